This design comes from an exercise in tuning for small area, a short achievable clock period and few clock cycles per item on the open sky130 flow, not from production work. Where RTL was checked, it was by simulation tests only, not by an equivalence proof against the original. The runs stand in the order in which they began. Some may have run side by side, so a run need not build on the results above it, and the first need not be the original design. The series may have gaps, and a smaller design here may also do less where the tests do not look. No functional check of the RTL was part of runs 6 and 7.

===== flow/design.v =====
package axi4_lite_pkg;
  localparam logic [1:0] RESP_OKAY   = 2'b00;
  localparam logic [1:0] RESP_SLVERR = 2'b10;
endpackage
module axi4_lite_wr_join #(
  parameter int ADDRESS_WIDTH = 32,
  parameter int DATA_WIDTH    = 32,
  parameter int IDX_W         = 5
) (
  input  logic                      clk,
  input  logic                      rst,
  input  logic [IDX_W-1:0]          i_awidx,
  input  logic                      i_awok,
  input  logic                      i_awvalid,
  input  logic [DATA_WIDTH-1:0]     i_wdata,
  input  logic [DATA_WIDTH/8-1:0]   i_wstrb,
  input  logic                      i_wvalid,
  input  logic                      i_room,
  output logic                      o_awready,
  output logic                      o_wready,
  output logic                      o_join,
  output logic                      o_join_ok,
  output logic                      o_commit,
  output logic [IDX_W-1:0]          o_idx,
  output logic                      o_ok,
  output logic [DATA_WIDTH-1:0]     o_data,
  output logic [DATA_WIDTH/8-1:0]   o_strb
);
  logic r_aw_full, r_w_full;
  logic w_aw_hs, w_w_hs;
  logic w_aw_full_n, w_w_full_n;
  assign w_aw_hs  = i_awvalid && o_awready;
  assign w_w_hs   = i_wvalid && o_wready;
  assign o_commit = r_aw_full && r_w_full;
  assign w_aw_full_n = w_aw_hs || (r_aw_full && !o_commit);
  assign w_w_full_n  = w_w_hs  || (r_w_full  && !o_commit);
  assign o_join      = w_aw_full_n && w_w_full_n;
  assign o_join_ok   = w_aw_hs ? i_awok : o_ok;
  always_ff @(posedge clk or posedge rst) begin
    if (rst) begin
      r_aw_full <= 1'b0;
      r_w_full  <= 1'b0;
      o_awready <= 1'b0;
      o_wready  <= 1'b0;
      o_idx     <= '0;
      o_ok      <= 1'b0;
      o_data    <= '0;
      o_strb    <= '0;
    end else begin
      r_aw_full <= w_aw_full_n;
      r_w_full  <= w_w_full_n;
      o_awready <= (!w_aw_full_n || w_w_full_n) && i_room;
      o_wready  <= (!w_w_full_n || w_aw_full_n) && i_room;
      if (w_aw_hs) begin
        o_idx <= i_awidx;
        o_ok  <= i_awok;
      end
      if (w_w_hs) begin
        o_data <= i_wdata;
        o_strb <= i_wstrb;
      end
    end
  end
endmodule
import axi4_lite_pkg::*;
module axi4_lite_regfile #(
  parameter int ADDRESS_WIDTH = 32,
  parameter int DATA_WIDTH    = 32,
  parameter int DATA_DEPTH    = 32,
  parameter logic [ADDRESS_WIDTH-1:0] BASE_ADDR = '0
) (
  input  logic                       ACLK,
  input  logic                       ARESET,
  input  logic [ADDRESS_WIDTH-1:0]   S_AXI_AWADDR,
  input  logic                       S_AXI_AWVALID,
  output logic                       S_AXI_AWREADY,
  input  logic [DATA_WIDTH-1:0]      S_AXI_WDATA,
  input  logic [DATA_WIDTH/8-1:0]    S_AXI_WSTRB,
  input  logic                       S_AXI_WVALID,
  output logic                       S_AXI_WREADY,
  output logic [1:0]                 S_AXI_BRESP,
  output logic                       S_AXI_BVALID,
  input  logic                       S_AXI_BREADY,
  input  logic [ADDRESS_WIDTH-1:0]   S_AXI_ARADDR,
  input  logic                       S_AXI_ARVALID,
  output logic                       S_AXI_ARREADY,
  output logic [DATA_WIDTH-1:0]      S_AXI_RDATA,
  output logic [1:0]                 S_AXI_RRESP,
  output logic                       S_AXI_RVALID,
  input  logic                       S_AXI_RREADY
);
  localparam int STRB_W     = DATA_WIDTH / 8;
  localparam int BYTE_SHIFT = $clog2(STRB_W);
  localparam int IDX_W      = $clog2(DATA_DEPTH);
  localparam logic [ADDRESS_WIDTH-1:0] DEPTH_A = ADDRESS_WIDTH'(DATA_DEPTH);
  function automatic logic addr_in_range(input logic [ADDRESS_WIDTH-1:0] addr);
    logic [ADDRESS_WIDTH:0] off;
    off = {1'b0, addr} - {1'b0, BASE_ADDR};
    addr_in_range = !off[ADDRESS_WIDTH] && ((off[ADDRESS_WIDTH-1:0] >> BYTE_SHIFT) < DEPTH_A);
  endfunction
  function automatic logic [IDX_W-1:0] addr_index(input logic [ADDRESS_WIDTH-1:0] addr);
    logic [ADDRESS_WIDTH-1:0] word;
    word = (addr - BASE_ADDR) >> BYTE_SHIFT;
    addr_index = word[IDX_W-1:0];
  endfunction
  logic [DATA_WIDTH-1:0] r_mem [DATA_DEPTH];
  logic              w_room;
  logic              w_join;
  logic              w_join_ok;
  logic              w_commit;
  logic [IDX_W-1:0]  w_wr_idx;
  logic              w_wr_ok;
  logic [DATA_WIDTH-1:0] w_wr_data;
  logic [STRB_W-1:0] w_wr_strb;
  axi4_lite_wr_join #(
    .ADDRESS_WIDTH (ADDRESS_WIDTH),
    .DATA_WIDTH    (DATA_WIDTH),
    .IDX_W         (IDX_W)
  ) u_wr_join (
    .clk       (ACLK),
    .rst       (ARESET),
    .i_awidx   (addr_index(S_AXI_AWADDR)),
    .i_awok    (addr_in_range(S_AXI_AWADDR)),
    .i_awvalid (S_AXI_AWVALID),
    .i_wdata   (S_AXI_WDATA),
    .i_wstrb   (S_AXI_WSTRB),
    .i_wvalid  (S_AXI_WVALID),
    .i_room    (w_room),
    .o_awready (S_AXI_AWREADY),
    .o_wready  (S_AXI_WREADY),
    .o_join    (w_join),
    .o_join_ok (w_join_ok),
    .o_commit  (w_commit),
    .o_idx     (w_wr_idx),
    .o_ok      (w_wr_ok),
    .o_data    (w_wr_data),
    .o_strb    (w_wr_strb)
  );
  always_ff @(posedge ACLK or posedge ARESET) begin
    if (ARESET) begin
      for (int i = 0; i < DATA_DEPTH; i++) r_mem[i] <= '0;
    end else if (w_commit && w_wr_ok) begin
      for (int b = 0; b < STRB_W; b++) begin
        if (w_wr_strb[b]) r_mem[w_wr_idx][8*b +: 8] <= w_wr_data[8*b +: 8];
      end
    end
  end
  logic r_bvalid, r_bok;
  logic r_b1_valid, r_b1_ok;
  logic w_bh_v, w_bh_ok, w_b1_v, w_b1_ok;
  always_comb begin
    w_bh_v  = r_bvalid;
    w_bh_ok = r_bok;
    w_b1_v  = r_b1_valid;
    w_b1_ok = r_b1_ok;
    if (r_bvalid && S_AXI_BREADY) begin
      w_bh_v  = r_b1_valid;
      w_bh_ok = r_b1_ok;
      w_b1_v  = 1'b0;
    end
    if (w_join) begin
      if (!w_bh_v) begin
        w_bh_v  = 1'b1;
        w_bh_ok = w_join_ok;
      end else begin
        w_b1_v  = 1'b1;
        w_b1_ok = w_join_ok;
      end
    end
  end
  assign w_room = !w_b1_v;
  always_ff @(posedge ACLK or posedge ARESET) begin
    if (ARESET) begin
      r_bvalid   <= 1'b0;
      r_bok      <= 1'b0;
      r_b1_valid <= 1'b0;
      r_b1_ok    <= 1'b0;
    end else begin
      r_bvalid   <= w_bh_v;
      r_bok      <= w_bh_ok;
      r_b1_valid <= w_b1_v;
      r_b1_ok    <= w_b1_ok;
    end
  end
  assign S_AXI_BVALID = r_bvalid;
  assign S_AXI_BRESP  = r_bok ? RESP_OKAY : RESP_SLVERR;
  logic              r_arready;
  logic              r_q0_v, r_q0_ok, r_q1_v, r_q1_ok;
  logic [IDX_W-1:0]  r_q0_idx, r_q1_idx;
  logic              r_rvalid;
  logic [DATA_WIDTH-1:0] r_rdata;
  logic              r_rok;
  logic              w_ar_hs, w_out_free, w_load;
  logic              w_ar_ok;
  logic [IDX_W-1:0]  w_ar_idx;
  logic              w_q0_v, w_q1_v;
  assign w_ar_hs    = S_AXI_ARVALID && r_arready;
  assign w_ar_ok    = addr_in_range(S_AXI_ARADDR);
  assign w_ar_idx   = addr_index(S_AXI_ARADDR);
  assign w_out_free = !r_rvalid || S_AXI_RREADY;
  assign w_load     = w_out_free && r_q0_v;
  always_comb begin
    w_q0_v = r_q0_v;
    w_q1_v = r_q1_v;
    if (w_load) begin
      w_q0_v = r_q1_v;
      w_q1_v = 1'b0;
    end
    if (w_ar_hs) begin
      if (!w_q0_v) w_q0_v = 1'b1;
      else         w_q1_v = 1'b1;
    end
  end
  always_ff @(posedge ACLK or posedge ARESET) begin
    if (ARESET) begin
      r_arready <= 1'b0;
      r_q0_v    <= 1'b0;
      r_q0_ok   <= 1'b0;
      r_q0_idx  <= '0;
      r_q1_v    <= 1'b0;
      r_q1_ok   <= 1'b0;
      r_q1_idx  <= '0;
    end else begin
      r_arready <= !w_q1_v;
      r_q0_v    <= w_q0_v;
      r_q1_v    <= w_q1_v;
      if (w_load) begin
        if (r_q1_v) begin
          r_q0_ok  <= r_q1_ok;
          r_q0_idx <= r_q1_idx;
        end else begin
          r_q0_ok  <= w_ar_ok;
          r_q0_idx <= w_ar_idx;
        end
      end else if (!r_q0_v) begin
        r_q0_ok  <= w_ar_ok;
        r_q0_idx <= w_ar_idx;
      end
      if (w_ar_hs && (r_q1_v || (r_q0_v && !w_load))) begin
        r_q1_ok  <= w_ar_ok;
        r_q1_idx <= w_ar_idx;
      end
    end
  end
  always_ff @(posedge ACLK or posedge ARESET) begin
    if (ARESET) begin
      r_rvalid <= 1'b0;
      r_rdata  <= '0;
      r_rok    <= 1'b0;
    end else if (w_out_free) begin
      r_rvalid <= r_q0_v;
      r_rdata  <= r_q0_ok ? r_mem[r_q0_idx] : '0;
      r_rok    <= r_q0_ok;
    end
  end
  assign S_AXI_ARREADY = r_arready;
  assign S_AXI_RVALID  = r_rvalid;
  assign S_AXI_RDATA   = r_rdata;
  assign S_AXI_RRESP   = r_rok ? RESP_OKAY : RESP_SLVERR;
endmodule

===== flow/run.sh =====
#!/bin/bash
# synth_recipe.tcl (not shown) runs the flow's synth.tcl, then flattens the netlist and writes it again
# the make line also repeats each setting of config.mk as NAME=value (left out here)
make -C /OpenROAD-flow-scripts/flow DESIGN_CONFIG=/design/flow/config.mk WORK_HOME=/design/flow/orfs CLKGATE_MAP_FILE= SYNTH_SCRIPT=/design/flow/synth_recipe.tcl finish

===== flow/config.mk =====
export PLATFORM = sky130hd
export DESIGN_NAME = axi4_lite_regfile
export DESIGN_NICKNAME = axi4_lite_regfile
export VERILOG_FILES = /design/flow/design.v
export SDC_FILE = /design/flow/constraint.sdc
export NUM_CORES = 4
export LEC_CHECK = 0
export CAP_MARGIN = 20
export CORE_MARGIN = 2
export CORE_UTILIZATION = 40
export SLEW_MARGIN = 20

===== flow/constraint.sdc =====
create_clock -name core_clock -period 5.0 [get_ports {ACLK}]
set_input_delay 1.0000 -clock core_clock [delete_from_list [all_inputs] [get_ports {ACLK}]]
set_output_delay 1.0000 -clock core_clock [all_outputs]
set_load 0.01 [all_outputs]

==> impl_metrics.toml, run 1 <==
[floorplan]
die_h_um = 354
initial_utilization_pct = 40.2
die_w_um = 354
die-area_um2 = 125000
num_rows = 128
ios = 148
fp.coreArea_um2 = 122000

[routing]
vias = 33900
viasPerCell = 6.14
drtIter0Drc = 3787
wl_per_cell_um = 31.3
postRouteAntennaNets = 0
drc = 0
drt_wl_total_um = 173000
drt_first_pass_iters = 6

[critical_path]
r2r-start = "r_q0_idx[3]"
start_kind = "register"
crit_required_ns = 5.56
endpoint_kind = "register"
rrSetupSlack_ns = 1.25
arrival_ns = 4.32
worst_r2r_endpoint = "r_rdata[30]"
worst-setup-path-type = "reg -> reg"
critPathMaxFanout = 17
rr_worst_depth = 8

[sta]
tightest_slew_ns = 1.18
fin_skew_ns = 0.0300
slew_headroom_pct = 21.0
setup_viol = 0
finalWorstSetupSlack_ns = 1.25
slew_viol_final = 0
finalCriticalPeriod_ns = 3.75
finalHoldViolCount = 0
fmaxAchievable_mhz = 266
post-route-period-util_pct = 75.1
timing.setup.tns_ns = 0
rsz0062_at_grt = "no"

[final_layout]
layout-drive-gt1-share_pct = 36.0
synthToLayoutAreaGrowth_pct = 14.9
final_cell_mix = "1107 x dfrtp_1, 1052 x mux2_2, 372 x a22oi_1"
nets = 3914
layout_commonest_cell = "dfrtp_1"
n_antenna_cell = 0

[global_routing]
grt_start_max_net_pins = 155
grtUsageTotal_pct = 27.2
grt_pass1_wl_um = 247000
overflow = 0
antenna_found_initial = 5
grt_pass1_vias = 33700

[place]
portBuffers = 141
dp_slack_ns = 1.43
dp_hpwl_um = 107000
gp_congestion = 0.918

[clock_tree]
cts_tree = "built"
hold_buffers = 0
postCtsSetupBuffers = 0
clk_pin_slew_ns = 0.06
clk_root_buffer_cell = "clkbuf_16"
clock_latency_ns = 0.72
cts_buffer_depth = 3
post_cts_resize_count = 0
clkSinkCount = 1123
h-tree-depth = 3
numCtsBuffers = 117

[logic_synthesis]
postSynthAreaPerCell_um2 = 13.2
ys.warnings.count = 3
synth-seq-cells = 1123
syn_inst = 3708
synth_ff_type = "dfrtp_1"
syn_area_um2 = 49000
synth-seq-area-share_pct = 57.4
synth_edf_count = 0
yosysUniqueCellTypes = 63
postSynth.asyncResetShare_pct = 100

[worst_hold_path]
min_to = "r_rok"
hold_path.class = "reg -> reg"
holdPathStages = 1
min_from = "r_rok"

[run_status]
status = "complete, no violations"

[run]
drv_cap = 0
## through the flow
stage          util, %  std cells  cell area (um2)  hold WS (ns)
6_report          46.2       5522            56300         0.482
3_5_place_dp      43.1       5311            52500         0.475
4_1_cts           46.2       5520            56200         0.488
3_3_place_gp      43.1       5309            52500         0.468
2_1_floorplan        -       3709            49000         0.450
5_1_grt           46.2       5522            56300         0.502
## worst max-delay path by stage
stage                start     endpoint  cells after the start
3_3_place_gp   r_q0_idx[2]  r_rdata[28]                      7
5_1_grt        r_q0_idx[3]  r_rdata[30]                      8
4_1_cts        r_q0_idx[2]  r_rdata[28]                      7
6_report       r_q0_idx[3]  r_rdata[30]                      8
3_5_place_dp   r_q0_idx[2]  r_rdata[28]                      7
2_1_floorplan       ARESET    r_arready                      1
## state kept, by name (all words and copies together) (netlist names), 4 cells and up
register,cells
r_rdata,32
r_mem,1024
r_q0_idx,5
u_wr_join.o_data,32
r_q1_idx,5
u_wr_join.o_idx,5
u_wr_join.o_strb,4
## cells by family (layout without fill, tap and decap cells)
logic type | after synthesis | in the layout | synth area share [%]
and+or+nand+nor | 672 | 672 | 7.03
other | 1 | 2 | 0.00765
buffers and inverters | 260 | 448 | 2.27
muxes | 1079 | 1079 | 24.8
AOI/OAI and AO/OA | 573 | 573 | 8.54
DFF | 1123 | 1123 | 57.4
## critical path: stages (launching register included)
cell,delay (ns)
dfrtp_1,0.81
buf_4,0.33
nor3b_2,0.17
buf_4,0.31
and3_1,0.20
a2111oi_0,0.70
nand4_1,0.39
nor4_1,0.56
o21ai_1,0.13
## layout make-up
type / count / area [um2]
Fill cell: 11100 / 65400
Inverter: 7 / 30.0
Multi-Input combinational cell: 2326 / 20000
Sequential cell: 1123 / 28100
Tap cell: 1625 / 2030
Clock inverter: 29 / 263
Timing Repair Buffer: 232 / 2350
Clock buffer: 180 / 3460
## Yosys cell counts (all sizes together) (32+ instances only)
| library cell | count | share of area [%] |
|---|---|---|
| a2111oi | 34 | 0.66 |
| nand3 | 53 | 0.55 |
| mux2 | 1073 | 25 |
| nor2 | 84 | 0.74 |
| a21oi | 32 | 0.33 |
| a22oi | 372 | 5.7 |
| nand4 | 68 | 0.87 |
| dfrtp | 1123 | 57 |
| and3 | 108 | 1.4 |
| clkbuf | 171 | 1.3 |
| nand2 | 240 | 1.9 |
| o21ai | 59 | 0.60 |
| buf | 82 | 0.90 |
## per-layer routing
| metal | part of all wire [%] | GRT usage, % | wire [um] | vias to the layer above |
|---|---|---|---|---|
| met3 | 8.2 | 6.55 | 14200 | 423 |
| li1 | - | - | - | 14000 |
| met5 | 0.0064 | 0 | 11 | - |
| met1 | 42 | 36.9 | 72900 | 18000 |
| met2 | 45 | 41.6 | 77600 | 1471 |
| met4 | 4.9 | 12.2 | 8460 | 2 |
Testbench counts, summed over its fixed seeds: cycles 4,345, items 8,000.
Power of run 1 is not shown: the default activity estimate is doubtful for this run.
==> run 2, diff against run 1 <==
--- a/flow/config.mk
+++ b/flow/config.mk
@@ -7,2 +7,3 @@
 export LEC_CHECK = 0
+export ABC_CLOCK_PERIOD_IN_PS = 2500
 export CAP_MARGIN = 20
@@ -10,2 +11,3 @@
 export CORE_UTILIZATION = 40
+export SETUP_SLACK_MARGIN = 2.5
 export SLEW_MARGIN = 20
==> run 2 against run 1 <==
  * Still clean
  * Synthesized area did not move
  * Cell count grew 3.2%
  * Synthesized cell count unchanged
  * Count of clock-buffer cells in the layout stayed put
  * Register-to-register slack gained 0.98 ns
  * Cell area grew 6.6%
  * First-iteration DRC count is 2.8% higher
  * Routed wire length increased by 4.1%
  * Clock skew grew 0.0075 ns
  * Highest routed layer unchanged
==> impl_metrics.toml, run 2 <==
[run_status]
status = "complete, no violations"

[place]
dp_hpwl_um = 107000
portBuffers = 141
dp_slack_ns = 1.43
gp_congestion = 0.918

[logic_synthesis]
synth_comb_area_leader = "multiplexers"
synthSimpleGateAreaFrac_pct = 7.03
syn_inst = 3708
postSynthAreaPerCell_um2 = 13.2
synth_compound_area_share_pct = 8.54
synth_common_cells = "1123 x dfrtp_1, 1052 x mux2_2, 372 x a22oi_1"
synth_xor_area_share_pct = 0
synth_most_common_cell = "dfrtp_1"
synth_mux_area_share_pct = 24.8
yosysUniqueCellTypes = 63
synth-seq-cells = 1123
synth_edf_count = 0
syn_area_um2 = 49000
yosys.area.top_type = "dfrtp_1"
postSynth.asyncResetShare_pct = 100
synth-seq-area-share_pct = 57.4
yosys-top-cells-area = "dfrtp_1 57%, mux2_2 24%, a22oi_1 5.7%, nand2_1 1.8%, and3_1 1.4%"
synthAdderAreaFrac_pct = 0
synth_ff_type = "dfrtp_1"
ys.warnings.count = 3
yosysTopAreaCellShare_pct = 57.4

[routing]
drc = 0
postRouteAntennaNets = 0
drtIter0Drc = 3894
wl_per_cell_um = 31.6
drt_first_pass_iters = 6
viasPerCell = 6.19
vias = 35300
drt_wl_total_um = 180000

[final_layout]
largest_reg_flops = 1024
nets = 4092
nFillCells = 10600
synthToLayoutAreaGrowth_pct = 22.5
layout_commonest_cell = "dfrtp_1"
multi_input_area_um2 = 21700
seq_area_um2 = 28100
final_cell_mix = "1094 x dfrtp_1, 1052 x mux2_2, 365 x a22oi_1"
largest-register = "r_mem"
final_util_pct = 49.3
layout-drive-gt1-share_pct = 45.2
reg_top3 = "r_mem (1024), r_rdata (32), u_wr_join.o_data (32)"

[sta]
slew_viol_final = 0
finalCriticalPeriod_ns = 2.77
post-route-period-util_pct = 55.5
finalWorstSetupSlack_ns = 2.23
rsz0062_at_grt = "yes"
fin_skew_ns = 0.0375
timing.setup.tns_ns = 0
whs_ns = 0.482
setup_viol = 0
slew_headroom_pct = 20.8
finalHoldViolCount = 0
fmaxAchievable_mhz = 360
tightest_slew_ns = 1.19

[floorplan]
initial_utilization_pct = 40.2
num_rows = 128
ios = 148
die-area_um2 = 125000
die_h_um = 354
die_w_um = 354
fp.coreArea_um2 = 122000

[run]
drv_cap = 0

[global_routing]
top_usage_layer = "met2"
antenna_found_initial = 5
grt_use_met1_pct = 37.5
use_met3_pct = 6.97
overflow = 0
grtUsageTotal_pct = 27.8
grt_pass1_vias = 34500
use_met2_pct = 42.6
grt_pass1_wl_um = 252000
grt_start_max_net_pins = 155

[clock_tree]
cts_tree = "built"
hold_buffers = 0
clock_latency_ns = 0.73
numCtsBuffers = 117
cts_buffer_depth = 3
clk_pin_slew_ns = 0.06
h-tree-depth = 3
clk_root_buffer_cell = "clkbuf_16"
clkSinkCount = 1123

[critical_path]
crit_path_cell_trace = "inv_1 > nor2_1 > nand2_1 > nor2_2 > nand2_2 > mux2_2"
arrival_ns = 3.35
critPathMaxFanout = 8
rr_worst_depth = 6
crit_required_ns = 5.58
cp_slowest_cell = "dfrtp_1"
start_kind = "register"
worst-setup-path-type = "reg -> reg"
slowest_delay_ns = 0.59
endpoint_kind = "register"

[worst_hold_path]
hold_path.class = "reg -> reg"
holdPathStages = 1
-- run 2: repair_timing --
item | 4_1_cts | 5_1_grt
setup buffers | 127 | 49
pin swaps | 52 | 61
gates resized for setup | 335 | 176
gates cloned | 1 | 3
endpoints found under the setup margin | 1021 | 1014
-- run 2: routing by layer --
metal | part of all wire (%) | up-vias
met1 | 41 | 18700
met4 | 5.3 | 2
met2 | 45 | 1736
met5 | 0.010 | -
li1 | - | 14400
met3 | 9.0 | 517
-- run 2: worst max-delay path, delay by kind of cell, from the launching register on --
| kind | cells | cell delay, ns |
|---|---|---|
| buffers and inverters | 1 | 0.15 |
| flip-flops | 1 | 0.59 |
| multiplexers | 1 | 0.45 |
| AND/OR/NAND/NOR | 4 | 1.44 |
-- run 2: area by class of cell --
| class | instances | share of cell area [%] |
|---|---|---|
| Inverter | 7 | 0.0501 |
| Antenna cell | 1 | 0.00417 |
| Sequential cell | 1123 | 46.9 |
| Clock inverter | 29 | 0.438 |
| Timing Repair Buffer | 409 | 7.19 |
| Multi-Input combinational cell | 2327 | 36.2 |
| Clock buffer | 180 | 5.76 |
| Tap cell | 1625 | 3.39 |
-- run 2: metrics by stage --
step | instance area (um2) | instances
3_3_place_gp | 52500 | 5309
6_report | 60000 | 5701
3_5_place_dp | 52500 | 5311
5_1_grt | 60000 | 5701
2_1_floorplan | 49000 | 3709
4_1_cts | 58600 | 5648
-- run 2: path summary, 6_finish.rpt --
path	startpoint	end	slack, ns
max	u_wr_join.o_idx[4]	r_mem[24][19]	2.23
max reg2reg	u_wr_join.o_idx[4]	r_mem[24][19]	2.23
min	r_rok	r_rok	0.48
min in group asynchronous	ARESET	r_mem[9][31]	0.77
min reg2reg	r_rok	r_rok	0.48
max in group asynchronous	ARESET	u_wr_join.o_data[6]	2.86
-- run 2: cells by family after synthesis --
| kind of cell | count (synthesis) |
|---|---|
| other | 1 |
| and+or+nand+nor | 672 |
| buffers and inverters | 260 |
| DFF | 1123 |
| AOI/OAI and AO/OA | 573 |
| muxes | 1079 |
Power of run 2 is not shown: the default activity estimate is doubtful for this run.
==> run 3, diff against run 2 <==
--- a/flow/config.mk
+++ b/flow/config.mk
@@ -11,3 +11,3 @@
 export CORE_UTILIZATION = 40
-export SETUP_SLACK_MARGIN = 2.5
+export SETUP_SLACK_MARGIN = 3.0
 export SLEW_MARGIN = 20
==> run 3 against run 2 <==
  * Still clean
  * Critical path depth up 3
  * Cell area grew 10%
  * Non-clock buffer count up 268
  * Fmax is 4.0% higher
  * Core utilization is 5.1 points higher
  * Synthesized cell count unchanged
  * Global-route usage increased by 3.6 points
  * Die area is the same
==> impl_metrics.toml, run 3 <==
[run_status]
status = "complete, no violations"

[final_layout]
final_cell_mix = "1089 x dfrtp_1, 991 x mux2_2, 321 x a22oi_1"
layout-drive-gt1-share_pct = 52.9
largest_reg_flops = 1024
finalInstanceArea_um2 = 66200
reg_top3 = "r_mem (1024), r_rdata (32), u_wr_join.o_data (32)"
nets = 4367
largest-register = "r_mem"
synthToLayoutAreaGrowth_pct = 35.1
layout_commonest_cell = "dfrtp_1"
final_util_pct = 54.4
fin_cells = 5988

[place]
portBuffers = 141
dp_hpwl_um = 109000
gp_congestion = 0.938
placedCellCount = 5333
dpl-instance-area_um2 = 52700

[logic_synthesis]
syn_inst = 3708
synth_common_cells = "1123 x dfrtp_1, 1052 x mux2_2, 372 x a22oi_1"
yosysUniqueCellTypes = 63
synth_edf_count = 0
yosys.area.top_type = "dfrtp_1"
synth_ff_type = "dfrtp_1"
ys.warnings.count = 3
synth-seq-area-share_pct = 57.4
postSynthAreaPerCell_um2 = 13.2
synth-seq-cells = 1123
syn_area_um2 = 49000
yosysTopAreaCellShare_pct = 57.4
synth_most_common_cell = "dfrtp_1"
yosys-top-cells-area = "dfrtp_1 57%, mux2_2 24%, a22oi_1 5.7%, nand2_1 1.8%, and3_1 1.4%"
postSynth.asyncResetShare_pct = 100

[critical_path]
arrival_ns = 3.32
crit_required_ns = 5.65
endpoint_kind = "register"
rrSetupSlack_ns = 2.33
critPathMaxFanout = 7
start_kind = "register"
worst-setup-path-type = "reg -> reg"

[sta]
rsz0062_at_grt = "yes"
finalCriticalPeriod_ns = 2.67
post-route-period-util_pct = 53.4
timing.setup.tns_ns = 0
fin_skew_ns = 0.0458
tightest_slew_ns = 1.21
setup_viol = 0
slew_viol_final = 0
slew_headroom_pct = 19.6
fmaxAchievable_mhz = 375
finalHoldViolCount = 0

[global_routing]
grtUsageTotal_pct = 31.5
grt_pass1_wl_um = 282000
grt_start_max_net_pins = 107
antenna_found_initial = 14
grt_pass1_vias = 37500
overflow = 0

[clock_tree]
cts_tree = "built"
clkSinkCount = 1123
clk_pin_slew_ns = 0.06
clk_root_buffer_cell = "clkbuf_16"
numCtsBuffers = 118
clock_latency_ns = 0.75
cts_buffer_depth = 3
h-tree-depth = 3

[routing]
drc = 0
drt_first_pass_iters = 6
viasPerCell = 6.50
drtIter0Drc = 4702
wl_per_cell_um = 35.7
postRouteAntennaNets = 0
drt_wl_total_um = 214000
vias = 38900

[floorplan]
die-area_um2 = 125000
fp.coreArea_um2 = 122000
initial_utilization_pct = 40.2
num_rows = 128
ios = 148
die_w_um = 354
die_h_um = 354

[run]
drv_cap = 0

[worst_hold_path]
hold_path.class = "reg -> reg"
-- run 3: layout make-up --
class,instances,area [um2]
Antenna cell,12,30.0
Clock buffer,178,3490
Clock inverter,33,329
Fill cell,9682,55600
Inverter,7,30.0
Multi-Input combinational cell,2332,24400
Sequential cell,1123,28200
Tap cell,1625,2030
Timing Repair Buffer,677,7720
Timing Repair inverter,1,5.00
-- run 3: worst max-delay path, stage by stage (launching register included) --
cell and delay [ns]:
dfrtp_4 0.58, buf_12 0.20, buf_12 0.15, buf_4 0.20, or2_2 0.39, nor3_2 0.59
a211oi_1 0.12, nand4_1 0.16, nor3_1 0.05, a22oi_1 0.13
-- run 3: final timing paths --
check / cells after the start / endpoint / startpoint
setup / recovery: 9 / r_rdata[11] / r_q0_idx[3]
hold / removal: 1 / r_rok / r_rok
setup reg to reg: 9 / r_rdata[11] / r_q0_idx[3]
hold reg to reg: 1 / r_rok / r_rok
max in group asynchronous: 4 / u_wr_join.o_data[11] / ARESET
min in group asynchronous: 2 / r_mem[15][29] / ARESET
-- run 3: kinds of logic (layout without fill, tap and decap cells) --
kind of cell           count (synthesis)  after routing  share of synthesized area, %
muxes                               1079           1079                          24.8
and+or+nand+nor                      672            678                          7.03
DFF                                 1123           1123                          57.4
other                                  1             14                       0.00765
AOI/OAI and AO/OA                    573            573                          8.54
buffers and inverters                260            896                          2.27
-- run 3: stage by stage --
stage / hold slack (ns) / setup slack (ns)
2_1_floorplan: 0.449 / -11.50
3_3_place_gp: 0.466 / 1.31
3_5_place_dp: 0.471 / 1.32
4_1_cts: 0.484 / 2.54
5_1_grt: 0.505 / 2.36
6_report: 0.483 / 2.33
-- run 3: what timing repair did --
action                                  in CTS  in global routing
endpoints found under the setup margin    1140               1097
cloned                                      16                  1
pin swaps                                  193                152
resized for setup                         1027                293
setup buffers                              301                114
hold buffers                                 0                  0
-- run 3: routing by layer --
layer / track usage (%) / vias to the layer above / share of wire (%)
li1: - / 15000 / -
met1: 40.1 / 20100 / 37
met2: 46.0 / 2781 / 42
met3: 11.6 / 1073 / 13
met4: 17.9 / 18 / 8.4
met5: 1.43 / - / 0.26
Power of run 3 is not shown: the default activity estimate is doubtful for this run.
==> run 4, diff against run 3 <==
--- a/flow/design.v
+++ b/flow/design.v
@@ -5,5 +5,4 @@
 module axi4_lite_wr_join #(
-  parameter int ADDRESS_WIDTH = 32,
-  parameter int DATA_WIDTH    = 32,
-  parameter int IDX_W         = 5
+  parameter int DATA_WIDTH = 32,
+  parameter int DEPTH      = 32
 ) (
@@ -11,3 +10,3 @@
   input  logic                      rst,
-  input  logic [IDX_W-1:0]          i_awidx,
+  input  logic [DEPTH-1:0]          i_awsel,
   input  logic                      i_awok,
@@ -22,5 +21,3 @@
   output logic                      o_join_ok,
-  output logic                      o_commit,
-  output logic [IDX_W-1:0]          o_idx,
-  output logic                      o_ok,
+  output logic [DEPTH-1:0]          o_sel,
   output logic [DATA_WIDTH-1:0]     o_data,
@@ -28,4 +25,4 @@
 );
-  logic r_aw_full, r_w_full;
-  logic w_aw_hs, w_w_hs;
+  logic r_aw_full, r_w_full, r_aw_ok;
+  logic w_aw_hs, w_w_hs, w_commit;
   logic w_aw_full_n, w_w_full_n;
@@ -33,7 +30,7 @@
   assign w_w_hs   = i_wvalid && o_wready;
-  assign o_commit = r_aw_full && r_w_full;
-  assign w_aw_full_n = w_aw_hs || (r_aw_full && !o_commit);
-  assign w_w_full_n  = w_w_hs  || (r_w_full  && !o_commit);
+  assign w_commit = r_aw_full && r_w_full;
+  assign w_aw_full_n = w_aw_hs || (r_aw_full && !w_commit);
+  assign w_w_full_n  = w_w_hs  || (r_w_full  && !w_commit);
   assign o_join      = w_aw_full_n && w_w_full_n;
-  assign o_join_ok   = w_aw_hs ? i_awok : o_ok;
+  assign o_join_ok   = w_aw_hs ? i_awok : r_aw_ok;
   always_ff @(posedge clk or posedge rst) begin
@@ -42,6 +39,6 @@
       r_w_full  <= 1'b0;
+      r_aw_ok   <= 1'b0;
       o_awready <= 1'b0;
       o_wready  <= 1'b0;
-      o_idx     <= '0;
-      o_ok      <= 1'b0;
+      o_sel     <= '0;
       o_data    <= '0;
@@ -54,8 +51,12 @@
       if (w_aw_hs) begin
-        o_idx <= i_awidx;
-        o_ok  <= i_awok;
+        r_aw_ok <= i_awok;
+        o_sel   <= i_awsel;
+      end else if (w_commit) begin
+        o_sel   <= '0;
       end
       if (w_w_hs) begin
-        o_data <= i_wdata;
-        o_strb <= i_wstrb;
+        o_data  <= i_wdata;
+        o_strb  <= i_wstrb;
+      end else if (w_commit) begin
+        o_strb  <= '0;
       end
@@ -106,14 +107,14 @@
   logic [DATA_WIDTH-1:0] r_mem [DATA_DEPTH];
-  logic              w_room;
-  logic              w_join;
-  logic              w_join_ok;
-  logic              w_commit;
-  logic [IDX_W-1:0]  w_wr_idx;
-  logic              w_wr_ok;
+  function automatic logic [DATA_DEPTH-1:0] word_onehot(input logic ok, input logic [IDX_W-1:0] idx);
+    for (int i = 0; i < DATA_DEPTH; i++) word_onehot[i] = ok && (idx == IDX_W'(i));
+  endfunction
+  logic                  w_room;
+  logic                  w_join;
+  logic                  w_join_ok;
+  logic [DATA_DEPTH-1:0] w_wr_sel;
   logic [DATA_WIDTH-1:0] w_wr_data;
-  logic [STRB_W-1:0] w_wr_strb;
+  logic [STRB_W-1:0]     w_wr_strb;
   axi4_lite_wr_join #(
-    .ADDRESS_WIDTH (ADDRESS_WIDTH),
-    .DATA_WIDTH    (DATA_WIDTH),
-    .IDX_W         (IDX_W)
+    .DATA_WIDTH (DATA_WIDTH),
+    .DEPTH      (DATA_DEPTH)
   ) u_wr_join (
@@ -121,3 +122,3 @@
     .rst       (ARESET),
-    .i_awidx   (addr_index(S_AXI_AWADDR)),
+    .i_awsel   (word_onehot(addr_in_range(S_AXI_AWADDR), addr_index(S_AXI_AWADDR))),
     .i_awok    (addr_in_range(S_AXI_AWADDR)),
@@ -132,5 +133,3 @@
     .o_join_ok (w_join_ok),
-    .o_commit  (w_commit),
-    .o_idx     (w_wr_idx),
-    .o_ok      (w_wr_ok),
+    .o_sel     (w_wr_sel),
     .o_data    (w_wr_data),
@@ -141,5 +140,7 @@
       for (int i = 0; i < DATA_DEPTH; i++) r_mem[i] <= '0;
-    end else if (w_commit && w_wr_ok) begin
-      for (int b = 0; b < STRB_W; b++) begin
-        if (w_wr_strb[b]) r_mem[w_wr_idx][8*b +: 8] <= w_wr_data[8*b +: 8];
+    end else begin
+      for (int i = 0; i < DATA_DEPTH; i++) begin
+        for (int b = 0; b < STRB_W; b++) begin
+          if (w_wr_sel[i] && w_wr_strb[b]) r_mem[i][8*b +: 8] <= w_wr_data[8*b +: 8];
+        end
       end
@@ -188,3 +189,4 @@
   logic              r_q0_v, r_q0_ok, r_q1_v, r_q1_ok;
-  logic [IDX_W-1:0]  r_q0_idx, r_q1_idx;
+  logic [IDX_W-1:0]  r_q1_idx;
+  logic [DATA_DEPTH-1:0] r_q0_sel;    
   logic              r_rvalid;
@@ -201,2 +203,8 @@
   assign w_load     = w_out_free && r_q0_v;
+  logic [DATA_WIDTH-1:0] w_rd_word;
+  always_comb begin
+    w_rd_word = '0;
+    for (int i = 0; i < DATA_DEPTH; i++)
+      w_rd_word = w_rd_word | ({DATA_WIDTH{r_q0_sel[i]}} & r_mem[i]);
+  end
   always_comb begin
@@ -218,3 +226,3 @@
       r_q0_ok   <= 1'b0;
-      r_q0_idx  <= '0;
+      r_q0_sel  <= '0;
       r_q1_v    <= 1'b0;
@@ -229,6 +237,6 @@
           r_q0_ok  <= r_q1_ok;
-          r_q0_idx <= r_q1_idx;
+          r_q0_sel <= word_onehot(r_q1_ok, r_q1_idx);
         end else begin
           r_q0_ok  <= w_ar_ok;
-          r_q0_idx <= w_ar_idx;
+          r_q0_sel <= word_onehot(w_ar_ok, w_ar_idx);
         end
@@ -236,3 +244,3 @@
         r_q0_ok  <= w_ar_ok;
-        r_q0_idx <= w_ar_idx;
+        r_q0_sel <= word_onehot(w_ar_ok, w_ar_idx);
       end
@@ -251,3 +259,3 @@
       r_rvalid <= r_q0_v;
-      r_rdata  <= r_q0_ok ? r_mem[r_q0_idx] : '0;
+      r_rdata  <= w_rd_word;
       r_rok    <= r_q0_ok;
--- a/flow/config.mk
+++ b/flow/config.mk
@@ -11,3 +11,3 @@
 export CORE_UTILIZATION = 40
-export SETUP_SLACK_MARGIN = 3.0
+export SETUP_SLACK_MARGIN = 3.2
 export SLEW_MARGIN = 20
==> run 4 against run 3 <==
  * Sequential share of layout area rose by 4.7 points
  * Largest cell class unchanged
  * Count of clock-buffer cells in the layout up 21
  * Critical path type is now reg -> out
  * Clock skew shrank 0.014 ns
  * Via count decreased by 6.0%
  * Non-clock buffer count decreased by 216
  * Core utilization shrank 3.9 points
  * Worst setup slack better by 0.23 ns
  * Routed wire length decreased by 8.1%
  * Cell count decreased by 3.1%
  * Global-route usage fell by 1.2 points
  * Sequential cell count grew 54
  * Highest routed layer unchanged
  * First-iteration DRC count down 7.1%
==> impl_metrics.toml, run 4 <==
[final_layout]
synthToLayoutAreaGrowth_pct = 24.7
largest-register = "r_mem"
final_cell_mix = "1124 x dfrtp_1, 1032 x mux2_2, 298 x a22oi_1"
largest_reg_flops = 1024
layout-drive-gt1-share_pct = 48.2
nets = 4175
layout_commonest_cell = "dfrtp_1"

[clock_tree]
hold_buffers = 0
cts_buffer_depth = 3
h-tree-depth = 4
numCtsBuffers = 130
clk_root_buffer_cell = "clkbuf_16"
clk_pin_slew_ns = 0.06
cts_tree = "built"
clock_latency_ns = 0.75
clkSinkCount = 1177

[critical_path]
worst_r2r_endpoint = "r_rdata[20]"
rr_worst_depth = 6
crit_required_ns = 4.00
cp_num_buf_inv = 1
start_kind = "register"
worst-setup-path-type = "reg -> out"
cp_slowest_cell = "dfrtp_2"
rrSetupSlack_ns = 3.02
endpoint_kind = "primary output"
crit_family = "flip-flops"
crit_path_cell_trace = "buf_6"
critPathMaxFanout = 2
r2r-start = "r_q0_sel[3]"
arrival_ns = 1.43
slowest_delay_ns = 0.51

[logic_synthesis]
postSynth.asyncResetShare_pct = 100
yosysUniqueCellTypes = 57
yosys.area.top_type = "dfrtp_1"
ys.warnings.count = 3
yosysTopAreaCellShare_pct = 58.7
syn_inst = 3749
synth-seq-cells = 1177
synth_most_common_cell = "dfrtp_1"
synth_ff_type = "dfrtp_1"
synth_common_cells = "1177 x dfrtp_1, 1032 x mux2_2, 420 x a22oi_1"
synth_edf_count = 0
yosys-top-cells-area = "dfrtp_1 59%, mux2_2 23%, a22oi_1 6.3%, nand2_1 2.4%, clkbuf_1 1.4%"
postSynthAreaPerCell_um2 = 13.4
syn_area_um2 = 50200
synth-seq-area-share_pct = 58.7

[routing]
drc = 0
vias = 36600
wl_per_cell_um = 33.9
drt_first_pass_iters = 6
drt_wl_total_um = 197000
postRouteAntennaNets = 0
drtIter0Drc = 4369
viasPerCell = 6.31

[global_routing]
grtUsageTotal_pct = 30.3
overflow = 0
antenna_found_initial = 6
grt_pass1_wl_um = 274000
grt_pass1_vias = 36000
grt_start_max_net_pins = 112

[floorplan]
die_h_um = 358
initial_utilization_pct = 40.4
num_rows = 129
die_w_um = 358
ios = 148
fp.coreArea_um2 = 124000
die-area_um2 = 128000

[sta]
fin_skew_ns = 0.0315
whs_ns = 0.504
slew_headroom_pct = 22.2
slew_viol_final = 0
fmaxAchievable_mhz = 411
timing.setup.tns_ns = 0
post-route-period-util_pct = 48.7
finalHoldViolCount = 0
finalCriticalPeriod_ns = 2.43
setup_viol = 0
rsz0062_at_grt = "yes"
tightest_slew_ns = 1.17

[worst_hold_path]
hold_path.class = "reg -> reg"
min_from = "r_mem[28][18]"
holdPathStages = 1
min_to = "r_mem[28][18]"

[place]
dp_hpwl_um = 107000
gp_congestion = 0.852
portBuffers = 141

[run]
drv_cap = 0

[run_status]
status = "complete, no violations"
## run 4: how the worst max path moves through the flow
stage                             from             end  depth (start not counted)
after floorplan                 ARESET       r_arready                          1
after global routing        r_rdata[9]  S_AXI_RDATA[9]                          1
final                       r_rdata[9]  S_AXI_RDATA[9]                          1
after global placement    S_AXI_RREADY     r_rdata[26]                          6
after CTS                   r_rdata[9]  S_AXI_RDATA[9]                          1
after detailed placement  S_AXI_RREADY     r_rdata[26]                          6
## run 4: kinds of logic after synthesis
logic type | after synthesis | share of synthesized area, %
flip-flops | 1177 | 58.7
multiplexers | 1032 | 23.2
AO/OA/AOI/OAI | 629 | 9.78
AND/OR/NAND/NOR | 621 | 6.05
buffers and inverters | 288 | 2.31
adder cells (fa/ha/maj) | 1 | 0.0199
other | 1 | 0.00747
## run 4: layer usage
metal	vias to the layer above	global-route usage (%)	share of wire (%)
li1	14700	-	-
met3	537	7.62	9.3
met2	1972	45.8	45
met5	-	0	0.017
met4	4	15.1	5.4
met1	19400	40.5	41
## run 4: repair_timing
action,in CTS,in global routing
setup endpoints to repair,2060,401
setup buffers,185,31
pin swaps,113,106
resized for setup,735,185
gates cloned,20,4
## run 4: per-stage QoR
| step | std cells | instance area (um2) | setup WS, ns | utilization [%] |
|---|---|---|---|---|
| floorplan | 3750 | 50300 | -12.25 | - |
| global placement | 5332 | 53400 | 1.58 | 43.1 |
| detailed placement | 5332 | 53400 | 1.56 | 43.1 |
| CTS | 5766 | 61500 | 2.55 | 49.6 |
| global route | 5803 | 62600 | 2.53 | 50.4 |
| finish | 5804 | 62600 | 2.57 | 50.4 |
## run 4: worst register-to-register path, cell delays in order, from the launching register on
cell	delay [ns]
dfrtp_4	0.54
buf_12	0.17
buf_12	0.15
a22oi_2	0.17
nand4_1	0.14
or4_4	0.54
o22a_1	0.17
## run 4: cell type report
cell class,instances,area [um2]
Sequential cell,1177,29600
Timing Repair inverter,1,5.00
Inverter,9,37.5
Antenna cell,2,5.00
Multi-Input combinational cell,2288,21000
Timing Repair Buffer,461,5600
Clock buffer,199,3920
Tap cell,1637,2050
Fill cell,10600,61500
Clock inverter,30,362
Testbench counts for the RTL of run 4, summed over its fixed seeds: cycles 4,345, items 8,000.
Power of run 4 is not shown: the default activity estimate is doubtful for this run.
==> run 5, diff against run 4 <==
--- a/flow/config.mk
+++ b/flow/config.mk
@@ -11,3 +11,3 @@
 export CORE_UTILIZATION = 40
-export SETUP_SLACK_MARGIN = 3.2
+export SETUP_SLACK_MARGIN = 2.7
 export SLEW_MARGIN = 20
==> run 5 against run 4 <==
  * Still clean
  * Worst setup slack gained 0.057 ns
  * Hold slack lost 0.00073 ns
  * Routed wire length fell by 8.5%
  * Cell area fell by 7.3%
==> impl_metrics.toml, run 5 <==
[run_status]
status = "complete, no violations"

[final_layout]
largest_reg_flops = 1024
final_util_pct = 46.7
layout_commonest_cell = "dfrtp_1"
layout-drive-gt1-share_pct = 37.9
synthToLayoutAreaGrowth_pct = 15.5
final_cell_mix = "1121 x dfrtp_1, 1032 x mux2_2, 420 x a22oi_1"
nets = 3970
largest-register = "r_mem"

[floorplan]
fp.coreArea_um2 = 124000
die_h_um = 358
die-area_um2 = 128000
initial_utilization_pct = 40.4
die_w_um = 358
num_rows = 129
ios = 148

[logic_synthesis]
yosysUniqueCellTypes = 57
synth_common_cells = "1177 x dfrtp_1, 1032 x mux2_2, 420 x a22oi_1"
synth-seq-area-share_pct = 58.7
synth_ff_type = "dfrtp_1"
postSynthAreaPerCell_um2 = 13.4
yosys.area.top_type = "dfrtp_1"
synth_edf_count = 0
synth-seq-cells = 1177
syn_area_um2 = 50200
yosys-top-cells-area = "dfrtp_1 59%, mux2_2 23%, a22oi_1 6.3%, nand2_1 2.4%, clkbuf_1 1.4%"
syn_inst = 3749
postSynth.asyncResetShare_pct = 100
ys.warnings.count = 3
synth_most_common_cell = "dfrtp_1"
yosysTopAreaCellShare_pct = 58.7

[place]
portBuffers = 141
gp_congestion = 0.872
dp_hpwl_um = 107000

[sta]
rsz0062_at_grt = "yes"
fmaxAchievable_mhz = 421
post-route-period-util_pct = 47.5
fin_skew_ns = 0.0286
setup_viol = 0
finalHoldViolCount = 0
finalCriticalPeriod_ns = 2.38
slew_headroom_pct = 22.7
timing.setup.tns_ns = 0
tightest_slew_ns = 1.16
slew_viol_final = 0

[critical_path]
worst-setup-path-type = "reg -> out"
crit_required_ns = 4.00
crit_family = "flip-flops"
crit_path_cell_trace = "clkbuf_2"
endpoint_kind = "primary output"
slowest_delay_ns = 0.47
start_kind = "register"
critPathMaxFanout = 2
cp_slowest_cell = "dfrtp_2"
arrival_ns = 1.38
cp_num_buf_inv = 1

[clock_tree]
numCtsBuffers = 120
hold_buffers = 0
cts_buffer_depth = 3
cts_tree = "built"
clock_latency_ns = 0.72
clkSinkCount = 1177
h-tree-depth = 3
clk_pin_slew_ns = 0.06
clk_root_buffer_cell = "clkbuf_16"

[routing]
drtIter0Drc = 3810
top_layer = "met5"
dr_wl_met2_um = 81600
vias = 34700
viasPerCell = 6.19
drt_wl_total_um = 180000
postRouteAntennaNets = 0
met1_length_um = 75200
drt_first_pass_iters = 7
wl_per_cell_um = 32.1
drc = 0
wl_met3_um = 15400

[global_routing]
antenna_found_initial = 8
grt_start_max_net_pins = 129
grtUsageTotal_pct = 28.0
overflow = 0
grt_pass1_vias = 34400
grt_pass1_wl_um = 257000

[run]
drv_cap = 0

[worst_hold_path]
hold_path.class = "reg -> reg"
-- run 5: changes by cell type in the layout (fill, tap and decap cells not counted), sizes merged --
cell           delta
and2              +1
buf             -197
bufbuf            -5
bufinv            +3
clkbuf           -28
clkdlybuf4s15    -11
clkdlybuf4s50    +58
clkinv            +5
diode             +2
dlygate4sd2      -19
dlymetal6s2s      -7
inv               -5
nand2b            -1
-- run 5: worst paths after layout --
path / to / slack, ns / start / cells after the start
max: S_AXI_RDATA[10] / 2.62 / r_rdata[10] / 1
min: r_rok / 0.50 / r_q0_ok / 2
max reg2reg: r_rdata[4] / 2.68 / r_q0_sel[10] / 5
min reg2reg: r_rok / 0.50 / r_q0_ok / 2
max in group asynchronous: r_rdata[12] / 3.20 / ARESET / 5
min in group asynchronous: r_mem[23][31] / 0.52 / ARESET / 2
-- run 5: repair_timing --
action / 4_1_cts / 5_1_grt
hold endpoints to repair: 0 / 0
gates cloned: 3 / 0
gates resized for setup: 245 / 29
pin swaps: 3 / 3
setup buffers: 33 / 24
endpoints found under the setup margin: 736 / 96
-- run 5: final cells by class --
type	count	area [um2]
clock inverter	34	395
sequential	1177	29600
timing repair buffer	267	2590
tap	1637	2050
antenna	4	10.0
inverter	9	37.5
fill	11000	66100
multi-input combinational	2288	19700
clock buffer	184	3610
-- run 5: cells by family after synthesis --
| kind of cell | Yosys count | synth area share (%) |
|---|---|---|
| flip-flops | 1177 | 58.7 |
| multiplexers | 1032 | 23.2 |
| AO/OA/AOI/OAI | 629 | 9.78 |
| AND/OR/NAND/NOR | 621 | 6.05 |
| buffers and inverters | 288 | 2.31 |
| adder cells (fa/ha/maj) | 1 | 0.0199 |
| other | 1 | 0.00747 |
-- run 5: stage by stage --
| stage | hold slack [ns] | setup WS, ns | area (um2) | cells |
|---|---|---|---|---|
| floorplan | 0.450 | -12.25 | 50200 | 3750 |
| finish | 0.503 | 2.62 | 58000 | 5600 |
| global placement | 0.486 | 1.59 | 53200 | 5316 |
| detailed placement | 0.492 | 1.56 | 53200 | 5316 |
| global route | 0.501 | 2.60 | 58000 | 5599 |
| CTS | 0.506 | 2.46 | 57600 | 5570 |
-- run 5: per-layer routing --
metal,vias up,GRT usage [%]
li1,14200,-
met1,18600,38.6
met2,1531,43.0
met3,348,6.28
met4,4,10.8
met5,-,0
Power of run 5 is not shown: the default activity estimate is doubtful for this run.
==> run 6, diff against run 5 <==
--- a/flow/design.v
+++ b/flow/design.v
@@ -63,2 +63,15 @@
     end
+  end
+endmodule
+module axi4_lite_lane (
+  input  logic       clk,
+  input  logic       rst,
+  input  logic       i_en,
+  input  logic       i_en_n,
+  input  logic [7:0] i_d,
+  output logic [7:0] o_q
+);
+  always_ff @(posedge clk or posedge rst) begin
+    if (rst) o_q <= '0;
+    else     o_q <= ({8{i_en}} & i_d) | ({8{i_en_n}} & o_q);
   end
@@ -137,11 +150,14 @@
   );
-  always_ff @(posedge ACLK or posedge ARESET) begin
-    if (ARESET) begin
-      for (int i = 0; i < DATA_DEPTH; i++) r_mem[i] <= '0;
-    end else begin
-      for (int i = 0; i < DATA_DEPTH; i++) begin
-        for (int b = 0; b < STRB_W; b++) begin
-          if (w_wr_sel[i] && w_wr_strb[b]) r_mem[i][8*b +: 8] <= w_wr_data[8*b +: 8];
-        end
-      end
+  for (genvar gi = 0; gi < DATA_DEPTH; gi++) begin : g_word
+    for (genvar gb = 0; gb < STRB_W; gb++) begin : g_byte
+      logic w_en;
+      assign w_en = w_wr_sel[gi] && w_wr_strb[gb];
+      axi4_lite_lane u_lane (
+        .clk    (ACLK),
+        .rst    (ARESET),
+        .i_en   (w_en),
+        .i_en_n (!w_en),
+        .i_d    (w_wr_data[8*gb +: 8]),
+        .o_q    (r_mem[gi][8*gb +: 8])
+      );
     end
--- a/flow/config.mk
+++ b/flow/config.mk
@@ -13 +13,2 @@
 export SLEW_MARGIN = 20
+export SYNTH_HIERARCHICAL = 1
==> run 6 against run 5 <==
  * Still clean on timing, DRC and antenna
  * Global-route usage up 2.1 points
  * Sequential cell count unchanged
  * First-iteration DRC count up 62%
  * Worst setup slack better by 0.013 ns
  * Sequential share of layout area up 1.6 points
  * Via count up 12%
  * Core utilization down 1.8 points
  * Count of clock-buffer cells in the layout down 10
  * Cell count up 4.4%
  * Hold slack worse by 0.13 ns
  * Critical path type is now reg -> reg
  * Largest cell class unchanged
  * Highest routed layer unchanged
==> impl_metrics.toml, run 6 <==
[run_status]
status = "complete, no violations"

[logic_synthesis]
syn_area_um2 = 50200
synth_ff_type = "dfrtp_1"
synth-seq-area-share_pct = 58.6
yosysUniqueCellTypes = 66
yosysTopAreaCellShare_pct = 58.6
synth_most_common_cell = "dfrtp_1"
synth-seq-cells = 1177
ys.warnings.count = 10
yosys-top-cells-area = "dfrtp_1 59%, a22o_1 19%, a22oi_1 6.1%, buf_6 3.0%, nand2_1 2.4%"
synth_edf_count = 0
yosys.area.top_type = "dfrtp_1"
synth_common_cells = "1177 x dfrtp_1, 1088 x a22o_1, 408 x a22oi_1"
postSynthAreaPerCell_um2 = 12.2
postSynth.asyncResetShare_pct = 100
syn_inst = 4130

[final_layout]
nets = 4206
layout-drive-gt1-share_pct = 11.0
synthToLayoutAreaGrowth_pct = 12.0
largest-register = "g_word.g_byte.u_lane.o_q"
largest_reg_flops = 1024
layout_commonest_cell = "dfrtp_1"
final_cell_mix = "1132 x dfrtp_1, 1088 x a22o_1, 390 x a22oi_1"
nFillCells = 11300

[floorplan]
num_rows = 130
die_w_um = 358
die-area_um2 = 128000
die_h_um = 358
ios = 148
initial_utilization_pct = 40.2
fp.coreArea_um2 = 125000

[critical_path]
slowest_delay_ns = 1.14
crit_start = "u_wr_join.o_sel[13]"
start_kind = "register"
endpoint_kind = "register"
arrival_ns = 3.03
rr_worst_depth = 3
crit_required_ns = 5.66
r2r-start = "u_wr_join.o_sel[13]"
rrSetupSlack_ns = 2.64
crit_path_cell_trace = "nand2_1 > inv_1 > a22o_1"
cp_num_buf_inv = 1
critPathMaxFanout = 9
worst-setup-path-type = "reg -> reg"
cp_slowest_cell = "dfrtp_1"
crit_family = "flip-flops"
path_depth = 3

[sta]
slew_headroom_pct = 20.4
fin_skew_ns = 0.0427
setup_viol = 0
timing.setup.tns_ns = 0
slew_viol_final = 0
rsz0062_at_grt = "yes"
post-route-period-util_pct = 47.3
tightest_slew_ns = 1.19
fmaxAchievable_mhz = 423
finalCriticalPeriod_ns = 2.36
finalHoldViolCount = 0

[global_routing]
grt_start_max_net_pins = 98
grtUsageTotal_pct = 30.1
grt_pass1_wl_um = 281000
grt_pass1_vias = 38400
overflow = 0
antenna_found_initial = 12

[place]
dp_hpwl_um = 127000
gp_congestion = 0.937
portBuffers = 141

[worst_hold_path]
hold_path.class = "in -> async"

[clock_tree]
h-tree-depth = 3
clock_latency_ns = 0.76
clkSinkCount = 1177
numCtsBuffers = 121
clk_root_buffer_cell = "clkbuf_16"
cts_buffer_depth = 3
cts_tree = "built"
clk_pin_slew_ns = 0.06

[routing]
drc = 0
drt_wl_total_um = 195000
vias = 39000
drt_first_pass_iters = 7
postRouteAntennaNets = 0
viasPerCell = 6.67
wl_per_cell_um = 33.4
drtIter0Drc = 6185

[run]
drv_cap = 0
==> run 6: cell count changes after synthesis, moves of 16 or more <==
cell	previous run	this run
a22o_1	39	1088
mux2_2	1032	5
inv_1	9	267
buf_6	0	133
buf_2	49	171
clkbuf_1	185	86
buf_1	41	11
nor2_1	49	74
nor2b_1	17	1
==> run 6: path summary, 6_finish.rpt <==
path,endpoint
setup reg to reg,g_word[13].g_byte[0].u_lane.o_q[2]
max in group asynchronous,r_q0_sel[26]
setup / recovery,g_word[13].g_byte[0].u_lane.o_q[2]
min in group core_clock,u_wr_join.o_data[13]
hold / removal,g_word[6].g_byte[3].u_lane.o_q[0]
hold reg to reg,u_wr_join.o_data[13]
==> run 6: timing repair <==
action                                  in CTS  in global routing
endpoints found under the setup margin     104                107
gates cloned                                 2                  0
hold endpoints to repair                     0                  0
hold buffers                                 0                  0
setup buffers                               24                 11
pin swaps                                    4                  3
resized for setup                          205                 40
==> run 6: per-module statistics from Yosys (local to each module, per instance), excerpt <==
module | flip-flops and latches | cell area, um2 | cells
axi4_lite_lane | 8 | 290 | 19
axi4_lite_regfile | 80 | 10300 | 1460
==> run 6: cells by family after synthesis <==
kind of cell               synth area share, %
AOI/OAI and AO/OA                         27.7
adders and majority gates               0.0424
buffers and inverters                     7.47
DFF                                       58.6
muxes                                    0.132
other                                  0.00747
and+or+nand+nor                           6.00
==> run 6: area by class of cell <==
cell class | instances | area, um2 | share of cell area (%)
clock inverter | 48 | 598 | 1.06
timing repair buffer | 248 | 2250 | 3.99
multi-input combinational | 2283 | 17200 | 30.5
inverter | 268 | 1010 | 1.80
antenna | 1 | 2.50 | 0.00445
sequential | 1177 | 29600 | 52.6
tap | 1650 | 2060 | 3.67
clock buffer | 174 | 3580 | 6.37
==> run 6: per-stage QoR <==
step,hold slack [ns],util (%),instances,setup WS [ns],instance area (um2)
floorplan,0.455,-,4131,2.72,50200
global placement,0.461,41.2,5588,1.55,51600
detailed placement,0.464,41.2,5589,1.51,51600
CTS,0.389,44.7,5837,2.62,55900
global route,0.418,45.0,5848,2.65,56200
finish,0.368,45.0,5849,2.64,56200
==> run 6: layer usage <==
layer	track usage, %	vias up	routed length, um
met5	0	-	111
met4	16.7	18	12300
met3	7.65	570	23400
met2	43.0	2814	82800
met1	41.6	20000	76500
li1	-	15600	-
Power of run 6 is not shown: the default activity estimate is doubtful for this run.
==> run 7, diff against run 6 <==
--- a/flow/design.v
+++ b/flow/design.v
@@ -63,15 +63,2 @@
     end
-  end
-endmodule
-module axi4_lite_lane (
-  input  logic       clk,
-  input  logic       rst,
-  input  logic       i_en,
-  input  logic       i_en_n,
-  input  logic [7:0] i_d,
-  output logic [7:0] o_q
-);
-  always_ff @(posedge clk or posedge rst) begin
-    if (rst) o_q <= '0;
-    else     o_q <= ({8{i_en}} & i_d) | ({8{i_en_n}} & o_q);
   end
@@ -150,14 +137,11 @@
   );
-  for (genvar gi = 0; gi < DATA_DEPTH; gi++) begin : g_word
-    for (genvar gb = 0; gb < STRB_W; gb++) begin : g_byte
-      logic w_en;
-      assign w_en = w_wr_sel[gi] && w_wr_strb[gb];
-      axi4_lite_lane u_lane (
-        .clk    (ACLK),
-        .rst    (ARESET),
-        .i_en   (w_en),
-        .i_en_n (!w_en),
-        .i_d    (w_wr_data[8*gb +: 8]),
-        .o_q    (r_mem[gi][8*gb +: 8])
-      );
+  always_ff @(posedge ACLK or posedge ARESET) begin
+    if (ARESET) begin
+      for (int i = 0; i < DATA_DEPTH; i++) r_mem[i] <= '0;
+    end else begin
+      for (int i = 0; i < DATA_DEPTH; i++) begin
+        for (int b = 0; b < STRB_W; b++) begin
+          if (w_wr_sel[i] && w_wr_strb[b]) r_mem[i][8*b +: 8] <= w_wr_data[8*b +: 8];
+        end
+      end
     end
@@ -203,18 +187,18 @@
   assign S_AXI_BRESP  = r_bok ? RESP_OKAY : RESP_SLVERR;
-  logic              r_arready;
-  logic              r_q0_v, r_q0_ok, r_q1_v, r_q1_ok;
-  logic [IDX_W-1:0]  r_q1_idx;
-  logic [DATA_DEPTH-1:0] r_q0_sel;    
-  logic              r_rvalid;
+  logic                  r_arready;
+  logic                  r_s_v, r_s_ok;
+  logic [IDX_W-1:0]      r_s_idx;
+  logic                  r_rvalid;
   logic [DATA_WIDTH-1:0] r_rdata;
-  logic              r_rok;
-  logic              w_ar_hs, w_out_free, w_load;
-  logic              w_ar_ok;
-  logic [IDX_W-1:0]  w_ar_idx;
-  logic              w_q0_v, w_q1_v;
+  logic                  r_rok;
+  logic                  w_ar_hs, w_out_free, w_load;
+  logic                  w_src_ok;
+  logic [IDX_W-1:0]      w_src_idx;
+  logic                  w_s_v;
   assign w_ar_hs    = S_AXI_ARVALID && r_arready;
-  assign w_ar_ok    = addr_in_range(S_AXI_ARADDR);
-  assign w_ar_idx   = addr_index(S_AXI_ARADDR);
   assign w_out_free = !r_rvalid || S_AXI_RREADY;
-  assign w_load     = w_out_free && r_q0_v;
+  assign w_load     = w_out_free && (r_s_v || w_ar_hs);
+  assign w_src_ok   = r_s_v ? r_s_ok  : addr_in_range(S_AXI_ARADDR);
+  assign w_src_idx  = r_s_v ? r_s_idx : addr_index(S_AXI_ARADDR);
+  logic [DATA_DEPTH-1:0] w_rd_sel;
   logic [DATA_WIDTH-1:0] w_rd_word;
@@ -222,17 +206,8 @@
     w_rd_word = '0;
-    for (int i = 0; i < DATA_DEPTH; i++)
-      w_rd_word = w_rd_word | ({DATA_WIDTH{r_q0_sel[i]}} & r_mem[i]);
-  end
-  always_comb begin
-    w_q0_v = r_q0_v;
-    w_q1_v = r_q1_v;
-    if (w_load) begin
-      w_q0_v = r_q1_v;
-      w_q1_v = 1'b0;
-    end
-    if (w_ar_hs) begin
-      if (!w_q0_v) w_q0_v = 1'b1;
-      else         w_q1_v = 1'b1;
-    end
-  end
+    for (int i = 0; i < DATA_DEPTH; i++) begin
+      w_rd_sel[i] = w_src_ok && (w_src_idx == IDX_W'(i));
+      w_rd_word   = w_rd_word | ({DATA_WIDTH{w_rd_sel[i]}} & r_mem[i]);
+    end
+  end
+  assign w_s_v = w_out_free ? (r_s_v && w_ar_hs) : (r_s_v || w_ar_hs);
   always_ff @(posedge ACLK or posedge ARESET) begin
@@ -240,27 +215,11 @@
       r_arready <= 1'b0;
-      r_q0_v    <= 1'b0;
-      r_q0_ok   <= 1'b0;
-      r_q0_sel  <= '0;
-      r_q1_v    <= 1'b0;
-      r_q1_ok   <= 1'b0;
-      r_q1_idx  <= '0;
-    end else begin
-      r_arready <= !w_q1_v;
-      r_q0_v    <= w_q0_v;
-      r_q1_v    <= w_q1_v;
-      if (w_load) begin
-        if (r_q1_v) begin
-          r_q0_ok  <= r_q1_ok;
-          r_q0_sel <= word_onehot(r_q1_ok, r_q1_idx);
-        end else begin
-          r_q0_ok  <= w_ar_ok;
-          r_q0_sel <= word_onehot(w_ar_ok, w_ar_idx);
-        end
-      end else if (!r_q0_v) begin
-        r_q0_ok  <= w_ar_ok;
-        r_q0_sel <= word_onehot(w_ar_ok, w_ar_idx);
-      end
-      if (w_ar_hs && (r_q1_v || (r_q0_v && !w_load))) begin
-        r_q1_ok  <= w_ar_ok;
-        r_q1_idx <= w_ar_idx;
+      r_s_v     <= 1'b0;
+      r_s_ok    <= 1'b0;
+      r_s_idx   <= '0;
+    end else begin
+      r_arready <= !w_s_v;
+      r_s_v     <= w_s_v;
+      if (w_ar_hs) begin
+        r_s_ok  <= addr_in_range(S_AXI_ARADDR);
+        r_s_idx <= addr_index(S_AXI_ARADDR);
       end
@@ -274,5 +233,5 @@
     end else if (w_out_free) begin
-      r_rvalid <= r_q0_v;
+      r_rvalid <= w_load;
       r_rdata  <= w_rd_word;
-      r_rok    <= r_q0_ok;
+      r_rok    <= w_src_ok;
     end
--- a/flow/config.mk
+++ b/flow/config.mk
@@ -11,4 +11,5 @@
 export CORE_UTILIZATION = 40
+export CTS_CLUSTER_DIAMETER = 100
+export CTS_CLUSTER_SIZE = 30
 export SETUP_SLACK_MARGIN = 2.7
 export SLEW_MARGIN = 20
-export SYNTH_HIERARCHICAL = 1
==> run 7 against run 6 <==
  * Still clean on timing, DRC and antenna
  * Hold slack improved by 0.12 ns
  * Synthesized area decreased by 0.93%
  * Critical path depth increased by 8
  * Global-route usage decreased by 2.4 points
  * Synthesized cell count decreased by 11%
  * Sequential cell count decreased by 34
  * Cell area increased by 1.7%
  * Non-clock buffer count increased by 159
  * Routed wire length decreased by 7.6%
  * Clock skew decreased by 0.011 ns
  * First-iteration DRC count decreased by 24%
  * Count of clock-buffer cells in the layout decreased by 122
  * Critical endpoint is now r_rdata[15]
==> impl_metrics.toml, run 7 <==
[run_status]
status = "complete, no violations"

[critical_path]
start_kind = "input pin"
critPathMaxFanout = 15
rr_worst_depth = 12
endpoint_kind = "register"
r2r-start = "r_s_v"
rrSetupSlack_ns = 2.14
arrival_ns = 3.45
worst_r2r_endpoint = "r_rdata[20]"
worst-setup-path-type = "in -> reg"
crit_required_ns = 5.56

[global_routing]
grtUsageTotal_pct = 27.6
overflow = 0
grt_pass1_wl_um = 255000
grt_pass1_vias = 34300
grt_start_max_net_pins = 143
antenna_found_initial = 6

[logic_synthesis]
synth_ff_type = "dfrtp_1"
synth-seq-area-share_pct = 57.5
syn_area_um2 = 49800
postSynthAreaPerCell_um2 = 13.5
syn_inst = 3696
synth_edf_count = 0
synth_most_common_cell = "dfrtp_1"
yosysTopAreaCellShare_pct = 57.5
yosys-top-cells-area = "dfrtp_1 57%, mux2_2 24%, a22oi_1 2.9%, a222oi_1 2.1%, nand2_1 1.9%"
yosysUniqueCellTypes = 72
ys.warnings.count = 3
synth-seq-cells = 1143
synth_common_cells = "1143 x dfrtp_1, 1065 x mux2_2, 247 x nand2_1"
postSynth.asyncResetShare_pct = 100
yosys.area.top_type = "dfrtp_1"

[clock_tree]
cts_tree = "built"
h-tree-depth = 2
hold_buffers = 0
clock_latency_ns = 0.68
numCtsBuffers = 47
clkSinkCount = 1143
clk_pin_slew_ns = 0.12
clk_root_buffer_cell = "clkbuf_16"
cts_buffer_depth = 3

[floorplan]
num_rows = 129
fp.coreArea_um2 = 124000
ios = 148
initial_utilization_pct = 40.2
die_h_um = 357
die-area_um2 = 127000
die_w_um = 357

[routing]
vias = 35100
drt_first_pass_iters = 6
drtIter0Drc = 4670
drt_wl_total_um = 180000
viasPerCell = 6.37
postRouteAntennaNets = 0
drc = 0
wl_per_cell_um = 32.8

[final_layout]
largest_reg_flops = 1024
nets = 3958
synthToLayoutAreaGrowth_pct = 14.9
final_cell_mix = "1114 x dfrtp_1, 1065 x mux2_2, 234 x nand2_1"
finalInstanceArea_um2 = 57200
layout_commonest_cell = "dfrtp_1"
layout-drive-gt1-share_pct = 41.7
largest-register = "r_mem"

[sta]
finalWorstSetupSlack_ns = 2.11
slew_headroom_pct = 22.9
finalHoldViolCount = 0
rsz0062_at_grt = "yes"
fmaxAchievable_mhz = 346
post-route-period-util_pct = 57.8
setup_viol = 0
tightest_slew_ns = 1.16
timing.setup.tns_ns = 0
finalCriticalPeriod_ns = 2.89
fin_skew_ns = 0.0319
slew_viol_final = 0

[place]
dp_hpwl_um = 104000
portBuffers = 141
gp_congestion = 0.872
dp_slack_ns = 0.750
dpl-instance-area_um2 = 53400

[worst_hold_path]
min_from = "r_s_ok"
hold_path.class = "reg -> reg"
holdPathStages = 2
min_to = "r_s_ok"

[run]
drv_cap = 0
run 7: layer usage:
layer	GRT usage [%]	vias up	wire [um]
met5	0	-	46
met4	8.28	8	6540
met3	5.69	334	17100
met2	42.5	1756	80700
met1	39.4	18800	76100
li1	-	14200	-
run 7: how the worst max path moves through the flow:
stage / from / end / slack, ns
2_1_floorplan: ARESET / r_arready / -11.78
3_5_place_dp: S_AXI_ARADDR[5] / r_rdata[31] / 0.75
5_1_grt: r_s_v / r_rdata[21] / 2.05
3_3_place_gp: S_AXI_ARADDR[5] / r_rdata[31] / 0.77
4_1_cts: r_s_v / r_rdata[18] / 2.13
6_report: S_AXI_ARADDR[5] / r_rdata[15] / 2.11
run 7: worst max-delay path, cell delays in order:
cell           delay, ns
dlygate4sd2_1       0.34
or3b_4              0.34
a22oi_2             0.10
buf_4               0.19
buf_12              0.17
buf_12              0.17
a221oi_1            0.29
nor2_1              0.07
or4_1               0.42
a221oi_2            0.25
a21oi_1             0.09
run 7: cells by family after synthesis:
kind of cell,count (synthesis),share of synthesized area (%)
AO/OA/AOI/OAI,709,11.2
buffers and inverters,313,2.82
flip-flops,1143,57.5
multiplexers,1077,24.4
other,1,0.00754
AND/OR/NAND/NOR,453,4.11
run 7: final cells by class:
| cell class | count | area (um2) |
|---|---|---|
| clock inverters | 11 | 141 |
| multi-input cells | 2242 | 20400 |
| repair buffers | 407 | 4640 |
| inverters | 10 | 41.3 |
| well taps | 1637 | 2050 |
| fillers | 11200 | 66500 |
| diodes | 1 | 2.50 |
| flip-flops and latches | 1143 | 28600 |
| clock buffers | 52 | 1250 |
run 7: metrics by stage:
step	util (%)	hold WS, ns	cells
after global routing	46.2	0.523	5502
final	46.2	0.489	5503
after global placement	43.2	0.464	5293
after detailed placement	43.2	0.461	5294
after floorplan	-	0.443	3697
after CTS	46.0	0.492	5483
run 7: what timing repair did:
item	in CTS	in global routing
pin swaps	98	45
gates cloned	18	3
gates resized for setup	369	74
endpoints found under the setup margin	615	310
setup buffers	108	15
Power of run 7 is not shown: the default activity estimate is doubtful for this run.
==> run 8, diff against run 7 <==
--- a/flow/design.v
+++ b/flow/design.v
@@ -6,3 +6,4 @@
   parameter int DATA_WIDTH = 32,
-  parameter int DEPTH      = 32
+  parameter int DEPTH      = 32,
+  parameter int IDX_W      = 5
 ) (
@@ -10,3 +11,3 @@
   input  logic                      rst,
-  input  logic [DEPTH-1:0]          i_awsel,
+  input  logic [IDX_W-1:0]          i_awidx,
   input  logic                      i_awok,
@@ -25,3 +26,8 @@
 );
+  localparam int LO_W = 2;
+  localparam int HI_W = IDX_W - LO_W;
   logic r_aw_full, r_w_full, r_aw_ok;
+  logic [(1<<HI_W)-1:0]     r_hi;
+  logic [(1<<LO_W)-1:0]     r_lo;
+  logic [DATA_WIDTH/8-1:0]  r_strb;
   logic w_aw_hs, w_w_hs, w_commit;
@@ -35,2 +41,6 @@
   assign o_join_ok   = w_aw_hs ? i_awok : r_aw_ok;
+  always_comb begin
+    for (int i = 0; i < DEPTH; i++)
+      o_sel[i] = r_hi[i >> LO_W] && r_lo[i % (1 << LO_W)];
+  end
   always_ff @(posedge clk or posedge rst) begin
@@ -40,6 +50,8 @@
       r_aw_ok   <= 1'b0;
+      r_hi      <= '0;
+      r_lo      <= '0;
       o_awready <= 1'b0;
       o_wready  <= 1'b0;
-      o_sel     <= '0;
       o_data    <= '0;
+      r_strb    <= '0;
       o_strb    <= '0;
@@ -52,5 +64,4 @@
         r_aw_ok <= i_awok;
-        o_sel   <= i_awsel;
-      end else if (w_commit) begin
-        o_sel   <= '0;
+        for (int h = 0; h < (1 << HI_W); h++) r_hi[h] <= i_awok && (i_awidx[IDX_W-1:LO_W] == HI_W'(h));
+        for (int l = 0; l < (1 << LO_W); l++) r_lo[l] <= (i_awidx[LO_W-1:0] == LO_W'(l));
       end
@@ -58,7 +69,19 @@
         o_data  <= i_wdata;
-        o_strb  <= i_wstrb;
-      end else if (w_commit) begin
-        o_strb  <= '0;
-      end
-    end
+        r_strb  <= i_wstrb;
+      end
+      o_strb <= o_join ? (w_w_hs ? i_wstrb : r_strb) : '0;
+    end
+  end
+endmodule
+module axi4_lite_lane (
+  input  logic       clk,
+  input  logic       rst,
+  input  logic       i_en,
+  input  logic       i_en_n,
+  input  logic [7:0] i_d,
+  output logic [7:0] o_q
+);
+  always_ff @(posedge clk or posedge rst) begin
+    if (rst) o_q <= '0;
+    else     o_q <= ({8{i_en}} & i_d) | ({8{i_en_n}} & o_q);
   end
@@ -118,3 +141,4 @@
     .DATA_WIDTH (DATA_WIDTH),
-    .DEPTH      (DATA_DEPTH)
+    .DEPTH      (DATA_DEPTH),
+    .IDX_W      (IDX_W)
   ) u_wr_join (
@@ -122,3 +146,3 @@
     .rst       (ARESET),
-    .i_awsel   (word_onehot(addr_in_range(S_AXI_AWADDR), addr_index(S_AXI_AWADDR))),
+    .i_awidx   (addr_index(S_AXI_AWADDR)),
     .i_awok    (addr_in_range(S_AXI_AWADDR)),
@@ -137,11 +161,14 @@
   );
-  always_ff @(posedge ACLK or posedge ARESET) begin
-    if (ARESET) begin
-      for (int i = 0; i < DATA_DEPTH; i++) r_mem[i] <= '0;
-    end else begin
-      for (int i = 0; i < DATA_DEPTH; i++) begin
-        for (int b = 0; b < STRB_W; b++) begin
-          if (w_wr_sel[i] && w_wr_strb[b]) r_mem[i][8*b +: 8] <= w_wr_data[8*b +: 8];
-        end
-      end
+  for (genvar gi = 0; gi < DATA_DEPTH; gi++) begin : g_word
+    for (genvar gb = 0; gb < STRB_W; gb++) begin : g_byte
+      logic w_en;
+      assign w_en = w_wr_sel[gi] && w_wr_strb[gb];
+      axi4_lite_lane u_lane (
+        .clk    (ACLK),
+        .rst    (ARESET),
+        .i_en   (w_en),
+        .i_en_n (!w_en),
+        .i_d    (w_wr_data[8*gb +: 8]),
+        .o_q    (r_mem[gi][8*gb +: 8])
+      );
     end
@@ -187,18 +214,18 @@
   assign S_AXI_BRESP  = r_bok ? RESP_OKAY : RESP_SLVERR;
-  logic                  r_arready;
-  logic                  r_s_v, r_s_ok;
-  logic [IDX_W-1:0]      r_s_idx;
-  logic                  r_rvalid;
+  logic              r_arready;
+  logic              r_q0_v, r_q0_ok, r_q1_v, r_q1_ok;
+  logic [IDX_W-1:0]  r_q1_idx;
+  logic [DATA_DEPTH-1:0] r_q0_sel;    
+  logic              r_rvalid;
   logic [DATA_WIDTH-1:0] r_rdata;
-  logic                  r_rok;
-  logic                  w_ar_hs, w_out_free, w_load;
-  logic                  w_src_ok;
-  logic [IDX_W-1:0]      w_src_idx;
-  logic                  w_s_v;
+  logic              r_rok;
+  logic              w_ar_hs, w_out_free, w_load;
+  logic              w_ar_ok;
+  logic [IDX_W-1:0]  w_ar_idx;
+  logic              w_q0_v, w_q1_v;
   assign w_ar_hs    = S_AXI_ARVALID && r_arready;
+  assign w_ar_ok    = addr_in_range(S_AXI_ARADDR);
+  assign w_ar_idx   = addr_index(S_AXI_ARADDR);
   assign w_out_free = !r_rvalid || S_AXI_RREADY;
-  assign w_load     = w_out_free && (r_s_v || w_ar_hs);
-  assign w_src_ok   = r_s_v ? r_s_ok  : addr_in_range(S_AXI_ARADDR);
-  assign w_src_idx  = r_s_v ? r_s_idx : addr_index(S_AXI_ARADDR);
-  logic [DATA_DEPTH-1:0] w_rd_sel;
+  assign w_load     = w_out_free && r_q0_v;
   logic [DATA_WIDTH-1:0] w_rd_word;
@@ -206,8 +233,17 @@
     w_rd_word = '0;
-    for (int i = 0; i < DATA_DEPTH; i++) begin
-      w_rd_sel[i] = w_src_ok && (w_src_idx == IDX_W'(i));
-      w_rd_word   = w_rd_word | ({DATA_WIDTH{w_rd_sel[i]}} & r_mem[i]);
-    end
-  end
-  assign w_s_v = w_out_free ? (r_s_v && w_ar_hs) : (r_s_v || w_ar_hs);
+    for (int i = 0; i < DATA_DEPTH; i++)
+      w_rd_word = w_rd_word | ({DATA_WIDTH{r_q0_sel[i]}} & r_mem[i]);
+  end
+  always_comb begin
+    w_q0_v = r_q0_v;
+    w_q1_v = r_q1_v;
+    if (w_load) begin
+      w_q0_v = r_q1_v;
+      w_q1_v = 1'b0;
+    end
+    if (w_ar_hs) begin
+      if (!w_q0_v) w_q0_v = 1'b1;
+      else         w_q1_v = 1'b1;
+    end
+  end
   always_ff @(posedge ACLK or posedge ARESET) begin
@@ -215,11 +251,27 @@
       r_arready <= 1'b0;
-      r_s_v     <= 1'b0;
-      r_s_ok    <= 1'b0;
-      r_s_idx   <= '0;
+      r_q0_v    <= 1'b0;
+      r_q0_ok   <= 1'b0;
+      r_q0_sel  <= '0;
+      r_q1_v    <= 1'b0;
+      r_q1_ok   <= 1'b0;
+      r_q1_idx  <= '0;
     end else begin
-      r_arready <= !w_s_v;
-      r_s_v     <= w_s_v;
-      if (w_ar_hs) begin
-        r_s_ok  <= addr_in_range(S_AXI_ARADDR);
-        r_s_idx <= addr_index(S_AXI_ARADDR);
+      r_arready <= !w_q1_v;
+      r_q0_v    <= w_q0_v;
+      r_q1_v    <= w_q1_v;
+      if (w_load) begin
+        if (r_q1_v) begin
+          r_q0_ok  <= r_q1_ok;
+          r_q0_sel <= word_onehot(r_q1_ok, r_q1_idx);
+        end else begin
+          r_q0_ok  <= w_ar_ok;
+          r_q0_sel <= word_onehot(w_ar_ok, w_ar_idx);
+        end
+      end else if (!r_q0_v) begin
+        r_q0_ok  <= w_ar_ok;
+        r_q0_sel <= word_onehot(w_ar_ok, w_ar_idx);
+      end
+      if (w_ar_hs && (r_q1_v || (r_q0_v && !w_load))) begin
+        r_q1_ok  <= w_ar_ok;
+        r_q1_idx <= w_ar_idx;
       end
@@ -233,5 +285,5 @@
     end else if (w_out_free) begin
-      r_rvalid <= w_load;
+      r_rvalid <= r_q0_v;
       r_rdata  <= w_rd_word;
-      r_rok    <= w_src_ok;
+      r_rok    <= r_q0_ok;
     end
--- a/flow/config.mk
+++ b/flow/config.mk
@@ -12,4 +12,5 @@
 export CTS_CLUSTER_DIAMETER = 100
-export CTS_CLUSTER_SIZE = 30
+export CTS_CLUSTER_SIZE = 25
 export SETUP_SLACK_MARGIN = 2.7
 export SLEW_MARGIN = 20
+export SYNTH_HIERARCHICAL = 1
==> run 8 against run 7 <==
  * Die area down 0.50%
  * Synthesized area down 0.50%
  * Cell count up 1.3%
  * Cell area down 7.5%
  * Critical endpoint is now r_rdata[9]
==> impl_metrics.toml, run 8 <==
[final_layout]
nFillCells = 11500
final_cell_mix = "1123 x dfrtp_1, 1034 x a22o_1, 423 x a22oi_1"
layout-drive-gt1-share_pct = 9.48
largest-register = "g_word.g_byte.u_lane.o_q"
largest_reg_flops = 1024
nets = 4020
layout_commonest_cell = "dfrtp_1"
multi_input_area_um2 = 17100
synthToLayoutAreaGrowth_pct = 6.80
seq_area_um2 = 29100

[clock_tree]
clkSinkCount = 1161
h-tree-depth = 2
numCtsBuffers = 53
cts_tree = "built"
clock_latency_ns = 0.72
clk_root_buffer_cell = "clkbuf_16"
cts_buffer_depth = 3
clk_pin_slew_ns = 0.10
hold_buffers = 0

[critical_path]
worst-setup-path-type = "reg -> reg"
endpoint_kind = "register"
rrSetupSlack_ns = 2.58
start_kind = "register"
crit_required_ns = 5.60
r2r-start = "r_q0_sel[12]"
rr_worst_depth = 5
arrival_ns = 3.02
critPathMaxFanout = 16
worst_r2r_endpoint = "r_rdata[9]"

[routing]
drtIter0Drc = 6077
postRouteAntennaNets = 0
wl_per_cell_um = 34.0
drt_first_pass_iters = 8
vias = 37600
drt_wl_total_um = 190000
drc = 0
viasPerCell = 6.75

[place]
portBuffers = 141
dp_hpwl_um = 124000
gp_congestion = 0.941

[global_routing]
grt_pass1_wl_um = 270000
grt_start_max_net_pins = 77
grt_pass1_vias = 35900
overflow = 0
grtUsageTotal_pct = 29.2
antenna_found_initial = 9

[floorplan]
num_rows = 129
fp.coreArea_um2 = 123000
initial_utilization_pct = 40.1
die-area_um2 = 127000
ios = 148
die_h_um = 356
die_w_um = 356

[logic_synthesis]
ys.warnings.count = 10
syn_inst = 4020
syn_area_um2 = 49500
yosys.area.top_type = "dfrtp_1"
synth-seq-area-share_pct = 58.7
synth_edf_count = 0
yosysTopAreaCellShare_pct = 58.7
yosysUniqueCellTypes = 55
synth-seq-cells = 1161
synth_most_common_cell = "dfrtp_1"
postSynth.asyncResetShare_pct = 100
synth_ff_type = "dfrtp_1"
postSynthAreaPerCell_um2 = 12.3
yosys-top-cells-area = "dfrtp_1 59%, a22o_1 18%, a22oi_1 6.5%, buf_6 2.9%, inv_1 2.0%"
synth_common_cells = "1161 x dfrtp_1, 1034 x a22o_1, 430 x a22oi_1"

[sta]
setup_viol = 0
tightest_slew_ns = 1.01
finalHoldViolCount = 0
slew_headroom_pct = 32.4
post-route-period-util_pct = 48.4
fin_skew_ns = 0.0291
fmaxAchievable_mhz = 414
finalCriticalPeriod_ns = 2.42
timing.setup.tns_ns = 0
slew_viol_final = 0
rsz0062_at_grt = "yes"
whs_ns = 0.396

[run]
drv_cap = 0

[worst_hold_path]
hold_path.class = "in -> async"

[run_status]
status = "complete, no violations"
run 8: changes by cell type after synthesis, moves of 54 or more:
cell,before,now
buf_6,6,128
inv_1,10,266
buf_2,78,132
a222oi_1,102,32
mux2_2,1065,9
a22o_1,79,1034
a221oi_1,74,9
a22oi_1,191,430
nand4_1,13,91
nand2_1,247,169
run 8: per-module statistics from Yosys, one instance, submodules excluded, excerpt:
module,copies in the design,cells
axi4_lite_lane,128,19
axi4_lite_regfile,1,1405
run 8: what timing repair did:
action | CTS | global route
resized for setup | 220 | 33
endpoints found under the setup margin | 163 | 286
pin swaps | 2 | 6
setup buffers | 30 | 7
cloned | 1 | 1
run 8: cell families (layout without fill, tap and decap cells):
logic type / count (synthesis) / in the layout / synth area share [%]
AO/OA/AOI/OAI: 1646 / 1646 / 27.4
multiplexers: 44 / 44 / 1.26
other: 1 / 11 / 0.00758
AND/OR/NAND/NOR: 485 / 487 / 5.01
adder cells (fa/ha/maj): 2 / 2 / 0.0455
flip-flops: 1161 / 1161 / 58.7
buffers and inverters: 681 / 584 / 7.55
run 8: stage by stage:
stage	util, %	std cells	area, um2	setup WS (ns)
global placement	41.2	5456	50800	1.27
global route	42.9	5563	52800	2.63
finish	42.9	5572	52900	2.58
floorplan	-	4021	49500	2.68
detailed placement	41.2	5456	50800	1.34
CTS	42.7	5555	52600	2.64
run 8: worst max-delay path, cell delays in order, from the launching register on:
cell and delay (ns):
dfrtp_2 0.56, buf_4 0.31, a22oi_1 0.61, nand4_1 0.31
nor4_2 0.38, a21oi_1 0.13
run 8: worst max path at each step:
stage	to	startpoint	cells past startpoint
after floorplan	r_q0_sel[1]	S_AXI_ARADDR[20]	5
after global placement	r_q0_sel[3]	S_AXI_RREADY	7
after detailed placement	r_q1_idx[3]	S_AXI_RREADY	5
after CTS	S_AXI_RDATA[0]	r_rdata[0]	1
after global routing	S_AXI_RDATA[0]	r_rdata[0]	1
final	r_rdata[9]	r_q0_sel[12]	5
run 8: layer usage:
metal  vias to the layer above  track usage (%)  routed length [um]
met5                         -                0                  74
met4                        10             11.3                8670
met3                       440             7.48               23200
met2                      2620             41.6               79500
met1                     19500             42.6               78100
li1                      15000                -                   -
run 8: cell type report:
type | instances | share of cell area, %
well taps | 1637 | 3.87
diodes | 9 | 0.0426
clock inverters | 6 | 0.142
repair buffers | 250 | 4.04
inverters | 266 | 1.90
clock buffers | 62 | 2.59
multi-input cells | 2181 | 32.3
flip-flops and latches | 1161 | 55.1
Testbench counts for the RTL of run 8, summed over its fixed seeds: cycles 4,345, items 8,000.
Power of run 8 is not shown: the default activity estimate is doubtful for this run.
==> run 9, diff against run 8 <==
--- a/flow/config.mk
+++ b/flow/config.mk
@@ -13,3 +13,3 @@
 export CTS_CLUSTER_SIZE = 25
-export SETUP_SLACK_MARGIN = 2.7
+export SETUP_SLACK_MARGIN = 2.5
 export SLEW_MARGIN = 20
==> run 9 against run 8 <==
  * Synthesized cell count is the same
  * Hold slack gained 0.026 ns
  * Cell count shrank 0.83%
  * Via count shrank 0.61%
  * Count of clock-buffer cells in the layout shrank 1
  * First-iteration DRC count shrank 3.8%
==> impl_metrics.toml, run 9 <==
[run_status]
status = "complete, no violations"

[floorplan]
fp.coreArea_um2 = 123000
num_rows = 129
ios = 148
initial_utilization_pct = 40.1
die-area_um2 = 127000
die_w_um = 356
die_h_um = 356

[global_routing]
antenna_found_initial = 10
grt_start_max_net_pins = 66
grtUsageTotal_pct = 29.0
grt_pass1_vias = 36000
overflow = 0
grt_pass1_wl_um = 268000

[routing]
drt_wl_total_um = 187000
drtIter0Drc = 5845
vias = 37400
viasPerCell = 6.76
drt_first_pass_iters = 8
drc = 0
postRouteAntennaNets = 0
wl_per_cell_um = 33.9

[critical_path]
slowest_delay_ns = 0.80
endpoint_kind = "register"
worst-setup-path-type = "reg -> reg"
cp_slowest_cell = "dfrtp_2"
start_kind = "register"
arrival_ns = 3.09
critPathMaxFanout = 33
crit_required_ns = 5.55
crit_path_cell_trace = "a22oi_1 > nand4_1 > nor4_1 > a21oi_1"

[place]
portBuffers = 141
placedCellCount = 5449
gp_congestion = 0.942
dp_hpwl_um = 123000

[sta]
slew_headroom_pct = 22.7
finalCriticalPeriod_ns = 2.55
fin_skew_ns = 0.0249
timing.setup.tns_ns = 0
rsz0062_at_grt = "yes"
tightest_slew_ns = 1.16
post-route-period-util_pct = 51.0
fmaxAchievable_mhz = 392
finalHoldViolCount = 0
slew_viol_final = 0
setup_viol = 0

[logic_synthesis]
yosysUniqueCellTypes = 55
ys.warnings.count = 10
synth-seq-cells = 1161
yosys.area.top_type = "dfrtp_1"
synth_common_cells = "1161 x dfrtp_1, 1034 x a22o_1, 430 x a22oi_1"
synth_most_common_cell = "dfrtp_1"
syn_inst = 4020
syn_area_um2 = 49500
yosys-top-cells-area = "dfrtp_1 59%, a22o_1 18%, a22oi_1 6.5%, buf_6 2.9%, inv_1 2.0%"
synth-seq-area-share_pct = 58.7
synth_ff_type = "dfrtp_1"
postSynthAreaPerCell_um2 = 12.3
yosysTopAreaCellShare_pct = 58.7
synth_edf_count = 0
postSynth.asyncResetShare_pct = 100

[final_layout]
nFillCells = 11600
layout_commonest_cell = "dfrtp_1"
final_cell_mix = "1126 x dfrtp_1, 1034 x a22o_1, 427 x a22oi_1"
fin_cells = 5526
nets = 3977
largest-register = "g_word.g_byte.u_lane.o_q"
synthToLayoutAreaGrowth_pct = 5.77
layout-drive-gt1-share_pct = 6.65
largest_reg_flops = 1024

[clock_tree]
clkSinkCount = 1161
clock_latency_ns = 0.69
clk_pin_slew_ns = 0.10
cts_tree = "built"
clk_root_buffer_cell = "clkbuf_16"
numCtsBuffers = 53
h-tree-depth = 2
cts_buffer_depth = 3

[run]
drv_cap = 0

[worst_hold_path]
hold_path.class = "in -> async"
## run 9: cell counts after synthesis
No cell type changed its count.
## run 9: worst paths after layout
kind | slack, ns | to | cells after the start | startpoint
setup reg to reg | 2.45 | r_rdata[27] | 4 | r_q0_sel[15]
hold / removal | 0.42 | g_word[6].g_byte[1].u_lane.o_q[2] | 2 | ARESET
max in group asynchronous | 2.98 | g_word[28].g_byte[3].u_lane.o_q[1] | 4 | ARESET
hold reg to reg | 0.50 | g_word[22].g_byte[3].u_lane.o_q[0] | 1 | g_word[22].g_byte[3].u_lane.o_q[0]
min in group core_clock | 0.50 | g_word[22].g_byte[3].u_lane.o_q[0] | 1 | g_word[22].g_byte[3].u_lane.o_q[0]
setup / recovery | 2.45 | r_rdata[27] | 4 | r_q0_sel[15]
## run 9: cell families (layout without fill, tap and decap cells)
group	Yosys count	count (layout)	share of synthesized area, %
flip-flops	1161	1161	58.7
adder cells (fa/ha/maj)	2	2	0.0455
AO/OA/AOI/OAI	1646	1646	27.4
AND/OR/NAND/NOR	485	485	5.01
other	1	11	0.00758
multiplexers	44	44	1.26
buffers and inverters	681	540	7.55
## run 9: routing by layer
metal / up-vias / wire length (um) / share of wire [%] / global-route usage, %
met5: - / 132 / 0.070 / 0
met3: 460 / 23400 / 12 / 8.56
met4: 20 / 9020 / 4.8 / 12.3
li1: 14900 / - / - / -
met1: 19400 / 76700 / 41 / 41.2
met2: 2621 / 78100 / 42 / 41.0
## run 9: repair_timing
item / in CTS / in global routing
hold buffers: 0 / 0
pin swaps: 1 / 1
setup endpoints to repair: 81 / 44
hold endpoints to repair: 0 / 0
gates resized for setup: 53 / 22
setup buffers: 3 / 0
## run 9: critical path, delay by kind of cell (launching register included)
family / cells / cell delay [ns]
and+or+nand+nor: 2 / 0.91
DFF: 1 / 0.80
AOI/OAI and AO/OA: 2 / 0.67
## run 9: area by class of cell
cell class	instances	area [um2]	share of cell area, %
Antenna cell	9	22.5	0.0430
Clock buffer	61	1370	2.61
Clock inverter	4	45.0	0.0860
Inverter	266	1000	1.92
Multi-Input combinational cell	2179	16900	32.2
Sequential cell	1161	29100	55.6
Tap cell	1637	2050	3.91
Timing Repair Buffer	209	1900	3.63
## run 9: per-module statistics from Yosys, one instance, submodules excluded, a selection
module             cells  times used  flops+latches  cell area [um2]
axi4_lite_regfile   1405           1             80             9800
axi4_lite_lane        19         128              8              290
## run 9: metrics by stage
step	hold slack (ns)	util [%]	setup slack [ns]	instance area (um2)
2_1_floorplan	0.451	-	2.60	49500
5_1_grt	0.460	42.4	2.47	52300
6_report	0.422	42.5	2.45	52400
3_5_place_dp	0.477	41.2	1.65	50800
3_3_place_gp	0.479	41.2	1.63	50800
4_1_cts	0.409	42.4	2.50	52200
Power of run 9 is not shown: the default activity estimate is doubtful for this run.
==> run 10, diff against run 9 <==
--- a/flow/config.mk
+++ b/flow/config.mk
@@ -10,6 +10,6 @@
 export CORE_MARGIN = 2
-export CORE_UTILIZATION = 40
+export CORE_UTILIZATION = 65
 export CTS_CLUSTER_DIAMETER = 100
 export CTS_CLUSTER_SIZE = 25
-export SETUP_SLACK_MARGIN = 2.5
+export SETUP_SLACK_MARGIN = 2.7
 export SLEW_MARGIN = 20
==> run 10 against run 9 <==
  * Still clean on timing, DRC and antenna
  * Sequential share of layout area is 0.81 points higher
  * Worst setup slack better by 0.19 ns
  * Sequential cell count stayed put
  * Largest cell class unchanged
==> impl_metrics.toml, run 10 <==
[floorplan]
die-area_um2 = 78400
die_h_um = 280
initial_utilization_pct = 65.4
fp.coreArea_um2 = 75700
die_w_um = 280
num_rows = 101
ios = 148

[global_routing]
grt_start_max_net_pins = 81
overflow = 0
antenna_found_initial = 9
grt_pass1_wl_um = 262000
grtUsageTotal_pct = 46.3
grt_pass1_vias = 37300

[final_layout]
largest_reg_flops = 1024
largest-register = "g_word.g_byte.u_lane.o_q"
layout_commonest_cell = "dfrtp_1"
synthToLayoutAreaGrowth_pct = 4.26
final_cell_mix = "1122 x dfrtp_1, 1034 x a22o_1, 422 x a22oi_1"
nFillCells = 5499
layout-drive-gt1-share_pct = 8.38
nets = 3987
final_util_pct = 68.2
finalInstanceArea_um2 = 51600

[clock_tree]
cts_buffer_depth = 3
cts_tree = "built"
clock_latency_ns = 0.66
clkSinkCount = 1161
clk_pin_slew_ns = 0.10
numCtsBuffers = 52
h-tree-depth = 2
hold_buffers = 0
clk_root_buffer_cell = "clkbuf_16"

[sta]
post-route-period-util_pct = 47.1
slew_headroom_pct = 30.6
setup_viol = 0
timing.setup.tns_ns = 0
fmaxAchievable_mhz = 425
tightest_slew_ns = 1.04
fin_skew_ns = 0.0313
finalHoldViolCount = 0
finalCriticalPeriod_ns = 2.36
slew_viol_final = 0
rsz0062_at_grt = "yes"

[logic_synthesis]
syn_area_um2 = 49500
yosys.area.top_type = "dfrtp_1"
postSynth.asyncResetShare_pct = 100
postSynthAreaPerCell_um2 = 12.3
synth_common_cells = "1161 x dfrtp_1, 1034 x a22o_1, 430 x a22oi_1"
synth-seq-cells = 1161
yosysUniqueCellTypes = 55
ys.warnings.count = 10
syn_inst = 4020
yosysTopAreaCellShare_pct = 58.7
synth_edf_count = 0
synth_most_common_cell = "dfrtp_1"
synth-seq-area-share_pct = 58.7
synth_ff_type = "dfrtp_1"
yosys-top-cells-area = "dfrtp_1 59%, a22o_1 18%, a22oi_1 6.5%, buf_6 2.9%, inv_1 2.0%"

[routing]
drt_wl_total_um = 183000
postRouteAntennaNets = 0
vias = 38900
wl_per_cell_um = 37.4
drt_first_pass_iters = 9
drtIter0Drc = 6739
drc = 0
viasPerCell = 7.96

[critical_path]
crit_required_ns = 5.53
arrival_ns = 2.88
endpoint_kind = "register"
worst_r2r_endpoint = "r_rdata[26]"
slowest_delay_ns = 0.60
critPathMaxFanout = 24
r2r-start = "r_q0_sel[24]"
start_kind = "register"
rrSetupSlack_ns = 2.64
worst-setup-path-type = "reg -> reg"
rr_worst_depth = 5
crit_path_cell_trace = "buf_6 > a22oi_1 > nand4_1 > nor4_2 > a21oi_1"
cp_slowest_cell = "dfrtp_1"

[place]
dpl-instance-area_um2 = 49900
gp_congestion = 1.03
dp_hpwl_um = 119000
portBuffers = 141

[run]
drv_cap = 0

[run_status]
status = "complete, no violations"

[worst_hold_path]
hold_path.class = "in -> async"
==> run 10: cell counts after synthesis <==
No cell type changed its count.
==> run 10: final cells by class <==
cell class / instances / area, um2 / share of cell area, %
Timing Repair Buffer: 218 / 1860 / 3.60
Antenna cell: 11 / 27.5 / 0.0533
Multi-Input combinational cell: 2181 / 17000 / 33.0
Inverter: 266 / 1010 / 1.95
Clock buffer: 63 / 1360 / 2.64
Tap cell: 978 / 1220 / 2.37
Clock inverter: 1 / 16.3 / 0.0315
Sequential cell: 1161 / 29100 / 56.4
==> run 10: kinds of logic (layout without fill, tap and decap cells) <==
kind of cell,count (synthesis),count (layout),share of synthesized area [%]
buf+inv,681,548,7.55
mux,44,44,1.26
simple gates,485,487,5.01
compound gates,1646,1646,27.4
other cells,1,13,0.00758
fa+ha+maj,2,2,0.0455
flops,1161,1161,58.7
==> run 10: worst max path at each step <==
stage	start	end	slack (ns)	depth (start not counted)
3_5_place_dp	S_AXI_RREADY	r_q0_sel[2]	1.44	5
5_1_grt	u_wr_join.r_lo[1]	g_word[21].g_byte[2].u_lane.o_q[7]	2.66	4
4_1_cts	r_rdata[1]	S_AXI_RDATA[1]	2.70	1
2_1_floorplan	S_AXI_ARADDR[20]	r_q0_sel[1]	2.68	5
3_3_place_gp	S_AXI_RREADY	r_q0_sel[2]	1.50	5
6_report	r_q0_sel[24]	r_rdata[26]	2.64	5
==> run 10: per-module statistics from Yosys, one instance, submodules excluded, excerpt <==
module,area [um2],flops+latches
axi4_lite_regfile,9800,80
axi4_lite_lane,290,8
==> run 10: repair_timing <==
action,CTS,global route
setup buffers,19,3
endpoints found under the setup margin,147,215
gates resized for setup,186,38
pin swaps,4,1
cloned,2,0
==> run 10: per-stage QoR <==
stage	cells	setup slack (ns)	hold slack, ns
global placement	4780	1.50	0.479
detailed placement	4780	1.44	0.479
global route	4868	2.66	0.503
floorplan	4021	2.68	0.451
CTS	4865	2.70	0.484
finish	4879	2.64	0.485
==> run 10: layer usage <==
layer | up-vias | part of all wire, % | track usage [%]
met2 | 3606 | 42 | 65.3
met4 | 14 | 6.3 | 23.1
met1 | 19600 | 36 | 63.4
met5 | - | 0.073 | 0
li1 | 14900 | - | -
met3 | 729 | 16 | 17.0
==> run 10: worst max-delay path, delay by kind of cell, from the launching register on <==
| kind | cells | cell delay [ns] |
|---|---|---|
| AND/OR/NAND/NOR | 2 | 0.69 |
| flip-flops | 1 | 0.60 |
| AO/OA/AOI/OAI | 2 | 0.60 |
| buffers and inverters | 1 | 0.32 |
Power of run 10 is not shown: the default activity estimate is doubtful for this run.
==> run 11, diff against run 10 <==
--- a/flow/design.v
+++ b/flow/design.v
@@ -75,13 +75,27 @@
 endmodule
-module axi4_lite_lane (
-  input  logic       clk,
-  input  logic       rst,
-  input  logic       i_en,
-  input  logic       i_en_n,
-  input  logic [7:0] i_d,
-  output logic [7:0] o_q
+module axi4_lite_mem #(
+  parameter int DATA_WIDTH = 32,
+  parameter int DEPTH      = 32
+) (
+  input  logic                          clk,
+  input  logic                          rst,
+  input  logic [DEPTH*DATA_WIDTH/8-1:0] i_en,
+  input  logic [DEPTH*DATA_WIDTH/8-1:0] i_en_n,
+  input  logic [DATA_WIDTH-1:0]         i_d,
+  output logic [DEPTH*DATA_WIDTH-1:0]   o_mem
 );
+  localparam int STRB_W = DATA_WIDTH / 8;
+  logic [DATA_WIDTH-1:0] r_q [DEPTH];
   always_ff @(posedge clk or posedge rst) begin
-    if (rst) o_q <= '0;
-    else     o_q <= ({8{i_en}} & i_d) | ({8{i_en_n}} & o_q);
+    if (rst) begin
+      for (int w = 0; w < DEPTH; w++) r_q[w] <= '0;
+    end else begin
+      for (int w = 0; w < DEPTH; w++)
+        for (int b = 0; b < STRB_W; b++)
+          r_q[w][8*b +: 8] <= ({8{i_en[w*STRB_W+b]}} & i_d[8*b +: 8])
+                            | ({8{i_en_n[w*STRB_W+b]}} & r_q[w][8*b +: 8]);
+    end
+  end
+  always_comb begin
+    for (int w = 0; w < DEPTH; w++) o_mem[w*DATA_WIDTH +: DATA_WIDTH] = r_q[w];
   end
@@ -161,16 +175,21 @@
   );
-  for (genvar gi = 0; gi < DATA_DEPTH; gi++) begin : g_word
-    for (genvar gb = 0; gb < STRB_W; gb++) begin : g_byte
-      logic w_en;
-      assign w_en = w_wr_sel[gi] && w_wr_strb[gb];
-      axi4_lite_lane u_lane (
-        .clk    (ACLK),
-        .rst    (ARESET),
-        .i_en   (w_en),
-        .i_en_n (!w_en),
-        .i_d    (w_wr_data[8*gb +: 8]),
-        .o_q    (r_mem[gi][8*gb +: 8])
-      );
+  logic [DATA_DEPTH*STRB_W-1:0]     w_mem_en;
+  logic [DATA_DEPTH*DATA_WIDTH-1:0] w_mem_q;
+  always_comb begin
+    for (int i = 0; i < DATA_DEPTH; i++) begin
+      for (int b = 0; b < STRB_W; b++) w_mem_en[i*STRB_W+b] = w_wr_sel[i] && w_wr_strb[b];
+      r_mem[i] = w_mem_q[i*DATA_WIDTH +: DATA_WIDTH];
     end
   end
+  axi4_lite_mem #(
+    .DATA_WIDTH (DATA_WIDTH),
+    .DEPTH      (DATA_DEPTH)
+  ) u_mem (
+    .clk    (ACLK),
+    .rst    (ARESET),
+    .i_en   (w_mem_en),
+    .i_en_n (~w_mem_en),
+    .i_d    (w_wr_data),
+    .o_mem  (w_mem_q)
+  );
   logic r_bvalid, r_bok;
==> run 11 against run 10 <==
  * Fmax is 1.4% lower
  * Critical path type unchanged
  * Critical endpoint is now u_mem.r_q[14][7]
  * Synthesized area is 0.80% lower
  * Still clean on timing, DRC and antenna
  * Count of clock-buffer cells in the layout stayed put
==> impl_metrics.toml, run 11 <==
[run_status]
status = "complete, no violations"

[clock_tree]
clk_root_buffer_cell = "clkbuf_16"
clkSinkCount = 1161
h-tree-depth = 2
numCtsBuffers = 52
clk_pin_slew_ns = 0.10
clock_latency_ns = 0.67
cts_tree = "built"
cts_buffer_depth = 3

[floorplan]
die_h_um = 279
die-area_um2 = 77800
num_rows = 100
ios = 148
initial_utilization_pct = 65.9
die_w_um = 279
fp.coreArea_um2 = 74600

[routing]
drc = 0
viasPerCell = 8.06
drtIter0Drc = 6864
vias = 38700
wl_per_cell_um = 37.6
postRouteAntennaNets = 0
drt_wl_total_um = 180000
drt_first_pass_iters = 6

[logic_synthesis]
yosysTopAreaCellShare_pct = 59.2
synth-seq-cells = 1161
yosys.area.top_type = "dfrtp_1"
syn_area_um2 = 49100
postSynthAreaPerCell_um2 = 12.4
synth_most_common_cell = "dfrtp_1"
synth_ff_type = "dfrtp_1"
synth_edf_count = 0
synth_common_cells = "1161 x dfrtp_1, 1041 x a22o_1, 389 x a22oi_1"
syn_inst = 3959
yosysUniqueCellTypes = 54
yosys-top-cells-area = "dfrtp_1 59%, a22o_1 19%, a22oi_1 5.9%, buf_6 2.3%, nand2_1 2.0%"
postSynth.asyncResetShare_pct = 100
ys.warnings.count = 11
synth-seq-area-share_pct = 59.2

[worst_hold_path]
hold_path.class = "reg -> reg"

[sta]
slew_headroom_pct = 32.4
slew_viol_final = 0
post-route-period-util_pct = 47.8
fmaxAchievable_mhz = 419
rsz0062_at_grt = "yes"
fin_skew_ns = 0.0300
setup_viol = 0
finalCriticalPeriod_ns = 2.39
timing.setup.tns_ns = 0
finalHoldViolCount = 0
tightest_slew_ns = 1.01

[critical_path]
worst-setup-path-type = "reg -> reg"
rrSetupSlack_ns = 2.61
crit_required_ns = 5.60
cp_slowest_cell = "and2_1"
slowest_delay_ns = 0.57
arrival_ns = 2.99
critPathMaxFanout = 9
crit_path_cell_trace = "and2_1 > nand2_1 > inv_1 > a22o_1"
start_kind = "register"
endpoint_kind = "register"

[run]
drv_cap = 0

[final_layout]
synthToLayoutAreaGrowth_pct = 5.44
nets = 3923
final_cell_mix = "1124 x dfrtp_1, 1041 x a22o_1, 376 x a22oi_1"
layout-drive-gt1-share_pct = 10.1
seq_area_um2 = 29100
largest-register = "u_mem.r_q"
largest_reg_flops = 1024
nFillCells = 5233
multi_input_area_um2 = 17000
layout_commonest_cell = "dfrtp_1"

[place]
portBuffers = 141
dp_hpwl_um = 114000
gp_congestion = 1.00

[global_routing]
antenna_found_initial = 8
grt_start_max_net_pins = 97
grt_pass1_wl_um = 262000
overflow = 0
grt_pass1_vias = 38000
grtUsageTotal_pct = 46.1
[run 11: changes by cell type after synthesis, sizes merged, moves of 34 or more]
cell and change:
inv -127, a21oi -65, nor4 -34, clkbuf -77, nor2 -50, buf +147, nand2 +96, a22oi -41
[run 11: worst max-delay path: cells and delay by family (launching register included)]
| kind | cells | cell delay, ns |
|---|---|---|
| DFF | 1 | 0.48 |
| AOI/OAI and AO/OA | 1 | 0.24 |
| and+or+nand+nor | 2 | 1.06 |
| buffers and inverters | 1 | 0.53 |
[run 11: kinds of logic after synthesis]
logic type      count (synthesis)  synth area share [%]
other cells                     1               0.00764
mux                            44                  1.27
buf+inv                       624                  6.66
flops                        1161                  59.2
compound gates               1603                  27.7
fa+ha+maj                       2                0.0459
simple gates                  524                  5.21
[run 11: stage by stage]
step / setup slack, ns / hold WS [ns] / utilization [%] / instance area [um2] / std cells
floorplan: -10.11 / 0.445 / - / 49100 / 3960
global placement: 1.57 / 0.471 / 67.0 / 50000 / 4686
detailed placement: 1.53 / 0.478 / 67.0 / 50000 / 4686
CTS: 2.70 / 0.509 / 69.1 / 51600 / 4780
global route: 2.57 / 0.517 / 69.4 / 51800 / 4795
finish: 2.61 / 0.506 / 69.4 / 51800 / 4799
[run 11: routing by layer]
metal | wire length, um | GRT usage, % | up-vias
li1 | - | - | 14800
met1 | 65200 | 63.0 | 19700
met2 | 76600 | 65.3 | 3565
met3 | 26000 | 14.7 | 676
met4 | 12600 | 27.0 | 8
met5 | 56 | 0 | -
[run 11: final timing paths]
check | depth (start not counted) | startpoint | end
setup / recovery | 4 | u_wr_join.r_hi[3] | u_mem.r_q[14][7]
hold / removal | 1 | u_mem.r_q[27][14] | u_mem.r_q[27][14]
setup reg to reg | 4 | u_wr_join.r_hi[3] | u_mem.r_q[14][7]
hold reg to reg | 1 | u_mem.r_q[27][14] | u_mem.r_q[27][14]
max in group asynchronous | 3 | ARESET | u_wr_join.o_data[3]
min in group asynchronous | 2 | ARESET | u_mem.r_q[4][16]
[run 11: final cells by class]
type                            instances  area share [%]
Antenna cell                            4          0.0193
Clock buffer                           63            2.63
Clock inverter                          1          0.0314
Inverter                              139            1.07
Multi-Input combinational cell       2178            32.7
Sequential cell                      1161            56.3
Tap cell                              969            2.34
Timing Repair Buffer                  282            4.87
Timing Repair inverter                  2          0.0193
[run 11: timing repair]
action,4_1_cts,5_1_grt
resized for setup,206,41
pin swaps,2,3
cloned,3,2
setup endpoints to repair,298,274
setup buffers,27,13
hold buffers,0,0
Testbench counts for the RTL of run 11, summed over its fixed seeds: cycles 4,345, items 8,000.
Power of run 11 is not shown: the default activity estimate is doubtful for this run.
==> run 12, diff against run 11 <==
--- a/flow/design.v
+++ b/flow/design.v
@@ -144,5 +144,2 @@
   logic [DATA_WIDTH-1:0] r_mem [DATA_DEPTH];
-  function automatic logic [DATA_DEPTH-1:0] word_onehot(input logic ok, input logic [IDX_W-1:0] idx);
-    for (int i = 0; i < DATA_DEPTH; i++) word_onehot[i] = ok && (idx == IDX_W'(i));
-  endfunction
   logic                  w_room;
@@ -233,2 +230,4 @@
   assign S_AXI_BRESP  = r_bok ? RESP_OKAY : RESP_SLVERR;
+  localparam int RD_SLICES = 2;
+  localparam int SLICE_W   = DATA_WIDTH / RD_SLICES;
   logic              r_arready;
@@ -236,5 +235,3 @@
   logic [IDX_W-1:0]  r_q1_idx;
-  logic [DATA_DEPTH-1:0] r_q0_sel;    
   logic              r_rvalid;
-  logic [DATA_WIDTH-1:0] r_rdata;
   logic              r_rok;
@@ -244,2 +241,5 @@
   logic              w_q0_v, w_q1_v;
+  logic              w_sel_load, w_sel_ok;
+  logic [IDX_W-1:0]  w_sel_idx;
+  logic [DATA_WIDTH-1:0] w_rdata;
   assign w_ar_hs    = S_AXI_ARVALID && r_arready;
@@ -249,8 +249,5 @@
   assign w_load     = w_out_free && r_q0_v;
-  logic [DATA_WIDTH-1:0] w_rd_word;
-  always_comb begin
-    w_rd_word = '0;
-    for (int i = 0; i < DATA_DEPTH; i++)
-      w_rd_word = w_rd_word | ({DATA_WIDTH{r_q0_sel[i]}} & r_mem[i]);
-  end
+  assign w_sel_load = w_load || !r_q0_v;
+  assign w_sel_ok   = (w_load && r_q1_v) ? r_q1_ok  : w_ar_ok;
+  assign w_sel_idx  = (w_load && r_q1_v) ? r_q1_idx : w_ar_idx;
   always_comb begin
@@ -272,3 +269,2 @@
       r_q0_ok   <= 1'b0;
-      r_q0_sel  <= '0;
       r_q1_v    <= 1'b0;
@@ -280,14 +276,3 @@
       r_q1_v    <= w_q1_v;
-      if (w_load) begin
-        if (r_q1_v) begin
-          r_q0_ok  <= r_q1_ok;
-          r_q0_sel <= word_onehot(r_q1_ok, r_q1_idx);
-        end else begin
-          r_q0_ok  <= w_ar_ok;
-          r_q0_sel <= word_onehot(w_ar_ok, w_ar_idx);
-        end
-      end else if (!r_q0_v) begin
-        r_q0_ok  <= w_ar_ok;
-        r_q0_sel <= word_onehot(w_ar_ok, w_ar_idx);
-      end
+      if (w_sel_load) r_q0_ok <= w_sel_ok;
       if (w_ar_hs && (r_q1_v || (r_q0_v && !w_load))) begin
@@ -298,2 +283,22 @@
   end
+  for (genvar gs = 0; gs < RD_SLICES; gs++) begin : g_rd
+    logic [DATA_DEPTH*SLICE_W-1:0] w_words;
+    always_comb begin
+      for (int i = 0; i < DATA_DEPTH; i++) w_words[i*SLICE_W +: SLICE_W] = r_mem[i][gs*SLICE_W +: SLICE_W];
+    end
+    axi4_lite_rd_slice #(
+      .W     (SLICE_W),
+      .DEPTH (DATA_DEPTH),
+      .IDX_W (IDX_W)
+    ) u_slice (
+      .clk        (ACLK),
+      .rst        (ARESET),
+      .i_sel_load (w_sel_load),
+      .i_sel_ok   (w_sel_ok),
+      .i_sel_idx  (w_sel_idx),
+      .i_out_free (w_out_free),
+      .i_words    (w_words),
+      .o_rdata    (w_rdata[gs*SLICE_W +: SLICE_W])
+    );
+  end
   always_ff @(posedge ACLK or posedge ARESET) begin
@@ -301,3 +306,2 @@
       r_rvalid <= 1'b0;
-      r_rdata  <= '0;
       r_rok    <= 1'b0;
@@ -305,3 +309,2 @@
       r_rvalid <= r_q0_v;
-      r_rdata  <= w_rd_word;
       r_rok    <= r_q0_ok;
@@ -311,4 +314,62 @@
   assign S_AXI_RVALID  = r_rvalid;
-  assign S_AXI_RDATA   = r_rdata;
+  assign S_AXI_RDATA   = w_rdata;
   assign S_AXI_RRESP   = r_rok ? RESP_OKAY : RESP_SLVERR;
 endmodule
+module axi4_lite_rd_slice #(
+  parameter int W     = 16,
+  parameter int DEPTH = 32,
+  parameter int IDX_W = 5
+) (
+  input  logic               clk,
+  input  logic               rst,
+  input  logic               i_sel_load,
+  input  logic               i_sel_ok,
+  input  logic [IDX_W-1:0]   i_sel_idx,
+  input  logic               i_out_free,
+  input  logic [DEPTH*W-1:0] i_words,
+  output logic [W-1:0]       o_rdata
+);
+  localparam int LO_W = 2;
+  localparam int HI_W = IDX_W - LO_W;
+  logic [(1<<HI_W)-1:0] r_hi;
+  logic [(1<<LO_W)-1:0] r_lo;
+  logic [DEPTH-1:0]     w_sel;
+  logic [W-1:0]         w_word;
+  always_comb begin
+    for (int i = 0; i < DEPTH; i++) w_sel[i] = r_hi[i >> LO_W] && r_lo[i % (1 << LO_W)];
+  end
+  axi4_lite_rd_or #(
+    .W     (W),
+    .DEPTH (DEPTH)
+  ) u_or (
+    .i_sel   (w_sel),
+    .i_words (i_words),
+    .o_word  (w_word)
+  );
+  always_ff @(posedge clk or posedge rst) begin
+    if (rst) begin
+      r_hi    <= '0;
+      r_lo    <= '0;
+      o_rdata <= '0;
+    end else begin
+      if (i_sel_load) begin
+        for (int h = 0; h < (1 << HI_W); h++) r_hi[h] <= i_sel_ok && (i_sel_idx[IDX_W-1:LO_W] == HI_W'(h));
+        for (int l = 0; l < (1 << LO_W); l++) r_lo[l] <= (i_sel_idx[LO_W-1:0] == LO_W'(l));
+      end
+      if (i_out_free) o_rdata <= w_word;
+    end
+  end
+endmodule
+module axi4_lite_rd_or #(
+  parameter int W     = 16,
+  parameter int DEPTH = 32
+) (
+  input  logic [DEPTH-1:0]   i_sel,
+  input  logic [DEPTH*W-1:0] i_words,
+  output logic [W-1:0]       o_word
+);
+  always_comb begin
+    o_word = '0;
+    for (int i = 0; i < DEPTH; i++) o_word = o_word | ({W{i_sel[i]}} & i_words[i*W +: W]);
+  end
+endmodule
--- a/flow/config.mk
+++ b/flow/config.mk
@@ -13,3 +13,3 @@
 export CTS_CLUSTER_SIZE = 25
-export SETUP_SLACK_MARGIN = 2.7
+export SETUP_SLACK_MARGIN = 2.9
 export SLEW_MARGIN = 20
==> run 12 against run 11 <==
  * Still clean on timing, DRC and antenna
  * Core utilization grew 2.7 points
  * Non-clock buffer count increased by 47
  * Sequential cell count down 8
  * Hold slack improved by 0.0023 ns
  * Critical path type unchanged
  * Critical endpoint is now g_rd[1].u_slice.o_rdata[14]
  * Largest cell class unchanged
==> impl_metrics.toml, run 12 <==
[clock_tree]
numCtsBuffers = 52
h-tree-depth = 2
clock_latency_ns = 0.66
hold_buffers = 0
cts_tree = "built"
clk_root_buffer_cell = "clkbuf_16"
cts_buffer_depth = 3
clkSinkCount = 1153
clk_pin_slew_ns = 0.10

[final_layout]
final_cell_mix = "1104 x dfrtp_1, 1011 x a22o_1, 266 x a22oi_2"
synthToLayoutAreaGrowth_pct = 9.93
seq_area_um2 = 28900
multi_input_area_um2 = 19200
nets = 3978
nFillCells = 5130
largest_reg_flops = 1024
reg_top3 = "u_mem.r_q (1024), g_rd.u_slice.o_rdata (32), u_wr_join.o_data (32)"
layout_commonest_cell = "dfrtp_1"
largest-register = "u_mem.r_q"
layout-drive-gt1-share_pct = 22.8

[logic_synthesis]
syn_inst = 3961
synth_common_cells = "1153 x dfrtp_1, 1011 x a22o_1, 512 x a22oi_1"
syn_area_um2 = 49800
yosys-top-cells-area = "dfrtp_1 58%, a22o_1 18%, a22oi_1 7.7%, buf_6 3.5%, nand4_1 1.7%"
yosysTopAreaCellShare_pct = 57.9
synth-seq-area-share_pct = 57.9
synth_ff_type = "dfrtp_1"
postSynthAreaPerCell_um2 = 12.6
ys.warnings.count = 13
yosys.area.top_type = "dfrtp_1"
synth-seq-cells = 1153
synth_most_common_cell = "dfrtp_1"
yosysUniqueCellTypes = 55
postSynth.asyncResetShare_pct = 100
synth_edf_count = 0

[routing]
wl_per_cell_um = 33.6
viasPerCell = 7.50
drtIter0Drc = 4970
vias = 36900
drc = 0
drt_first_pass_iters = 6
postRouteAntennaNets = 0
drt_wl_total_um = 165000

[floorplan]
ios = 148
initial_utilization_pct = 65.6
num_rows = 101
fp.coreArea_um2 = 75900
die_w_um = 281
die-area_um2 = 78900
die_h_um = 281

[sta]
rsz0062_at_grt = "yes"
tightest_slew_ns = 1.02
finalCriticalPeriod_ns = 2.34
fmaxAchievable_mhz = 427
fin_skew_ns = 0.0222
finalHoldViolCount = 0
setup_viol = 0
slew_headroom_pct = 32.2
timing.setup.tns_ns = 0
finalWorstSetupSlack_ns = 2.66
post-route-period-util_pct = 46.9
slew_viol_final = 0

[place]
gp_congestion = 0.916
portBuffers = 141
dp_slack_ns = 1.62
dp_hpwl_um = 99600

[critical_path]
crit_required_ns = 5.55
worst-setup-path-type = "reg -> reg"
r2r-start = "g_rd[1].u_slice.r_hi[3]"
crit_start = "g_rd[1].u_slice.r_hi[3]"
endpoint_kind = "register"
start_kind = "register"
arrival_ns = 2.90
critPathMaxFanout = 7

[global_routing]
overflow = 0
grtUsageTotal_pct = 41.2
grt_start_max_net_pins = 136
grt_pass1_wl_um = 240000
grt_pass1_vias = 36400
antenna_found_initial = 8

[worst_hold_path]
hold_path.class = "reg -> reg"
min_from = "u_mem.r_q[29][14]"

[run]
drv_cap = 0

[run_status]
status = "complete, no violations"
run 12: cell types whose count changed after synthesis, moves of 32 or more:
cell,before,now
a222oi_1,32,0
nand2_1,265,153
and2_1,34,91
a22oi_1,389,512
nand4_1,70,135
buf_6,99,154
nand3_1,72,4
run 12: area by class of cell:
type | count | area share (%)
Multi-Input combinational cell | 2184 | 35.0
Timing Repair inverter | 3 | 0.0320
Sequential cell | 1153 | 52.8
Clock inverter | 3 | 0.0685
Inverter | 148 | 1.05
Tap cell | 1030 | 2.35
Timing Repair Buffer | 329 | 6.14
Antenna cell | 7 | 0.0320
Clock buffer | 65 | 2.52
run 12: cell families (layout without fill, tap and decap cells):
| family | after synthesis | count (layout) | synth area share, % |
|---|---|---|---|
| compound gates | 1586 | 1586 | 26.6 |
| fa+ha+maj | 2 | 2 | 0.0452 |
| buf+inv | 656 | 548 | 7.76 |
| flops | 1153 | 1153 | 57.9 |
| mux | 86 | 87 | 2.34 |
| other cells | 1 | 9 | 0.00753 |
| simple gates | 477 | 507 | 5.29 |
run 12: final timing paths:
check	slack, ns	depth (start not counted)	endpoint
max in group asynchronous	3.05	5	u_mem.r_q[19][29]
setup / recovery	2.66	6	g_rd[1].u_slice.o_rdata[14]
setup reg to reg	2.66	6	g_rd[1].u_slice.o_rdata[14]
min in group asynchronous	1.07	2	u_mem.r_q[20][17]
hold reg to reg	0.51	1	u_mem.r_q[29][14]
hold / removal	0.51	1	u_mem.r_q[29][14]
run 12: layer usage:
metal	vias up	GRT usage [%]	routed length [um]
li1	14800	-	-
met1	18900	53.5	59700
met2	2490	62.2	73800
met3	650	9.44	16800
met4	6	28.4	14800
met5	-	0	132
run 12: worst max-delay path: stages, from the launching register on:
cell and delay (ns):
dfrtp_2 0.51, buf_6 0.15, and2_4 0.19, a22oi_2 0.27, nand4_1 0.24, or4_4 0.59
mux2_4 0.27
run 12: what timing repair did:
| action | 4_1_cts | 5_1_grt |
|---|---|---|
| setup endpoints to repair | 556 | 522 |
| pin swaps | 137 | 93 |
| cloned | 32 | 7 |
| gates resized for setup | 661 | 108 |
| setup buffers | 112 | 36 |
run 12: stage by stage:
step	hold WS, ns	util (%)	area, um2	instances
detailed placement	0.476	65.5	49800	4660
global route	0.516	72.1	54800	4915
floorplan	0.443	-	49900	3962
finish	0.509	72.1	54800	4922
global placement	0.461	65.5	49800	4660
CTS	0.508	71.0	53900	4872
Testbench counts for the RTL of run 12, summed over its fixed seeds: cycles 4,345, items 8,000.
Power of run 12 is not shown: the default activity estimate is doubtful for this run.
==> run 13, diff against run 12 <==
==> flow/design.v: back to that of run 8 <==
==> run 13 against run 12 <==
  * Register-to-register slack improved by 0.15 ns
  * Global-route usage rose by 5.3 points
  * Fmax rose by 2.2%
  * Hold slack got worse by 0.055 ns
  * Still clean
==> impl_metrics.toml, run 13 <==
[routing]
drt_wl_total_um = 184000
drc = 0
drtIter0Drc = 6690
vias = 39100
viasPerCell = 7.94
wl_per_cell_um = 37.5
drt_first_pass_iters = 9
postRouteAntennaNets = 0

[sta]
fin_skew_ns = 0.0317
slew_headroom_pct = 25.8
post-route-period-util_pct = 45.8
whs_ns = 0.453
finalCriticalPeriod_ns = 2.29
finalHoldViolCount = 0
timing.setup.tns_ns = 0
setup_viol = 0
fmaxAchievable_mhz = 436
rsz0062_at_grt = "yes"
tightest_slew_ns = 1.11
slew_viol_final = 0

[critical_path]
start_kind = "register"
crit_path_cell_trace = "buf_2"
worst-setup-path-type = "reg -> out"
slowest_delay_ns = 0.46
endpoint_kind = "primary output"
cp_num_buf_inv = 1
cp_slowest_cell = "dfrtp_2"
critPathMaxFanout = 2
crit_required_ns = 4.00
arrival_ns = 1.29
crit_family = "flip-flops"

[clock_tree]
clock_latency_ns = 0.68
clk_root_buffer_cell = "clkbuf_16"
h-tree-depth = 2
cts_tree = "built"
clk_pin_slew_ns = 0.11
hold_buffers = 0
numCtsBuffers = 52
clkSinkCount = 1161
cts_buffer_depth = 3

[logic_synthesis]
yosysUniqueCellTypes = 55
synth_xor_area_share_pct = 0
synth_mux_area_share_pct = 1.26
synth_comb_area_leader = "compound AO/OA/AOI/OAI gates"
synthSimpleGateAreaFrac_pct = 5.01
synth_most_common_cell = "dfrtp_1"
yosys-top-cells-area = "dfrtp_1 59%, a22o_1 18%, a22oi_1 6.5%, buf_6 2.9%, inv_1 2.0%"
synth_edf_count = 0
yosysTopAreaCellShare_pct = 58.7
synth_ff_type = "dfrtp_1"
yosys.area.top_type = "dfrtp_1"
synth_common_cells = "1161 x dfrtp_1, 1034 x a22o_1, 430 x a22oi_1"
synth-seq-cells = 1161
syn_inst = 4020
ys.warnings.count = 10
synthAdderAreaFrac_pct = 0.0455
synth-seq-area-share_pct = 58.7
postSynth.asyncResetShare_pct = 100
synth_compound_area_share_pct = 27.4
postSynthAreaPerCell_um2 = 12.3
syn_area_um2 = 49500

[final_layout]
final_util_pct = 69.3
layout-drive-gt1-share_pct = 10.6
nFillCells = 5334
largest_reg_flops = 1024
synthToLayoutAreaGrowth_pct = 5.92
largest-register = "g_word.g_byte.u_lane.o_q"
final_cell_mix = "1115 x dfrtp_1, 1034 x a22o_1, 406 x a22oi_1"
layout_commonest_cell = "dfrtp_1"
nets = 4015
fin_cells = 4919

[floorplan]
die_w_um = 280
die-area_um2 = 78400
initial_utilization_pct = 65.4
ios = 148
fp.coreArea_um2 = 75700
num_rows = 101
die_h_um = 280

[global_routing]
grt_start_max_net_pins = 73
grt_pass1_wl_um = 263000
overflow = 0
antenna_found_initial = 10
grtUsageTotal_pct = 46.5
grt_pass1_vias = 37400

[place]
gp_congestion = 1.04
placedCellCount = 4781
portBuffers = 141
dp_hpwl_um = 120000

[worst_hold_path]
hold_path.class = "in -> async"

[run_status]
status = "complete, no violations"

[run]
drv_cap = 0
[run 13: changes by cell type after synthesis, moves of 31 or more]
cell,before,now
nor2_1,14,60
buf_1,224,5
nand4_1,135,91
or4_1,32,1
nor4_1,9,41
a21oi_1,1,67
clkbuf_1,34,145
a22oi_1,512,430
a222oi_1,0,32
inv_1,148,266
buf_2,50,132
nand3_1,4,46
and2_1,91,33
[run 13: through the flow]
step                      cell area [um2]  worst slack (ns)
final                               52400              2.71
after global routing                52400              2.67
after detailed placement            49900              1.75
after global placement              49900              1.81
after floorplan                     49600              2.68
after CTS                           51900              2.69
[run 13: cell families (layout without fill, tap and decap cells)]
family / count (synthesis) / in the layout
AO/OA/AOI/OAI: 1646 / 1646
flip-flops: 1161 / 1161
buffers and inverters: 681 / 577
AND/OR/NAND/NOR: 485 / 488
multiplexers: 44 / 44
adder cells (fa/ha/maj): 2 / 2
other: 1 / 23
[run 13: repair_timing]
| action | CTS | global route |
|---|---|---|
| gates cloned | 2 | 1 |
| endpoints found under the setup margin | 438 | 319 |
| setup buffers | 26 | 22 |
| resized for setup | 277 | 86 |
| pin swaps | 15 | 20 |
[run 13: per-layer routing]
metal | vias up | track usage (%) | part of all wire, %
met2 | 3662 | 63.4 | 41
li1 | 15000 | - | -
met4 | 10 | 26.1 | 6.7
met1 | 19700 | 63.7 | 36
met5 | - | 0 | 0.035
met3 | 727 | 18.3 | 16
[run 13: Yosys stat by module, one instance, submodules excluded, a selection]
module             times used  flops+latches  cells inside
axi4_lite_regfile           1             80          1405
axi4_lite_lane            128              8            19
[run 13: final timing paths]
kind / startpoint / to / slack (ns) / cells past startpoint
max: r_rdata[0] / S_AXI_RDATA[0] / 2.71 / 1
min reg2reg: u_wr_join.r_strb[3] / u_wr_join.r_strb[3] / 0.50 / 1
min: ARESET / g_word[23].g_byte[1].u_lane.o_q[4] / 0.45 / 2
max in group asynchronous: ARESET / g_word[30].g_byte[0].u_lane.o_q[6] / 3.13 / 4
max reg2reg: u_wr_join.r_lo[3] / g_word[27].g_byte[3].u_lane.o_q[5] / 2.81 / 4
min in group core_clock: u_wr_join.r_strb[3] / u_wr_join.r_strb[3] / 0.50 / 1
[run 13: final cells by class]
| cell class | count | area, um2 | area share, % |
|---|---|---|---|
| diodes | 21 | 52.6 | 0.100 |
| clock buffers | 63 | 1360 | 2.60 |
| clock inverters | 3 | 33.8 | 0.0644 |
| inverters | 266 | 1010 | 1.92 |
| multi-input cells | 2182 | 17400 | 33.1 |
| flip-flops and latches | 1161 | 29200 | 55.6 |
| well taps | 978 | 1220 | 2.33 |
| repair buffers | 245 | 2240 | 4.27 |
Testbench counts for the RTL of run 13, summed over its fixed seeds: cycles 4,345, items 8,000.
Power of run 13 is not shown: the default activity estimate is doubtful for this run.
==> run 14, diff against run 13 <==
--- a/flow/config.mk
+++ b/flow/config.mk
@@ -10,6 +10,6 @@
 export CORE_MARGIN = 2
-export CORE_UTILIZATION = 65
+export CORE_UTILIZATION = 75
 export CTS_CLUSTER_DIAMETER = 100
 export CTS_CLUSTER_SIZE = 25
-export SETUP_SLACK_MARGIN = 2.9
+export SETUP_SLACK_MARGIN = 3.0
 export SLEW_MARGIN = 20
==> run 14 against run 13 <==
  * Still clean
  * Synthesized area did not move
  * Cell area is 0.32% higher
  * Via count up 3.4%
  * Sequential cell count is the same
  * Core utilization grew 11 points
  * Critical endpoint is now S_AXI_RDATA[20]
  * Cell count is 2.1% lower
==> impl_metrics.toml, run 14 <==
[final_layout]
fin_cells = 4818
largest-register = "g_word.g_byte.u_lane.o_q"
layout_commonest_cell = "dfrtp_1"
layout-drive-gt1-share_pct = 12.0
nets = 4031
synthToLayoutAreaGrowth_pct = 6.26
final_cell_mix = "1109 x dfrtp_1, 1033 x a22o_1, 396 x a22oi_1"
largest_reg_flops = 1024
nFillCells = 3737
finalInstanceArea_um2 = 52600

[clock_tree]
cts_tree = "built"
clock_latency_ns = 0.68
h-tree-depth = 2
numCtsBuffers = 52
clk_pin_slew_ns = 0.10
clkSinkCount = 1161
hold_buffers = 0
cts_buffer_depth = 3
clk_root_buffer_cell = "clkbuf_16"

[sta]
rsz0062_at_grt = "yes"
timing.setup.tns_ns = 0
finalCriticalPeriod_ns = 2.28
slew_viol_final = 0
finalHoldViolCount = 0
fmaxAchievable_mhz = 438
setup_viol = 0
fin_skew_ns = 0.0293
tightest_slew_ns = 1.05
slew_headroom_pct = 30.3
post-route-period-util_pct = 45.7

[critical_path]
crit_path_cell_trace = "buf_2"
rr_worst_depth = 4
slowest_delay_ns = 0.46
endpoint_kind = "primary output"
crit_required_ns = 4.00
arrival_ns = 1.28
crit_family = "flip-flops"
cp_slowest_cell = "dfrtp_1"
worst_r2r_endpoint = "g_word[18].g_byte[3].u_lane.o_q[2]"
rrSetupSlack_ns = 2.85
start_kind = "register"
worst-setup-path-type = "reg -> out"
cp_num_buf_inv = 1
critPathMaxFanout = 2
r2r-start = "u_wr_join.r_lo[2]"

[logic_synthesis]
postSynth.asyncResetShare_pct = 100
synth_comb_area_leader = "compound AO/OA/AOI/OAI gates"
synth_common_cells = "1161 x dfrtp_1, 1034 x a22o_1, 430 x a22oi_1"
synth_mux_area_share_pct = 1.26
yosysUniqueCellTypes = 55
synth_most_common_cell = "dfrtp_1"
yosys-top-cells-area = "dfrtp_1 59%, a22o_1 18%, a22oi_1 6.5%, buf_6 2.9%, inv_1 2.0%"
syn_area_um2 = 49500
synthSimpleGateAreaFrac_pct = 5.01
synth-seq-area-share_pct = 58.7
synth_edf_count = 0
postSynthAreaPerCell_um2 = 12.3
yosys.area.top_type = "dfrtp_1"
yosysTopAreaCellShare_pct = 58.7
syn_inst = 4020
synth_ff_type = "dfrtp_1"
ys.warnings.count = 10
synth_xor_area_share_pct = 0
synth_compound_area_share_pct = 27.4
synth-seq-cells = 1161
synthAdderAreaFrac_pct = 0.0455

[routing]
postRouteAntennaNets = 0
drt_first_pass_iters = 9
wl_per_cell_um = 38.1
drc = 0
viasPerCell = 8.38
drtIter0Drc = 8014
drt_wl_total_um = 184000
vias = 40400

[run]
drv_cap = 0

[global_routing]
antenna_found_initial = 16
grt_start_max_net_pins = 61
overflow = 0
grtUsageTotal_pct = 53.6
grt_pass1_vias = 38600
grt_pass1_wl_um = 263000

[place]
dpl-instance-area_um2 = 49800
dp_hpwl_um = 118000
gp_congestion = 1.05
portBuffers = 141
placedCellCount = 4663

[floorplan]
die_w_um = 261
die_h_um = 261
num_rows = 94
fp.coreArea_um2 = 65500
ios = 148
initial_utilization_pct = 75.6
die-area_um2 = 68100

[worst_hold_path]
hold_path.class = "in -> async"

[run_status]
status = "complete, no violations"
-- run 14: cell counts after synthesis --
No cell type changed its count.
-- run 14: area by class of cell --
class	instances	area, um2	share of cell area, %
clock inverters	1	16.3	0.0309
multi-input cells	2182	17500	33.3
repair buffers	261	2390	4.55
clock buffers	61	1360	2.58
diodes	22	55.1	0.105
flip-flops and latches	1161	29200	55.4
inverters	266	1010	1.92
well taps	864	1080	2.06
-- run 14: timing repair --
action                     in CTS  in global routing
gates resized for setup       325                130
pin swaps                      28                 50
gates cloned                    3                  1
setup endpoints to repair     568                357
setup buffers                  46                 21
-- run 14: metrics by stage --
stage | hold slack [ns] | worst slack, ns | util, %
finish | 0.508 | 2.72 | 80.3
global route | 0.519 | 2.72 | 80.2
CTS | 0.507 | 2.71 | 79.2
detailed placement | 0.479 | 1.58 | 76.0
global placement | 0.475 | 1.61 | 76.0
floorplan | 0.451 | 2.68 | -
-- run 14: worst max path at each step --
stage | startpoint | endpoint | slack [ns] | depth (start not counted)
2_1_floorplan | S_AXI_ARADDR[20] | r_q0_sel[1] | 2.68 | 5
3_3_place_gp | S_AXI_AWADDR[19] | u_wr_join.r_hi[6] | 1.61 | 6
3_5_place_dp | S_AXI_AWADDR[14] | u_wr_join.r_hi[7] | 1.58 | 6
4_1_cts | r_rdata[20] | S_AXI_RDATA[20] | 2.71 | 1
5_1_grt | r_rdata[20] | S_AXI_RDATA[20] | 2.72 | 1
6_report | r_rdata[20] | S_AXI_RDATA[20] | 2.72 | 1
-- run 14: cells by family after synthesis --
group                      count (synthesis)
DFF                                     1161
AOI/OAI and AO/OA                       1646
other                                      1
adders and majority gates                  2
and+or+nand+nor                          485
muxes                                     44
buffers and inverters                    681
-- run 14: per-layer routing --
layer	vias up	part of all wire, %	track usage (%)
met5	-	0.035	0.347
met4	12	8.6	33.8
met3	1150	18	24.1
met2	4359	40	72.9
met1	19800	33	70.5
li1	15000	-	-
-- run 14: per-module statistics from Yosys (local to each module, per instance), a selection --
| module | cells inside | flops+latches |
|---|---|---|
| axi4_lite_regfile | 1405 | 80 |
| axi4_lite_lane | 19 | 8 |
Power of run 14 is not shown: the default activity estimate is doubtful for this run.
==> run 15, diff against run 14 <==
--- a/flow/config.mk
+++ b/flow/config.mk
@@ -10,6 +10,6 @@
 export CORE_MARGIN = 2
-export CORE_UTILIZATION = 75
+export CORE_UTILIZATION = 65
 export CTS_CLUSTER_DIAMETER = 100
 export CTS_CLUSTER_SIZE = 25
-export SETUP_SLACK_MARGIN = 3.0
+export SETUP_SLACK_MARGIN = 3.1
 export SLEW_MARGIN = 20
==> run 15 against run 14 <==
  * Sequential share of layout area is 0.83 points lower
  * Die area grew 15%
  * Register-to-register slack barely moved
  * Synthesized cell count unchanged
  * Highest routed layer unchanged
==> impl_metrics.toml, run 15 <==
[run_status]
status = "complete, no violations"

[clock_tree]
cts_buffer_depth = 3
clock_latency_ns = 0.68
cts_tree = "built"
hold_buffers = 0
clk_root_buffer_cell = "clkbuf_16"
clkSinkCount = 1161
clk_pin_slew_ns = 0.10
numCtsBuffers = 52
h-tree-depth = 2

[global_routing]
overflow = 0
grt_pass1_wl_um = 265000
use_met2_pct = 65.1
grt_start_max_net_pins = 47
use_met3_pct = 17.6
grt_pass1_vias = 37500
grt_use_met1_pct = 64.2
top_usage_layer = "met2"
antenna_found_initial = 13
grtUsageTotal_pct = 46.7

[routing]
drt_wl_total_um = 186000
postRouteAntennaNets = 0
viasPerCell = 7.94
drt_first_pass_iters = 9
drc = 0
drtIter0Drc = 6889
vias = 39300
wl_per_cell_um = 37.6

[sta]
slew_viol_final = 0
finalHoldViolCount = 0
slew_headroom_pct = 28.9
post-route-period-util_pct = 46.0
finalCriticalPeriod_ns = 2.30
rsz0062_at_grt = "yes"
fmaxAchievable_mhz = 435
timing.setup.tns_ns = 0
whs_ns = 0.491
tightest_slew_ns = 1.07
fin_skew_ns = 0.0262
setup_viol = 0
finalWorstSetupSlack_ns = 2.70

[critical_path]
worst_r2r_endpoint = "r_rdata[6]"
worst-setup-path-type = "reg -> out"
path_depth = 1
crit_required_ns = 4.00
cp_slowest_cell = "dfrtp_1"
crit_path_cell_trace = "buf_2"
slowest_delay_ns = 0.45
cp_num_buf_inv = 1
arrival_ns = 1.30
rr_worst_depth = 10
endpoint_kind = "primary output"
crit_family = "flip-flops"
start_kind = "register"
rrSetupSlack_ns = 2.84
critPathMaxFanout = 2
r2r-start = "r_rvalid"

[floorplan]
die_w_um = 280
die-area_um2 = 78400
initial_utilization_pct = 65.4
fp.coreArea_um2 = 75700
die_h_um = 280
ios = 148
num_rows = 101

[logic_synthesis]
synth_common_cells = "1161 x dfrtp_1, 1034 x a22o_1, 430 x a22oi_1"
synth_most_common_cell = "dfrtp_1"
synth_compound_area_share_pct = 27.4
synthSimpleGateAreaFrac_pct = 5.01
synth-seq-area-share_pct = 58.7
synth_comb_area_leader = "compound AO/OA/AOI/OAI gates"
synth_edf_count = 0
yosysTopAreaCellShare_pct = 58.7
yosys-top-cells-area = "dfrtp_1 59%, a22o_1 18%, a22oi_1 6.5%, buf_6 2.9%, inv_1 2.0%"
syn_inst = 4020
postSynth.asyncResetShare_pct = 100
synth_mux_area_share_pct = 1.26
synth_xor_area_share_pct = 0
synth_ff_type = "dfrtp_1"
synthAdderAreaFrac_pct = 0.0455
postSynthAreaPerCell_um2 = 12.3
ys.warnings.count = 10
syn_area_um2 = 49500
yosys.area.top_type = "dfrtp_1"
yosysUniqueCellTypes = 55
synth-seq-cells = 1161

[place]
gp_congestion = 1.03
dp_slack_ns = 1.59
portBuffers = 141
placedCellCount = 4784
dp_hpwl_um = 120000

[final_layout]
fin_cells = 4956
layout_commonest_cell = "dfrtp_1"
nets = 4068
largest-register = "g_word.g_byte.u_lane.o_q"
synthToLayoutAreaGrowth_pct = 7.91
largest_reg_flops = 1024
final_cell_mix = "1112 x dfrtp_1, 1034 x a22o_1, 397 x a22oi_1"
layout-drive-gt1-share_pct = 14.2

[run]
drv_cap = 0

[worst_hold_path]
hold_path.class = "in -> async"
-- run 15: cell types whose count changed in the layout (fill, tap and decap cells not counted), moves of 9 or more --
cell	previous run	this run
buf_4	89	109
and2_4	8	21
buf_6	25	44
o21ai_0	20	10
dlymetal6s2s_1	25	16
diode_2	22	7
a21oi_1	62	51
-- run 15: what timing repair did --
action,CTS,global route
setup buffers,68,27
endpoints found under the setup margin,1076,476
pin swaps,51,67
gates cloned,3,2
gates resized for setup,442,147
-- run 15: layout make-up --
type / instances / area (um2)
Antenna cell: 7 / 17.5
Clock buffer: 61 / 1360
Clock inverter: 3 / 33.8
Fill cell: 5345 / 22300
Inverter: 266 / 1010
Multi-Input combinational cell: 2183 / 17900
Sequential cell: 1161 / 29200
Tap cell: 978 / 1220
Timing Repair Buffer: 297 / 2730
-- run 15: through the flow --
stage / utilization (%) / area (um2)
finish: 70.6 / 53400
global route: 70.5 / 53400
CTS: 69.6 / 52600
detailed placement: 66.0 / 50000
global placement: 66.0 / 50000
floorplan: - / 49600
-- run 15: worst max-delay path by stage --
stage,slack (ns),from,end
final,2.70,r_rdata[18],S_AXI_RDATA[18]
after floorplan,2.68,S_AXI_ARADDR[20],r_q0_sel[1]
after global routing,2.70,r_rdata[18],S_AXI_RDATA[18]
after CTS,2.69,r_rdata[18],S_AXI_RDATA[18]
after detailed placement,1.59,S_AXI_RREADY,r_q0_sel[2]
after global placement,1.62,S_AXI_RREADY,r_q0_sel[2]
-- run 15: modules after synthesis (local to each module, per instance), excerpt --
module	cells inside	flops+latches
axi4_lite_regfile	1405	80
axi4_lite_lane	19	8
-- run 15: metal layers --
layer | up-vias | routed length [um]
met4 | 30 | 12500
met2 | 3703 | 77000
met3 | 789 | 30300
met1 | 19700 | 66400
li1 | 15100 | -
met5 | - | 206
-- run 15: cell families (layout without fill, tap and decap cells) --
logic type | count (synthesis) | after routing
AO/OA/AOI/OAI | 1646 | 1646
adder cells (fa/ha/maj) | 2 | 2
buffers and inverters | 681 | 627
flip-flops | 1161 | 1161
multiplexers | 44 | 44
other | 1 | 9
AND/OR/NAND/NOR | 485 | 489
Power of run 15 is not shown: the default activity estimate is doubtful for this run.
==> run 16, diff against run 15 <==
--- a/flow/config.mk
+++ b/flow/config.mk
@@ -13,3 +13,3 @@
 export CTS_CLUSTER_SIZE = 25
-export SETUP_SLACK_MARGIN = 3.1
+export SETUP_SLACK_MARGIN = 2.8
 export SLEW_MARGIN = 20
==> run 16 against run 15 <==
  * Sequential cell count is the same
  * Worst setup slack lost 0.0019 ns
  * Hold slack lost 0.082 ns
  * Register-to-register slack lost 0.12 ns
  * Clock skew grew 0.0041 ns
  * First-iteration DRC count shrank 0.30%
  * Critical path depth is the same
  * Routed wire length shrank 1.5%
  * Largest cell class unchanged
  * Sequential share of layout area grew 1.5 points
==> impl_metrics.toml, run 16 <==
[run_status]
status = "complete, no violations"

[routing]
drtIter0Drc = 6868
vias = 38900
drc = 0
postRouteAntennaNets = 0
wl_per_cell_um = 37.5
drt_wl_total_um = 184000
drt_first_pass_iters = 8
viasPerCell = 7.95

[logic_synthesis]
syn_area_um2 = 49500
postSynthAreaPerCell_um2 = 12.3
yosys-top-cells-area = "dfrtp_1 59%, a22o_1 18%, a22oi_1 6.5%, buf_6 2.9%, inv_1 2.0%"
syn_inst = 4020
yosysUniqueCellTypes = 55
synth_most_common_cell = "dfrtp_1"
synth_edf_count = 0
postSynth.asyncResetShare_pct = 100
yosysTopAreaCellShare_pct = 58.7
synth_common_cells = "1161 x dfrtp_1, 1034 x a22o_1, 430 x a22oi_1"
yosys.area.top_type = "dfrtp_1"
synth-seq-cells = 1161
ys.warnings.count = 10
synth_ff_type = "dfrtp_1"
synth-seq-area-share_pct = 58.7

[floorplan]
fp.coreArea_um2 = 75700
die-area_um2 = 78400
ios = 148
die_h_um = 280
initial_utilization_pct = 65.4
die_w_um = 280
num_rows = 101

[sta]
slew_viol_final = 0
finalHoldViolCount = 0
fin_skew_ns = 0.0303
rsz0062_at_grt = "yes"
setup_viol = 0
post-route-period-util_pct = 46.1
timing.setup.tns_ns = 0
finalCriticalPeriod_ns = 2.30
slew_headroom_pct = 27.2
fmaxAchievable_mhz = 434
tightest_slew_ns = 1.09

[place]
placedCellCount = 4780
portBuffers = 141
gp_congestion = 1.03
dp_hpwl_um = 120000

[critical_path]
worst-setup-path-type = "reg -> out"
crit_required_ns = 4.00
endpoint_kind = "primary output"
cp_num_buf_inv = 1
arrival_ns = 1.30
cp_slowest_cell = "dfrtp_1"
critPathMaxFanout = 2
slowest_delay_ns = 0.46
crit_family = "flip-flops"
start_kind = "register"
crit_path_cell_trace = "buf_2"

[clock_tree]
clkSinkCount = 1161
clk_pin_slew_ns = 0.10
numCtsBuffers = 52
h-tree-depth = 2
hold_buffers = 0
clk_root_buffer_cell = "clkbuf_16"
clock_latency_ns = 0.67
cts_buffer_depth = 3
cts_tree = "built"

[global_routing]
grt_pass1_vias = 37400
overflow = 0
grtUsageTotal_pct = 46.5
grt_start_max_net_pins = 56
grt_pass1_wl_um = 263000
antenna_found_initial = 7

[final_layout]
layout_commonest_cell = "dfrtp_1"
synthToLayoutAreaGrowth_pct = 4.96
fin_cells = 4892
final_cell_mix = "1114 x dfrtp_1, 1034 x a22o_1, 420 x a22oi_1"
layout-drive-gt1-share_pct = 9.46
nets = 3998
largest_reg_flops = 1024
largest-register = "g_word.g_byte.u_lane.o_q"

[run]
drv_cap = 0

[worst_hold_path]
hold_path.class = "in -> async"
## run 16: cells by family after synthesis
group | synth area share (%)
muxes | 1.26
DFF | 58.7
AOI/OAI and AO/OA | 27.4
buffers and inverters | 7.55
and+or+nand+nor | 5.01
adders and majority gates | 0.0455
other | 0.00758
## run 16: modules after synthesis, one instance, submodules excluded, a selection
module             flip-flops and latches  copies in the design  area, um2  cells inside
axi4_lite_lane                          8                   128        290            19
axi4_lite_regfile                      80                     1       9800          1405
## run 16: through the flow
| stage | hold slack, ns | instance area (um2) | worst slack (ns) | utilization [%] |
|---|---|---|---|---|
| final | 0.409 | 52000 | 2.70 | 68.6 |
| after CTS | 0.413 | 51500 | 2.70 | 68.0 |
| after detailed placement | 0.479 | 49900 | 1.58 | 65.9 |
| after global routing | 0.459 | 51900 | 2.70 | 68.6 |
| after global placement | 0.479 | 49900 | 1.63 | 65.9 |
| after floorplan | 0.451 | 49500 | 2.68 | - |
## run 16: final timing paths
check / cells after the start / to / startpoint / slack [ns]
setup reg to reg: 5 / r_rdata[21] / r_q0_sel[25] / 2.72
hold reg to reg: 1 / r_q0_ok / r_q0_ok / 0.51
setup / recovery: 1 / S_AXI_RDATA[0] / r_rdata[0] / 2.70
max in group asynchronous: 4 / g_word[28].g_byte[3].u_lane.o_q[5] / ARESET / 3.03
hold / removal: 2 / g_word[30].g_byte[1].u_lane.o_q[4] / ARESET / 0.41
min in group core_clock: 1 / r_q0_ok / r_q0_ok / 0.51
## run 16: repair_timing
action,in CTS,in global routing
cloned,1,0
resized for setup,239,60
setup endpoints to repair,208,322
setup buffers,18,15
pin swaps,14,18
## run 16: layout make-up
type                            count  area, um2
Sequential cell                  1161      29100
Clock buffer                       62       1360
Inverter                          266       1010
Fill cell                        5465      23700
Antenna cell                       14       35.0
Tap cell                          978       1220
Multi-Input combinational cell   2180      17200
Clock inverter                      1       16.3
Timing Repair Buffer              230       1980
## run 16: layer usage
metal  up-vias  track usage, %  share of wire [%]
met5         -           0.500              0.042
met2      3493            64.3                 41
met1     19700            63.0                 36
met3       744            18.6                 16
met4         6            25.5                7.0
li1      14900               -                  -
Power of run 16 is not shown: the default activity estimate is doubtful for this run.
==> run 17, diff against run 16 <==
--- a/flow/config.mk
+++ b/flow/config.mk
@@ -12,4 +12,4 @@
 export CTS_CLUSTER_DIAMETER = 100
-export CTS_CLUSTER_SIZE = 25
-export SETUP_SLACK_MARGIN = 2.8
+export CTS_CLUSTER_SIZE = 28
+export SETUP_SLACK_MARGIN = 2.9
 export SLEW_MARGIN = 20
==> run 17 against run 16 <==
  * Fmax up 1.9%
  * Routed wire length fell by 0.25%
  * Core utilization is 0.56 points higher
  * Worst setup slack gained 0.043 ns
  * Cell area grew 0.81%
  * Critical path type unchanged
  * Largest cell class unchanged
==> impl_metrics.toml, run 17 <==
[run_status]
status = "complete, no violations"

[logic_synthesis]
synth_common_cells = "1161 x dfrtp_1, 1034 x a22o_1, 430 x a22oi_1"
ys.warnings.count = 10
yosysTopAreaCellShare_pct = 58.7
syn_area_um2 = 49500
postSynthAreaPerCell_um2 = 12.3
syn_inst = 4020
postSynth.asyncResetShare_pct = 100
yosysUniqueCellTypes = 55
synth_ff_type = "dfrtp_1"
yosys.area.top_type = "dfrtp_1"
synth-seq-cells = 1161
synth-seq-area-share_pct = 58.7
yosys-top-cells-area = "dfrtp_1 59%, a22o_1 18%, a22oi_1 6.5%, buf_6 2.9%, inv_1 2.0%"
synth_most_common_cell = "dfrtp_1"
synth_edf_count = 0

[sta]
post-route-period-util_pct = 45.2
tightest_slew_ns = 1.12
fmaxAchievable_mhz = 442
timing.setup.tns_ns = 0
finalHoldViolCount = 0
finalCriticalPeriod_ns = 2.26
setup_viol = 0
slew_viol_final = 0
rsz0062_at_grt = "yes"
fin_skew_ns = 0.0329
slew_headroom_pct = 25.5

[clock_tree]
numCtsBuffers = 47
clk_pin_slew_ns = 0.12
hold_buffers = 0
h-tree-depth = 2
clkSinkCount = 1161
clk_root_buffer_cell = "clkbuf_16"
cts_buffer_depth = 3
clock_latency_ns = 0.66
cts_tree = "built"

[run]
drv_cap = 0

[final_layout]
largest-register = "g_word.g_byte.u_lane.o_q"
final_cell_mix = "1114 x dfrtp_1, 1034 x a22o_1, 403 x a22oi_1"
layout_commonest_cell = "dfrtp_1"
nFillCells = 5352
layout-drive-gt1-share_pct = 11.0
largest_reg_flops = 1024
synthToLayoutAreaGrowth_pct = 5.81
nets = 4021

[critical_path]
endpoint_kind = "primary output"
cp_slowest_cell = "dfrtp_2"
start_kind = "register"
crit_required_ns = 4.00
critPathMaxFanout = 2
crit_path_cell_trace = "buf_6"
crit_family = "flip-flops"
slowest_delay_ns = 0.47
arrival_ns = 1.26
worst-setup-path-type = "reg -> out"
cp_num_buf_inv = 1

[routing]
viasPerCell = 7.89
drc = 0
vias = 38800
drtIter0Drc = 6704
wl_per_cell_um = 37.2
drt_first_pass_iters = 7
drt_wl_total_um = 183000
postRouteAntennaNets = 0

[global_routing]
grt_pass1_wl_um = 263000
grtUsageTotal_pct = 46.5
grt_pass1_vias = 37300
grt_start_max_net_pins = 73
overflow = 0
antenna_found_initial = 9

[floorplan]
fp.coreArea_um2 = 75700
initial_utilization_pct = 65.4
die-area_um2 = 78400
ios = 148
die_h_um = 280
num_rows = 101
die_w_um = 280

[place]
gp_congestion = 1.04
portBuffers = 141
dp_hpwl_um = 120000

[worst_hold_path]
hold_path.class = "in -> async"
## run 17: path summary, 6_finish.rpt
check,start,endpoint,slack (ns),cells past startpoint
max,r_rdata[0],S_AXI_RDATA[0],2.74,1
min in group core_clock,u_wr_join.r_strb[3],u_wr_join.r_strb[3],0.51,1
min reg2reg,u_wr_join.r_strb[3],u_wr_join.r_strb[3],0.51,1
max in group asynchronous,ARESET,g_word[30].g_byte[0].u_lane.o_q[6],3.16,4
max reg2reg,r_q0_sel[22],r_rdata[2],2.76,5
min,ARESET,g_word[23].g_byte[1].u_lane.o_q[7],0.49,2
## run 17: per-module statistics from Yosys (local to each module, per instance), excerpt
module | times used | flip-flops and latches | cells inside | cell area [um2]
axi4_lite_regfile | 1 | 80 | 1405 | 9800
axi4_lite_lane | 128 | 8 | 19 | 290
## run 17: layout make-up
type / count / area [um2] / share of cell area (%)
Sequential cell: 1161 / 29200 / 55.7
Clock buffer: 58 / 1260 / 2.41
Timing Repair Buffer: 256 / 2290 / 4.37
Clock inverter: 1 / 16.3 / 0.0311
Multi-Input combinational cell: 2182 / 17400 / 33.2
Inverter: 266 / 1010 / 1.92
Tap cell: 978 / 1220 / 2.34
Antenna cell: 15 / 37.5 / 0.0717
## run 17: kinds of logic (layout without fill, tap and decap cells)
logic type	after synthesis	in the layout	synth area share, %
simple gates	485	488	5.01
flops	1161	1161	58.7
fa+ha+maj	2	2	0.0455
mux	44	44	1.26
other cells	1	17	0.00758
buf+inv	681	581	7.55
compound gates	1646	1646	27.4
## run 17: metal layers
layer / GRT usage, % / up-vias / wire length [um]
li1: - / 15000 / -
met2: 63.3 / 3624 / 75500
met4: 25.9 / 18 / 11700
met5: 0 / - / 151
met1: 63.8 / 19400 / 66300
met3: 18.2 / 720 / 29400
## run 17: what timing repair did
item / in CTS / in global routing
resized for setup: 289 / 85
setup endpoints to repair: 442 / 295
pin swaps: 19 / 25
hold endpoints to repair: 0 / 0
setup buffers: 28 / 31
cloned: 2 / 1
## run 17: through the flow
stage          util [%]  setup slack [ns]  hold WS (ns)  area, um2  cells
6_report           69.2              2.74         0.495      52400   4917
5_1_grt            69.1              2.73         0.518      52300   4904
4_1_cts            68.4              2.70         0.505      51800   4870
3_5_place_dp       66.0              1.75         0.479      49900   4781
3_3_place_gp       65.9              1.81         0.478      49900   4780
2_1_floorplan         -              2.68         0.451      49600   4021
Power of run 17 is not shown: the default activity estimate is doubtful for this run.

-- what the ideal ports hide --
Ports are ideal in the flow. The routed layouts listed here were re-timed in OpenROAD. Step 1 (the two cells are an assumption about what drives the block):
set clk [get_ports {ACLK}]
set_driving_cell -lib_cell sky130_fd_sc_hd__clkbuf_16 $clk
set_driving_cell -lib_cell sky130_fd_sc_hd__buf_2 [delete_from_list [all_inputs] $clk]
Step 2 also shifts input and output timing later by t, the mid clock arrival at the registers, as if the neighbouring blocks saw the same clock. Three values: ideal ports, drivers, drivers and shift; two values: the first two.
run	shift t [ns]	slack for setup (ns)	clock arrival spread, ns	worst register clock-pin slew, ns	worst slew at a driven data input, ns
run 1	0.778	1.246 / 1.246 / 1.246	0.031 / 0.031	0.07 / 0.07	0.06
run 2	0.786	2.226 / 2.226 / 1.871	0.039 / 0.039	0.07 / 0.07	0.06
run 3	0.803	2.332 / 2.332 / 1.938	0.047 / 0.047	0.08 / 0.08	0.06
run 4	0.810	2.565 / 2.492 / 2.310	0.041 / 0.041	0.06 / 0.06	0.14
run 5	0.780	2.623 / 2.549 / 1.969	0.031 / 0.032	0.07 / 0.07	0.13
run 6	0.813	2.636 / 2.565 / 2.061	0.046 / 0.046	0.07 / 0.07	0.15
run 7	0.734	2.108 / 2.137 / 1.419	0.039 / 0.039	0.12 / 0.12	0.12
run 8	0.779	2.582 / 2.571 / 2.059	0.034 / 0.034	0.11 / 0.11	0.17
run 9	0.747	2.452 / 2.449 / 1.785	0.031 / 0.030	0.11 / 0.11	0.15
run 10	0.720	2.645 / 2.642 / 2.051	0.037 / 0.037	0.11 / 0.11	0.06
run 11	0.726	2.611 / 2.611 / 2.006	0.031 / 0.031	0.10 / 0.10	0.08
run 12	0.728	2.656 / 2.641 / 2.256	0.027 / 0.027	0.10 / 0.10	0.18
run 13	0.741	2.708 / 2.635 / 2.202	0.045 / 0.044	0.11 / 0.11	0.05
run 14	0.732	2.717 / 2.647 / 2.258	0.030 / 0.030	0.10 / 0.10	0.15
run 15	0.745	2.699 / 2.625 / 2.353	0.034 / 0.034	0.11 / 0.11	0.14
run 16	0.734	2.697 / 2.626 / 2.161	0.038 / 0.038	0.11 / 0.11	0.13
run 17	0.714	2.740 / 2.668 / 2.263	0.038 / 0.038	0.12 / 0.12	0.05
After both steps setup and hold are still met in every run listed. The setup slack of run 7, which loses most, moves by +0.029 ns with the drivers and by -0.689 ns with both steps. Setup slack includes reset recovery checks.
